From an optimization exercise on the open Yosys and OpenROAD flow, aimed at small area, a short achievable clock period and few clock cycles per item; shortcuts taken in it are not production practice.
RTL that was checked went through simulation tests only; none was proved equivalent to the original.
Order is by start time. A run may have started before the one above it ended, and the first run may already hold edits.
Some runs may be left out. An edit can pass the tests and still lose a function that they never use.
No functional check of the RTL was part of runs 3 to 5, 11 to 13, 15, 16, 21 and 22.
Power is estimated from default activity; no workload was simulated.

===== design/flow/config.mk =====
export PLATFORM = sky130hd
export DESIGN_NAME = exact_pattern_stream_matcher
export DESIGN_NICKNAME = exact_pattern_stream_matcher
export VERILOG_FILES = /design/flow/design.v
export SDC_FILE = /design/flow/constraint.sdc
export NUM_CORES = 4
export LEC_CHECK = 0
export CAP_MARGIN = 20
export CORE_MARGIN = 2
export CORE_UTILIZATION = 40
export SLEW_MARGIN = 20

===== design/flow/constraint.sdc =====
create_clock -name core_clock -period 5.0 [get_ports {clk}]
set_input_delay 1.0000 -clock core_clock [delete_from_list [all_inputs] [get_ports {clk}]]
set_output_delay 1.0000 -clock core_clock [all_outputs]
set_load 0.01 [all_outputs]

===== design/flow/design.v =====
`timescale 1ns / 1ps
package epsm_pkg;
	localparam int MAX_PAT = 64;
	localparam int PAT_AW  = $clog2(MAX_PAT);
	localparam int LEN_W   = PAT_AW + 1;
	localparam int IDX_W   = 32;
	localparam int SYM_W   = 8;
	localparam logic [LEN_W-1:0] LEN_MAX = LEN_W'(MAX_PAT);
	typedef enum logic [1:0] {
		FUNC_START  = 2'd0,
		FUNC_APPEND = 2'd1,
		FUNC_TEXT   = 2'd2,
		FUNC_NONE   = 2'd3
	} epsm_func_t;
	typedef enum logic [1:0] {
		ST_IDLE,
		ST_FETCH,
		ST_CHECK,
		ST_EMIT
	} epsm_state_t;
	typedef struct packed {
		logic accept;
		logic fetch;
		logic advance;
		logic load_out;
	} epsm_cmd_t;
	typedef struct packed {
		logic scan_req;
		logic equal;
		logic last;
		logic out_free;
	} epsm_status_t;
endpackage
`timescale 1ns / 1ps
module epsm_ctrl (
	input  logic                  clk,
	input  logic                  arst_n,
	input  logic                  in_valid,
	output logic                  in_stall,
	input  epsm_pkg::epsm_status_t status,
	output epsm_pkg::epsm_cmd_t    cmd
);
	epsm_pkg::epsm_state_t state_q;
	epsm_pkg::epsm_state_t state_d;
	always_ff @(posedge clk or negedge arst_n) begin
		if (!arst_n) begin
			state_q <= epsm_pkg::ST_IDLE;
		end else begin
			state_q <= state_d;
		end
	end
	always_comb begin
		state_d  = state_q;
		cmd      = '0;
		in_stall = 1'b1;
		unique case (state_q)
			epsm_pkg::ST_IDLE: begin
				in_stall = 1'b0;
				if (in_valid) begin
					cmd.accept = 1'b1;
					if (status.scan_req) begin
						state_d = epsm_pkg::ST_FETCH;
					end
				end
			end
			epsm_pkg::ST_FETCH: begin
				cmd.fetch = 1'b1;
				state_d   = epsm_pkg::ST_CHECK;
			end
			epsm_pkg::ST_CHECK: begin
				if (!status.equal) begin
					state_d = epsm_pkg::ST_IDLE;
				end else if (status.last) begin
					state_d = epsm_pkg::ST_EMIT;
				end else begin
					cmd.advance = 1'b1;
					state_d     = epsm_pkg::ST_FETCH;
				end
			end
			epsm_pkg::ST_EMIT: begin
				if (status.out_free) begin
					cmd.load_out = 1'b1;
					state_d      = epsm_pkg::ST_IDLE;
				end
			end
			default: begin
				state_d = epsm_pkg::ST_IDLE;
			end
		endcase
	end
endmodule
`timescale 1ns / 1ps
module epsm_datapath (
	input  logic                         clk,
	input  logic                         arst_n,
	input  logic [1:0]                   func,
	input  logic [epsm_pkg::SYM_W-1:0]   symbol,
	input  epsm_pkg::epsm_cmd_t          cmd,
	output epsm_pkg::epsm_status_t       status,
	output logic                         out_valid,
	input  logic                         out_stall,
	output logic [epsm_pkg::IDX_W-1:0]   match_start,
	output logic                         pattern_overflow
);
	logic [epsm_pkg::SYM_W-1:0]  pat_mem [epsm_pkg::MAX_PAT];
	logic [epsm_pkg::SYM_W-1:0]  win_mem [epsm_pkg::MAX_PAT];
	logic [epsm_pkg::LEN_W-1:0]  len_q;
	logic [epsm_pkg::LEN_W-1:0]  fill_q;
	logic [epsm_pkg::LEN_W-1:0]  fill_plus;
	logic [epsm_pkg::PAT_AW-1:0] wptr_q;
	logic [epsm_pkg::PAT_AW-1:0] base_q;
	logic [epsm_pkg::PAT_AW-1:0] k_q;
	logic [epsm_pkg::PAT_AW-1:0] win_ra;
	logic [epsm_pkg::IDX_W-1:0]  count_q;
	logic [epsm_pkg::IDX_W-1:0]  idx_q;
	logic [epsm_pkg::IDX_W-1:0]  match_q;
	logic              ovf_q;
	logic              ovf_out_q;
	logic              out_valid_q;
	logic [epsm_pkg::SYM_W-1:0]  pat_rd_q;
	logic [epsm_pkg::SYM_W-1:0]  win_rd_q;
	logic              pat_we;
	logic [epsm_pkg::PAT_AW-1:0] pat_wa;
	logic              win_we;
	assign fill_plus = (fill_q == epsm_pkg::LEN_MAX) ? fill_q : fill_q + epsm_pkg::LEN_W'(1);
	assign win_ra    = base_q + k_q;
	assign pat_we = cmd.accept && ((func == epsm_pkg::FUNC_START) ||
		((func == epsm_pkg::FUNC_APPEND) && (len_q < epsm_pkg::LEN_MAX)));
	assign pat_wa = (func == epsm_pkg::FUNC_START) ? '0 : len_q[epsm_pkg::PAT_AW-1:0];
	assign win_we = cmd.accept && (func == epsm_pkg::FUNC_TEXT);
	always_ff @(posedge clk) begin
		if (pat_we) begin
			pat_mem[pat_wa] <= symbol;
		end
	end
	always_ff @(posedge clk) begin
		if (win_we) begin
			win_mem[wptr_q] <= symbol;
		end
	end
	always_ff @(posedge clk) begin
		if (cmd.fetch) begin
			pat_rd_q <= pat_mem[k_q];
			win_rd_q <= win_mem[win_ra];
		end
	end
	always_ff @(posedge clk or negedge arst_n) begin
		if (!arst_n) begin
			len_q   <= '0;
			fill_q  <= '0;
			wptr_q  <= '0;
			count_q <= '0;
			ovf_q   <= 1'b0;
			k_q     <= '0;
		end else begin
			if (cmd.accept) begin
				k_q <= '0;
				case (func)
					epsm_pkg::FUNC_START: begin
						len_q   <= epsm_pkg::LEN_W'(1);
						ovf_q   <= 1'b0;
						count_q <= '0;
						fill_q  <= '0;
					end
					epsm_pkg::FUNC_APPEND: begin
						if (len_q < epsm_pkg::LEN_MAX) begin
							len_q <= len_q + epsm_pkg::LEN_W'(1);
						end else begin
							ovf_q <= 1'b1;
						end
					end
					epsm_pkg::FUNC_TEXT: begin
						wptr_q  <= wptr_q + epsm_pkg::PAT_AW'(1);
						fill_q  <= fill_plus;
						count_q <= count_q + epsm_pkg::IDX_W'(1);
					end
					default: begin
					end
				endcase
			end else if (cmd.advance) begin
				k_q <= k_q + epsm_pkg::PAT_AW'(1);
			end
		end
	end
	always_ff @(posedge clk) begin
		if (cmd.accept) begin
			base_q <= wptr_q + epsm_pkg::PAT_AW'(1) - len_q[epsm_pkg::PAT_AW-1:0];
			idx_q  <= count_q;
		end
	end
	always_ff @(posedge clk or negedge arst_n) begin
		if (!arst_n) begin
			out_valid_q <= 1'b0;
		end else if (cmd.load_out) begin
			out_valid_q <= 1'b1;
		end else if (out_valid_q && !out_stall) begin
			out_valid_q <= 1'b0;
		end
	end
	always_ff @(posedge clk) begin
		if (cmd.load_out) begin
			match_q   <= idx_q - epsm_pkg::IDX_W'(len_q) + epsm_pkg::IDX_W'(1);
			ovf_out_q <= ovf_q;
		end
	end
	assign status.scan_req = (func == epsm_pkg::FUNC_TEXT) && (len_q != '0) && (fill_plus >= len_q);
	assign status.equal    = (pat_rd_q == win_rd_q);
	assign status.last     = ({1'b0, k_q} == (len_q - epsm_pkg::LEN_W'(1)));
	assign status.out_free = !out_valid_q || !out_stall;
	assign out_valid        = out_valid_q;
	assign match_start      = match_q;
	assign pattern_overflow = ovf_out_q;
endmodule
`timescale 1ns / 1ps
module exact_pattern_stream_matcher (
	input  logic                       clk,
	input  logic                       arst_n,
	input  logic                       in_valid,
	output logic                       in_stall,
	input  logic [1:0]                 func,
	input  logic [epsm_pkg::SYM_W-1:0] symbol,
	output logic                       out_valid,
	input  logic                       out_stall,
	output logic [epsm_pkg::IDX_W-1:0] match_start,
	output logic                       pattern_overflow
);
	epsm_pkg::epsm_cmd_t    cmd;
	epsm_pkg::epsm_status_t status;
	epsm_ctrl u_ctrl (
		.clk      (clk),
		.arst_n   (arst_n),
		.in_valid (in_valid),
		.in_stall (in_stall),
		.status   (status),
		.cmd      (cmd)
	);
	epsm_datapath u_datapath (
		.clk              (clk),
		.arst_n           (arst_n),
		.func             (func),
		.symbol           (symbol),
		.cmd              (cmd),
		.status           (status),
		.out_valid        (out_valid),
		.out_stall        (out_stall),
		.match_start      (match_start),
		.pattern_overflow (pattern_overflow)
	);
endmodule

===== design/flow/run.sh =====
#!/bin/bash
# synth_recipe.tcl (not shown) runs the flow's synth.tcl, then flattens the netlist and writes it again
# the make line also repeats each setting of config.mk as NAME=value (left out here)
make -C /OpenROAD-flow-scripts/flow DESIGN_CONFIG=/design/flow/config.mk WORK_HOME=/design/flow/orfs CLKGATE_MAP_FILE= SYNTH_SCRIPT=/design/flow/synth_recipe.tcl finish

==> impl_results.rst, run 1 <==
.. list-table::
   :header-rows: 1

   * - Metric
     - Value
   * - Result of the run
     - no timing/DRC/antenna violations
   * - Area growth from synthesis to final layout
     - 14.5%
   * - Hold Buf Count CTS
     - 0
   * - Type of element launching the critical path
     - primary input
   * - Yosys top cell area share
     - 69.5%
   * - Vertical die dimension
     - 350 um
   * - Post-synthesis instance area
     - 0.0480 mm2
   * - HPWL reported at the end of detailed placement
     - 70.2 mm
   * - Power Total
     - 26000 uW
   * - Post-synth top area cell
     - edfxtp_1
   * - Placement-stage cell area
     - 0.0508 mm2
   * - Final Cell Area
     - 0.0550 mm2
   * - Ordered cell list for the critical path
     - clkdlybuf4s50_1 -> nor4b_4 -> nand2_1 -> buf_4 -> nor2_1 -> nand3_1 -> nor2_1
   * - Max Cap Viol
     - 0
   * - Yosys Warn Count
     - 2
   * - Worst path slowest cell
     - nor2_1
   * - Worst Path Required
     - 5.30 ns
   * - Number of buffers created by CTS
     - 119
   * - Post-Route WL
     - 112 mm
   * - Rel. slew slack
     - 32.5%
   * - P per Cell Area
     - 472 mW/mm2
   * - Vias per inst
     - 5.54
   * - First-pass GRT wire length
     - 165 mm
   * - Largest incremental delay on the critical path
     - 0.76 ns
   * - Vias in the first global route
     - 24500
   * - Arrival @ worst endpoint
     - 4.29 ns
   * - H-tree lvl count
     - 3
   * - Largest driver fanout on the critical path
     - 9
   * - Number of inserted diodes
     - 0
   * - Top achievable clock speed
     - 251 MHz
   * - Antenna-violating nets left
     - 0
   * - Worst hold margin
     - 0.414 ns
   * - Number of enable flip-flop cells after synthesis
     - 1111
   * - Number of gates resized after CTS
     - 0
   * - Clock Pin Slew Worst Setup and Hold Paths
     - 0.07 ns
   * - Layout Nets
     - 2714
   * - Slew @ Worst Pin
     - 1.01 ns
   * - Register area share after synthesis
     - 72.7%
   * - Final RePlAce weighted congestion
     - 0.847
   * - Number of iterations in the first detailed-routing pass
     - 6
   * - Global-route usage over all layers
     - 18.3%
   * - Number of buffers inserted by post-CTS setup repair
     - 0
   * - Max Clock Skew
     - 0.0628 ns
   * - Maximum buffer depth of the clock tree
     - 3
   * - Cell types with the largest area share after synthesis
     - edfxtp_1, mux4_2, dfrtp_1
   * - Final Hold Viols
     - 0
   * - Lkg Pwr
     - 0.0176 uW
   * - Final Max Slew Viols
     - 0
   * - Post-route DRC violation count
     - 0
   * - Final number of setup-violating endpoints
     - 0
   * - Post-DR wirelength/cell
     - 25.7 um
   * - Kind of end point of the critical path
     - flip-flop
   * - Initial detailed-routing violation count
     - 2631
   * - Fraction of layout cells with a size suffix above 1
     - 22.9%
   * - Total number of placement rows
     - 127
   * - Fraction of synthesis flops using an asynchronous set or reset pin
     - 5.29%
   * - Total of flip-flops plus latches after synthesis
     - 1173
   * - Overflow left after global routing
     - 0
   * - Clock latency on the worst-skew pair
     - 0.73 ns
   * - Final critical-path share of the clock period
     - 79.8%
   * - Largest net degree at the start of global routing
     - 102
   * - Sum of negative setup slack
     - 0 ns
   * - Dominant cell type by count on the critical path
     - nor2_1
   * - Total nets after synthesis
     - 2561
   * - Clock tree from TritonCTS
     - built
   * - Gate Count Post-Synth
     - 2482
   * - Most instantiated flip-flop cell in the synthesis netlist
     - edfxtp_1
   * - Number of placed I/O pins
     - 49
   * - Clk sink count
     - 1173
   * - Initial antenna violation count
     - 3
   * - Width of the die
     - 350 um
   * - Root buffer cell
     - clkbuf_16
   * - Average size of a mapped cell
     - 19.3 um2
   * - Final worst path period need
     - 3.99 ns
   * - Starting density of the core
     - 40.2%
   * - Core region area
     - 0.119 mm2
   * - Distinct cell type count after synthesis
     - 75
   * - Via count
     - 24100
   * - Hold Crit Class
     - in2async
   * - Die Footprint
     - 0.123 mm2
   * - Input/output buffers
     - 48
   * - Setup repair after global routing missed its margin
     - no
   * - Worst IR drop on VDD
     - 329 uV
   * - Crit Path Category
     - in2reg
==> critical path: cells and delay by family <==
family	cells	cell delay (ns)
buffers and inverters	2	0.78
AND/OR/NAND/NOR	5	2.51
==> path summary, 6_finish.rpt <==
kind / from / endpoint / slack [ns] / depth (start not counted)
max: func[0] / u_datapath.win_mem[3][6] / 1.01 / 7
min in group core_clock: u_datapath.count_q[20] / u_datapath.idx_q[20] / 0.45 / 0
max in group asynchronous: arst_n / u_datapath.k_q[3] / 3.60 / 2
min: arst_n / u_datapath.count_q[28] / 0.41 / 1
min reg2reg: u_datapath.count_q[20] / u_datapath.idx_q[20] / 0.45 / 0
max reg2reg: u_datapath.len_q[3] / u_datapath.match_q[28] / 1.03 / 9
==> cells in the mapped netlist (8+ instances only) <==
cell	instances
mux4_2	296
buf_2	29
nand2_1	84
mux2_2	15
xnor2_1	51
dfrtp_1	62
nor2b_1	14
edfxtp_1	1111
or3_1	9
clkbuf_1	43
a211oi_1	8
inv_1	54
nor2_1	189
a21oi_1	70
xor2_1	38
buf_1	19
ha_1	62
buf_6	9
nand4_1	17
mux2i_1	71
nand3_1	44
nor3_1	9
a21o_1	10
o21ai_0	40
==> area by class of cell <==
class | instances | area, um2
clock buffer | 150 | 3160
clock inverter | 77 | 966
fill | 9979 | 64500
inverter | 55 | 206
multi-input combinational | 1148 | 12400
sequential | 1173 | 34900
tap | 1612 | 2020
timing repair buffer | 138 | 1280
==> sequential cells by signal (all words and copies together), names as in the netlist, 2 cells and up <==
| register | cells |
|---|---|
| u_datapath.pat_rd_q | 8 |
| u_datapath.base_q | 6 |
| u_ctrl.state_q | 2 |
| u_datapath.win_mem | 512 |
| u_datapath.count_q | 32 |
| u_datapath.win_rd_q | 8 |
| u_datapath.idx_q | 32 |
| u_datapath.k_q | 6 |
| u_datapath.match_q | 32 |
| u_datapath.len_q | 7 |
| u_datapath.pat_mem | 512 |
| u_datapath.fill_q | 7 |
| u_datapath.wptr_q | 6 |
==> through the flow <==
step	setup WS (ns)	util, %	instances
2_1_floorplan	1.79	-	2482
3_3_place_gp	0.367	42.5	4125
3_5_place_dp	0.294	42.5	4125
4_1_cts	1.01	46.0	4352
5_1_grt	0.682	46.0	4353
6_report	1.01	46.0	4353
==> cells in the final DEF (no fill, tap or decap), types with 14 or more instances in the layout <==
master,n
clkbuf_16,120
xnor2_1,50
clkinv_1,14
nor2b_1,14
nand2_1,84
mux4_2,296
ha_1,61
dfrtp_1,58
o21ai_0,40
nand4_1,17
clkinv_2,26
bufinv_16,17
mux2i_1,71
mux2_2,15
buf_4,87
edfxtp_1,1111
a21oi_1,69
inv_1,54
clkbuf_1,26
xor2_1,36
clkdlybuf4s50_1,39
nor2_1,188
nand3_1,44
==> where the power goes <==
| group | switching [uW] | total, uW | internal (uW) |
|---|---|---|---|
| Sequential | 226 | 11400 | 11100 |
| Clock | 3850 | 9250 | 5390 |
| Combinational | 3060 | 5350 | 2290 |
| Total | 7140 | 26000 | 18800 |
==> per-layer routing <==
| metal | track usage (%) | routed length [um] | vias to the layer above |
|---|---|---|---|
| met2 | 28.8 | 53200 | 928 |
| li1 | - | - | 10400 |
| met1 | 26.2 | 48600 | 12600 |
| met4 | 4.83 | 2480 | 4 |
| met5 | 0 | 15 | - |
| met3 | 3.48 | 7770 | 170 |
==> cells by family after synthesis <==
family	synth area share (%)
DFF	72.7
AOI/OAI and AO/OA	2.58
and+or+nand+nor	4.07
muxes	15.7
buffers and inverters	1.56
adders and majority gates	1.74
xor gates and xnor gates	1.62
Testbench counts, summed over its fixed seeds: cycles 116,311, items 23,488.
==> run 2, diff against run 1 <==
==> design/flow/design.v (replaced) <==
`timescale 1ns / 1ps
package epsm_pkg;
	localparam int MAX_PAT = 64;
	localparam int LEN_W   = $clog2(MAX_PAT) + 1;
	localparam int IDX_W   = 32;
	localparam int SYM_W   = 8;
	localparam logic [LEN_W-1:0] LEN_MAX = LEN_W'(MAX_PAT);
	localparam logic [1:0] FUNC_START  = 2'd0;
	localparam logic [1:0] FUNC_APPEND = 2'd1;
	localparam logic [1:0] FUNC_TEXT   = 2'd2;
	localparam logic [1:0] FUNC_NONE   = 2'd3;
endpackage
`timescale 1ns / 1ps
module exact_pattern_stream_matcher (
	input  logic                       clk,
	input  logic                       arst_n,
	input  logic                       in_valid,
	output logic                       in_stall,
	input  logic [1:0]                 func,
	input  logic [epsm_pkg::SYM_W-1:0] symbol,
	output logic                       out_valid,
	input  logic                       out_stall,
	output logic [epsm_pkg::IDX_W-1:0] match_start,
	output logic                       pattern_overflow
);
	localparam int N   = epsm_pkg::MAX_PAT;
	localparam int LW  = epsm_pkg::LEN_W;
	localparam int SW  = epsm_pkg::SYM_W;
	localparam int IW  = epsm_pkg::IDX_W;
	logic          block_q;
	logic          ir_v;
	logic [1:0]    ir_f;
	logic [SW-1:0] ir_s;
	always_ff @(posedge clk or negedge arst_n) begin
		if (!arst_n) begin
			ir_v <= 1'b0;
		end else if (!block_q) begin
			ir_v <= in_valid;
		end
	end
	always_ff @(posedge clk) begin
		if (!block_q) begin
			ir_f <= func;
			ir_s <= symbol;
		end
	end
	logic go;
	logic is_start, is_append, is_text;
	assign go        = ir_v && !block_q;
	assign is_start  = go && (ir_f == epsm_pkg::FUNC_START);
	assign is_append = go && (ir_f == epsm_pkg::FUNC_APPEND);
	assign is_text   = go && (ir_f == epsm_pkg::FUNC_TEXT);
	logic [LW-1:0] len_q;
	logic [LW-1:0] fill_q;
	logic          ovf_q;
	logic [IW-1:0] sc_q;       
	logic          len_full;
	logic          pat_shift;
	assign len_full  = (len_q == epsm_pkg::LEN_MAX);
	assign pat_shift = is_start || (is_append && !len_full);
	always_ff @(posedge clk or negedge arst_n) begin
		if (!arst_n) begin
			len_q  <= '0;
			fill_q <= '0;
			ovf_q  <= 1'b0;
			sc_q   <= IW'(1);
		end else if (is_start) begin
			len_q  <= LW'(1);
			fill_q <= '0;
			ovf_q  <= 1'b0;
			sc_q   <= '0;
		end else if (is_append) begin
			if (len_full) begin
				ovf_q <= 1'b1;
			end else begin
				len_q <= len_q + LW'(1);
				sc_q  <= sc_q - IW'(1);
			end
		end else if (is_text) begin
			if (fill_q != epsm_pkg::LEN_MAX) begin
				fill_q <= fill_q + LW'(1);
			end
			sc_q <= sc_q + IW'(1);
		end
	end
	logic [SW-1:0] pat_q [N];
	logic [SW-1:0] win_q [N-1];
	always_ff @(posedge clk) begin
		if (pat_shift) begin
			for (int j = 0; j < N - 1; j++) pat_q[j] <= pat_q[j+1];
			pat_q[N-1] <= ir_s;
		end
	end
	always_ff @(posedge clk) begin
		if (is_text) begin
			for (int j = 0; j < N - 2; j++) win_q[j] <= win_q[j+1];
			win_q[N-2] <= ir_s;
		end
	end
	logic [N-1:0] slot_ok;
	always_comb begin
		for (int j = 0; j < N; j++) begin
			slot_ok[j] = (LW'(N - 1 - j) >= len_q) ||
				(pat_q[j] == ((j == N - 1) ? ir_s : win_q[j]));
		end
	end
	logic hit;
	assign hit = is_text && (len_q != '0) && ((fill_q + LW'(1)) >= len_q) && (&slot_ok);
	logic          v0, v1;
	logic [IW-1:0] st0, st1;
	logic          ov0, ov1;
	logic          pop;
	assign pop = v0 && !out_stall;
	always_ff @(posedge clk or negedge arst_n) begin
		if (!arst_n) begin
			v0      <= 1'b0;
			v1      <= 1'b0;
			block_q <= 1'b0;
		end else begin
			v0      <= v1 || hit || (v0 && !pop);
			v1      <= v1 ? !pop : (v0 && !pop && hit);
			block_q <= (32'(v0) + 32'(v1) - 32'(pop) + 32'(is_text)) >= 2;
		end
	end
	always_ff @(posedge clk) begin
		if (!v0 || pop) begin
			st0 <= v1 ? st1 : sc_q;
			ov0 <= v1 ? ov1 : ovf_q;
		end
		if (!v1) begin
			st1 <= sc_q;
			ov1 <= ovf_q;
		end
	end
	assign in_stall         = block_q;
	assign out_valid        = v0;
	assign match_start      = st0;
	assign pattern_overflow = ov0;
endmodule
==> impl_results.rst, run 2 <==
.. list-table::
   :header-rows: 1

   * - Metric
     - Value
   * - Register area share after synthesis
     - 77.7% (+5.0 points)
   * - Hold Crit Class
     - reg2reg
   * - Clock latency on the worst-skew pair
     - 0.70 ns (-0.03 ns)
   * - Worst R2R Setup Slack
     - 0.63 ns (-0.40 ns)
   * - Global-route usage over all layers
     - 15.2% (-3.1 points)
   * - Number of buffers created by CTS
     - 115 (-3.4%)
   * - Width of the die
     - 333 um (-4.9%)
   * - Most used cells in the layout excluding fill and tap cells
     - edfxtp_1, xor2_1, xnor2_1, clkbuf_16, nor4_1
   * - Largest driver fanout on the critical path
     - 19 (+10)
   * - Max Cap Viol
     - 0 (unchanged)
   * - Core region area
     - 0.107 mm2 (-10%)
   * - Clock Pin Slew Worst Setup and Hold Paths
     - 0.06 ns (about the same)
   * - Clk sink count
     - 1143 (-2.6%)
   * - Clock tree from TritonCTS
     - built
   * - Final worst path period need
     - 4.37 ns (+0.383 ns)
   * - Launching point of the worst reg2reg path
     - ir_f[0]
   * - Hold Buf Count CTS
     - 0 (unchanged)
   * - Sum of negative setup slack
     - 0 ns (unchanged)
   * - Top cells by instance count after synthesis
     - edfxtp_1, xor2_1, xnor2_1
   * - Final RePlAce weighted congestion
     - 0.875 (+3.3%)
   * - Number of iterations in the first detailed-routing pass
     - 5 (-1)
   * - Vias per inst
     - 5.18 (-6.4%)
   * - Type of element launching the critical path
     - flip-flop
   * - Final critical-path share of the clock period
     - 87.5% (+7.7 points)
   * - Total of flip-flops plus latches after synthesis
     - 1143 (-2.6%)
   * - Maximum buffer depth of the clock tree
     - 3 (unchanged)
   * - Result of the run
     - no timing/DRC/antenna violations
   * - Multi-input gate area in the final layout
     - 0.00956 mm2 (-23%)
   * - Post-DR wirelength/cell
     - 20.7 um (-20%)
   * - Reg-to-reg endpoint
     - sc_q[28]
   * - H-tree lvl count
     - 3 (unchanged)
   * - Input/output buffers
     - 48 (unchanged)
   * - Dominant cell type by count on the critical path
     - o21ai_0
   * - Number of instances on the worst hold path
     - 0
   * - Area growth from synthesis to final layout
     - 14.5% (about the same)
   * - Storage element area
     - 0.0337 mm2 (-3.4%)
   * - Starting density of the core
     - 40.4% (+0.26 points)
   * - Post-synth top area cell
     - edfxtp_1
   * - Buffer and inverter count on the worst path
     - 0 (-2)
   * - Distinct cell type count after synthesis
     - 64 (-15%)
   * - Overflow left after global routing
     - 0 (unchanged)
   * - Max Clock Skew
     - 0.0362 ns (-0.0266 ns)
   * - Top achievable clock speed
     - 229 MHz (-8.7%)
   * - Yosys Warn Count
     - 3 (+1)
   * - Layout Nets
     - 2663 (-1.9%)
   * - Category of cells accounting for the largest share of critical-path delay
     - compound AO/OA/AOI/OAI gates
   * - Number of gates resized after CTS
     - 0 (unchanged)
   * - Initial detailed-routing violation count
     - 2022 (-23%)
   * - Most instantiated flip-flop cell in the synthesis netlist
     - edfxtp_1
   * - Worst hold margin
     - 0.442 ns (+0.0272 ns)
   * - Arrival @ worst endpoint
     - 4.95 ns (+0.66 ns)
   * - Worst IR drop on VDD
     - 315 uV (-4.2%)
   * - Placement-stage cell area
     - 0.0459 mm2 (-9.7%)
   * - Largest register FFs
     - 512
   * - Final Max Slew Viols
     - 0 (unchanged)
   * - Final Cell Area
     - 0.0497 mm2 (-9.6%)
   * - Average size of a mapped cell
     - 17.8 um2 (-8.1%)
   * - Final Hold Viols
     - 0 (unchanged)
   * - Number of inserted diodes
     - 0 (unchanged)
   * - Crit Path Category
     - reg2reg
   * - Most common cell after layout, fill and taps aside
     - edfxtp_1
   * - Met2 WL
     - 41.1 mm (-23%)
   * - First-pass GRT wire length
     - 130 mm (-21%)
   * - Vias in the first global route
     - 22000 (-10%)
   * - Worst path slowest cell
     - and2_1
   * - Post-synthesis instance area
     - 0.0434 mm2 (-9.6%)
   * - HPWL reported at the end of detailed placement
     - 55.2 mm (-21%)
   * - Largest net degree at the start of global routing
     - 186 (+82%)
   * - Setup repair after global routing missed its margin
     - no
   * - Kind of end point of the critical path
     - flip-flop
   * - Post-Route WL
     - 84.8 mm (-24%)
   * - Path depth of the worst reg2reg path
     - 10 (+1)
   * - Initial antenna violation count
     - 0 (-3)
   * - Number of placed I/O pins
     - 49 (unchanged)
   * - Final number of setup-violating endpoints
     - 0 (unchanged)
   * - Total number of placement rows
     - 120 (-5.5%)
   * - Most repeated cell in the gate-level netlist after synthesis
     - edfxtp_1
   * - Die Footprint
     - 0.111 mm2 (-9.5%)
   * - Fraction of synthesis flops using an asynchronous set or reset pin
     - 4.46% (-0.82 points)
   * - Regs by FF count
     - pat_q: 512 flops, win_q: 504 flops
   * - Register name with the most flops
     - pat_q
   * - Cell types with the largest area share after synthesis
     - edfxtp_1, xor2_1, xnor2_1
   * - Via count
     - 21200 (-12%)
   * - P per Cell Area
     - 553 mW/mm2 (+17%)
   * - Total routed wire length on the met1 layer
     - 37.3 mm (-23%)
   * - Fill cell count
     - 8999 (-9.8%)
   * - Number of enable flip-flop cells after synthesis
     - 1059 (-4.7%)
   * - Gate Count Post-Synth
     - 2441 (-1.7%)
   * - Number of buffers inserted by post-CTS setup repair
     - 0 (unchanged)
   * - Startpoint of the tightest hold check path
     - win_q[4][4]
   * - Vertical die dimension
     - 333 um (-4.9%)
   * - Yosys top cell area share
     - 73.3% (+3.8 points)
   * - Slew @ Worst Pin
     - 1.14 ns (+0.124 ns)
   * - Largest incremental delay on the critical path
     - 0.81 ns (+0.05 ns)
   * - Root buffer cell
     - clkbuf_16
   * - Post-route DRC violation count
     - 0 (unchanged)
   * - Fraction of layout cells with a size suffix above 1
     - 9.75% (-13 points)
   * - Lkg Pwr
     - 0.0168 uW (-4.9%)
   * - Total nets after synthesis
     - 2505 (-2.2%)
   * - Ordered cell list for the critical path
     - and2_1 -> ha_1 -> a211oi_1 -> o21ai_0 -> a221oi_1 -> nor3_1 -> nor2_1 -> o21ai_0 -> mux2_2 -> a211o_1
   * - Top layer in use
     - met4
   * - Rel. slew slack
     - 24.3% (-8.3 points)
   * - Antenna-violating nets left
     - 0 (unchanged)
   * - Worst Path Required
     - 5.58 ns (+0.28 ns)
   * - Destination of the worst hold path
     - win_q[3][4]
   * - WL met3
     - 4.67 mm (-40%)
run 2: cell count changes after synthesis, moves of 70 or more:
| cell | change |
|---|---|
| xnor2_1 | +134 |
| mux2i_1 | -70 |
| nor2_1 | -137 |
| nor4_1 | +90 |
| mux4_2 | -296 |
| xor2_1 | +314 |
run 2: stage by stage:
| step | util (%) | total power (uW) | worst slack (ns) | cells |
|---|---|---|---|---|
| after floorplan | - | 17600 | -6.38 | 2441 |
| after global placement | 42.7 | 19000 | 0.843 | 3884 |
| after detailed placement | 42.8 | 19100 | 0.692 | 3885 |
| after CTS | 46.3 | 27800 | 0.670 | 4101 |
| after global routing | 46.3 | 28700 | 0.318 | 4101 |
| final | 46.3 | 27500 | 0.626 | 4101 |
run 2: layout make-up:
class                           count  area share [%]
Clock buffer                      146            6.08
Clock inverter                     70            1.57
Inverter                           23           0.191
Multi-Input combinational cell   1243            19.2
Sequential cell                  1143            67.9
Tap cell                         1403            3.53
Timing Repair Buffer               73            1.51
run 2: where the power goes:
group	leakage, uW	internal, uW	switching [uW]	total [uW]
combinational	0.00409	1750	2770	4520
sequential	0.0108	13100	1290	14400
clock	0.00185	4970	3580	8550
run 2: cells by family (layout without fill, tap and decap cells):
logic type	after synthesis	after routing	share of synthesized area, %
flip-flops	1143	1143	77.7
XOR/XNOR	537	537	10.8
AND/OR/NAND/NOR	371	371	4.68
AO/OA/AOI/OAI	246	246	3.82
buffers and inverters	55	312	0.476
adder cells (fa/ha/maj)	51	51	1.48
multiplexers	38	38	0.992
run 2: worst max-delay path by stage:
stage	depth (start not counted)	endpoint	slack, ns	start
after detailed placement	10	sc_q[28]	0.69	ir_f[0]
after global placement	12	sc_q[28]	0.84	block_q
after CTS	10	sc_q[28]	0.67	ir_f[0]
final	10	sc_q[28]	0.63	ir_f[0]
after global routing	10	sc_q[28]	0.32	ir_f[0]
after floorplan	9	sc_q[27]	-6.38	len_q[0]
run 2: routing by layer:
layer	up-vias	GRT usage (%)
li1	9688	-
met1	10800	20.6
met2	609	25.0
met3	123	2.67
met4	0	4.21
met5	-	0
run 2: worst register-to-register path: stages (launching register included):
cell      delay (ns)
edfxtp_1        0.67
and2_1          0.81
ha_1            0.46
a211oi_1        0.37
o21ai_0         0.24
a221oi_1        0.48
nor3_1          0.16
nor2_1          0.21
o21ai_0         0.27
mux2_2          0.35
a211o_1         0.26
Testbench counts for the RTL of run 2, summed over its fixed seeds: cycles 23,488, items 23,488.
==> run 3, diff against run 2 <==
==> design/flow/design.v (replaced) <==
`timescale 1ns / 1ps
package epsm_pkg;
	localparam int MAX_PAT = 64;
	localparam int LEN_W   = $clog2(MAX_PAT) + 1;
	localparam int IDX_W   = 32;
	localparam int SYM_W   = 8;
	localparam logic [LEN_W-1:0] LEN_MAX = LEN_W'(MAX_PAT);
	localparam logic [1:0] FUNC_START  = 2'd0;
	localparam logic [1:0] FUNC_APPEND = 2'd1;
	localparam logic [1:0] FUNC_TEXT   = 2'd2;
	localparam logic [1:0] FUNC_NONE   = 2'd3;
endpackage
`timescale 1ns / 1ps
module exact_pattern_stream_matcher (
	input  logic                       clk,
	input  logic                       arst_n,
	input  logic                       in_valid,
	output logic                       in_stall,
	input  logic [1:0]                 func,
	input  logic [epsm_pkg::SYM_W-1:0] symbol,
	output logic                       out_valid,
	input  logic                       out_stall,
	output logic [epsm_pkg::IDX_W-1:0] match_start,
	output logic                       pattern_overflow
);
	localparam int N  = epsm_pkg::MAX_PAT;
	localparam int LW = epsm_pkg::LEN_W;
	localparam int PW = LW - 1;
	localparam int SW = epsm_pkg::SYM_W;
	localparam int IW = epsm_pkg::IDX_W;
	logic          in_stall_q;
	logic          ir_v;
	logic [1:0]    ir_f;
	logic [SW-1:0] ir_s;
	logic [SW-1:0] csym_q;     
	logic          gt_q;       
	logic          rc_q;       
	logic          gs_q;       
	logic          gw_q;       
	logic          gf_q;       
	logic          gv_q;       
	logic [PW-1:0] cyc_q;      
	logic [PW-1:0] zz_q;       
	logic [PW-1:0] sm_q;       
	logic [LW-1:0] len_q;
	logic [LW-1:0] fill_q;     
	logic [PW-1:0] tp_q;       
	logic          ovf_q;
	logic [IW-1:0] sc_q;       
	logic [SW-1:0] pat_q [N];
	logic [SW-1:0] txt_q [N];
	logic [N-1:0]  d_q;
	logic          v0, v1, block_q;
	logic [IW-1:0] st0, st1;
	logic          ov0, ov1;
	logic len0, len_full, fill0;
	assign len0     = (len_q == '0);
	assign len_full = (len_q == epsm_pkg::LEN_MAX);
	assign fill0    = (fill_q == '0);
	logic [N-1:0] oh_zz, oh_sm;
	always_comb begin
		for (int s = 0; s < N; s++) begin
			oh_zz[s] = (zz_q == PW'(s));
			oh_sm[s] = (sm_q == PW'(s));
		end
	end
	logic         consume;
	logic [N-1:0] eq, d_step;
	assign consume = gt_q || rc_q;
	always_comb begin
		for (int s = 0; s < N; s++) begin
			eq[s] = (pat_q[s] == csym_q);
		end
		for (int s = 0; s < N; s++) begin
			d_step[s] = (d_q[s] || oh_zz[s]) && eq[(s + N - 1) % N];
		end
	end
	logic hit;
	assign hit = gt_q && !len0 && |(d_step & oh_sm);
	logic [PW-1:0] cyc_d, zz_d, sm_d, tp_d;
	logic [LW-1:0] len_d, fill_d;
	logic [IW-1:0] sc_inc, sc_dec;
	assign cyc_d = cyc_q + PW'(1);
	assign zz_d  = gf_q ? PW'(1) : zz_q + PW'(1);
	assign sm_d  = gf_q ? PW'(1) : (gw_q ? sm_q : sm_q + PW'(1));
	assign tp_d  = gt_q ? cyc_d : tp_q;
	assign len_d = gs_q ? LW'(1) : (gw_q ? len_q + LW'(1) : len_q);
	assign fill_d = gs_q ? '0 : ((gt_q && !fill_q[LW-1]) ? fill_q + LW'(1) : fill_q);
	always_comb begin
		for (int i = 0; i < IW; i++) begin
			sc_inc[i] = sc_q[i] ^ (&(sc_q | ~IW'((64'd1 << i) - 1)));
			sc_dec[i] = sc_q[i] ^ ~(|(sc_q & IW'((64'd1 << i) - 1)));
		end
	end
	logic pop, v0_d, v1_d, block_d;
	assign pop     = v0 && !out_stall;
	assign v0_d    = v1 || hit || (v0 && !pop);
	assign v1_d    = v1 ? !pop : (v0 && !pop && hit);
	assign block_d = (v1 && !pop) || (v1 && gt_q) || (v0 && !pop && gt_q);
	logic          irv_d;
	logic [1:0]    irf_d;
	logic [SW-1:0] irs_d;
	assign irv_d = in_stall_q ? ir_v : in_valid;
	assign irf_d = in_stall_q ? ir_f : func;
	assign irs_d = in_stall_q ? ir_s : symbol;
	logic n_text, n_app, n_start;
	assign n_text  = irv_d && (irf_d == epsm_pkg::FUNC_TEXT);
	assign n_app   = irv_d && (irf_d == epsm_pkg::FUNC_APPEND);
	assign n_start = irv_d && (irf_d == epsm_pkg::FUNC_START);
	logic app_ok_d, len0_d, lenf_d, txt_ok_d, rp_start_d, rc_d, gt_d, ga_d, wait_d;
	logic [PW-1:0] rlen;
	assign len0_d   = (len_d == '0);
	assign lenf_d   = (len_d == epsm_pkg::LEN_MAX);
	assign app_ok_d = len0_d || lenf_d || (sm_d == PW'(1));
	assign txt_ok_d = gs_q || (fill0 && !gt_q) || gt_q || (rc_q && (cyc_d == tp_q));
	assign rlen     = fill_q[LW-1] ? PW'(N - 1) : fill_q[PW-1:0];
	assign rp_start_d = (cyc_d == PW'(tp_q - rlen));
	assign rc_d     = n_text && !txt_ok_d && (rp_start_d || (rc_q && (cyc_d != tp_q)));
	assign gt_d     = n_text && txt_ok_d && !block_d;
	assign ga_d     = n_app && app_ok_d;
	assign wait_d   = (n_text && !gt_d) || (n_app && !app_ok_d);
	always_ff @(posedge clk or negedge arst_n) begin
		if (!arst_n) begin
			in_stall_q <= 1'b0;
			ir_v       <= 1'b0;
			gt_q       <= 1'b0;
			rc_q       <= 1'b0;
			gs_q       <= 1'b0;
			gw_q       <= 1'b0;
			gf_q       <= 1'b0;
			gv_q       <= 1'b0;
			cyc_q      <= '0;
			zz_q       <= '0;
			sm_q       <= '0;
			len_q      <= '0;
			fill_q     <= '0;
			tp_q       <= '0;
			ovf_q      <= 1'b0;
			sc_q       <= IW'(1);
			v0         <= 1'b0;
			v1         <= 1'b0;
			block_q    <= 1'b0;
		end else begin
			in_stall_q <= wait_d;
			ir_v       <= irv_d;
			gt_q       <= gt_d;
			rc_q       <= rc_d;
			gs_q       <= n_start;
			gw_q       <= n_start || (ga_d && !lenf_d);
			gf_q       <= n_start || (ga_d && len0_d);
			gv_q       <= ga_d && lenf_d;
			cyc_q      <= cyc_d;
			zz_q       <= zz_d;
			sm_q       <= sm_d;
			len_q      <= len_d;
			fill_q     <= fill_d;
			tp_q       <= tp_d;
			v0         <= v0_d;
			v1         <= v1_d;
			block_q    <= block_d;
			if (gs_q) begin
				ovf_q <= 1'b0;
				sc_q  <= '0;
			end else if (gv_q) begin
				ovf_q <= 1'b1;
			end else if (gw_q) begin
				sc_q <= sc_dec;
			end else if (gt_q) begin
				sc_q <= sc_inc;
			end
		end
	end
	always_ff @(posedge clk) begin
		ir_f   <= irf_d;
		ir_s   <= irs_d;
		csym_q <= rc_d ? txt_q[N-2] : irs_d;
	end
	always_ff @(posedge clk) begin
		for (int s = 1; s < N; s++) begin
			pat_q[s] <= pat_q[s-1];
			txt_q[s] <= txt_q[s-1];
		end
		pat_q[0] <= gw_q ? ir_s : pat_q[N-1];
		txt_q[0] <= gt_q ? ir_s : txt_q[N-1];
	end
	always_ff @(posedge clk) begin
		d_q <= consume ? d_step : '0;
	end
	always_ff @(posedge clk) begin
		if (!v0 || pop) begin
			st0 <= v1 ? st1 : sc_q;
			ov0 <= v1 ? ov1 : ovf_q;
		end
		if (!v1) begin
			st1 <= sc_q;
			ov1 <= ovf_q;
		end
	end
	assign in_stall         = in_stall_q;
	assign out_valid        = v0;
	assign match_start      = st0;
	assign pattern_overflow = ov0;
endmodule
==> impl_results.rst, run 3 <==
.. list-table::
   :header-rows: 1

   * - Metric
     - Value
   * - Path depth of the worst reg2reg path
     - 8 (-2)
   * - Slew @ Worst Pin
     - 1.03 ns (-0.106 ns)
   * - Utilization of the core after routing
     - 46.4% (+0.15 points)
   * - Int Power
     - 19000 uW (-4.0%)
   * - Total of flip-flops plus latches after synthesis
     - 1253 (+9.6%)
   * - Number of gates resized after CTS
     - 0 (unchanged)
   * - Yosys Warn Count
     - 3 (unchanged)
   * - Share of power burned in registers
     - 50.3% (-2.1 points)
   * - Hold Buf Count CTS
     - 0 (unchanged)
   * - Yosys top cell area share
     - 63.2% (-10 points)
   * - Core region area
     - 0.0897 mm2 (-16%)
   * - Vias in the first global route
     - 19400 (-12%)
   * - Vertical die dimension
     - 304 um (-8.7%)
   * - Vias per inst
     - 4.65 (-10%)
   * - Initial antenna violation count
     - 0 (unchanged)
   * - Final RePlAce weighted congestion
     - 0.840 (-4.0%)
   * - Kind of end point of the critical path
     - flip-flop
   * - Number of iterations in the first detailed-routing pass
     - 7 (+2)
   * - Final Max Slew Viols
     - 0 (unchanged)
   * - Most common cell after layout, fill and taps aside
     - dfxtp_1
   * - Post-route DRC violation count
     - 0 (unchanged)
   * - Logic pwr share
     - 17.3% (+0.8 points)
   * - Final number of setup-violating endpoints
     - 0 (unchanged)
   * - Launching point of the worst reg2reg path
     - zz_q[5]
   * - Final Hold Viols
     - 0 (unchanged)
   * - Clock group share of total power
     - 32.3% (+1.2 points)
   * - Register area share after synthesis
     - 71.6% (-6.2 points)
   * - HPWL reported at the end of detailed placement
     - 43.3 mm (-22%)
   * - Overflow left after global routing
     - 0 (unchanged)
   * - Gate Count Post-Synth
     - 2675 (+9.6%)
   * - First-pass GRT wire length
     - 109 mm (-16%)
   * - Max Clock Skew
     - 0.0605 ns (+0.0243 ns)
   * - Worst R2R Setup Slack
     - 1.76 ns (+1.14 ns)
   * - Layout Nets
     - 2810 (+5.5%)
   * - Net load switching power
     - 7520 uW (-1.6%)
   * - Lkg Pwr
     - 0.0155 uW (-7.9%)
   * - P per Cell Area
     - 637 mW/mm2 (+15%)
   * - Max Cap Viol
     - 0 (unchanged)
   * - Worst path slowest cell
     - nor2b_1
   * - Worst Path Required
     - 5.60 ns (+0.02 ns)
   * - Ordered cell list for the critical path
     - nor2b_1 -> a31oi_1 -> nor4_1 -> a41oi_1 -> nand3_1 -> or4_1 -> o21ai_0 -> o21ai_0
   * - Top cells by instance count after synthesis
     - dfxtp_1, xnor2_1, nand4_1
   * - Post-Route WL
     - 68.5 mm (-19%)
   * - Setup repair after global routing missed its margin
     - no
   * - Arrival @ worst endpoint
     - 3.84 ns (-1.11 ns)
   * - Post-DR wirelength/cell
     - 16.9 um (-18%)
   * - Most used cells in the layout excluding fill and tap cells
     - dfxtp_1, xnor2_1, clkbuf_16, nand4_1, nor2_1
   * - Number of inserted diodes
     - 0 (unchanged)
   * - Largest driver fanout on the critical path
     - 18 (-1)
   * - Top achievable clock speed
     - 309 MHz (+35%)
   * - Number of buffers created by CTS
     - 113 (-1.7%)
   * - Width of the die
     - 304 um (-8.7%)
   * - Clock latency on the worst-skew pair
     - 0.72 ns (+0.02 ns)
   * - Dominant cell type by count on the critical path
     - o21ai_0
   * - Starting density of the core
     - 40.2% (-0.23 points)
   * - Largest net degree at the start of global routing
     - 82 (-56%)
   * - Hold Crit Class
     - in2async
   * - Largest incremental delay on the critical path
     - 0.89 ns (+0.08 ns)
   * - Initial detailed-routing violation count
     - 1106 (-45%)
   * - Cell types with the largest area share after synthesis
     - dfxtp_1, xnor2_1, dfrtp_1
   * - Fraction of synthesis flops using an asynchronous set or reset pin
     - 6.46% (+2.0 points)
   * - Most instantiated flip-flop cell in the synthesis netlist
     - dfxtp_1
   * - Worst hold margin
     - 0.300 ns (-0.142 ns)
   * - H-tree lvl count
     - 3 (unchanged)
   * - Antenna-violating nets left
     - 0 (unchanged)
   * - Final critical-path share of the clock period
     - 64.8% (-23 points)
   * - Final worst path period need
     - 3.24 ns (-1.14 ns)
   * - Clk sink count
     - 1253 (+9.6%)
   * - Global-route usage over all layers
     - 14.9% (-0.28 points)
   * - Reg-to-reg endpoint
     - v0
   * - Via count
     - 18800 (-11%)
   * - Post-synth top area cell
     - dfxtp_1
   * - Clock tree from TritonCTS
     - built
   * - Sum of negative setup slack
     - 0 ns (unchanged)
   * - Number of placed I/O pins
     - 49 (unchanged)
   * - Switching Fraction
     - 28.3% (+0.50 points)
   * - Total nets after synthesis
     - 2714 (+8.3%)
   * - Type of element launching the critical path
     - flip-flop
   * - Maximum buffer depth of the clock tree
     - 3 (unchanged)
   * - Rel. slew slack
     - 31.2% (+6.9 points)
   * - Area growth from synthesis to final layout
     - 15.5%
   * - Average size of a mapped cell
     - 13.5 um2 (-24%)
   * - Distinct cell type count after synthesis
     - 67 (+4.7%)
   * - Number of enable flip-flop cells after synthesis
     - 33 (-97%)
   * - Number of buffers inserted by post-CTS setup repair
     - 0 (unchanged)
   * - Die Footprint
     - 0.0926 mm2 (-17%)
   * - Input/output buffers
     - 48 (unchanged)
   * - Worst IR drop on VDD
     - 347 uV (+10%)
   * - Regs by FF count
     - pat_q: 512 flops, txt_q: 512 flops, d_q: 64 flops
   * - Crit path launch
     - zz_q[5]
   * - Crit Path Category
     - reg2reg
   * - Most repeated cell in the gate-level netlist after synthesis
     - dfxtp_1
   * - Root buffer cell
     - clkbuf_16
   * - Total number of placement rows
     - 110 (-8.3%)
   * - Result of the run
     - no timing/DRC/antenna violations
   * - Clock Pin Slew Worst Setup and Hold Paths
     - 0.07 ns (about the same)
   * - Fraction of layout cells with a size suffix above 1
     - 10.5% (+0.74 points)
   * - Post-synthesis instance area
     - 0.0361 mm2 (-17%)
run 3: metrics by stage:
step / instances / setup slack (ns) / power [uW] / area, um2
2_1_floorplan: 2675 / 2.19 / 16600 / 36100
3_3_place_gp: 3832 / 1.79 / 18100 / 37900
4_1_cts: 4046 / 1.74 / 26800 / 41700
5_1_grt: 4046 / 1.57 / 27900 / 41700
3_5_place_dp: 3832 / 1.77 / 18200 / 37900
6_report: 4046 / 1.76 / 26600 / 41700
run 3: critical path: cells and delay by family (launching register included):
family / cells / cell delay (ns)
AND/OR/NAND/NOR: 4 / 1.72
flip-flops: 1 / 0.73
AO/OA/AOI/OAI: 4 / 0.69
run 3: cells by family (layout without fill, tap and decap cells):
family,Yosys count,after routing,share of synthesized area (%)
flip-flops,1253,1253,71.6
XOR/XNOR,573,573,13.9
AND/OR/NAND/NOR,491,491,7.53
AO/OA/AOI/OAI,138,138,2.37
buffers and inverters,127,322,1.59
multiplexers,68,68,2.11
adder cells (fa/ha/maj),25,25,0.888
run 3: cell type report:
type	count	area, um2
inverter	26	97.6
clock buffer	165	3250
multi-input combinational	1295	9690
clock inverter	49	554
tap	1176	1470
fill	7933	48100
sequential	1253	25900
timing repair buffer	82	762
run 3: worst max path at each step:
stage                 to  depth (start not counted)
2_1_floorplan  csym_q[0]                         14
3_3_place_gp   csym_q[7]                          6
3_5_place_dp   csym_q[7]                          6
4_1_cts         in_stall                          1
5_1_grt               v0                          8
6_report              v0                          8
run 3: per-layer routing:
layer	wire length, um	track usage, %
met5	0	0
met4	1670	4.90
met2	30900	23.2
met1	32800	20.7
met3	3110	3.02
run 3: power groups by stage:
stage | registers (uW) | logic, uW | clock network, uW
after global placement | 13500 | 4540 | 0
after floorplan | 12800 | 3780 | 0
final | 13400 | 4600 | 8580
after detailed placement | 13600 | 4610 | 0
after CTS | 13400 | 4640 | 8800
after global routing | 13600 | 5050 | 9220
==> run 4, diff against run 3 <==
--- a/design/flow/config.mk
+++ b/design/flow/config.mk
@@ -5,7 +5,9 @@
 export SDC_FILE = /design/flow/constraint.sdc
 export NUM_CORES = 4
 export LEC_CHECK = 0
+export ABC_CLOCK_PERIOD_IN_PS = 2000
 export CAP_MARGIN = 20
 export CORE_MARGIN = 2
 export CORE_UTILIZATION = 40
+export SETUP_SLACK_MARGIN = 2.8
 export SLEW_MARGIN = 20
==> impl_results.rst, run 4 <==
.. list-table::
   :header-rows: 1

   * - Metric
     - Value
   * - Worst setup slack after placement
     - 1.78 ns (+0.00715 ns)
   * - Fraction of synthesis flops using an asynchronous set or reset pin
     - 6.46% (unchanged)
   * - Final Hold Viols
     - 0 (unchanged)
   * - Largest net degree at the start of global routing
     - 52 (-37%)
   * - Worst R2R Setup Slack
     - 2.33 ns (+0.57 ns)
   * - Total nets after synthesis
     - 2714 (unchanged)
   * - Number of iterations in the first detailed-routing pass
     - 5 (-2)
   * - Simple-Gate Fraction of Synth Area
     - 7.53% (unchanged)
   * - Utilization of the core after routing
     - 48.2% (+1.8 points)
   * - Net load switching power
     - 8020 uW (+6.6%)
   * - Die Footprint
     - 0.0926 mm2 (unchanged)
   * - Total of flip-flops plus latches after synthesis
     - 1253 (unchanged)
   * - Worst Path Required
     - 5.55 ns (-0.05 ns)
   * - Slack of the critical path
     - 2.33 ns (+0.570 ns)
   * - Final RePlAce weighted congestion
     - 0.846 (+0.69%)
   * - Rel. slew slack
     - 49.4% (+18 points)
   * - P per Cell Area
     - 650 mW/mm2 (+2.0%)
   * - Global route hottest layer
     - met2
   * - Post-route DRC violation count
     - 0 (unchanged)
   * - Max Clock Skew
     - 0.0840 ns (+0.0235 ns)
   * - Int Power
     - 20100 uW (+5.7%)
   * - Fraction of layout cells with a size suffix above 1
     - 17.4% (+6.9 points)
   * - Yosys Warn Count
     - 3 (unchanged)
   * - Final Max Slew Viols
     - 0 (unchanged)
   * - Layout Nets
     - 2887 (+2.7%)
   * - Global routing usage on met2
     - 25.1% (+1.9 points)
   * - Clock latency on the worst-skew pair
     - 0.71 ns (about the same)
   * - Final worst path period need
     - 2.67 ns (-0.570 ns)
   * - Post-synth top area cell
     - dfxtp_1
   * - Xor and xnor area share after synthesis
     - 13.9% (unchanged)
   * - Largest incremental delay on the critical path
     - 0.43 ns (-0.46 ns)
   * - Most used cells in the layout excluding fill and tap cells
     - dfxtp_1, xnor2_1, clkbuf_16, nand4_1, nor2_1
   * - Vias in the first global route
     - 20100 (+3.5%)
   * - Top achievable clock speed
     - 375 MHz (+21%)
   * - Logic pwr share
     - 20.7% (+3.4 points)
   * - H-tree lvl count
     - 3 (unchanged)
   * - Largest driver fanout on the critical path
     - 4 (-14)
   * - Input/output buffers
     - 48 (unchanged)
   * - Area share of fa/ha/maj cells after synthesis
     - 0.888% (unchanged)
   * - Width of the die
     - 304 um (unchanged)
   * - Path depth of the worst reg2reg path
     - 10 (+2)
   * - Clk sink count
     - 1253 (unchanged)
   * - Sum of negative setup slack
     - 0 ns (unchanged)
   * - Overflow left after global routing
     - 0 (unchanged)
   * - Max Cap Viol
     - 0 (unchanged)
   * - Result of the run
     - no timing/DRC/antenna violations
   * - Clock Pin Slew Worst Setup and Hold Paths
     - 0.06 ns (about the same)
   * - Fill cell count
     - 7773 (-2.0%)
   * - Hold Crit Class
     - in2async
   * - Final critical-path share of the clock period
     - 53.4% (-11 points)
   * - Arrival @ worst endpoint
     - 3.22 ns (-0.62 ns)
   * - Met3 Resource Use GR
     - 2.86% (-0.15 points)
   * - Multiplexer share of the synthesized area
     - 2.11% (unchanged)
   * - Gate Count Post-Synth
     - 2675 (unchanged)
   * - Share of power burned in registers
     - 46.2% (-4.1 points)
   * - Root buffer cell
     - clkbuf_16
   * - Type of element launching the critical path
     - flip-flop
   * - Clock tree from TritonCTS
     - built
   * - Most repeated cell in the gate-level netlist after synthesis
     - dfxtp_1
   * - Number of inserted diodes
     - 0 (unchanged)
   * - Maximum buffer depth of the clock tree
     - 3 (unchanged)
   * - Area growth from synthesis to final layout
     - 19.9%
   * - Switching Fraction
     - 28.5% (+0.19 points)
   * - Clock group share of total power
     - 33.1% (+0.8 points)
   * - Slew @ Worst Pin
     - 0.758 ns (-0.272 ns)
   * - Initial antenna violation count
     - 0 (unchanged)
   * - Antenna-violating nets left
     - 0 (unchanged)
   * - Fraction of the mapped netlist area in compound gates
     - 2.37% (unchanged)
   * - Fraction of met1 tracks used by global routing
     - 22.4% (+1.8 points)
   * - Worst hold margin
     - 0.214 ns (-0.0854 ns)
   * - Post-synthesis instance area
     - 0.0361 mm2 (unchanged)
   * - Top cells by instance count after synthesis
     - dfxtp_1, xnor2_1, nand4_1
   * - Number of placed I/O pins
     - 49 (unchanged)
   * - Dominant combinational cell family by area after synthesis
     - XOR/XNOR gates
   * - Kind of end point of the critical path
     - flip-flop
   * - Worst path slowest cell
     - or4_4
   * - Number of enable flip-flop cells after synthesis
     - 33 (unchanged)
   * - First-pass GRT wire length
     - 117 mm (+6.8%)
   * - Final number of setup-violating endpoints
     - 0 (unchanged)
   * - Vertical die dimension
     - 304 um (unchanged)
   * - Core region area
     - 0.0897 mm2 (unchanged)
   * - Vias per inst
     - 4.66 (+0.24%)
   * - Lkg Pwr
     - 0.0163 uW (+5.3%)
   * - Total number of placement rows
     - 110 (unchanged)
   * - Register area share after synthesis
     - 71.6% (unchanged)
   * - Post-DR wirelength/cell
     - 17.9 um (+5.9%)
   * - Yosys top cell area share
     - 63.2% (unchanged)
   * - Worst IR drop on VDD
     - 417 uV (+20%)
   * - Initial detailed-routing violation count
     - 1099 (-0.63%)
   * - Number of buffers created by CTS
     - 115 (+1.8%)
   * - Crit Path Category
     - reg2reg
   * - Ordered cell list for the critical path
     - inv_2 -> ha_4 -> or3b_4 -> nor4b_4 -> nand4_2 -> nor3b_4 -> nand2_2 -> or4_4 -> xor2_1 -> nor2_1
   * - Setup repair after global routing missed its margin
     - yes
   * - Most common cell after layout, fill and taps aside
     - dfxtp_1
   * - Regs by FF count
     - pat_q: 512 flops, txt_q: 512 flops, d_q: 64 flops
   * - Cell types with the largest area share after synthesis
     - dfxtp_1, xnor2_1, dfrtp_1
   * - Global-route usage over all layers
     - 16.0% (+1.2 points)
   * - Average size of a mapped cell
     - 13.5 um2 (unchanged)
   * - Post-Route WL
     - 73.9 mm (+7.9%)
   * - HPWL reported at the end of detailed placement
     - 43.8 mm (+1.1%)
   * - Distinct cell type count after synthesis
     - 67 (unchanged)
   * - Launching point of the worst reg2reg path
     - sc_q[1]
   * - Reg-to-reg endpoint
     - sc_q[27]
   * - Starting density of the core
     - 40.2% (unchanged)
   * - Most instantiated flip-flop cell in the synthesis netlist
     - dfxtp_1
   * - Via count
     - 19200 (+2.1%)
[run 4: cell families (layout without fill, tap and decap cells)]
kind of cell             count (synthesis)  after routing
AO/OA/AOI/OAI                          138            138
XOR/XNOR                               573            573
adder cells (fa/ha/maj)                 25             25
buffers and inverters                  127            398
flip-flops                            1253           1253
multiplexers                            68             68
AND/OR/NAND/NOR                        491            492
[run 4: worst max-delay path, delay by kind of cell (launching register included)]
kind / cells / cell delay (ns)
and+or+nand+nor: 7 / 1.79
DFF: 1 / 0.39
xor gates and xnor gates: 1 / 0.15
adders and majority gates: 1 / 0.12
buffers and inverters: 1 / 0.08
[run 4: per-layer routing]
layer | routed length, um | share of wire (%) | vias up
met4 | 1920 | 2.6 | 0
met2 | 33300 | 45 | 371
met3 | 3040 | 4.1 | 141
met1 | 35600 | 48 | 9408
li1 | - | - | 9284
met5 | 0 | 0 | -
[run 4: through the flow]
step / power (uW) / cells / instance area, um2
CTS: 28200 / 4114 / 43000
floorplan: 16600 / 2675 / 36100
global placement: 18100 / 3833 / 37900
global route: 29500 / 4123 / 43300
finish: 28100 / 4123 / 43300
detailed placement: 18200 / 3833 / 37900
[run 4: how the worst max path moves through the flow]
stage | from | slack (ns) | end | depth (start not counted)
after CTS | sc_q[0] | 2.25 | sc_q[27] | 10
final | sc_q[1] | 2.33 | sc_q[27] | 10
after global placement | func[0] | 1.74 | csym_q[7] | 6
after global routing | sc_q[1] | 2.21 | sc_q[27] | 10
after detailed placement | func[0] | 1.78 | csym_q[1] | 6
after floorplan | sc_q[1] | 2.44 | sc_q[27] | 10
[run 4: timing repair]
action / CTS / global route
pin swaps: 13 / 14
resized for setup: 217 / 40
cloned: 1 / 0
setup buffers: 64 / 9
hold buffers: 0 / 0
endpoints found under the setup margin: 117 / 74
[run 4: area by class of cell]
type / instances / area [um2] / area share (%)
Clock buffer: 166 / 3440 / 7.96
Clock inverter: 50 / 761 / 1.76
Inverter: 26 / 100 / 0.231
Multi-Input combinational cell: 1296 / 10100 / 23.5
Sequential cell: 1253 / 25900 / 59.8
Tap cell: 1176 / 1470 / 3.40
Timing Repair Buffer: 156 / 1470 / 3.39
[run 4: power by group through the flow]
stage / Combinational (uW) / Sequential (uW) / Clock [uW]
final: 5820 / 13000 / 9300
after global routing: 6310 / 13200 / 9930
after CTS: 5730 / 13000 / 9490
after detailed placement: 4660 / 13500 / 0
after global placement: 4600 / 13500 / 0
after floorplan: 3800 / 12800 / 0
==> run 5, diff against run 4 <==
--- a/design/flow/design.v
+++ b/design/flow/design.v
@@ -39,6 +39,10 @@
 	logic          gw_q;       
 	logic          gf_q;       
 	logic          gv_q;       
+	logic          xr_q;       
+	logic          yr_q;       
+	logic [SW-1:0] plast_q;    
+	logic          len1_q;     
 	logic [PW-1:0] cyc_q;      
 	logic [PW-1:0] zz_q;       
 	logic [PW-1:0] sm_q;       
@@ -76,7 +80,7 @@
 		end
 	end
 	logic hit;
-	assign hit = gt_q && !len0 && |(d_step & oh_sm);
+	assign hit = gt_q && !len0 && (len1_q || |(d_q & oh_sm)) && (plast_q == csym_q);
 	logic [PW-1:0] cyc_d, zz_d, sm_d, tp_d;
 	logic [LW-1:0] len_d, fill_d;
 	logic [IW-1:0] sc_inc, sc_dec;
@@ -86,10 +90,19 @@
 	assign tp_d  = gt_q ? cyc_d : tp_q;
 	assign len_d = gs_q ? LW'(1) : (gw_q ? len_q + LW'(1) : len_q);
 	assign fill_d = gs_q ? '0 : ((gt_q && !fill_q[LW-1]) ? fill_q + LW'(1) : fill_q);
+	logic [IW/4-1:0] g1, g0, gc1, gc0;
 	always_comb begin
+		for (int j = 0; j < IW / 4; j++) begin
+			g1[j] = &sc_q[4*j +: 4];
+			g0[j] = ~|sc_q[4*j +: 4];
+		end
+		for (int j = 0; j < IW / 4; j++) begin
+			gc1[j] = &(g1 | ~((IW/4)'((32'd1 << j) - 1)));
+			gc0[j] = &(g0 | ~((IW/4)'((32'd1 << j) - 1)));
+		end
 		for (int i = 0; i < IW; i++) begin
-			sc_inc[i] = sc_q[i] ^ (&(sc_q | ~IW'((64'd1 << i) - 1)));
-			sc_dec[i] = sc_q[i] ^ ~(|(sc_q & IW'((64'd1 << i) - 1)));
+			sc_inc[i] = sc_q[i] ^ (gc1[i/4] && (&(sc_q[4*(i/4) +: 4] | ~4'((32'd1 << (i%4)) - 1))));
+			sc_dec[i] = sc_q[i] ^ (gc0[i/4] && (&(~sc_q[4*(i/4) +: 4] | ~4'((32'd1 << (i%4)) - 1))));
 		end
 	end
 	logic pop, v0_d, v1_d, block_d;
@@ -107,15 +120,17 @@
 	assign n_text  = irv_d && (irf_d == epsm_pkg::FUNC_TEXT);
 	assign n_app   = irv_d && (irf_d == epsm_pkg::FUNC_APPEND);
 	assign n_start = irv_d && (irf_d == epsm_pkg::FUNC_START);
-	logic app_ok_d, len0_d, lenf_d, txt_ok_d, rp_start_d, rc_d, gt_d, ga_d, wait_d;
+	logic app_ok_d, len0_d, lenf_d, txt_ok_d, rc_d, gt_d, ga_d, wait_d;
 	logic [PW-1:0] rlen;
 	assign len0_d   = (len_d == '0);
 	assign lenf_d   = (len_d == epsm_pkg::LEN_MAX);
 	assign app_ok_d = len0_d || lenf_d || (sm_d == PW'(1));
-	assign txt_ok_d = gs_q || (fill0 && !gt_q) || gt_q || (rc_q && (cyc_d == tp_q));
-	assign rlen     = fill_q[LW-1] ? PW'(N - 1) : fill_q[PW-1:0];
-	assign rp_start_d = (cyc_d == PW'(tp_q - rlen));
-	assign rc_d     = n_text && !txt_ok_d && (rp_start_d || (rc_q && (cyc_d != tp_q)));
+	assign txt_ok_d = gs_q || (fill0 && !gt_q) || gt_q || (rc_q && yr_q);
+	assign rc_d     = n_text && !txt_ok_d && (xr_q || (rc_q && !yr_q));
+	logic xr_d, yr_d;
+	assign rlen = fill_d[LW-1] ? PW'(N - 1) : fill_d[PW-1:0];
+	assign xr_d = (PW'(cyc_q + PW'(2)) == PW'(tp_d - rlen));
+	assign yr_d = (PW'(cyc_q + PW'(2)) == tp_d);
 	assign gt_d     = n_text && txt_ok_d && !block_d;
 	assign ga_d     = n_app && app_ok_d;
 	assign wait_d   = (n_text && !gt_d) || (n_app && !app_ok_d);
@@ -129,6 +144,9 @@
 			gw_q       <= 1'b0;
 			gf_q       <= 1'b0;
 			gv_q       <= 1'b0;
+			xr_q       <= 1'b0;
+			yr_q       <= 1'b0;
+			len1_q     <= 1'b0;
 			cyc_q      <= '0;
 			zz_q       <= '0;
 			sm_q       <= '0;
@@ -149,6 +167,9 @@
 			gw_q       <= n_start || (ga_d && !lenf_d);
 			gf_q       <= n_start || (ga_d && len0_d);
 			gv_q       <= ga_d && lenf_d;
+			xr_q       <= xr_d;
+			yr_q       <= yr_d;
+			len1_q     <= (len_d == LW'(1));
 			cyc_q      <= cyc_d;
 			zz_q       <= zz_d;
 			sm_q       <= sm_d;
@@ -174,6 +195,9 @@
 		ir_f   <= irf_d;
 		ir_s   <= irs_d;
 		csym_q <= rc_d ? txt_q[N-2] : irs_d;
+		if (gw_q) begin
+			plast_q <= ir_s;
+		end
 	end
 	always_ff @(posedge clk) begin
 		for (int s = 1; s < N; s++) begin
==> design/flow/config.mk (replaced) <==
export PLATFORM = sky130hd
export DESIGN_NAME = exact_pattern_stream_matcher
export DESIGN_NICKNAME = exact_pattern_stream_matcher
export VERILOG_FILES = /design/flow/design.v
export SDC_FILE = /design/flow/constraint.sdc
export NUM_CORES = 4
export LEC_CHECK = 0
export CAP_MARGIN = 20
export CORE_MARGIN = 2
export CORE_UTILIZATION = 55
export PLACE_DENSITY = 0.7
export SETUP_SLACK_MARGIN = 3.2
export SLEW_MARGIN = 20
==> impl_results.rst, run 5 <==
.. list-table::
   :header-rows: 1

   * - Metric
     - Value
   * - Total number of placement rows
     - 93 (-15%)
   * - Yosys top cell area share
     - 63.1% (-0.14 points)
   * - Type of element launching the critical path
     - flip-flop
   * - Post-DR wirelength/cell
     - 21.3 um (+19%)
   * - Input/output buffers
     - 48 (unchanged)
   * - Number of enable flip-flop cells after synthesis
     - 41 (+24%)
   * - Final number of setup-violating endpoints
     - 0 (unchanged)
   * - Layout Nets
     - 2922 (+1.2%)
   * - Most common cell after layout, fill and taps aside
     - dfxtp_1
   * - P per Cell Area
     - 634 mW/mm2 (-2.5%)
   * - Clock tree from TritonCTS
     - built
   * - Initial antenna violation count
     - 0 (unchanged)
   * - Die Footprint
     - 0.0678 mm2 (-27%)
   * - Post-Route WL
     - 81.7 mm (+10%)
   * - Antenna-violating nets left
     - 0 (unchanged)
   * - Post-synth top area cell
     - dfxtp_1
   * - Utilization of the core after routing
     - 68.8% (+21 points)
   * - Maximum buffer depth of the clock tree
     - 3 (unchanged)
   * - Average size of a mapped cell
     - 13.7 um2 (+1.5%)
   * - Register area share after synthesis
     - 72.3% (+0.72 points)
   * - First-pass GRT wire length
     - 124 mm (+5.8%)
   * - Fraction of synthesis flops using an asynchronous set or reset pin
     - 6.65% (+0.18 points)
   * - Setup repair after global routing missed its margin
     - yes
   * - Final worst path period need
     - 2.48 ns (-0.188 ns)
   * - Max Clock Skew
     - 0.0705 ns (-0.0135 ns)
   * - Fill cell count
     - 4284 (-45%)
   * - Largest driver fanout on the critical path
     - 3 (-1)
   * - H-tree lvl count
     - 3 (unchanged)
   * - Slew @ Worst Pin
     - 0.810 ns (+0.0521 ns)
   * - Total of flip-flops plus latches after synthesis
     - 1264 (+0.88%)
   * - Result of the run
     - no timing/DRC/antenna violations
   * - Starting density of the core
     - 55.9% (+16 points)
   * - Rel. slew slack
     - 45.9% (-3.6 points)
   * - Worst IR drop on VDD
     - 471 uV (+13%)
   * - Cell types with the largest area share after synthesis
     - dfxtp_1, xnor2_1, xor2_1
   * - Clock latency on the worst-skew pair
     - 0.72 ns (about the same)
   * - Clock Pin Slew Worst Setup and Hold Paths
     - 0.07 ns (about the same)
   * - Width of the die
     - 260 um (-14%)
   * - Distinct cell type count after synthesis
     - 74 (+10%)
   * - Total nets after synthesis
     - 2676 (-1.4%)
   * - Storage element area
     - 0.0262 mm2 (+1.2%)
   * - Hold Buf Count CTS
     - 0 (unchanged)
   * - Top achievable clock speed
     - 403 MHz (+7.6%)
   * - Number of buffers created by CTS
     - 112 (-2.6%)
   * - Lkg Pwr
     - 0.0177 uW (+8.8%)
   * - Final Max Slew Viols
     - 0 (unchanged)
   * - Post-route DRC violation count
     - 0 (unchanged)
   * - Gate Count Post-Synth
     - 2642 (-1.2%)
   * - Yosys Warn Count
     - 3 (unchanged)
   * - Most used cells in the layout excluding fill and tap cells
     - dfxtp_1, xnor2_1, xor2_1, clkbuf_16, buf_4
   * - Worst Path Required
     - 5.65 ns (+0.10 ns)
   * - Multi-input gate area in the final layout
     - 0.0106 mm2 (+4.5%)
   * - Arrival @ worst endpoint
     - 3.14 ns (-0.08 ns)
   * - Initial detailed-routing violation count
     - 1237 (+13%)
   * - Area growth from synthesis to final layout
     - 23.1%
   * - Global-route usage over all layers
     - 23.8% (+7.7 points)
   * - Post-synthesis instance area
     - 0.0362 mm2 (+0.22%)
   * - Root buffer cell
     - clkbuf_16
   * - Final RePlAce weighted congestion
     - 0.847 (+0.12%)
   * - Number of iterations in the first detailed-routing pass
     - 5 (unchanged)
   * - Hold Crit Class
     - reg2reg
   * - Overflow left after global routing
     - 0 (unchanged)
   * - Core region area
     - 0.0647 mm2 (-28%)
   * - Vias per inst
     - 5.20 (+12%)
   * - Crit Path Category
     - reg2reg
   * - Vertical die dimension
     - 260 um (-14%)
   * - Largest net degree at the start of global routing
     - 57 (+9.6%)
   * - Sum of negative setup slack
     - 0 ns (unchanged)
   * - Fraction of layout cells with a size suffix above 1
     - 23.2% (+5.9 points)
   * - Regs by FF count
     - pat_q: 512 flops, txt_q: 512 flops, d_q: 64 flops
   * - HPWL reported at the end of detailed placement
     - 42.3 mm (-3.5%)
   * - Clk sink count
     - 1264 (+0.88%)
   * - Number of placed I/O pins
     - 49 (unchanged)
   * - Via count
     - 20000 (+4.0%)
   * - Max Cap Viol
     - 0 (unchanged)
   * - Kind of end point of the critical path
     - flip-flop
   * - Vias in the first global route
     - 21000 (+4.7%)
   * - Most instantiated flip-flop cell in the synthesis netlist
     - dfxtp_1
   * - Final critical-path share of the clock period
     - 49.6% (-3.8 points)
   * - Final Hold Viols
     - 0 (unchanged)
   * - Top cells by instance count after synthesis
     - dfxtp_1, xnor2_1, xor2_1
   * - Number of inserted diodes
     - 0 (unchanged)
   * - Most repeated cell in the gate-level netlist after synthesis
     - dfxtp_1
==> run 5: cell types whose count changed in the layout (fill, tap and decap cells not counted), moves of 35 or more <==
cell,change
nand4_1,-35
nor4_1,-59
xnor2_1,-196
buf_6,+39
xor2_1,+184
or4_1,+40
==> run 5: through the flow <==
stage | power, uW | area, um2 | hold WS [ns] | instances | worst slack (ns)
finish | 28200 | 44500 | 0.258 | 3837 | 2.52
global route | 29200 | 44500 | 0.265 | 3837 | 2.37
CTS | 27800 | 43600 | 0.255 | 3808 | 2.51
detailed placement | 17400 | 37500 | 0.312 | 3464 | 1.66
global placement | 17300 | 37500 | 0.312 | 3464 | 1.72
floorplan | 16000 | 36200 | 0.310 | 2642 | 2.63
==> run 5: report_power, final <==
group | internal (uW) | switching, uW
Combinational | 2850 | 3120
Clock | 5290 | 3870
Sequential | 11900 | 1160
Total | 20100 | 8160
==> run 5: per-layer routing <==
metal	wire (um)	part of all wire (%)	global-route usage, %	up-vias
met1	36000	44	31.4	9921
met2	39500	48	39.6	531
met5	0	0	0	-
li1	-	-	-	9307
met4	3100	3.8	9.05	0
met3	3100	3.8	3.55	207
==> run 5: what timing repair did <==
| action | CTS | global route |
|---|---|---|
| gates resized for setup | 340 | 124 |
| setup buffers | 132 | 27 |
| endpoints found under the setup margin | 181 | 127 |
| pin swaps | 105 | 90 |
| cloned | 4 | 2 |
==> run 5: final timing paths <==
| check | start | to | slack [ns] | cells after the start |
|---|---|---|---|---|
| worst max-delay path | fill_q[1] | xr_q | 2.52 | 11 |
| worst min-delay path | txt_q[53][0] | txt_q[54][0] | 0.26 | 0 |
| worst max register to register | fill_q[1] | xr_q | 2.52 | 11 |
| worst min register to register | txt_q[53][0] | txt_q[54][0] | 0.26 | 0 |
| max in group asynchronous | arst_n | gw_q | 3.66 | 2 |
| min in group asynchronous | arst_n | rc_q | 0.38 | 1 |
==> run 5: worst max-delay path: stages (launching register included) <==
cell and delay (ns):
dfrtp_1 0.37, ha_2 0.20, nand2_2 0.07, o31a_1 0.35, a21oi_2 0.17, ha_2 0.21, inv_2 0.04, fa_2 0.55
xnor2_2 0.07, nor3_2 0.18, nand3_1 0.11, a21oi_2 0.11
==> run 5: area by class of cell <==
type,count,share of cell area [%]
clock buffer,164,7.55
clock inverter,44,1.59
inverter,34,0.312
multi-input combinational,1244,23.8
sequential,1264,58.8
tap,855,2.40
timing repair buffer,232,5.48
==> run 5: logic make-up (layout without fill, tap and decap cells) <==
| family | Yosys count | after routing | synth area share (%) |
|---|---|---|---|
| buffers and inverters | 135 | 474 | 1.62 |
| multiplexers | 68 | 68 | 2.10 |
| AND/OR/NAND/NOR | 411 | 412 | 6.72 |
| flip-flops | 1264 | 1264 | 72.3 |
| XOR/XNOR | 559 | 559 | 13.6 |
| adder cells (fa/ha/maj) | 20 | 20 | 0.713 |
| AO/OA/AOI/OAI | 185 | 185 | 2.99 |
==> run 6, diff against run 5 <==
--- a/design/flow/design.v
+++ b/design/flow/design.v
@@ -91,20 +91,28 @@
 	assign len_d = gs_q ? LW'(1) : (gw_q ? len_q + LW'(1) : len_q);
 	assign fill_d = gs_q ? '0 : ((gt_q && !fill_q[LW-1]) ? fill_q + LW'(1) : fill_q);
 	logic [IW/4-1:0] g1, g0, gc1, gc0;
-	always_comb begin
-		for (int j = 0; j < IW / 4; j++) begin
-			g1[j] = &sc_q[4*j +: 4];
-			g0[j] = ~|sc_q[4*j +: 4];
-		end
-		for (int j = 0; j < IW / 4; j++) begin
-			gc1[j] = &(g1 | ~((IW/4)'((32'd1 << j) - 1)));
-			gc0[j] = &(g0 | ~((IW/4)'((32'd1 << j) - 1)));
-		end
-		for (int i = 0; i < IW; i++) begin
-			sc_inc[i] = sc_q[i] ^ (gc1[i/4] && (&(sc_q[4*(i/4) +: 4] | ~4'((32'd1 << (i%4)) - 1))));
-			sc_dec[i] = sc_q[i] ^ (gc0[i/4] && (&(~sc_q[4*(i/4) +: 4] | ~4'((32'd1 << (i%4)) - 1))));
-		end
-	end
+	logic [IW-1:0]   c1, c0;
+	for (genvar j = 0; j < IW / 4; j++) begin : g_grp
+		assign g1[j] = &sc_q[4*j +: 4];
+		assign g0[j] = ~|sc_q[4*j +: 4];
+		if (j == 0) begin : g_first
+			assign gc1[j] = 1'b1;
+			assign gc0[j] = 1'b1;
+		end else begin : g_rest
+			assign gc1[j] = &g1[j-1:0];
+			assign gc0[j] = &g0[j-1:0];
+		end
+		assign c1[4*j]   = gc1[j];
+		assign c0[4*j]   = gc0[j];
+		assign c1[4*j+1] = gc1[j] & sc_q[4*j];
+		assign c0[4*j+1] = gc0[j] & ~sc_q[4*j];
+		assign c1[4*j+2] = gc1[j] & sc_q[4*j] & sc_q[4*j+1];
+		assign c0[4*j+2] = gc0[j] & ~sc_q[4*j] & ~sc_q[4*j+1];
+		assign c1[4*j+3] = gc1[j] & sc_q[4*j] & sc_q[4*j+1] & sc_q[4*j+2];
+		assign c0[4*j+3] = gc0[j] & ~sc_q[4*j] & ~sc_q[4*j+1] & ~sc_q[4*j+2];
+	end
+	assign sc_inc = sc_q ^ c1;
+	assign sc_dec = sc_q ^ c0;
 	logic pop, v0_d, v1_d, block_d;
 	assign pop     = v0 && !out_stall;
 	assign v0_d    = v1 || hit || (v0 && !pop);
--- a/design/flow/config.mk
+++ b/design/flow/config.mk
@@ -7,7 +7,6 @@
 export LEC_CHECK = 0
 export CAP_MARGIN = 20
 export CORE_MARGIN = 2
-export CORE_UTILIZATION = 55
-export PLACE_DENSITY = 0.7
-export SETUP_SLACK_MARGIN = 3.2
+export CORE_UTILIZATION = 40
+export SETUP_SLACK_MARGIN = 2.9
 export SLEW_MARGIN = 20
==> impl_results.rst, run 6 <==
.. list-table::
   :header-rows: 1

   * - Metric
     - Value
   * - Worst Path Required
     - 5.57 ns (-0.08 ns)
   * - Placement-stage cell area
     - 0.0387 mm2 (+3.1%)
   * - Total number of placement rows
     - 111 (+19%)
   * - Vias in the first global route
     - 21200 (+0.73%)
   * - Launching point of the worst reg2reg path
     - gt_q
   * - Crit path launch
     - gt_q
   * - Width of the die
     - 308 um (+18%)
   * - Total of flip-flops plus latches after synthesis
     - 1264 (unchanged)
   * - Clock Pin Slew Worst Setup and Hold Paths
     - 0.06 ns (about the same)
   * - Die Footprint
     - 0.0947 mm2 (+40%)
   * - Antenna-violating nets left
     - 0 (unchanged)
   * - Kind of end point of the critical path
     - flip-flop
   * - Setup repair after global routing missed its margin
     - yes
   * - Multiplexer share of the synthesized area
     - 2.43% (+0.33 points)
   * - Area growth from synthesis to final layout
     - 21.1%
   * - Vias per inst
     - 4.80 (-7.8%)
   * - P per Cell Area
     - 636 mW/mm2 (+0.26%)
   * - Clock latency on the worst-skew pair
     - 0.70 ns (-0.02 ns)
   * - Average size of a mapped cell
     - 13.4 um2 (-1.8%)
   * - Number of iterations in the first detailed-routing pass
     - 5 (unchanged)
   * - Clock tree from TritonCTS
     - built
   * - Fill cell count
     - 7789 (+82%)
   * - Worst R2R Setup Slack
     - 2.56 ns (+0.04 ns)
   * - Max Cap Viol
     - 0 (unchanged)
   * - Slack of the critical path
     - 2.56 ns (+0.0358 ns)
   * - Buffer and inverter count on the worst path
     - 1 (unchanged)
   * - Post-synth top area cell
     - dfxtp_1
   * - Final Hold Viols
     - 0 (unchanged)
   * - Reg-to-reg endpoint
     - xr_q
   * - Ordered cell list for the critical path
     - buf_12 -> nand2b_4 -> or3_1 -> a21oi_2 -> nor2_1 -> ha_1 -> a21boi_1 -> o21ai_1 -> a21o_1 -> a2111oi_2
   * - Top cells by instance count after synthesis
     - dfxtp_1, xnor2_1, xor2_1
   * - Gate Count Post-Synth
     - 2747 (+4.0%)
   * - Top achievable clock speed
     - 409 MHz (+1.5%)
   * - Xor and xnor area share after synthesis
     - 14.0% (+0.49 points)
   * - Path depth of the worst reg2reg path
     - 10 (-1)
   * - Final critical-path share of the clock period
     - 48.9% (-0.72 points)
   * - Fraction of synthesis flops using an asynchronous set or reset pin
     - 6.65% (unchanged)
   * - Global-route usage over all layers
     - 17.3% (-6.5 points)
   * - Rel. slew slack
     - 26.3% (-20 points)
   * - Fraction of the mapped netlist area in compound gates
     - 3.10% (+0.11 points)
   * - Worst IR drop on VDD
     - 381 uV (-19%)
   * - Sum of negative setup slack
     - 0 ns (unchanged)
   * - Slew @ Worst Pin
     - 1.10 ns (+0.295 ns)
   * - H-tree lvl count
     - 3 (unchanged)
   * - Lkg Pwr
     - 0.0175 uW (-1.4%)
   * - Most used cells in the layout excluding fill and tap cells
     - dfxtp_1, xnor2_1, xor2_1, clkbuf_16, buf_4
   * - Most repeated cell in the gate-level netlist after synthesis
     - dfxtp_1
   * - Fraction of layout cells with a size suffix above 1
     - 20.4% (-2.8 points)
   * - Largest net degree at the start of global routing
     - 60 (+5.3%)
   * - Post-synthesis instance area
     - 0.0369 mm2 (+2.1%)
   * - Initial detailed-routing violation count
     - 1102 (-11%)
   * - Maximum buffer depth of the clock tree
     - 3 (unchanged)
   * - Vertical die dimension
     - 308 um (+18%)
   * - Layout Nets
     - 2982 (+2.1%)
   * - Input/output buffers
     - 48 (unchanged)
   * - Post-DR wirelength/cell
     - 19.6 um (-8.1%)
   * - HPWL reported at the end of detailed placement
     - 46.1 mm (+9.0%)
   * - Most instantiated flip-flop cell in the synthesis netlist
     - dfxtp_1
   * - Type of element launching the critical path
     - flip-flop
   * - Post-route DRC violation count
     - 0 (unchanged)
   * - Category of cells accounting for the largest share of critical-path delay
     - compound AO/OA/AOI/OAI gates
   * - Simple-Gate Fraction of Synth Area
     - 7.24% (+0.53 points)
   * - Post-Route WL
     - 82.8 mm (+1.4%)
   * - Regs by FF count
     - pat_q: 512 flops, txt_q: 512 flops, d_q: 64 flops
   * - Area share of fa/ha/maj cells after synthesis
     - 0.698% (-0.015 points)
   * - Final Cell Area
     - 0.0447 mm2 (+0.44%)
   * - Result of the run
     - no timing/DRC/antenna violations
   * - Register area share after synthesis
     - 70.8% (-1.5 points)
   * - Final worst path period need
     - 2.44 ns (-0.0358 ns)
   * - Via count
     - 20300 (+1.7%)
   * - Max Clock Skew
     - 0.0528 ns (-0.0177 ns)
   * - Total nets after synthesis
     - 2781 (+3.9%)
   * - Number of inserted diodes
     - 0 (unchanged)
   * - Setup crit end
     - xr_q
   * - Number of placed I/O pins
     - 49 (unchanged)
   * - Clk sink count
     - 1264 (unchanged)
   * - Distinct cell type count after synthesis
     - 76 (+2.7%)
   * - Crit Path Category
     - reg2reg
   * - Final RePlAce weighted congestion
     - 0.818 (-3.4%)
   * - Worst setup slack after placement
     - 2.06 ns (+0.399 ns)
   * - Starting density of the core
     - 40.3% (-16 points)
   * - Worst path slowest cell
     - dfrtp_2
   * - Yosys Warn Count
     - 3 (unchanged)
   * - Cell depth of the worst setup path
     - 10 (-1)
   * - Most common cell after layout, fill and taps aside
     - dfxtp_1
   * - Utilization of the core after routing
     - 48.8% (-20 points)
   * - Arrival @ worst endpoint
     - 3.02 ns (-0.12 ns)
   * - Number of buffers created by CTS
     - 116 (+3.6%)
   * - Core region area
     - 0.0915 mm2 (+41%)
   * - Number of enable flip-flop cells after synthesis
     - 41 (unchanged)
   * - Initial antenna violation count
     - 0 (unchanged)
   * - Final Max Slew Viols
     - 0 (unchanged)
   * - Root buffer cell
     - clkbuf_16
   * - Dominant combinational cell family by area after synthesis
     - XOR/XNOR gates
   * - Cell types with the largest area share after synthesis
     - dfxtp_1, xnor2_1, xor2_1
   * - First-pass GRT wire length
     - 127 mm (+2.8%)
   * - Overflow left after global routing
     - 0 (unchanged)
   * - Largest driver fanout on the critical path
     - 10 (+7)
   * - Final number of setup-violating endpoints
     - 0 (unchanged)
   * - Largest incremental delay on the critical path
     - 0.40 ns (-0.15 ns)
   * - Hold Crit Class
     - reg2reg
   * - Yosys top cell area share
     - 61.8% (-1.3 points)
==> run 6: how the worst min path moves through the flow <==
stage / from / end / cells after the start
floorplan: txt_q[9][0] / txt_q[10][0] / 0
global placement: txt_q[61][2] / txt_q[62][2] / 0
detailed placement: txt_q[11][6] / txt_q[12][6] / 0
CTS: txt_q[22][2] / txt_q[23][2] / 0
global route: txt_q[43][5] / txt_q[44][5] / 0
finish: txt_q[39][5] / txt_q[40][5] / 0
==> run 6: final cells by class <==
cell class              instances  area, um2  area share, %
inverters                      32        123          0.274
multi-input cells            1336      11000           24.7
well taps                    1186       1480           3.32
clock inverters                54        681           1.52
flip-flops and latches       1264      26200           58.6
clock buffers                 161       3270           7.32
repair buffers                198       1900           4.24
==> run 6: cells by family after synthesis <==
kind of cell | after synthesis
buf+inv | 149
xor+xnor | 592
compound gates | 187
simple gates | 454
mux | 81
flops | 1264
fa+ha+maj | 20
==> run 6: per-layer routing <==
metal  share of wire (%)  track usage [%]
met5                   0                0
met4                 3.0             5.94
met3                 4.6             3.10
met2                  46             27.5
met1                  47             23.6
==> run 6: repair_timing <==
item	4_1_cts	5_1_grt
endpoints found under the setup margin	147	108
setup buffers	72	50
pin swaps	36	37
hold buffers	0	0
cloned	5	0
resized for setup	304	80
==> run 6: metrics by stage <==
step / hold slack, ns / power [uW] / instances
finish: 0.310 / 28400 / 4231
global route: 0.312 / 29700 / 4231
CTS: 0.305 / 28100 / 4181
detailed placement: 0.312 / 18200 / 3889
global placement: 0.310 / 18100 / 3889
floorplan: 0.310 / 16600 / 2747
==> run 6: power by group <==
part	leakage [uW]	internal, uW	switching [uW]	total, uW
registers	0.0108	11900	1230	13100
logic	0.00475	2930	3430	6370
clock network	0.00191	5080	3810	8900
Testbench counts for the RTL of run 6, summed over its fixed seeds: cycles 23,488, items 23,488.
==> run 7, diff against run 6 <==
--- a/design/flow/design.v
+++ b/design/flow/design.v
@@ -43,6 +43,8 @@
 	logic          yr_q;       
 	logic [SW-1:0] plast_q;    
 	logic          len1_q;     
+	logic          fill0_q;    
+	logic          tok_q;      
 	logic [PW-1:0] cyc_q;      
 	logic [PW-1:0] zz_q;       
 	logic [PW-1:0] sm_q;       
@@ -57,10 +59,9 @@
 	logic          v0, v1, block_q;
 	logic [IW-1:0] st0, st1;
 	logic          ov0, ov1;
-	logic len0, len_full, fill0;
+	logic len0, len_full;
 	assign len0     = (len_q == '0);
 	assign len_full = (len_q == epsm_pkg::LEN_MAX);
-	assign fill0    = (fill_q == '0);
 	logic [N-1:0] oh_zz, oh_sm;
 	always_comb begin
 		for (int s = 0; s < N; s++) begin
@@ -133,12 +134,15 @@
 	assign len0_d   = (len_d == '0);
 	assign lenf_d   = (len_d == epsm_pkg::LEN_MAX);
 	assign app_ok_d = len0_d || lenf_d || (sm_d == PW'(1));
-	assign txt_ok_d = gs_q || (fill0 && !gt_q) || gt_q || (rc_q && yr_q);
+	assign txt_ok_d = tok_q;
 	assign rc_d     = n_text && !txt_ok_d && (xr_q || (rc_q && !yr_q));
 	logic xr_d, yr_d;
-	assign rlen = fill_d[LW-1] ? PW'(N - 1) : fill_d[PW-1:0];
-	assign xr_d = (PW'(cyc_q + PW'(2)) == PW'(tp_d - rlen));
-	assign yr_d = (PW'(cyc_q + PW'(2)) == tp_d);
+	assign rlen = fill_q[LW-1] ? PW'(N - 1) : fill_q[PW-1:0];
+	assign xr_d = !gt_q && !gs_q && (PW'(cyc_q + PW'(2)) == PW'(tp_q - rlen));
+	assign yr_d = !gt_q && (PW'(cyc_q + PW'(2)) == tp_q);
+	logic fill0_d, tok_d;
+	assign fill0_d = gs_q || (fill0_q && !gt_q);
+	assign tok_d   = n_start || (fill0_d && !gt_d) || gt_d || (rc_d && yr_d);
 	assign gt_d     = n_text && txt_ok_d && !block_d;
 	assign ga_d     = n_app && app_ok_d;
 	assign wait_d   = (n_text && !gt_d) || (n_app && !app_ok_d);
@@ -155,6 +159,8 @@
 			xr_q       <= 1'b0;
 			yr_q       <= 1'b0;
 			len1_q     <= 1'b0;
+			fill0_q    <= 1'b1;
+			tok_q      <= 1'b1;
 			cyc_q      <= '0;
 			zz_q       <= '0;
 			sm_q       <= '0;
@@ -178,6 +184,8 @@
 			xr_q       <= xr_d;
 			yr_q       <= yr_d;
 			len1_q     <= (len_d == LW'(1));
+			fill0_q    <= fill0_d;
+			tok_q      <= tok_d;
 			cyc_q      <= cyc_d;
 			zz_q       <= zz_d;
 			sm_q       <= sm_d;
--- a/design/flow/config.mk
+++ b/design/flow/config.mk
@@ -8,5 +8,7 @@
 export CAP_MARGIN = 20
 export CORE_MARGIN = 2
 export CORE_UTILIZATION = 40
+export CTS_BUF_LIST = sky130_fd_sc_hd__clkbuf_8
+export CTS_CLUSTER_SIZE = 30
 export SETUP_SLACK_MARGIN = 2.9
 export SLEW_MARGIN = 20
==> impl_results.rst, run 7 <==
.. list-table::
   :header-rows: 1

   * - Metric
     - Value
   * - Area growth from synthesis to final layout
     - 18.9%
   * - First-pass GRT wire length
     - 123 mm (-3.2%)
   * - Maximum buffer depth of the clock tree
     - 3 (unchanged)
   * - Initial antenna violation count
     - 1 (+1)
   * - Vias in the first global route
     - 21800 (+3.0%)
   * - Post-Route WL
     - 78.4 mm (-5.3%)
   * - Post-synthesis instance area
     - 0.0368 mm2 (-0.22%)
   * - HPWL reported at the end of detailed placement
     - 45.8 mm (-0.62%)
   * - Result of the run
     - no timing/DRC/antenna violations
   * - Root buffer cell
     - clkbuf_8
   * - Number of buffers created by CTS
     - 185 (+59%)
   * - Post-route DRC violation count
     - 0 (unchanged)
   * - Path depth of the worst reg2reg path
     - 9 (-1)
   * - Hold Crit Class
     - in2async
   * - Crit Path Category
     - reg2out
   * - Most common cell after layout, fill and taps aside
     - dfxtp_1
   * - Regs by FF count
     - pat_q: 512 flops, txt_q: 512 flops, d_q: 64 flops
   * - P per Cell Area
     - 582 mW/mm2 (-8.5%)
   * - Fraction of synthesis flops using an asynchronous set or reset pin
     - 6.79% (+0.15 points)
   * - Arrival @ worst endpoint
     - 1.44 ns (-1.58 ns)
   * - Post-synth top area cell
     - dfxtp_1
   * - Fraction of layout cells with a size suffix above 1
     - 20.4% (about the same)
   * - Worst path slowest cell
     - dfrtp_4
   * - Final number of setup-violating endpoints
     - 0 (unchanged)
   * - Total number of placement rows
     - 111 (unchanged)
   * - Via count
     - 20200 (-0.44%)
   * - Final worst path period need
     - 2.44 ns (-0.00641 ns)
   * - Launching point of the worst reg2reg path
     - sc_q[1]
   * - Vertical die dimension
     - 307 um (-0.11%)
   * - Total nets after synthesis
     - 2757 (-0.86%)
   * - Distinct cell type count after synthesis
     - 67 (-12%)
   * - Worst R2R Setup Slack
     - 2.78 ns (+0.22 ns)
   * - Cell types with the largest area share after synthesis
     - dfxtp_1, xor2_1, xnor2_1
   * - Most instantiated flip-flop cell in the synthesis netlist
     - dfxtp_1
   * - Register area share after synthesis
     - 71.1% (+0.30 points)
   * - Setup repair after global routing missed its margin
     - yes
   * - Largest net degree at the start of global routing
     - 62 (+3.3%)
   * - Number of iterations in the first detailed-routing pass
     - 5 (unchanged)
   * - Width of the die
     - 307 um (-0.11%)
   * - Sum of negative setup slack
     - 0 ns (unchanged)
   * - Layout Nets
     - 2988 (+0.20%)
   * - Kind of end point of the critical path
     - output pin
   * - Buffer and inverter count on the worst path
     - 1 (unchanged)
   * - Rel. slew slack
     - 42.3% (+16 points)
   * - Largest driver fanout on the critical path
     - 2 (-8)
   * - Die Footprint
     - 0.0945 mm2 (-0.22%)
   * - Category of cells accounting for the largest share of critical-path delay
     - flip-flops
   * - Input/output buffers
     - 48 (unchanged)
   * - Number of enable flip-flop cells after synthesis
     - 41 (unchanged)
   * - Largest incremental delay on the critical path
     - 0.48 ns (+0.08 ns)
   * - Clk sink count
     - 1266 (+0.16%)
   * - Clock Pin Slew Worst Setup and Hold Paths
     - 0.06 ns (about the same)
   * - Type of element launching the critical path
     - flip-flop
   * - Top achievable clock speed
     - 410 MHz (+0.26%)
   * - Most used cells in the layout excluding fill and tap cells
     - dfxtp_1, xor2_1, xnor2_1, clkbuf_8, a21oi_1
   * - Most repeated cell in the gate-level netlist after synthesis
     - dfxtp_1
   * - Yosys top cell area share
     - 61.9% (+0.14 points)
   * - Final Max Slew Viols
     - 0 (unchanged)
   * - Yosys Warn Count
     - 3 (unchanged)
   * - Worst IR drop on VDD
     - 344 uV (-9.5%)
   * - Clock tree from TritonCTS
     - built
   * - Max Clock Skew
     - 0.0359 ns (-0.0169 ns)
   * - Final critical-path share of the clock period
     - 48.8% (-0.13 points)
   * - Clock latency on the worst-skew pair
     - 0.83 ns (+0.13 ns)
   * - Reg-to-reg endpoint
     - sc_q[19]
   * - Average size of a mapped cell
     - 13.5 um2 (+0.62%)
   * - Slew @ Worst Pin
     - 0.865 ns (-0.240 ns)
   * - Initial detailed-routing violation count
     - 969 (-12%)
   * - Core region area
     - 0.0914 mm2 (-0.15%)
   * - Lkg Pwr
     - 0.0174 uW (-0.38%)
   * - Vias per inst
     - 4.72 (-1.5%)
   * - Max Cap Viol
     - 0 (unchanged)
   * - Ordered cell list for the critical path
     - buf_6
   * - Gate Count Post-Synth
     - 2724 (-0.84%)
   * - Total of flip-flops plus latches after synthesis
     - 1266 (+0.16%)
   * - Starting density of the core
     - 40.3% (about the same)
   * - Utilization of the core after routing
     - 47.9% (-0.91 points)
   * - Antenna-violating nets left
     - 0 (unchanged)
   * - Final Hold Viols
     - 0 (unchanged)
   * - H-tree lvl count
     - 4 (+1)
   * - Overflow left after global routing
     - 0 (unchanged)
   * - Number of placed I/O pins
     - 49 (unchanged)
   * - Final RePlAce weighted congestion
     - 0.862 (+5.4%)
   * - Worst Path Required
     - 4.00 ns (-1.57 ns)
   * - Top cells by instance count after synthesis
     - dfxtp_1, xor2_1, xnor2_1
   * - Global-route usage over all layers
     - 16.7% (-0.59 points)
   * - Post-DR wirelength/cell
     - 18.3 um (-6.3%)
[run 7: cell types whose count changed after synthesis, moves of 5 or more]
cell	change
inv_1	-12
or4_1	-5
nor2_1	+8
o21ai_0	-8
a41oi_1	-5
nor3b_1	+6
xor2_1	+6
[run 7: report_power, final]
group	switching (uW)	internal, uW
Combinational	2570	2220
Clock	3850	4250
Sequential	1010	11600
[run 7: stage by stage]
stage	cells	total power (uW)	hold WS, ns	setup WS (ns)	area, um2
floorplan	2724	15400	0.310	2.87	36900
finish	4278	25500	0.249	2.56	43800
global route	4278	26700	0.267	2.49	43800
detailed placement	3865	16600	0.312	2.09	38600
global placement	3865	16500	0.310	2.11	38600
CTS	4236	25400	0.228	2.47	43100
[run 7: cells by family (layout without fill, tap and decap cells)]
logic type	Yosys count	after routing	synth area share (%)
multiplexers	85	85	2.54
AND/OR/NAND/NOR	454	455	7.22
adder cells (fa/ha/maj)	19	19	0.666
other	0	1	0
buffers and inverters	136	502	1.47
AO/OA/AOI/OAI	169	169	2.83
flip-flops	1266	1266	71.1
XOR/XNOR	595	595	14.1
[run 7: final cells by class]
cell class | count | area, um2
inverter | 20 | 78.8
sequential | 1266 | 26300
clock buffer | 224 | 3080
fill | 8005 | 47600
clock inverter | 99 | 629
timing repair buffer | 159 | 1450
multi-input combinational | 1323 | 10800
antenna | 1 | 2.50
tap | 1186 | 1480
[run 7: worst max-delay path by stage]
stage	start	endpoint	slack [ns]	depth (start not counted)
after global placement	in_valid	csym_q[5]	2.11	6
after global routing	in_stall_q	in_stall	2.49	1
final	in_stall_q	in_stall	2.56	1
after detailed placement	in_valid	csym_q[6]	2.09	6
after CTS	in_stall_q	in_stall	2.47	1
after floorplan	in_valid	csym_q[0]	2.87	6
[run 7: timing repair]
item                                    in CTS  in global routing
setup buffers                               48                 40
endpoints found under the setup margin     143                122
resized for setup                          266                 83
gates cloned                                 0                  1
hold buffers                                 0                  0
pin swaps                                   32                 38
[run 7: routing by layer]
metal | track usage [%] | vias to the layer above | part of all wire [%]
li1 | - | 9611 | -
met1 | 21.4 | 9975 | 45
met2 | 27.4 | 438 | 48
met3 | 3.15 | 184 | 3.8
met4 | 7.34 | 0 | 3.1
met5 | 0 | - | 0
Testbench counts for the RTL of run 7, summed over its fixed seeds: cycles 23,488, items 23,488.
==> run 8, diff against run 7 <==
--- a/design/flow/config.mk
+++ b/design/flow/config.mk
@@ -8,7 +8,7 @@
 export CAP_MARGIN = 20
 export CORE_MARGIN = 2
 export CORE_UTILIZATION = 40
-export CTS_BUF_LIST = sky130_fd_sc_hd__clkbuf_8
-export CTS_CLUSTER_SIZE = 30
+export CTS_CLUSTER_DIAMETER = 100
+export CTS_CLUSTER_SIZE = 28
 export SETUP_SLACK_MARGIN = 2.9
 export SLEW_MARGIN = 20
==> impl_results.rst, run 8 <==
.. list-table::
   :header-rows: 1

   * - Metric
     - Value
   * - Result of the run
     - no timing/DRC/antenna violations
   * - Number of inserted diodes
     - 0 (-1)
   * - Die Footprint
     - 0.0945 mm2 (unchanged)
   * - Number of enable flip-flop cells after synthesis
     - 41 (unchanged)
   * - Worst setup slack after placement
     - 2.09 ns (unchanged)
   * - Yosys Warn Count
     - 3 (unchanged)
   * - Final worst path period need
     - 2.26 ns (-0.176 ns)
   * - Largest incremental delay on the critical path
     - 0.50 ns (+0.02 ns)
   * - Max Clock Skew
     - 0.0430 ns (+0.00707 ns)
   * - Arrival @ worst endpoint
     - 1.26 ns (-0.18 ns)
   * - Final RePlAce weighted congestion
     - 0.862 (unchanged)
   * - Global-route usage over all layers
     - 15.9% (-0.79 points)
   * - P per Cell Area
     - 538 mW/mm2 (-7.5%)
   * - Total of flip-flops plus latches after synthesis
     - 1266 (unchanged)
   * - Initial detailed-routing violation count
     - 1014 (+4.6%)
   * - Post-synthesis instance area
     - 0.0368 mm2 (unchanged)
   * - Total number of placement rows
     - 111 (unchanged)
   * - Average size of a mapped cell
     - 13.5 um2 (unchanged)
   * - Final Cell Area
     - 0.0416 mm2 (-5.0%)
   * - H-tree lvl count
     - 2 (-2)
   * - Gate Count Post-Synth
     - 2724 (unchanged)
   * - Category of cells accounting for the largest share of critical-path delay
     - flip-flops
   * - Most used cells in the layout excluding fill and tap cells
     - dfxtp_1, xor2_1, xnor2_1, a21oi_1, buf_4
   * - Clk sink count
     - 1266 (unchanged)
   * - Switching Fraction
     - 29.5% (+0.34 points)
   * - Total nets after synthesis
     - 2757 (unchanged)
   * - Slack of the critical path
     - 2.74 ns (+0.176 ns)
   * - Share of power burned in registers
     - 56.0% (+6.6 points)
   * - Top achievable clock speed
     - 442 MHz (+7.8%)
   * - Vias in the first global route
     - 20500 (-6.1%)
   * - Post-DR wirelength/cell
     - 18.8 um (+2.8%)
   * - Hold Crit Class
     - reg2reg
   * - Worst hold margin
     - 0.320 ns (+0.0712 ns)
   * - Clock tree from TritonCTS
     - built
   * - Type of element launching the critical path
     - flip-flop
   * - Worst Path Required
     - 4.00 ns (about the same)
   * - Area growth from synthesis to final layout
     - 13.0%
   * - Distinct cell type count after synthesis
     - 67 (unchanged)
   * - Most repeated cell in the gate-level netlist after synthesis
     - dfxtp_1
   * - Clock latency on the worst-skew pair
     - 0.67 ns (-0.16 ns)
   * - Input/output buffers
     - 48 (unchanged)
   * - Most common cell after layout, fill and taps aside
     - dfxtp_1
   * - Core region area
     - 0.0914 mm2 (unchanged)
   * - Maximum buffer depth of the clock tree
     - 3 (unchanged)
   * - HPWL reported at the end of detailed placement
     - 45.8 mm (unchanged)
   * - Post-route DRC violation count
     - 0 (unchanged)
   * - Rel. slew slack
     - 45.0% (+2.8 points)
   * - Ordered cell list for the critical path
     - buf_6
   * - Largest driver fanout on the critical path
     - 2 (unchanged)
   * - Antenna-violating nets left
     - 0 (unchanged)
   * - Worst path slowest cell
     - dfrtp_4
   * - Vertical die dimension
     - 307 um (unchanged)
   * - Starting density of the core
     - 40.3% (unchanged)
   * - Worst IR drop on VDD
     - 411 uV (+19%)
   * - Number of buffers created by CTS
     - 52 (-72%)
   * - Sum of negative setup slack
     - 0 ns (unchanged)
   * - Number of iterations in the first detailed-routing pass
     - 5 (unchanged)
   * - First-pass GRT wire length
     - 118 mm (-3.7%)
   * - Crit Path Category
     - reg2out
   * - Via count
     - 19200 (-4.8%)
   * - Register area share after synthesis
     - 71.1% (unchanged)
   * - Largest net degree at the start of global routing
     - 62 (unchanged)
   * - Met2 WL
     - 36.6 mm (-2.2%)
   * - Vias per inst
     - 4.78 (+1.1%)
   * - Fraction of synthesis flops using an asynchronous set or reset pin
     - 6.79% (unchanged)
   * - Kind of end point of the critical path
     - output pin
   * - Yosys top cell area share
     - 61.9% (unchanged)
   * - Slew @ Worst Pin
     - 0.825 ns (-0.0406 ns)
   * - Top layer in use
     - met4
   * - WL met3
     - 1.85 mm (-38%)
   * - Logic pwr share
     - 21.6% (+2.8 points)
   * - Number of placed I/O pins
     - 49 (unchanged)
   * - Total routed wire length on the met1 layer
     - 35.5 mm (-0.44%)
   * - Clock group share of total power
     - 22.4% (-9.4 points)
   * - Layout Nets
     - 2857 (-4.4%)
   * - Root buffer cell
     - clkbuf_16
   * - Int Power
     - 15800 uW (-13%)
   * - Final Hold Viols
     - 0 (unchanged)
   * - Final number of setup-violating endpoints
     - 0 (unchanged)
   * - Net load switching power
     - 6610 uW (-11%)
   * - Lkg Pwr
     - 0.0160 uW (-8.2%)
   * - Cell types with the largest area share after synthesis
     - dfxtp_1, xor2_1, xnor2_1
   * - Regs by FF count
     - pat_q: 512 flops, txt_q: 512 flops, d_q: 64 flops
   * - Placement-stage cell area
     - 0.0386 mm2 (unchanged)
   * - Initial antenna violation count
     - 0 (-1)
   * - Power Total
     - 22400 uW (-12%)
   * - Final critical-path share of the clock period
     - 45.3% (-3.5 points)
   * - Most instantiated flip-flop cell in the synthesis netlist
     - dfxtp_1
   * - Width of the die
     - 307 um (unchanged)
   * - Fraction of layout cells with a size suffix above 1
     - 15.9% (-4.5 points)
   * - Final Max Slew Viols
     - 0 (unchanged)
   * - Overflow left after global routing
     - 0 (unchanged)
   * - Top cells by instance count after synthesis
     - dfxtp_1, xor2_1, xnor2_1
   * - Post-Route WL
     - 75.9 mm (-3.2%)
   * - Clock Pin Slew Worst Setup and Hold Paths
     - 0.11 ns (+0.05 ns)
   * - Buffer and inverter count on the worst path
     - 1 (unchanged)
   * - Setup repair after global routing missed its margin
     - yes
   * - Post-synth top area cell
     - dfxtp_1
   * - Max Cap Viol
     - 0 (unchanged)
## run 8: cell counts after synthesis
No cell type changed its count.
## run 8: cell families after synthesis
group,count (synthesis),synth area share [%]
DFF,1266,71.1
and+or+nand+nor,454,7.22
adders and majority gates,19,0.666
xor gates and xnor gates,595,14.1
buffers and inverters,136,1.47
muxes,85,2.54
AOI/OAI and AO/OA,169,2.83
## run 8: metal layers
| metal | track usage (%) | vias up |
|---|---|---|
| li1 | - | 9244 |
| met1 | 21.3 | 9619 |
| met2 | 26.9 | 258 |
| met3 | 1.93 | 121 |
| met4 | 4.71 | 0 |
| met5 | 0 | - |
## run 8: power by group through the flow
| stage | combinational (uW) | sequential, uW | clock (uW) |
|---|---|---|---|
| after detailed placement | 3610 | 13000 | 0 |
| after global placement | 3520 | 13000 | 0 |
| after CTS | 4490 | 12600 | 5160 |
| after global routing | 5230 | 12700 | 5540 |
| final | 4830 | 12500 | 5010 |
| after floorplan | 3090 | 12300 | 0 |
## run 8: layout make-up
type,instances,area [um2]
Inverter,20,82.6
Timing Repair Buffer,161,1400
Sequential cell,1266,26300
Clock inverter,9,150
Fill cell,8094,49800
Multi-Input combinational cell,1323,10900
Tap cell,1186,1480
Clock buffer,64,1350
## run 8: worst paths after layout
| kind | start | endpoint | slack, ns | cells after the start |
|---|---|---|---|---|
| hold reg to reg | txt_q[34][4] | txt_q[35][4] | 0.32 | 0 |
| max in group asynchronous | arst_n | sc_q[0] | 3.61 | 2 |
| setup / recovery | in_stall_q | in_stall | 2.74 | 1 |
| setup reg to reg | sc_q[2] | sc_q[20] | 2.77 | 6 |
| min in group asynchronous | arst_n | ir_v | 0.44 | 1 |
| hold / removal | txt_q[34][4] | txt_q[35][4] | 0.32 | 0 |
## run 8: timing repair
action,CTS,global route
cloned,0,1
setup buffers,63,27
pin swaps,38,25
setup endpoints to repair,144,110
gates resized for setup,271,87
hold buffers,0,0
## run 8: per-stage QoR
step                util [%]  std cells
floorplan                  -       2724
global placement        42.2       3865
detailed placement      42.2       3865
CTS                     44.9       4001
global route            45.5       4029
finish                  45.5       4029
==> run 9, diff against run 8 <==
--- a/design/flow/config.mk
+++ b/design/flow/config.mk
@@ -9,6 +9,6 @@
 export CORE_MARGIN = 2
 export CORE_UTILIZATION = 40
 export CTS_CLUSTER_DIAMETER = 100
-export CTS_CLUSTER_SIZE = 28
+export CTS_CLUSTER_SIZE = 33
 export SETUP_SLACK_MARGIN = 2.9
 export SLEW_MARGIN = 20
==> impl_results.rst, run 9 <==
.. list-table::
   :header-rows: 1

   * - Metric
     - Value
   * - Result of the run
     - no timing/DRC/antenna violations
   * - Hold Crit Class
     - reg2reg
   * - Worst IR drop on VDD
     - 377 uV (-8.3%)
   * - H-tree lvl count
     - 2 (unchanged)
   * - Post-synthesis instance area
     - 0.0368 mm2 (unchanged)
   * - Share of power burned in registers
     - 56.7% (+0.7 points)
   * - Worst path slowest cell
     - dfrtp_4
   * - Clock Pin Slew Worst Setup and Hold Paths
     - 0.12 ns (about the same)
   * - Worst Path Required
     - 4.00 ns (about the same)
   * - Setup repair after global routing missed its margin
     - yes
   * - Clock latency on the worst-skew pair
     - 0.66 ns (about the same)
   * - First-pass GRT wire length
     - 118 mm (-0.45%)
   * - Most instantiated flip-flop cell in the synthesis netlist
     - dfxtp_1
   * - Area growth from synthesis to final layout
     - 12.5%
   * - Number of placed I/O pins
     - 49 (unchanged)
   * - Startpoint of the tightest hold check path
     - txt_q[9][4]
   * - HPWL reported at the end of detailed placement
     - 45.8 mm (unchanged)
   * - Total nets after synthesis
     - 2757 (unchanged)
   * - Worst hold margin
     - 0.313 ns (-0.00701 ns)
   * - Lkg Pwr
     - 0.0159 uW (-0.51%)
   * - Multiplexer share of the synthesized area
     - 2.54% (unchanged)
   * - Int Power
     - 15500 uW (-1.6%)
   * - Cell types with the largest area share after synthesis
     - dfxtp_1, xor2_1, xnor2_1
   * - Hold Buf Count CTS
     - 0 (unchanged)
   * - Post-synth top area cell
     - dfxtp_1
   * - Register area share after synthesis
     - 71.1% (unchanged)
   * - Max Cap Viol
     - 0 (unchanged)
   * - Largest incremental delay on the critical path
     - 0.50 ns (about the same)
   * - Max Clock Skew
     - 0.0477 ns (+0.00470 ns)
   * - Crit Path Category
     - reg2out
   * - Arrival @ worst endpoint
     - 1.25 ns (about the same)
   * - Input/output buffers
     - 48 (unchanged)
   * - Root buffer cell
     - clkbuf_16
   * - Initial detailed-routing violation count
     - 1081 (+6.6%)
   * - Via count
     - 19200 (-0.33%)
   * - Yosys Warn Count
     - 3 (unchanged)
   * - Clock tree from TritonCTS
     - built
   * - Number of iterations in the first detailed-routing pass
     - 7 (+2)
   * - Starting density of the core
     - 40.3% (unchanged)
   * - P per Cell Area
     - 533 mW/mm2 (-0.98%)
   * - Total number of placement rows
     - 111 (unchanged)
   * - Simple-Gate Fraction of Synth Area
     - 7.22% (unchanged)
   * - Post-route DRC violation count
     - 0 (unchanged)
   * - Category of cells accounting for the largest share of critical-path delay
     - flip-flops
   * - Net load switching power
     - 6540 uW (-1.0%)
   * - Final RePlAce weighted congestion
     - 0.862 (unchanged)
   * - Rel. slew slack
     - 44.1% (-0.95 points)
   * - Crit path launch
     - in_stall_q
   * - Clk sink count
     - 1266 (unchanged)
   * - Clock group share of total power
     - 20.9% (-1.5 points)
   * - Switching Fraction
     - 29.6% (+0.11 points)
   * - Ordered cell list for the critical path
     - buf_6
   * - Final Hold Viols
     - 0 (unchanged)
   * - Most repeated cell in the gate-level netlist after synthesis
     - dfxtp_1
   * - Area share of fa/ha/maj cells after synthesis
     - 0.666% (unchanged)
   * - Total of flip-flops plus latches after synthesis
     - 1266 (unchanged)
   * - Most used cells in the layout excluding fill and tap cells
     - dfxtp_1, xor2_1, xnor2_1, buf_4, a21oi_1
   * - Yosys top cell area share
     - 61.9% (unchanged)
   * - Xor and xnor area share after synthesis
     - 14.1% (unchanged)
   * - Global-route usage over all layers
     - 15.8% (-0.040 points)
   * - Vias in the first global route
     - 20200 (-1.4%)
   * - Kind of end point of the critical path
     - output pin
   * - Largest net degree at the start of global routing
     - 62 (unchanged)
   * - Top cells by instance count after synthesis
     - dfxtp_1, xor2_1, xnor2_1
   * - Vertical die dimension
     - 307 um (unchanged)
   * - Buffer and inverter count on the worst path
     - 1 (unchanged)
   * - Fraction of the mapped netlist area in compound gates
     - 2.83% (unchanged)
   * - Type of element launching the critical path
     - flip-flop
   * - Final Cell Area
     - 0.0414 mm2 (-0.42%)
   * - Launching point of the worst reg2reg path
     - sm_q[0]
   * - Fraction of layout cells with a size suffix above 1
     - 15.8% (-0.14 points)
   * - Width of the die
     - 307 um (unchanged)
   * - Storage element area
     - 0.0262 mm2 (about the same)
   * - Distinct cell type count after synthesis
     - 67 (unchanged)
   * - Final Max Slew Viols
     - 0 (unchanged)
   * - Core region area
     - 0.0914 mm2 (unchanged)
   * - Die Footprint
     - 0.0945 mm2 (unchanged)
   * - Logic pwr share
     - 22.4% (+0.8 points)
   * - Final worst path period need
     - 2.25 ns (-0.0111 ns)
   * - Slew @ Worst Pin
     - 0.839 ns (+0.0142 ns)
   * - Fraction of synthesis flops using an asynchronous set or reset pin
     - 6.79% (unchanged)
   * - Post-DR wirelength/cell
     - 18.8 um (-0.23%)
   * - Largest driver fanout on the critical path
     - 2 (unchanged)
   * - Layout Nets
     - 2857 (unchanged)
   * - Gate Count Post-Synth
     - 2724 (unchanged)
   * - Number of inserted diodes
     - 0 (unchanged)
   * - Most common cell after layout, fill and taps aside
     - dfxtp_1
   * - Antenna-violating nets left
     - 0 (unchanged)
   * - Maximum buffer depth of the clock tree
     - 3 (unchanged)
   * - Vias per inst
     - 4.76 (-0.31%)
   * - Number of enable flip-flop cells after synthesis
     - 41 (unchanged)
   * - Average size of a mapped cell
     - 13.5 um2 (unchanged)
   * - Fill cell count
     - 8123 (+0.36%)
   * - Utilization of the core after routing
     - 45.3% (-0.19 points)
   * - Sum of negative setup slack
     - 0 ns (unchanged)
   * - Multi-input gate area in the final layout
     - 0.0109 mm2 (-0.30%)
   * - Final critical-path share of the clock period
     - 45.0% (-0.22 points)
   * - Number of buffers created by CTS
     - 44 (-15%)
   * - Initial antenna violation count
     - 1 (+1)
   * - Final number of setup-violating endpoints
     - 0 (unchanged)
   * - Regs by FF count
     - pat_q: 512 flops, txt_q: 512 flops, d_q: 64 flops
   * - Dominant combinational cell family by area after synthesis
     - XOR/XNOR gates
   * - Top achievable clock speed
     - 444 MHz (+0.49%)
   * - Post-Route WL
     - 75.7 mm (-0.26%)
   * - Overflow left after global routing
     - 0 (unchanged)
   * - Placement-stage cell area
     - 0.0386 mm2 (unchanged)
==> run 9: cell counts after synthesis <==
No cell type changed its count.
==> run 9: routing by layer <==
metal | track usage [%] | vias up | wire [um]
li1 | - | 9229 | -
met5 | 0 | - | 0
met3 | 1.98 | 106 | 2330
met1 | 21.4 | 9581 | 35300
met2 | 27.0 | 262 | 36500
met4 | 4.10 | 0 | 1650
==> run 9: what timing repair did <==
item / 4_1_cts / 5_1_grt
setup endpoints to repair: 144 / 110
setup buffers: 58 / 40
cloned: 0 / 1
gates resized for setup: 254 / 103
endpoints found under the hold margin: 0 / 0
pin swaps: 26 / 45
==> run 9: final cells by class <==
cell class                 count  share of cell area [%]
clock buffer                  57                    2.77
clock inverter                 7                   0.284
inverter                      20                   0.196
multi-input combinational   1323                    26.2
sequential                  1266                    63.3
tap                         1186                    3.58
timing repair buffer         169                    3.60
==> run 9: cells by family (layout without fill, tap and decap cells) <==
group,Yosys count,in the layout
flops,1266,1266
compound gates,169,169
xor+xnor,595,595
simple gates,454,455
buf+inv,136,253
mux,85,85
fa+ha+maj,19,19
==> run 9: worst paths after layout <==
kind,slack [ns],to,cells past startpoint
setup / recovery,2.75,in_stall,1
hold / removal,0.31,txt_q[10][4],0
setup reg to reg,2.77,v1,10
hold reg to reg,0.31,txt_q[10][4],0
max in group asynchronous,3.58,sm_q[3],2
min in group asynchronous,0.42,ir_v,1
==> run 9: power by group through the flow <==
stage	clock, uW	combinational (uW)	sequential, uW
6_report	4610	4950	12500
5_1_grt	5120	5340	12700
2_1_floorplan	0	3090	12300
3_5_place_dp	0	3610	13000
4_1_cts	4750	4500	12500
3_3_place_gp	0	3520	13000
==> run 9: through the flow <==
stage	power, uW	std cells	setup WS, ns
finish	22100	4028	2.75
global route	23100	4028	2.68
detailed placement	16600	3865	2.09
floorplan	15400	2724	2.87
CTS	21800	3987	2.72
global placement	16500	3865	2.11
==> run 10, diff against run 9 <==
--- a/design/flow/config.mk
+++ b/design/flow/config.mk
@@ -7,8 +7,8 @@
 export LEC_CHECK = 0
 export CAP_MARGIN = 20
 export CORE_MARGIN = 2
-export CORE_UTILIZATION = 40
+export CORE_UTILIZATION = 60
 export CTS_CLUSTER_DIAMETER = 100
-export CTS_CLUSTER_SIZE = 33
+export CTS_CLUSTER_SIZE = 28
 export SETUP_SLACK_MARGIN = 2.9
 export SLEW_MARGIN = 20
==> impl_results.rst, run 10 <==
.. list-table::
   :header-rows: 1

   * - Metric
     - Value
   * - Result of the run
     - no timing/DRC/antenna violations
   * - Met2 WL
     - 36.3 mm (-0.52%)
   * - Global-route usage over all layers
     - 23.8% (+7.9 points)
   * - Rel. slew slack
     - 43.9% (-0.16 points)
   * - Setup repair after global routing missed its margin
     - yes
   * - Most used cells in the layout excluding fill and tap cells
     - dfxtp_1, xor2_1, xnor2_1, a21oi_1, nor2_1
   * - Initial antenna violation count
     - 0 (-1)
   * - Total routed wire length on the met1 layer
     - 35.7 mm (+1.4%)
   * - Final Max Slew Viols
     - 0 (unchanged)
   * - Input/output buffers
     - 48 (unchanged)
   * - Ordered cell list for the critical path
     - buf_6
   * - Die Footprint
     - 0.0634 mm2 (-33%)
   * - Starting density of the core
     - 60.9% (+21 points)
   * - Final critical-path share of the clock period
     - 45.6% (+0.61 points)
   * - Regs by FF count
     - pat_q: 512 flops, txt_q: 512 flops, d_q: 64 flops
   * - Kind of end point of the critical path
     - output pin
   * - Arrival @ worst endpoint
     - 1.28 ns (+0.03 ns)
   * - Most repeated cell in the gate-level netlist after synthesis
     - dfxtp_1
   * - Clock tree from TritonCTS
     - built
   * - Final worst path period need
     - 2.28 ns (+0.0303 ns)
   * - Largest incremental delay on the critical path
     - 0.51 ns (about the same)
   * - Initial detailed-routing violation count
     - 1108 (+2.5%)
   * - Vias per inst
     - 5.29 (+11%)
   * - Distinct cell type count after synthesis
     - 67 (unchanged)
   * - Worst hold margin
     - 0.319 ns (+0.00525 ns)
   * - Crit Path Category
     - reg2out
   * - Fraction of layout cells with a size suffix above 1
     - 14.8% (-0.93 points)
   * - Total nets after synthesis
     - 2757 (unchanged)
   * - Root buffer cell
     - clkbuf_16
   * - Hold Crit Class
     - reg2reg
   * - H-tree lvl count
     - 2 (unchanged)
   * - Post-synth top area cell
     - dfxtp_1
   * - Number of inserted diodes
     - 0 (unchanged)
   * - Clock Pin Slew Worst Setup and Hold Paths
     - 0.10 ns (-0.02 ns)
   * - Number of buffers created by CTS
     - 51 (+16%)
   * - Category of cells accounting for the largest share of critical-path delay
     - flip-flops
   * - Core region area
     - 0.0605 mm2 (-34%)
   * - Most instantiated flip-flop cell in the synthesis netlist
     - dfxtp_1
   * - Via count
     - 19100 (-0.40%)
   * - Top layer in use
     - met4
   * - Max Cap Viol
     - 0 (unchanged)
   * - Number of enable flip-flop cells after synthesis
     - 41 (unchanged)
   * - Layout Nets
     - 2850 (-0.25%)
   * - Worst Path Required
     - 4.00 ns (about the same)
   * - Post-DR wirelength/cell
     - 21.0 um (+12%)
   * - Slew @ Worst Pin
     - 0.841 ns (+0.00247 ns)
   * - Area growth from synthesis to final layout
     - 11.1%
   * - Power Total
     - 22300 uW (+0.82%)
   * - Simple-Gate Fraction of Synth Area
     - 7.22% (unchanged)
   * - Overflow left after global routing
     - 0 (unchanged)
   * - Number of placed I/O pins
     - 49 (unchanged)
   * - Yosys Warn Count
     - 3 (unchanged)
   * - Final Hold Viols
     - 0 (unchanged)
   * - Yosys top cell area share
     - 61.9% (unchanged)
   * - Worst path slowest cell
     - dfrtp_4
   * - Final RePlAce weighted congestion
     - 0.853 (-0.97%)
   * - Vertical die dimension
     - 252 um (-18%)
   * - Gate Count Post-Synth
     - 2724 (unchanged)
   * - Top achievable clock speed
     - 438 MHz (-1.3%)
   * - Width of the die
     - 252 um (-18%)
   * - Dominant combinational cell family by area after synthesis
     - XOR/XNOR gates
   * - Type of element launching the critical path
     - flip-flop
   * - P per Cell Area
     - 544 mW/mm2 (+2.1%)
   * - Antenna-violating nets left
     - 0 (unchanged)
   * - Clk sink count
     - 1266 (unchanged)
   * - Clock latency on the worst-skew pair
     - 0.65 ns (about the same)
   * - Post-route DRC violation count
     - 0 (unchanged)
   * - Area share of fa/ha/maj cells after synthesis
     - 0.666% (unchanged)
   * - Number of iterations in the first detailed-routing pass
     - 5 (-2)
   * - Final number of setup-violating endpoints
     - 0 (unchanged)
   * - Largest driver fanout on the critical path
     - 2 (unchanged)
   * - Fraction of the mapped netlist area in compound gates
     - 2.83% (unchanged)
   * - Max Clock Skew
     - 0.0223 ns (-0.0254 ns)
   * - Fraction of synthesis flops using an asynchronous set or reset pin
     - 6.79% (unchanged)
   * - Maximum buffer depth of the clock tree
     - 3 (unchanged)
   * - Worst IR drop on VDD
     - 505 uV (+34%)
   * - Sum of negative setup slack
     - 0 ns (unchanged)
   * - Average size of a mapped cell
     - 13.5 um2 (unchanged)
   * - Post-synthesis instance area
     - 0.0368 mm2 (unchanged)
   * - Total of flip-flops plus latches after synthesis
     - 1266 (unchanged)
   * - Vias in the first global route
     - 19500 (-3.3%)
   * - Post-Route WL
     - 76.0 mm (+0.37%)
   * - Register area share after synthesis
     - 71.1% (unchanged)
   * - Cell types with the largest area share after synthesis
     - dfxtp_1, xor2_1, xnor2_1
   * - Total number of placement rows
     - 90 (-19%)
   * - Buffer and inverter count on the worst path
     - 1 (unchanged)
   * - Top cells by instance count after synthesis
     - dfxtp_1, xor2_1, xnor2_1
   * - Fill cell count
     - 4317 (-47%)
   * - Most common cell after layout, fill and taps aside
     - dfxtp_1
   * - Largest net degree at the start of global routing
     - 64 (+3.2%)
   * - First-pass GRT wire length
     - 116 mm (-1.3%)
   * - HPWL reported at the end of detailed placement
     - 44.4 mm (-3.1%)
   * - WL met3
     - 2.66 mm (+14%)
   * - Xor and xnor area share after synthesis
     - 14.1% (unchanged)
   * - Lkg Pwr
     - 0.0159 uW (+0.17%)
   * - Multiplexer share of the synthesized area
     - 2.54% (unchanged)
run 10: changes by cell type in the layout (fill, tap and decap cells not counted), sizes merged:
| cell | delta |
|---|---|
| buf | -15 |
| clkbuf | +9 |
| clkinv | -2 |
| inv | -2 |
run 10: per-layer routing:
| metal | global-route usage (%) | up-vias |
|---|---|---|
| met5 | 0 | - |
| met4 | 5.15 | 0 |
| met3 | 2.76 | 82 |
| met2 | 39.8 | 289 |
| met1 | 33.5 | 9511 |
| li1 | - | 9219 |
run 10: per-stage QoR:
step	worst slack (ns)	instances	cell area, um2	utilization, %
2_1_floorplan	2.87	2724	36900	-
3_3_place_gp	1.96	3456	38100	62.9
3_5_place_dp	1.90	3456	38100	62.9
4_1_cts	2.68	3567	40200	66.5
5_1_grt	2.69	3614	40900	67.7
6_report	2.72	3614	40900	67.7
run 10: layout make-up:
cell class,instances,area (um2),share of cell area (%)
Clock buffer,65,1350,3.30
Clock inverter,3,80.1,0.196
Inverter,20,85.1,0.208
Multi-Input combinational cell,1323,10800,26.3
Sequential cell,1266,26300,64.2
Tap cell,782,978,2.39
Timing Repair Buffer,155,1410,3.45
run 10: logic make-up after synthesis:
group                      count (synthesis)
buffers and inverters                    136
and+or+nand+nor                          454
DFF                                     1266
adders and majority gates                 19
AOI/OAI and AO/OA                        169
muxes                                     85
xor gates and xnor gates                 595
run 10: repair_timing:
action	4_1_cts	5_1_grt
pin swaps	22	35
hold buffers	0	0
endpoints found under the setup margin	152	120
resized for setup	242	99
cloned	0	1
setup buffers	43	46
run 10: final timing paths:
kind,startpoint,endpoint,slack [ns],cells past startpoint
min in group asynchronous,arst_n,sc_q[7],0.43,1
min reg2reg,txt_q[23][3],txt_q[24][3],0.32,0
max,in_stall_q,in_stall,2.72,1
max in group asynchronous,arst_n,sm_q[2],3.64,2
min,txt_q[23][3],txt_q[24][3],0.32,0
max reg2reg,sc_q[1],sc_q[24],2.80,6
run 10: power breakdown:
part / leakage [uW] / total [uW] / switching, uW / internal, uW
combinational: 0.00440 / 4760 / 2560 / 2190
sequential: 0.0108 / 12600 / 1050 / 11600
clock: 0.000689 / 4900 / 2950 / 1940
total: 0.0159 / 22300 / 6570 / 15700
==> run 11, diff against run 10 <==
--- a/design/flow/design.v
+++ b/design/flow/design.v
@@ -57,8 +57,8 @@
 	logic [SW-1:0] txt_q [N];
 	logic [N-1:0]  d_q;
 	logic          v0, v1, block_q;
-	logic [IW-1:0] st0, st1;
-	logic          ov0, ov1;
+	logic [IW-1:0] st0;
+	logic          ov0;
 	logic len0, len_full;
 	assign len0     = (len_q == '0);
 	assign len_full = (len_q == epsm_pkg::LEN_MAX);
@@ -129,7 +129,7 @@
 	assign n_text  = irv_d && (irf_d == epsm_pkg::FUNC_TEXT);
 	assign n_app   = irv_d && (irf_d == epsm_pkg::FUNC_APPEND);
 	assign n_start = irv_d && (irf_d == epsm_pkg::FUNC_START);
-	logic app_ok_d, len0_d, lenf_d, txt_ok_d, rc_d, gt_d, ga_d, wait_d;
+	logic app_ok_d, len0_d, lenf_d, txt_ok_d, rc_d, gt_d, ga_d, gs_d, wait_d;
 	logic [PW-1:0] rlen;
 	assign len0_d   = (len_d == '0);
 	assign lenf_d   = (len_d == epsm_pkg::LEN_MAX);
@@ -142,13 +142,13 @@
 	assign yr_d = !gt_q && (PW'(cyc_q + PW'(2)) == tp_q);
 	logic fill0_d, tok_d;
 	assign fill0_d = gs_q || (fill0_q && !gt_q);
-	assign tok_d   = n_start || (fill0_d && !gt_d) || gt_d || (rc_d && yr_d);
+	assign tok_d   = gs_d || (fill0_d && !gt_d) || gt_d || (rc_d && yr_d);
 	assign gt_d     = n_text && txt_ok_d && !block_d;
-	assign ga_d     = n_app && app_ok_d;
-	assign wait_d   = (n_text && !gt_d) || (n_app && !app_ok_d);
+	assign ga_d     = n_app && app_ok_d && !block_d;
+	assign gs_d     = n_start && !block_d;
+	assign wait_d   = (n_text && !gt_d) || (n_app && !ga_d) || (n_start && block_d);
 	always_ff @(posedge clk or negedge arst_n) begin
 		if (!arst_n) begin
-			in_stall_q <= 1'b0;
 			ir_v       <= 1'b0;
 			gt_q       <= 1'b0;
 			rc_q       <= 1'b0;
@@ -173,13 +173,12 @@
 			v1         <= 1'b0;
 			block_q    <= 1'b0;
 		end else begin
-			in_stall_q <= wait_d;
 			ir_v       <= irv_d;
 			gt_q       <= gt_d;
 			rc_q       <= rc_d;
-			gs_q       <= n_start;
-			gw_q       <= n_start || (ga_d && !lenf_d);
-			gf_q       <= n_start || (ga_d && len0_d);
+			gs_q       <= gs_d;
+			gw_q       <= gs_d || (ga_d && !lenf_d);
+			gf_q       <= gs_d || (ga_d && len0_d);
 			gv_q       <= ga_d && lenf_d;
 			xr_q       <= xr_d;
 			yr_q       <= yr_d;
@@ -208,6 +207,7 @@
 		end
 	end
 	always_ff @(posedge clk) begin
+		in_stall_q <= wait_d;
 		ir_f   <= irf_d;
 		ir_s   <= irs_d;
 		csym_q <= rc_d ? txt_q[N-2] : irs_d;
@@ -228,12 +228,8 @@
 	end
 	always_ff @(posedge clk) begin
 		if (!v0 || pop) begin
-			st0 <= v1 ? st1 : sc_q;
-			ov0 <= v1 ? ov1 : ovf_q;
-		end
-		if (!v1) begin
-			st1 <= sc_q;
-			ov1 <= ovf_q;
+			st0 <= v1 ? sc_dec : sc_q;
+			ov0 <= ovf_q;
 		end
 	end
 	assign in_stall         = in_stall_q;
--- a/design/flow/config.mk
+++ b/design/flow/config.mk
@@ -7,8 +7,8 @@
 export LEC_CHECK = 0
 export CAP_MARGIN = 20
 export CORE_MARGIN = 2
-export CORE_UTILIZATION = 60
+export CORE_UTILIZATION = 40
 export CTS_CLUSTER_DIAMETER = 100
 export CTS_CLUSTER_SIZE = 28
-export SETUP_SLACK_MARGIN = 2.9
+export SETUP_SLACK_MARGIN = 2.75
 export SLEW_MARGIN = 20
==> impl_results.rst, run 11 <==
.. list-table::
   :header-rows: 1

   * - Metric
     - Value
   * - Placement-stage cell area
     - 0.0383 mm2 (+0.67%)
   * - Number of enable flip-flop cells after synthesis
     - 41 (unchanged)
   * - Initial antenna violation count
     - 6 (+6)
   * - Number of iterations in the first detailed-routing pass
     - 5 (unchanged)
   * - Vertical die dimension
     - 307 um (+22%)
   * - Logic pwr share
     - 24.2% (+2.8 points)
   * - Global-route usage over all layers
     - 16.1% (-7.7 points)
   * - Fraction of synthesis flops using an asynchronous set or reset pin
     - 6.89% (+0.10 points)
   * - Top layer in use
     - met5
   * - Total nets after synthesis
     - 2840 (+3.0%)
   * - Clock group share of total power
     - 21.0% (-1.0 points)
   * - Initial detailed-routing violation count
     - 1102 (-0.54%)
   * - DP Cell Count
     - 3903 (+13%)
   * - Most instantiated flip-flop cell in the synthesis netlist
     - dfxtp_1
   * - Int Power
     - 16000 uW (+2.2%)
   * - Overflow left after global routing
     - 0 (unchanged)
   * - Yosys Warn Count
     - 3 (unchanged)
   * - Max Cap Viol
     - 0 (unchanged)
   * - Final Max Slew Viols
     - 0 (unchanged)
   * - Largest driver fanout on the critical path
     - 2 (unchanged)
   * - Final number of setup-violating endpoints
     - 0 (unchanged)
   * - Average size of a mapped cell
     - 13.3 um2 (-1.8%)
   * - Launching point of the worst reg2reg path
     - sc_q[11]
   * - Via count
     - 19400 (+1.7%)
   * - Slew @ Worst Pin
     - 0.740 ns (-0.101 ns)
   * - Yosys top cell area share
     - 60.5% (-1.4 points)
   * - HPWL reported at the end of detailed placement
     - 46.0 mm (+3.7%)
   * - Setup repair after global routing missed its margin
     - yes
   * - Sum of negative setup slack
     - 0 ns (unchanged)
   * - Post-DR wirelength/cell
     - 18.9 um (-10%)
   * - Power Total
     - 23200 uW (+4.3%)
   * - Starting density of the core
     - 40.2% (-21 points)
   * - Register area share after synthesis
     - 69.6% (-1.5 points)
   * - Vias per inst
     - 4.80 (-9.2%)
   * - Total number of placement rows
     - 111 (+23%)
   * - Total routed wire length on the met1 layer
     - 35.9 mm (+0.52%)
   * - Switching Fraction
     - 30.9% (+1.4 points)
   * - Final Cell Area
     - 0.0408 mm2 (-0.28%)
   * - Destination of the worst hold path
     - txt_q[58][7]
   * - Final critical-path share of the clock period
     - 56.1% (+10 points)
   * - Worst Path Required
     - 5.56 ns (+1.56 ns)
   * - Arrival @ worst endpoint
     - 3.36 ns (+2.08 ns)
   * - Top achievable clock speed
     - 357 MHz (-19%)
   * - First-pass GRT wire length
     - 119 mm (+1.9%)
   * - Regs by FF count
     - pat_q: 512 flops, txt_q: 512 flops, d_q: 64 flops
   * - Worst R2R Setup Slack
     - 2.20 ns (-0.60 ns)
   * - Met2 WL
     - 35.3 mm (-2.6%)
   * - Crit path launch
     - sc_q[11]
   * - Post-route DRC violation count
     - 0 (unchanged)
   * - Gate Count Post-Synth
     - 2761 (+1.4%)
   * - WL met3
     - 2.97 mm (+12%)
   * - Most common cell after layout, fill and taps aside
     - dfxtp_1
   * - Root buffer cell
     - clkbuf_16
   * - Largest net degree at the start of global routing
     - 58 (-9.4%)
   * - P per Cell Area
     - 568 mW/mm2 (+4.5%)
   * - Final worst path period need
     - 2.80 ns (+0.521 ns)
   * - Kind of end point of the critical path
     - flip-flop
   * - Hold Buf Count CTS
     - 0 (unchanged)
   * - Distinct cell type count after synthesis
     - 67 (unchanged)
   * - Number of inserted diodes
     - 0 (unchanged)
   * - Clock latency on the worst-skew pair
     - 0.67 ns (+0.02 ns)
   * - Result of the run
     - no timing/DRC/antenna violations
   * - Share of power burned in registers
     - 54.8% (-1.8 points)
   * - H-tree lvl count
     - 2 (unchanged)
   * - Width of the die
     - 307 um (+22%)
   * - Clock Pin Slew Worst Setup and Hold Paths
     - 0.10 ns (about the same)
   * - Number of placed I/O pins
     - 49 (unchanged)
   * - Path depth of the worst reg2reg path
     - 11 (+5)
   * - Worst IR drop on VDD
     - 327 uV (-35%)
   * - Most used cells in the layout excluding fill and tap cells
     - dfxtp_1, xnor2_1, xor2_1, a21oi_1, nor2_1
   * - Startpoint of the tightest hold check path
     - txt_q[57][7]
   * - Antenna-violating nets left
     - 0 (unchanged)
   * - Most repeated cell in the gate-level netlist after synthesis
     - dfxtp_1
   * - Net load switching power
     - 7170 uW (+9.2%)
   * - Post-synth top area cell
     - dfxtp_1
   * - Rel. slew slack
     - 50.5% (+6.6 points)
   * - Clock tree from TritonCTS
     - built
   * - Lkg Pwr
     - 0.0159 uW (about the same)
   * - Cell types with the largest area share after synthesis
     - dfxtp_1, xnor2_1, xor2_1
   * - Layout Nets
     - 2920 (+2.5%)
   * - Max Clock Skew
     - 0.0471 ns (+0.0248 ns)
   * - Post-synthesis instance area
     - 0.0366 mm2 (-0.50%)
   * - Final Hold Viols
     - 0 (unchanged)
   * - Type of element launching the critical path
     - flip-flop
   * - Post-Route WL
     - 76.5 mm (+0.72%)
   * - Clk sink count
     - 1233 (-2.6%)
   * - Total of flip-flops plus latches after synthesis
     - 1233 (-2.6%)
   * - Reg-to-reg endpoint
     - sc_q[31]
   * - Maximum buffer depth of the clock tree
     - 3 (unchanged)
   * - Number of instances on the worst hold path
     - 0 (unchanged)
   * - Final std cells w/o fill
     - 4046 (+12%)
   * - Die Footprint
     - 0.0941 mm2 (+48%)
   * - Crit Path Category
     - reg2reg
   * - Area growth from synthesis to final layout
     - 11.4%
   * - Vias in the first global route
     - 20300 (+3.8%)
   * - Core region area
     - 0.0912 mm2 (+51%)
   * - Final RePlAce weighted congestion
     - 0.844 (-1.1%)
   * - Number of buffers created by CTS
     - 50 (-2.0%)
   * - Fraction of layout cells with a size suffix above 1
     - 11.6% (-3.3 points)
   * - Top cells by instance count after synthesis
     - dfxtp_1, xnor2_1, xor2_1
   * - Hold Crit Class
     - reg2reg
   * - Input/output buffers
     - 48 (unchanged)
==> run 11: stage by stage <==
step	util, %	worst slack (ns)	hold WS [ns]
after floorplan	-	2.40	0.310
after global placement	42.0	2.00	0.310
after global routing	44.7	2.14	0.308
after CTS	44.3	2.21	0.307
final	44.7	2.20	0.316
after detailed placement	42.0	1.91	0.312
==> run 11: worst max path at each step <==
stage                            to  slack [ns]  cells after the start
final                      sc_q[31]        2.20                     11
after detailed placement  csym_q[6]        1.91                      5
after CTS                  sc_q[31]        2.21                     11
after floorplan            sc_q[31]        2.40                     11
after global routing       sc_q[31]        2.14                     11
after global placement    csym_q[3]        2.00                      5
==> run 11: logic make-up (layout without fill, tap and decap cells) <==
group	Yosys count	count (layout)	synth area share [%]
xor+xnor	569	569	13.6
compound gates	200	200	3.39
flops	1233	1233	69.6
fa+ha+maj	65	65	2.24
buf+inv	175	274	2.13
simple gates	448	448	6.93
mux	71	71	2.06
==> run 11: power by group through the flow <==
stage               combinational, uW  sequential, uW  clock, uW
floorplan                        3750           12400          0
global route                     6130           12900       5320
global placement                 4370           13200          0
finish                           5620           12700       4860
detailed placement               4500           13300          0
CTS                              5360           12800       5000
==> run 11: routing by layer <==
layer,global-route usage [%],vias up
met4,5.53,4
met3,2.37,131
met1,21.9,9625
met2,26.2,330
met5,0,-
li1,-,9329
==> run 11: worst max-delay path, cell delays in order, from the launching register on <==
cell     delay [ns]
dfrtp_1        0.41
or4_4          0.55
nor3_4         0.22
and3_4         0.23
and4_4         0.21
and4_4         0.22
ha_4           0.13
ha_4           0.12
ha_4           0.11
mux2i_1        0.07
or3_1          0.33
a21oi_2        0.12
==> run 11: cell type report <==
type	instances	area [um2]
clock buffer	63	1300
clock inverter	8	133
fill	8033	50400
inverter	63	239
multi-input combinational	1353	10800
sequential	1233	25600
tap	1186	1480
timing repair buffer	140	1240
==> run 11: what timing repair did <==
action | in CTS | in global routing
setup buffers | 46 | 26
pin swaps | 18 | 24
gates resized for setup | 216 | 55
endpoints found under the setup margin | 157 | 73
==> run 12, diff against run 11 <==
--- a/design/flow/design.v
+++ b/design/flow/design.v
@@ -57,8 +57,8 @@
 	logic [SW-1:0] txt_q [N];
 	logic [N-1:0]  d_q;
 	logic          v0, v1, block_q;
-	logic [IW-1:0] st0;
-	logic          ov0;
+	logic [IW-1:0] st0, st1;
+	logic          ov0, ov1;
 	logic len0, len_full;
 	assign len0     = (len_q == '0);
 	assign len_full = (len_q == epsm_pkg::LEN_MAX);
@@ -129,7 +129,7 @@
 	assign n_text  = irv_d && (irf_d == epsm_pkg::FUNC_TEXT);
 	assign n_app   = irv_d && (irf_d == epsm_pkg::FUNC_APPEND);
 	assign n_start = irv_d && (irf_d == epsm_pkg::FUNC_START);
-	logic app_ok_d, len0_d, lenf_d, txt_ok_d, rc_d, gt_d, ga_d, gs_d, wait_d;
+	logic app_ok_d, len0_d, lenf_d, txt_ok_d, rc_d, gt_d, ga_d, wait_d;
 	logic [PW-1:0] rlen;
 	assign len0_d   = (len_d == '0);
 	assign lenf_d   = (len_d == epsm_pkg::LEN_MAX);
@@ -142,11 +142,10 @@
 	assign yr_d = !gt_q && (PW'(cyc_q + PW'(2)) == tp_q);
 	logic fill0_d, tok_d;
 	assign fill0_d = gs_q || (fill0_q && !gt_q);
-	assign tok_d   = gs_d || (fill0_d && !gt_d) || gt_d || (rc_d && yr_d);
+	assign tok_d   = n_start || (fill0_d && !gt_d) || gt_d || (rc_d && yr_d);
 	assign gt_d     = n_text && txt_ok_d && !block_d;
-	assign ga_d     = n_app && app_ok_d && !block_d;
-	assign gs_d     = n_start && !block_d;
-	assign wait_d   = (n_text && !gt_d) || (n_app && !ga_d) || (n_start && block_d);
+	assign ga_d     = n_app && app_ok_d;
+	assign wait_d   = (n_text && !gt_d) || (n_app && !app_ok_d);
 	always_ff @(posedge clk or negedge arst_n) begin
 		if (!arst_n) begin
 			ir_v       <= 1'b0;
@@ -176,9 +175,9 @@
 			ir_v       <= irv_d;
 			gt_q       <= gt_d;
 			rc_q       <= rc_d;
-			gs_q       <= gs_d;
-			gw_q       <= gs_d || (ga_d && !lenf_d);
-			gf_q       <= gs_d || (ga_d && len0_d);
+			gs_q       <= n_start;
+			gw_q       <= n_start || (ga_d && !lenf_d);
+			gf_q       <= n_start || (ga_d && len0_d);
 			gv_q       <= ga_d && lenf_d;
 			xr_q       <= xr_d;
 			yr_q       <= yr_d;
@@ -228,8 +227,12 @@
 	end
 	always_ff @(posedge clk) begin
 		if (!v0 || pop) begin
-			st0 <= v1 ? sc_dec : sc_q;
-			ov0 <= ovf_q;
+			st0 <= v1 ? st1 : sc_q;
+			ov0 <= v1 ? ov1 : ovf_q;
+		end
+		if (!v1) begin
+			st1 <= sc_q;
+			ov1 <= ovf_q;
 		end
 	end
 	assign in_stall         = in_stall_q;
==> impl_results.rst, run 12 <==
.. list-table::
   :header-rows: 1

   * - Metric
     - Value
   * - Final Hold Viols
     - 0 (unchanged)
   * - Area growth from synthesis to final layout
     - 11.6%
   * - Most repeated cell in the gate-level netlist after synthesis
     - dfxtp_1
   * - Top achievable clock speed
     - 433 MHz (+21%)
   * - Final number of setup-violating endpoints
     - 0 (unchanged)
   * - Multi-input gate area in the final layout
     - 0.0105 mm2 (-3.2%)
   * - Max Cap Viol
     - 0 (unchanged)
   * - Total of flip-flops plus latches after synthesis
     - 1266 (+2.7%)
   * - Global-route usage over all layers
     - 15.7% (-0.39 points)
   * - Worst R2R Setup Slack
     - 2.69 ns (+0.49 ns)
   * - Hold Crit Class
     - reg2reg
   * - Slew @ Worst Pin
     - 0.670 ns (-0.0699 ns)
   * - Hold Buf Count CTS
     - 0 (unchanged)
   * - Input/output buffers
     - 48 (unchanged)
   * - Root buffer cell
     - clkbuf_16
   * - Clock Pin Slew Worst Setup and Hold Paths
     - 0.11 ns (about the same)
   * - Vias in the first global route
     - 19600 (-3.1%)
   * - Total nets after synthesis
     - 2746 (-3.3%)
   * - Number of enable flip-flop cells after synthesis
     - 41 (unchanged)
   * - Post-synth top area cell
     - dfxtp_1
   * - Fraction of synthesis flops using an asynchronous set or reset pin
     - 6.71% (-0.18 points)
   * - Yosys top cell area share
     - 62.1% (+1.6 points)
   * - Worst IR drop on VDD
     - 318 uV (-2.8%)
   * - Yosys Warn Count
     - 3 (unchanged)
   * - Largest driver fanout on the critical path
     - 8 (+6)
   * - Number of iterations in the first detailed-routing pass
     - 6 (+1)
   * - Number of placed I/O pins
     - 49 (unchanged)
   * - Fraction of layout cells with a size suffix above 1
     - 12.5% (+0.88 points)
   * - Storage element area
     - 0.0262 mm2 (+2.6%)
   * - Register area share after synthesis
     - 71.2% (+1.6 points)
   * - Vertical die dimension
     - 307 um (+0.15%)
   * - Regs by FF count
     - pat_q: 512 flops, txt_q: 512 flops, d_q: 64 flops
   * - Width of the die
     - 307 um (+0.15%)
   * - Largest net degree at the start of global routing
     - 53 (-8.6%)
   * - H-tree lvl count
     - 2 (unchanged)
   * - Slack of the critical path
     - 2.69 ns (+0.493 ns)
   * - Lkg Pwr
     - 0.0159 uW (-0.16%)
   * - P per Cell Area
     - 545 mW/mm2 (-4.1%)
   * - Starting density of the core
     - 40.2% (+0.062 points)
   * - Worst setup slack after placement
     - 1.78 ns (-0.133 ns)
   * - Vias per inst
     - 4.77 (-0.69%)
   * - Maximum buffer depth of the clock tree
     - 3 (unchanged)
   * - Average size of a mapped cell
     - 13.5 um2 (+2.1%)
   * - Number of buffers created by CTS
     - 52 (+4.0%)
   * - Final Max Slew Viols
     - 0 (unchanged)
   * - Cell types with the largest area share after synthesis
     - dfxtp_1, xnor2_1, xor2_1
   * - Sum of negative setup slack
     - 0 ns (unchanged)
   * - Top cells by instance count after synthesis
     - dfxtp_1, xnor2_1, xor2_1
   * - Final worst path period need
     - 2.31 ns (-0.493 ns)
   * - Most common cell after layout, fill and taps aside
     - dfxtp_1
   * - Post-synthesis instance area
     - 0.0368 mm2 (+0.31%)
   * - Post-route DRC violation count
     - 0 (unchanged)
   * - Post-Route WL
     - 75.3 mm (-1.6%)
   * - Antenna-violating nets left
     - 0 (unchanged)
   * - Post-DR wirelength/cell
     - 18.9 um (-0.18%)
   * - Core region area
     - 0.0914 mm2 (+0.15%)
   * - Initial detailed-routing violation count
     - 1174 (+6.5%)
   * - Worst Path Required
     - 5.52 ns (-0.04 ns)
   * - Most used cells in the layout excluding fill and tap cells
     - dfxtp_1, xnor2_1, xor2_1, a21oi_1, nor2_1
   * - Clock latency on the worst-skew pair
     - 0.66 ns (about the same)
   * - Clock tree from TritonCTS
     - built
   * - Rel. slew slack
     - 55.3% (+4.8 points)
   * - Layout Nets
     - 2816 (-3.6%)
   * - Die Footprint
     - 0.0943 mm2 (+0.30%)
   * - Gate Count Post-Synth
     - 2713 (-1.7%)
   * - Type of element launching the critical path
     - flip-flop
   * - Kind of end point of the critical path
     - flip-flop
   * - Arrival @ worst endpoint
     - 2.83 ns (-0.53 ns)
   * - Max Clock Skew
     - 0.0279 ns (-0.0192 ns)
   * - Most instantiated flip-flop cell in the synthesis netlist
     - dfxtp_1
   * - Clk sink count
     - 1266 (+2.7%)
   * - Setup repair after global routing missed its margin
     - yes
   * - Distinct cell type count after synthesis
     - 71 (+6.0%)
   * - Overflow left after global routing
     - 0 (unchanged)
   * - Total number of placement rows
     - 111 (unchanged)
   * - Crit Path Category
     - reg2reg
   * - Result of the run
     - no timing/DRC/antenna violations
   * - First-pass GRT wire length
     - 116 mm (-2.0%)
   * - Number of inserted diodes
     - 0 (unchanged)
   * - Initial antenna violation count
     - 0 (-6)
   * - Via count
     - 19000 (-2.1%)
   * - HPWL reported at the end of detailed placement
     - 44.5 mm (-3.4%)
   * - Fill cell count
     - 8084 (+0.63%)
   * - Final critical-path share of the clock period
     - 46.2% (-9.9 points)
   * - Final RePlAce weighted congestion
     - 0.837 (-0.87%)
run 12: cell types whose count changed in the layout (fill, tap and decap cells not counted), sizes merged, moves of 11 or more:
cell	previous run	this run
dfxtp	1107	1140
a21oi	106	87
a211oi	22	2
xor2	279	291
nor2	99	85
xnor2	290	302
mux2	36	71
ha	64	18
inv	66	22
buf	126	115
mux2i	35	13
run 12: worst max-delay path, stage by stage, from the launching register on:
cell and delay, ns:
dfrtp_1 0.41, buf_6 0.13, buf_6 0.12, ha_4 0.19
buf_4 0.15, a22oi_1 0.19, nor2_1 0.08, o31ai_2 0.34
a211oi_2 0.13, a311oi_2 0.20, buf_4 0.18, o31ai_1 0.07
run 12: worst paths after layout:
path,endpoint,cells past startpoint,start
min reg2reg,txt_q[38][7],0,txt_q[37][7]
min in group asynchronous,sc_q[9],1,arst_n
max,v1,11,sm_q[0]
max in group asynchronous,sc_q[0],2,arst_n
max reg2reg,v1,11,sm_q[0]
min,txt_q[38][7],0,txt_q[37][7]
run 12: logic make-up (layout without fill, tap and decap cells):
logic type	Yosys count	after routing	share of synthesized area [%]
AO/OA/AOI/OAI	168	169	2.82
XOR/XNOR	593	593	14.1
adder cells (fa/ha/maj)	19	19	0.667
buffers and inverters	134	222	1.43
flip-flops	1266	1266	71.2
multiplexers	84	84	2.53
AND/OR/NAND/NOR	449	449	7.20
run 12: final cells by class:
class                      count  area share (%)
sequential                  1266            64.0
inverter                      20           0.189
clock buffer                  65            3.32
multi-input combinational   1314            25.6
clock inverter                 8           0.409
timing repair buffer         129            2.93
tap                         1186            3.62
run 12: through the flow:
step                hold slack [ns]  instances  instance area (um2)  power (uW)  util [%]
detailed placement            0.312       3855                38500       16700      42.2
finish                        0.316       3988                41000       22400      44.9
CTS                           0.316       3961                40500       22200      44.3
global placement              0.310       3854                38500       16600      42.1
global route                  0.314       3988                41000       23400      44.9
floorplan                     0.310       2713                36800       15500         -
run 12: layer usage:
layer | GRT usage (%) | wire, um | up-vias | part of all wire [%]
met4 | 5.50 | 2570 | 0 | 3.4
met2 | 25.3 | 34600 | 363 | 46
met5 | 0 | 0 | - | 0
li1 | - | - | 9144 | -
met3 | 2.36 | 3400 | 129 | 4.5
met1 | 21.4 | 34700 | 9372 | 46
run 12: what timing repair did:
| action | in CTS | in global routing |
|---|---|---|
| setup endpoints to repair | 122 | 67 |
| setup buffers | 31 | 26 |
| gates cloned | 2 | 1 |
| pin swaps | 10 | 27 |
| resized for setup | 194 | 56 |
run 12: where the power goes:
part | total, uW | switching (uW) | internal (uW)
Combinational | 4590 | 2420 | 2170
Sequential | 12700 | 1160 | 11600
Clock | 5040 | 3010 | 2030
Total | 22400 | 6590 | 15800
==> run 13, diff against run 12 <==
--- a/design/flow/design.v
+++ b/design/flow/design.v
@@ -57,8 +57,8 @@
 	logic [SW-1:0] txt_q [N];
 	logic [N-1:0]  d_q;
 	logic          v0, v1, block_q;
-	logic [IW-1:0] st0, st1;
-	logic          ov0, ov1;
+	logic [IW-1:0] st0;
+	logic          ov0;
 	logic len0, len_full;
 	assign len0     = (len_q == '0);
 	assign len_full = (len_q == epsm_pkg::LEN_MAX);
@@ -103,14 +103,19 @@
 			assign gc1[j] = &g1[j-1:0];
 			assign gc0[j] = &g0[j-1:0];
 		end
+		logic a01, a012, z01, z012;
+		assign a01  = sc_q[4*j] & sc_q[4*j+1];
+		assign a012 = a01 & sc_q[4*j+2];
+		assign z01  = ~sc_q[4*j] & ~sc_q[4*j+1];
+		assign z012 = z01 & ~sc_q[4*j+2];
 		assign c1[4*j]   = gc1[j];
 		assign c0[4*j]   = gc0[j];
 		assign c1[4*j+1] = gc1[j] & sc_q[4*j];
 		assign c0[4*j+1] = gc0[j] & ~sc_q[4*j];
-		assign c1[4*j+2] = gc1[j] & sc_q[4*j] & sc_q[4*j+1];
-		assign c0[4*j+2] = gc0[j] & ~sc_q[4*j] & ~sc_q[4*j+1];
-		assign c1[4*j+3] = gc1[j] & sc_q[4*j] & sc_q[4*j+1] & sc_q[4*j+2];
-		assign c0[4*j+3] = gc0[j] & ~sc_q[4*j] & ~sc_q[4*j+1] & ~sc_q[4*j+2];
+		assign c1[4*j+2] = gc1[j] & a01;
+		assign c0[4*j+2] = gc0[j] & z01;
+		assign c1[4*j+3] = gc1[j] & a012;
+		assign c0[4*j+3] = gc0[j] & z012;
 	end
 	assign sc_inc = sc_q ^ c1;
 	assign sc_dec = sc_q ^ c0;
@@ -129,7 +134,7 @@
 	assign n_text  = irv_d && (irf_d == epsm_pkg::FUNC_TEXT);
 	assign n_app   = irv_d && (irf_d == epsm_pkg::FUNC_APPEND);
 	assign n_start = irv_d && (irf_d == epsm_pkg::FUNC_START);
-	logic app_ok_d, len0_d, lenf_d, txt_ok_d, rc_d, gt_d, ga_d, wait_d;
+	logic app_ok_d, len0_d, lenf_d, txt_ok_d, rc_d, gt_d, ga_d, gs_d, wait_d;
 	logic [PW-1:0] rlen;
 	assign len0_d   = (len_d == '0);
 	assign lenf_d   = (len_d == epsm_pkg::LEN_MAX);
@@ -142,10 +147,11 @@
 	assign yr_d = !gt_q && (PW'(cyc_q + PW'(2)) == tp_q);
 	logic fill0_d, tok_d;
 	assign fill0_d = gs_q || (fill0_q && !gt_q);
-	assign tok_d   = n_start || (fill0_d && !gt_d) || gt_d || (rc_d && yr_d);
+	assign tok_d   = gs_d || (fill0_d && !gt_d) || gt_d || (rc_d && yr_d);
 	assign gt_d     = n_text && txt_ok_d && !block_d;
-	assign ga_d     = n_app && app_ok_d;
-	assign wait_d   = (n_text && !gt_d) || (n_app && !app_ok_d);
+	assign ga_d     = n_app && app_ok_d && !block_d;
+	assign gs_d     = n_start && !block_d;
+	assign wait_d   = (n_text && !gt_d) || (n_app && !ga_d) || (n_start && block_d);
 	always_ff @(posedge clk or negedge arst_n) begin
 		if (!arst_n) begin
 			ir_v       <= 1'b0;
@@ -167,7 +173,7 @@
 			fill_q     <= '0;
 			tp_q       <= '0;
 			ovf_q      <= 1'b0;
-			sc_q       <= IW'(1);
+			sc_q       <= '0;
 			v0         <= 1'b0;
 			v1         <= 1'b0;
 			block_q    <= 1'b0;
@@ -175,9 +181,9 @@
 			ir_v       <= irv_d;
 			gt_q       <= gt_d;
 			rc_q       <= rc_d;
-			gs_q       <= n_start;
-			gw_q       <= n_start || (ga_d && !lenf_d);
-			gf_q       <= n_start || (ga_d && len0_d);
+			gs_q       <= gs_d;
+			gw_q       <= gs_d || (ga_d && !lenf_d);
+			gf_q       <= gs_d || (ga_d && len0_d);
 			gv_q       <= ga_d && lenf_d;
 			xr_q       <= xr_d;
 			yr_q       <= yr_d;
@@ -195,7 +201,7 @@
 			block_q    <= block_d;
 			if (gs_q) begin
 				ovf_q <= 1'b0;
-				sc_q  <= '0;
+				sc_q  <= '1;
 			end else if (gv_q) begin
 				ovf_q <= 1'b1;
 			end else if (gw_q) begin
@@ -227,12 +233,8 @@
 	end
 	always_ff @(posedge clk) begin
 		if (!v0 || pop) begin
-			st0 <= v1 ? st1 : sc_q;
-			ov0 <= v1 ? ov1 : ovf_q;
-		end
-		if (!v1) begin
-			st1 <= sc_q;
-			ov1 <= ovf_q;
+			st0 <= v1 ? sc_q : sc_inc;
+			ov0 <= ovf_q;
 		end
 	end
 	assign in_stall         = in_stall_q;
==> impl_results.rst, run 13 <==
.. list-table::
   :header-rows: 1

   * - Metric
     - Value
   * - Number of enable flip-flop cells after synthesis
     - 41 (unchanged)
   * - Yosys top cell area share
     - 60.5% (-1.5 points)
   * - Layout Nets
     - 2896 (+2.8%)
   * - Yosys Warn Count
     - 3 (unchanged)
   * - Final Max Slew Viols
     - 0 (unchanged)
   * - Root buffer cell
     - clkbuf_16
   * - Most instantiated flip-flop cell in the synthesis netlist
     - dfxtp_1
   * - Number of iterations in the first detailed-routing pass
     - 5 (-1)
   * - Total nets after synthesis
     - 2817 (+2.6%)
   * - Final worst path period need
     - 2.45 ns (+0.137 ns)
   * - Largest net degree at the start of global routing
     - 55 (+3.8%)
   * - Top cells by instance count after synthesis
     - dfxtp_1, xnor2_1, xor2_1
   * - Vias per inst
     - 4.85 (+1.7%)
   * - Regs by FF count
     - pat_q: 512 flops, txt_q: 512 flops, d_q: 64 flops
   * - Lkg Pwr
     - 0.0155 uW (-2.5%)
   * - Hold Crit Class
     - reg2reg
   * - Die Footprint
     - 0.0940 mm2 (-0.40%)
   * - Most common cell after layout, fill and taps aside
     - dfxtp_1
   * - Max Cap Viol
     - 0 (unchanged)
   * - Most repeated cell in the gate-level netlist after synthesis
     - dfxtp_1
   * - Vertical die dimension
     - 307 um (-0.20%)
   * - H-tree lvl count
     - 2 (unchanged)
   * - Antenna-violating nets left
     - 0 (unchanged)
   * - Clock tree from TritonCTS
     - built
   * - Max Clock Skew
     - 0.0625 ns (+0.0347 ns)
   * - Core region area
     - 0.0904 mm2 (-1.1%)
   * - Fraction of layout cells with a size suffix above 1
     - 12.9% (+0.40 points)
   * - Rel. slew slack
     - 49.3% (-6.0 points)
   * - Maximum buffer depth of the clock tree
     - 3 (unchanged)
   * - Setup crit end
     - st0[28]
   * - Total number of placement rows
     - 110 (-0.90%)
   * - Gate Count Post-Synth
     - 2766 (+2.0%)
   * - Distinct cell type count after synthesis
     - 76 (+7.0%)
   * - Crit path launch
     - sc_q[13]
   * - Width of the die
     - 307 um (-0.20%)
   * - P per Cell Area
     - 576 mW/mm2 (+5.6%)
   * - Arrival @ worst endpoint
     - 2.83 ns (about the same)
   * - Post-synthesis instance area
     - 0.0366 mm2 (-0.41%)
   * - Clock latency on the worst-skew pair
     - 0.68 ns (+0.02 ns)
   * - Vias in the first global route
     - 20400 (+3.6%)
   * - Final critical-path share of the clock period
     - 48.9% (+2.7 points)
   * - Starting density of the core
     - 40.5% (+0.26 points)
   * - Clk sink count
     - 1233 (-2.6%)
   * - Launching point of the worst reg2reg path
     - sc_q[13]
   * - Overflow left after global routing
     - 0 (unchanged)
   * - Post-DR wirelength/cell
     - 19.1 um (+1.0%)
   * - Post-Route WL
     - 77.1 mm (+2.3%)
   * - Fraction of synthesis flops using an asynchronous set or reset pin
     - 6.89% (+0.18 points)
   * - Setup repair after global routing missed its margin
     - yes
   * - Top achievable clock speed
     - 409 MHz (-5.6%)
   * - Reg-to-reg endpoint
     - st0[28]
   * - Utilization of the core after routing
     - 45.3% (+0.42 points)
   * - Global-route usage over all layers
     - 16.1% (+0.40 points)
   * - Clock Pin Slew Worst Setup and Hold Paths
     - 0.10 ns (about the same)
   * - First-pass GRT wire length
     - 119 mm (+2.7%)
   * - Most used cells in the layout excluding fill and tap cells
     - dfxtp_1, xnor2_1, xor2_1, nand4_1, a21oi_1
   * - Initial detailed-routing violation count
     - 1155 (-1.6%)
   * - Startpoint of the tightest hold check path
     - txt_q[55][7]
   * - Post-synth top area cell
     - dfxtp_1
   * - Via count
     - 19600 (+3.0%)
   * - Kind of end point of the critical path
     - flip-flop
   * - Total of flip-flops plus latches after synthesis
     - 1233 (-2.6%)
   * - Result of the run
     - no timing/DRC/antenna violations
   * - Number of buffers created by CTS
     - 51 (-1.9%)
   * - Post-route DRC violation count
     - 0 (unchanged)
   * - Area growth from synthesis to final layout
     - 11.9%
   * - Initial antenna violation count
     - 2 (+2)
   * - Final RePlAce weighted congestion
     - 0.811 (-3.0%)
   * - Largest driver fanout on the critical path
     - 5 (-3)
   * - Type of element launching the critical path
     - flip-flop
   * - HPWL reported at the end of detailed placement
     - 46.4 mm (+4.3%)
   * - Final Hold Viols
     - 0 (unchanged)
   * - Number of placed I/O pins
     - 49 (unchanged)
   * - Average size of a mapped cell
     - 13.2 um2 (-2.3%)
   * - Cell types with the largest area share after synthesis
     - dfxtp_1, xnor2_1, xor2_1
   * - Worst IR drop on VDD
     - 341 uV (+7.4%)
   * - Worst R2R Setup Slack
     - 2.55 ns (-0.14 ns)
   * - Input/output buffers
     - 48 (unchanged)
   * - Worst Path Required
     - 5.39 ns (-0.13 ns)
   * - Final number of setup-violating endpoints
     - 0 (unchanged)
   * - Register area share after synthesis
     - 69.7% (-1.5 points)
   * - Crit Path Category
     - reg2reg
   * - Sum of negative setup slack
     - 0 ns (unchanged)
   * - Slew @ Worst Pin
     - 0.756 ns (+0.0862 ns)
   * - Path depth of the worst reg2reg path
     - 6 (-5)
-- run 13: cell types whose count changed in the layout (fill, tap and decap cells not counted), sizes merged, moves of 8 or more --
cell	previous run	this run
nand2	34	63
ha	18	36
mux2	71	46
nor2	85	64
inv	22	35
o211ai	0	9
buf	115	130
nor3	10	18
dfxtp	1140	1107
o21ai	24	33
nand3	14	37
or3	6	18
-- run 13: area by class of cell --
type	count	area [um2]
inverter	35	140
tap	1176	1470
fill	8001	49500
clock inverter	8	154
sequential	1233	25600
clock buffer	63	1340
timing repair buffer	143	1290
multi-input combinational	1380	11000
timing repair inverter	1	5.00
antenna	1	2.50
-- run 13: per-stage QoR --
step | area (um2) | power, uW | setup slack (ns) | cells | hold slack (ns)
final | 41000 | 23600 | 2.55 | 4040 | 0.299
after global routing | 41000 | 24800 | 2.42 | 4039 | 0.294
after CTS | 40400 | 23400 | 2.51 | 4008 | 0.286
after detailed placement | 38400 | 18100 | 1.97 | 3894 | 0.312
after global placement | 38400 | 18000 | 2.07 | 3894 | 0.310
after floorplan | 36600 | 16400 | 2.55 | 2766 | 0.310
-- run 13: cell families (layout without fill, tap and decap cells) --
| kind of cell | after synthesis | in the layout | synth area share [%] |
|---|---|---|---|
| other | 0 | 1 | 0 |
| and+or+nand+nor | 501 | 501 | 8.04 |
| xor gates and xnor gates | 591 | 591 | 14.1 |
| buffers and inverters | 153 | 250 | 1.67 |
| AOI/OAI and AO/OA | 185 | 185 | 3.16 |
| muxes | 66 | 66 | 2.00 |
| DFF | 1233 | 1233 | 69.7 |
| adders and majority gates | 37 | 37 | 1.29 |
-- run 13: power by group --
| part | leakage (uW) | internal, uW | switching (uW) |
|---|---|---|---|
| combinational | 0.00442 | 2610 | 3060 |
| sequential | 0.0103 | 11600 | 1400 |
| clock | 0.000718 | 1960 | 2940 |
-- run 13: worst min path at each step --
| stage | to | slack [ns] | depth (start not counted) |
|---|---|---|---|
| after global placement | txt_q[14][3] | 0.31 | 0 |
| after floorplan | txt_q[10][0] | 0.31 | 0 |
| after CTS | txt_q[56][7] | 0.29 | 0 |
| final | txt_q[56][7] | 0.30 | 0 |
| after global routing | txt_q[61][6] | 0.29 | 0 |
| after detailed placement | txt_q[15][7] | 0.31 | 0 |
-- run 13: critical path, stage by stage (launching register included) --
cell	delay, ns
dfrtp_1	0.46
nand4_1	0.20
or3_1	0.52
nor4_2	0.28
and3_1	0.22
ha_2	0.29
mux2_2	0.25
-- run 13: repair_timing --
| action | in CTS | in global routing |
|---|---|---|
| endpoints found under the hold margin | 0 | 0 |
| gates cloned | 1 | 0 |
| gates resized for setup | 210 | 68 |
| setup buffers | 42 | 31 |
| pin swaps | 13 | 22 |
| endpoints found under the setup margin | 160 | 95 |
| hold buffers | 0 | 0 |
-- run 13: routing by layer --
| layer | wire length, um | GRT usage (%) | up-vias | share of wire, % |
|---|---|---|---|---|
| met5 | 0 | 0 | - | 0 |
| met4 | 2170 | 4.64 | 0 | 2.8 |
| met3 | 3020 | 2.17 | 124 | 3.9 |
| met2 | 35600 | 26.6 | 390 | 46 |
| met1 | 36300 | 22.0 | 9670 | 47 |
| li1 | - | - | 9396 | - |
==> run 14, diff against run 13 <==
==> design/flow/design.v: back to that of run 7 <==
==> impl_results.rst, run 14 <==
.. list-table::
   :header-rows: 1

   * - Metric
     - Value
   * - Clock latency on the worst-skew pair
     - 0.67 ns (about the same)
   * - Hold Buf Count CTS
     - 0 (unchanged)
   * - Vias in the first global route
     - 19700 (-3.4%)
   * - Total of flip-flops plus latches after synthesis
     - 1266 (+2.7%)
   * - Total nets after synthesis
     - 2757 (-2.1%)
   * - Width of the die
     - 307 um (+0.30%)
   * - Input/output buffers
     - 48 (unchanged)
   * - Cell types with the largest area share after synthesis
     - dfxtp_1, xor2_1, xnor2_1
   * - Most repeated cell in the gate-level netlist after synthesis
     - dfxtp_1
   * - Hold Crit Class
     - reg2reg
   * - Distinct cell type count after synthesis
     - 67 (-12%)
   * - Final number of setup-violating endpoints
     - 0 (unchanged)
   * - Fraction of synthesis flops using an asynchronous set or reset pin
     - 6.79% (-0.10 points)
   * - Via count
     - 19000 (-3.2%)
   * - Most instantiated flip-flop cell in the synthesis netlist
     - dfxtp_1
   * - Final worst path period need
     - 2.29 ns (-0.153 ns)
   * - Final critical-path share of the clock period
     - 45.9% (-3.1 points)
   * - Final Hold Viols
     - 0 (unchanged)
   * - Root buffer cell
     - clkbuf_16
   * - Vias per inst
     - 4.77 (-1.6%)
   * - P per Cell Area
     - 535 mW/mm2 (-7.1%)
   * - Cell depth of the worst setup path
     - 1 (-5)
   * - Max Cap Viol
     - 0 (unchanged)
   * - Clk sink count
     - 1266 (+2.7%)
   * - Starting density of the core
     - 40.3% (-0.18 points)
   * - Final Cell Area
     - 0.0407 mm2 (-0.67%)
   * - Number of placed I/O pins
     - 49 (unchanged)
   * - Max Clock Skew
     - 0.0502 ns (-0.0124 ns)
   * - Power Total
     - 21800 uW (-7.7%)
   * - Clock Pin Slew Worst Setup and Hold Paths
     - 0.11 ns (about the same)
   * - Most used cells in the layout excluding fill and tap cells
     - dfxtp_1, xor2_1, xnor2_1, a21oi_1, nor2_1
   * - Layout Nets
     - 2804 (-3.2%)
   * - Type of element launching the critical path
     - flip-flop
   * - Crit path launch
     - in_stall_q
   * - Rel. slew slack
     - 41.3% (-8.0 points)
   * - Number of enable flip-flop cells after synthesis
     - 41 (unchanged)
   * - Core region area
     - 0.0914 mm2 (+1.1%)
   * - Worst hold margin
     - 0.296 ns (-0.00254 ns)
   * - Setup repair after global routing missed its margin
     - yes
   * - Most common cell after layout, fill and taps aside
     - dfxtp_1
   * - Buffer and inverter count on the worst path
     - 1 (+1)
   * - Yosys top cell area share
     - 61.9% (+1.4 points)
   * - Final Max Slew Viols
     - 0 (unchanged)
   * - Regs by FF count
     - pat_q: 512 flops, txt_q: 512 flops, d_q: 64 flops
   * - Overflow left after global routing
     - 0 (unchanged)
   * - Clock tree from TritonCTS
     - built
   * - Reg-to-reg endpoint
     - v1
   * - Die Footprint
     - 0.0945 mm2 (+0.59%)
   * - Largest incremental delay on the critical path
     - 0.50 ns (-0.02 ns)
   * - Number of inserted diodes
     - 0 (-1)
   * - Kind of end point of the critical path
     - output pin
   * - Number of buffers created by CTS
     - 51 (unchanged)
   * - Yosys Warn Count
     - 3 (unchanged)
   * - Maximum buffer depth of the clock tree
     - 3 (unchanged)
   * - First-pass GRT wire length
     - 115 mm (-3.9%)
   * - Worst R2R Setup Slack
     - 2.77 ns (+0.22 ns)
   * - Number of iterations in the first detailed-routing pass
     - 7 (+2)
   * - Total number of placement rows
     - 111 (+0.91%)
   * - Largest net degree at the start of global routing
     - 62 (+13%)
   * - Post-route DRC violation count
     - 0 (unchanged)
   * - Worst IR drop on VDD
     - 366 uV (+7.3%)
   * - Slew @ Worst Pin
     - 0.880 ns (+0.124 ns)
   * - Fraction of layout cells with a size suffix above 1
     - 11.8% (-1.1 points)
   * - Area growth from synthesis to final layout
     - 10.5%
   * - Top achievable clock speed
     - 436 MHz (+6.7%)
   * - Sum of negative setup slack
     - 0 ns (unchanged)
   * - Worst path slowest cell
     - dfrtp_4
   * - Global-route usage over all layers
     - 15.4% (-0.64 points)
   * - H-tree lvl count
     - 2 (unchanged)
   * - Post-Route WL
     - 73.3 mm (-4.8%)
   * - Final RePlAce weighted congestion
     - 0.845 (+4.2%)
   * - Post-synth top area cell
     - dfxtp_1
   * - Average size of a mapped cell
     - 13.5 um2 (+2.2%)
   * - Category of cells accounting for the largest share of critical-path delay
     - flip-flops
   * - Largest driver fanout on the critical path
     - 2 (-3)
   * - Lkg Pwr
     - 0.0156 uW (+0.63%)
   * - Arrival @ worst endpoint
     - 1.29 ns (-1.54 ns)
   * - Post-synthesis instance area
     - 0.0368 mm2 (+0.60%)
   * - Launching point of the worst reg2reg path
     - sm_q[1]
   * - Post-DR wirelength/cell
     - 18.4 um (-3.3%)
   * - Gate Count Post-Synth
     - 2724 (-1.5%)
   * - Ordered cell list for the critical path
     - buf_6
   * - Register area share after synthesis
     - 71.1% (+1.4 points)
   * - Setup crit end
     - in_stall
   * - Vertical die dimension
     - 307 um (+0.30%)
   * - Placement-stage cell area
     - 0.0385 mm2 (+0.45%)
   * - Worst Path Required
     - 4.00 ns (-1.39 ns)
   * - Initial detailed-routing violation count
     - 1135 (-1.7%)
   * - Top cells by instance count after synthesis
     - dfxtp_1, xor2_1, xnor2_1
   * - Path depth of the worst reg2reg path
     - 10 (+4)
   * - Crit Path Category
     - reg2out
   * - Antenna-violating nets left
     - 0 (unchanged)
   * - HPWL reported at the end of detailed placement
     - 44.9 mm (-3.2%)
   * - Result of the run
     - no timing/DRC/antenna violations
   * - Initial antenna violation count
     - 1 (-1)
run 14: cell types whose count changed in the layout (fill, tap and decap cells not counted), moves of 13 or more:
cell,change
buf_4,-28
mux2_2,+23
nand3_1,-13
dfxtp_1,+33
nor2_1,+24
nand2_1,-29
run 14: area by class of cell:
type                            instances  area (um2)
Fill cell                            8205       50700
Sequential cell                      1266       26200
Multi-Input combinational cell       1323       10500
Tap cell                             1186        1480
Clock buffer                           66        1330
Timing Repair Buffer                  109         937
Clock inverter                          5         118
Inverter                               20        76.3
run 14: what timing repair did:
item                       CTS  global route
setup buffers               14            25
pin swaps                    3            13
setup endpoints to repair  148            78
hold endpoints to repair     0             0
cloned                       0             1
gates resized for setup    188            67
run 14: how the worst min path moves through the flow:
| stage | start | end | slack, ns | cells after the start |
|---|---|---|---|---|
| 3_5_place_dp | txt_q[19][1] | txt_q[20][1] | 0.31 | 0 |
| 3_3_place_gp | txt_q[41][1] | txt_q[42][1] | 0.31 | 0 |
| 6_report | txt_q[19][6] | txt_q[20][6] | 0.30 | 0 |
| 5_1_grt | txt_q[19][6] | txt_q[20][6] | 0.29 | 0 |
| 2_1_floorplan | txt_q[9][0] | txt_q[10][0] | 0.31 | 0 |
| 4_1_cts | txt_q[19][6] | txt_q[20][6] | 0.29 | 0 |
run 14: cell families after synthesis:
family / after synthesis / share of synthesized area [%]
flops: 1266 / 71.1
xor+xnor: 595 / 14.1
simple gates: 454 / 7.22
compound gates: 169 / 2.83
buf+inv: 136 / 1.47
mux: 85 / 2.54
fa+ha+maj: 19 / 0.666
run 14: power by group:
part,switching [uW],total (uW),internal (uW)
clock,2950,4880,1930
combinational,2280,4230,1950
sequential,1110,12700,11500
run 14: through the flow:
stage / std cells / utilization, % / setup slack (ns)
final: 3975 / 44.5 / 2.71
after global routing: 3975 / 44.5 / 2.64
after CTS: 3949 / 44.0 / 2.64
after detailed placement: 3864 / 42.2 / 1.83
after global placement: 3864 / 42.2 / 1.81
after floorplan: 2724 / - / 2.77
run 14: metal layers:
metal  share of wire, %  vias up  global-route usage (%)
met3                3.8      135                    2.35
met5                  0        -                       0
met1                 48     9372                    21.2
met2                 45      325                    24.9
li1                   -     9131                       -
met4                3.3        0                    5.22
Testbench counts for the RTL of run 14, summed over its fixed seeds: cycles 23,488, items 23,488.
==> run 15, diff against run 14 <==
--- a/design/flow/design.v
+++ b/design/flow/design.v
@@ -33,6 +33,8 @@
 	logic [1:0]    ir_f;
 	logic [SW-1:0] ir_s;
 	logic [SW-1:0] csym_q;     
+	logic [SW-1:0] csymb_q;    
+	logic [7:0]    smh_q, sml_q;  
 	logic          gt_q;       
 	logic          rc_q;       
 	logic          gs_q;       
@@ -62,11 +64,10 @@
 	logic len0, len_full;
 	assign len0     = (len_q == '0);
 	assign len_full = (len_q == epsm_pkg::LEN_MAX);
-	logic [N-1:0] oh_zz, oh_sm;
+	logic [N-1:0] oh_zz;
 	always_comb begin
 		for (int s = 0; s < N; s++) begin
 			oh_zz[s] = (zz_q == PW'(s));
-			oh_sm[s] = (sm_q == PW'(s));
 		end
 	end
 	logic         consume;
@@ -74,14 +75,20 @@
 	assign consume = gt_q || rc_q;
 	always_comb begin
 		for (int s = 0; s < N; s++) begin
-			eq[s] = (pat_q[s] == csym_q);
+			eq[s] = (s < N / 2) ? (pat_q[s] == csym_q) : (pat_q[s] == ~csymb_q);
 		end
 		for (int s = 0; s < N; s++) begin
 			d_step[s] = (d_q[s] || oh_zz[s]) && eq[(s + N - 1) % N];
 		end
 	end
 	logic hit;
-	assign hit = gt_q && !len0 && (len1_q || |(d_q & oh_sm)) && (plast_q == csym_q);
+	logic [7:0] dsel_h;
+	always_comb begin
+		for (int h = 0; h < 8; h++) begin
+			dsel_h[h] = smh_q[h] && |(d_q[8*h +: 8] & sml_q);
+		end
+	end
+	assign hit = gt_q && !len0 && (len1_q || |dsel_h) && (plast_q == csym_q);
 	logic [PW-1:0] cyc_d, zz_d, sm_d, tp_d;
 	logic [LW-1:0] len_d, fill_d;
 	logic [IW-1:0] sc_inc, sc_dec;
@@ -148,7 +155,6 @@
 	assign wait_d   = (n_text && !gt_d) || (n_app && !app_ok_d);
 	always_ff @(posedge clk or negedge arst_n) begin
 		if (!arst_n) begin
-			in_stall_q <= 1'b0;
 			ir_v       <= 1'b0;
 			gt_q       <= 1'b0;
 			rc_q       <= 1'b0;
@@ -173,7 +179,6 @@
 			v1         <= 1'b0;
 			block_q    <= 1'b0;
 		end else begin
-			in_stall_q <= wait_d;
 			ir_v       <= irv_d;
 			gt_q       <= gt_d;
 			rc_q       <= rc_d;
@@ -208,9 +213,15 @@
 		end
 	end
 	always_ff @(posedge clk) begin
+		in_stall_q <= wait_d;
 		ir_f   <= irf_d;
 		ir_s   <= irs_d;
 		csym_q <= rc_d ? txt_q[N-2] : irs_d;
+		csymb_q <= ~(rc_d ? txt_q[N-2] : irs_d);
+		for (int h = 0; h < 8; h++) begin
+			smh_q[h] <= (sm_d[5:3] == 3'(h));
+			sml_q[h] <= (sm_d[2:0] == 3'(h));
+		end
 		if (gw_q) begin
 			plast_q <= ir_s;
 		end
--- a/design/flow/config.mk
+++ b/design/flow/config.mk
@@ -10,5 +10,5 @@
 export CORE_UTILIZATION = 40
 export CTS_CLUSTER_DIAMETER = 100
 export CTS_CLUSTER_SIZE = 28
-export SETUP_SLACK_MARGIN = 2.75
+export SETUP_SLACK_MARGIN = 2.8
 export SLEW_MARGIN = 20
==> impl_results.rst, run 15 <==
.. list-table::
   :header-rows: 1

   * - Metric
     - Value
   * - Result of the run
     - no timing/DRC/antenna violations
   * - Regs by FF count
     - pat_q: 512 flops, txt_q: 512 flops, d_q: 64 flops
   * - Fraction of synthesis flops using an asynchronous set or reset pin
     - 6.59% (-0.20 points)
   * - Average size of a mapped cell
     - 13.5 um2 (about the same)
   * - Clock tree from TritonCTS
     - built
   * - Storage element area
     - 0.0267 mm2 (+1.9%)
   * - Final critical-path share of the clock period
     - 46.2% (+0.26 points)
   * - Number of placed I/O pins
     - 49 (unchanged)
   * - Post-synthesis instance area
     - 0.0372 mm2 (+1.1%)
   * - Distinct cell type count after synthesis
     - 61 (-9.0%)
   * - Clock latency on the worst-skew pair
     - 0.67 ns (about the same)
   * - HPWL reported at the end of detailed placement
     - 45.4 mm (+1.2%)
   * - Post-synth top area cell
     - dfxtp_1
   * - Fraction of layout cells with a size suffix above 1
     - 11.8% (+0.017 points)
   * - Starting density of the core
     - 40.5% (+0.21 points)
   * - Post-DR wirelength/cell
     - 17.8 um (-3.7%)
   * - Top cells by instance count after synthesis
     - dfxtp_1, xnor2_1, xor2_1
   * - Arrival @ worst endpoint
     - 2.87 ns (+1.58 ns)
   * - Crit path launch
     - gw_q
   * - Final Hold Viols
     - 0 (unchanged)
   * - Post-route DRC violation count
     - 0 (unchanged)
   * - Utilization of the core after routing
     - 44.7% (+0.19 points)
   * - Total nets after synthesis
     - 2783 (+0.94%)
   * - Number of iterations in the first detailed-routing pass
     - 5 (-2)
   * - Register area share after synthesis
     - 71.6% (+0.49 points)
   * - H-tree lvl count
     - 2 (unchanged)
   * - Post-Route WL
     - 71.8 mm (-2.0%)
   * - Number of buffers created by CTS
     - 52 (+2.0%)
   * - P per Cell Area
     - 559 mW/mm2 (+4.5%)
   * - Hold Crit Class
     - reg2reg
   * - Max Clock Skew
     - 0.0477 ns (-0.00253 ns)
   * - Crit Path Category
     - reg2reg
   * - Destination of the worst hold path
     - txt_q[22][0]
   * - Area growth from synthesis to final layout
     - 10.4% (about the same)
   * - Startpoint of the tightest hold check path
     - txt_q[21][0]
   * - Width of the die
     - 309 um (+0.55%)
   * - Overflow left after global routing
     - 0 (unchanged)
   * - Worst Path Required
     - 5.57 ns (+1.57 ns)
   * - Path depth of the worst reg2reg path
     - 8 (-2)
   * - Vias per inst
     - 4.68 (-1.9%)
   * - Lkg Pwr
     - 0.0158 uW (+1.6%)
   * - Yosys top cell area share
     - 62.6% (+0.66 points)
   * - Layout Nets
     - 2814 (+0.36%)
   * - Worst IR drop on VDD
     - 343 uV (-6.4%)
   * - Clock Pin Slew Worst Setup and Hold Paths
     - 0.11 ns (about the same)
   * - Top achievable clock speed
     - 433 MHz (-0.57%)
   * - Fill cell count
     - 8378 (+2.1%)
   * - Clk sink count
     - 1290 (+1.9%)
   * - Vertical die dimension
     - 309 um (+0.55%)
   * - Initial antenna violation count
     - 0 (-1)
   * - Kind of end point of the critical path
     - flip-flop
   * - Root buffer cell
     - clkbuf_16
   * - Final Max Slew Viols
     - 0 (unchanged)
   * - Placement-stage cell area
     - 0.0390 mm2 (+1.2%)
   * - Multi-input gate area in the final layout
     - 0.0104 mm2 (-1.3%)
   * - Fraction of met1 tracks used by global routing
     - 21.0% (-0.15 points)
   * - Antenna-violating nets left
     - 0 (unchanged)
   * - Cell types with the largest area share after synthesis
     - dfxtp_1, xnor2_1, xor2_1
   * - Total number of placement rows
     - 111 (unchanged)
   * - Reg-to-reg endpoint
     - sc_q[19]
   * - Global routing usage on met2
     - 24.6% (-0.34 points)
   * - Most common cell after layout, fill and taps aside
     - dfxtp_1
   * - Met3 Resource Use GR
     - 1.97% (-0.39 points)
   * - Most repeated cell in the gate-level netlist after synthesis
     - dfxtp_1
   * - Core region area
     - 0.0919 mm2 (+0.61%)
   * - Number of instances on the worst hold path
     - 0 (unchanged)
   * - Yosys Warn Count
     - 3 (unchanged)
   * - Initial detailed-routing violation count
     - 1136 (+0.088%)
   * - Final Cell Area
     - 0.0411 mm2 (+1.0%)
   * - Setup repair after global routing missed its margin
     - yes
   * - Final worst path period need
     - 2.31 ns (+0.0131 ns)
   * - Number of inserted diodes
     - 0 (unchanged)
   * - First-pass GRT wire length
     - 113 mm (-1.2%)
   * - Rel. slew slack
     - 42.9% (+1.6 points)
   * - Type of element launching the critical path
     - flip-flop
   * - Total of flip-flops plus latches after synthesis
     - 1290 (+1.9%)
   * - Via count
     - 18900 (-0.16%)
   * - Most used cells in the layout excluding fill and tap cells
     - dfxtp_1, xnor2_1, xor2_1, nor2_1, nand4_1
   * - Number of enable flip-flop cells after synthesis
     - 41 (unchanged)
   * - Maximum buffer depth of the clock tree
     - 3 (unchanged)
   * - Input/output buffers
     - 48 (unchanged)
   * - Largest driver fanout on the critical path
     - 6 (+4)
   * - Vias in the first global route
     - 19600 (-0.17%)
   * - Max Cap Viol
     - 0 (unchanged)
   * - Sum of negative setup slack
     - 0 ns (unchanged)
   * - Global-route usage over all layers
     - 15.0% (-0.42 points)
   * - Gate Count Post-Synth
     - 2753 (+1.1%)
   * - Final number of setup-violating endpoints
     - 0 (unchanged)
   * - Most instantiated flip-flop cell in the synthesis netlist
     - dfxtp_1
   * - Worst hold margin
     - 0.314 ns (+0.0180 ns)
   * - Final RePlAce weighted congestion
     - 0.781 (-7.6%)
   * - Die Footprint
     - 0.0956 mm2 (+1.1%)
   * - Worst R2R Setup Slack
     - 2.69 ns (-0.08 ns)
   * - Largest net degree at the start of global routing
     - 58 (-6.5%)
   * - Slew @ Worst Pin
     - 0.850 ns (-0.0305 ns)
   * - Global route hottest layer
     - met2
   * - Launching point of the worst reg2reg path
     - gw_q
-- run 15: power breakdown --
group / total [uW] / switching [uW] / internal (uW)
Clock: 5040 / 3000 / 2040
Sequential: 13400 / 1380 / 12000
Combinational: 4570 / 2410 / 2160
Total: 23000 / 6790 / 16200
-- run 15: layout make-up --
type / instances / area share [%]
Clock buffer: 67 / 3.35
Sequential cell: 1290 / 65.0
Multi-Input combinational cell: 1311 / 25.2
Timing Repair Buffer: 100 / 2.05
Clock inverter: 5 / 0.307
Inverter: 29 / 0.268
Tap cell: 1243 / 3.78
-- run 15: cell families (layout without fill, tap and decap cells) --
logic type | Yosys count | after routing | share of synthesized area [%]
adders and majority gates | 16 | 16 | 0.558
xor gates and xnor gates | 597 | 597 | 14.0
buffers and inverters | 154 | 201 | 1.67
and+or+nand+nor | 455 | 456 | 7.13
AOI/OAI and AO/OA | 165 | 166 | 2.76
DFF | 1290 | 1290 | 71.6
muxes | 76 | 76 | 2.25
-- run 15: what timing repair did --
item                       CTS  global route
setup buffers               16            11
pin swaps                    7            27
gates resized for setup    214            69
gates cloned                 1             2
setup endpoints to repair  147           102
hold buffers                 0             0
-- run 15: worst max path at each step --
| stage | endpoint | slack [ns] | cells after the start |
|---|---|---|---|
| final | sc_q[19] | 2.69 | 8 |
| after global routing | sc_q[18] | 2.64 | 8 |
| after CTS | in_stall | 2.66 | 1 |
| after detailed placement | tok_q | 1.91 | 7 |
| after global placement | csym_q[6] | 2.00 | 7 |
| after floorplan | csym_q[0] | 2.81 | 7 |
-- run 15: stage by stage --
stage	std cells	setup slack, ns	total power (uW)
2_1_floorplan	2753	2.81	16200
3_3_place_gp	3942	2.00	17600
3_5_place_dp	3943	1.91	17700
4_1_cts	4032	2.66	22900
5_1_grt	4045	2.64	24200
6_report	4045	2.69	23000
-- run 15: layer usage --
metal | up-vias | routed length [um]
met5 | - | 0
met4 | 0 | 1690
met3 | 89 | 2750
met2 | 309 | 33300
met1 | 9350 | 34100
li1 | 9184 | -
-- run 15: critical path: stages (launching register included) --
cell      delay [ns]
dfrtp_4         0.46
buf_12          0.12
or4b_4          0.48
nor4_4          0.25
buf_6           0.17
nand3b_1        0.19
a211oi_2        0.33
xnor2_1         0.15
nor2_1          0.06
==> run 16, diff against run 15 <==
--- a/design/flow/design.v
+++ b/design/flow/design.v
@@ -98,29 +98,24 @@
 	assign tp_d  = gt_q ? cyc_d : tp_q;
 	assign len_d = gs_q ? LW'(1) : (gw_q ? len_q + LW'(1) : len_q);
 	assign fill_d = gs_q ? '0 : ((gt_q && !fill_q[LW-1]) ? fill_q + LW'(1) : fill_q);
-	logic [IW/4-1:0] g1, g0, gc1, gc0;
-	logic [IW-1:0]   c1, c0;
-	for (genvar j = 0; j < IW / 4; j++) begin : g_grp
-		assign g1[j] = &sc_q[4*j +: 4];
-		assign g0[j] = ~|sc_q[4*j +: 4];
-		if (j == 0) begin : g_first
-			assign gc1[j] = 1'b1;
-			assign gc0[j] = 1'b1;
-		end else begin : g_rest
-			assign gc1[j] = &g1[j-1:0];
-			assign gc0[j] = &g0[j-1:0];
-		end
-		assign c1[4*j]   = gc1[j];
-		assign c0[4*j]   = gc0[j];
-		assign c1[4*j+1] = gc1[j] & sc_q[4*j];
-		assign c0[4*j+1] = gc0[j] & ~sc_q[4*j];
-		assign c1[4*j+2] = gc1[j] & sc_q[4*j] & sc_q[4*j+1];
-		assign c0[4*j+2] = gc0[j] & ~sc_q[4*j] & ~sc_q[4*j+1];
-		assign c1[4*j+3] = gc1[j] & sc_q[4*j] & sc_q[4*j+1] & sc_q[4*j+2];
-		assign c0[4*j+3] = gc0[j] & ~sc_q[4*j] & ~sc_q[4*j+1] & ~sc_q[4*j+2];
-	end
-	assign sc_inc = sc_q ^ c1;
-	assign sc_dec = sc_q ^ c0;
+	logic [7:0]    lo_c1, lo_c0, sc_lo_d;
+	logic [IW-9:0] hi_c1, hi_c0;
+	logic          lo_ff_q, lo_00_q;
+	assign lo_c1[0] = 1'b1;
+	assign lo_c0[0] = 1'b1;
+	for (genvar i = 1; i < 8; i++) begin : g_lo
+		assign lo_c1[i] = &sc_q[i-1:0];
+		assign lo_c0[i] = ~|sc_q[i-1:0];
+	end
+	assign hi_c1[0] = 1'b1;
+	assign hi_c0[0] = 1'b1;
+	for (genvar i = 1; i < IW - 8; i++) begin : g_hi
+		assign hi_c1[i] = &sc_q[8 +: i];
+		assign hi_c0[i] = ~|sc_q[8 +: i];
+	end
+	assign sc_inc = {sc_q[IW-1:8] ^ (hi_c1 & {(IW-8){lo_ff_q}}), sc_q[7:0] ^ lo_c1};
+	assign sc_dec = {sc_q[IW-1:8] ^ (hi_c0 & {(IW-8){lo_00_q}}), sc_q[7:0] ^ lo_c0};
+	assign sc_lo_d = gs_q ? 8'h00 : (gv_q ? sc_q[7:0] : (gw_q ? sc_dec[7:0] : (gt_q ? sc_inc[7:0] : sc_q[7:0])));
 	logic pop, v0_d, v1_d, block_d;
 	assign pop     = v0 && !out_stall;
 	assign v0_d    = v1 || hit || (v0 && !pop);
@@ -175,6 +170,8 @@
 			tp_q       <= '0;
 			ovf_q      <= 1'b0;
 			sc_q       <= IW'(1);
+			lo_ff_q    <= 1'b0;
+			lo_00_q    <= 1'b0;
 			v0         <= 1'b0;
 			v1         <= 1'b0;
 			block_q    <= 1'b0;
@@ -200,6 +197,8 @@
 			v0         <= v0_d;
 			v1         <= v1_d;
 			block_q    <= block_d;
+			lo_ff_q    <= (sc_lo_d == 8'hff);
+			lo_00_q    <= (sc_lo_d == 8'h00);
 			if (gs_q) begin
 				ovf_q <= 1'b0;
 				sc_q  <= '0;
==> impl_results.rst, run 16 <==
.. list-table::
   :header-rows: 1

   * - Metric
     - Value
   * - Result of the run
     - no timing/DRC/antenna violations
   * - Vias in the first global route
     - 20100 (+2.4%)
   * - DP Cell Count
     - 3993 (+1.3%)
   * - Gate Count Post-Synth
     - 2779 (+0.94%)
   * - Kind of end point of the critical path
     - flip-flop
   * - Number of iterations in the first detailed-routing pass
     - 4 (-1)
   * - Clock latency on the worst-skew pair
     - 0.66 ns (about the same)
   * - Most common cell after layout, fill and taps aside
     - dfxtp_1
   * - Largest net degree at the start of global routing
     - 51 (-12%)
   * - Number of enable flip-flop cells after synthesis
     - 41 (unchanged)
   * - Multi-input gate area in the final layout
     - 0.0104 mm2 (+0.46%)
   * - Multiplexer share of the synthesized area
     - 2.21% (-0.042 points)
   * - Overflow left after global routing
     - 0 (unchanged)
   * - Final Max Slew Viols
     - 0 (unchanged)
   * - Vias per inst
     - 4.71 (+0.56%)
   * - Root buffer cell
     - clkbuf_16
   * - Antenna-violating nets left
     - 0 (unchanged)
   * - Yosys Warn Count
     - 3 (unchanged)
   * - Register area share after synthesis
     - 71.5% (-0.14 points)
   * - Vertical die dimension
     - 310 um (+0.19%)
   * - Global-route usage over all layers
     - 15.2% (+0.19 points)
   * - Hold Buf Count CTS
     - 0 (unchanged)
   * - Path depth of the worst reg2reg path
     - 7 (-1)
   * - Number of inserted diodes
     - 0 (unchanged)
   * - Regs by FF count
     - pat_q: 512 flops, txt_q: 512 flops, d_q: 64 flops
   * - Initial detailed-routing violation count
     - 978 (-14%)
   * - Number of buffers created by CTS
     - 52 (unchanged)
   * - Xor and xnor area share after synthesis
     - 13.7% (-0.31 points)
   * - Fraction of the mapped netlist area in compound gates
     - 2.90% (+0.14 points)
   * - Width of the die
     - 310 um (+0.19%)
   * - Lkg Pwr
     - 0.0160 uW (+1.4%)
   * - Max Cap Viol
     - 0 (unchanged)
   * - Post-synthesis instance area
     - 0.0374 mm2 (+0.39%)
   * - Cell types with the largest area share after synthesis
     - dfxtp_1, xnor2_1, xor2_1
   * - Via count
     - 19300 (+2.1%)
   * - Yosys top cell area share
     - 62.3% (-0.24 points)
   * - Core region area
     - 0.0929 mm2 (+1.1%)
   * - Rel. slew slack
     - 46.0% (+3.0 points)
   * - Final std cells w/o fill
     - 4107 (+1.5%)
   * - Most used cells in the layout excluding fill and tap cells
     - dfxtp_1, xnor2_1, xor2_1, nor2_1, a21oi_1
   * - Total of flip-flops plus latches after synthesis
     - 1292 (+0.16%)
   * - Fraction of layout cells with a size suffix above 1
     - 12.1% (+0.35 points)
   * - Post-route DRC violation count
     - 0 (unchanged)
   * - Fill cell count
     - 8393 (+0.18%)
   * - Arrival @ worst endpoint
     - 2.92 ns (+0.05 ns)
   * - Crit Path Category
     - reg2reg
   * - Starting density of the core
     - 40.2% (-0.27 points)
   * - Sum of negative setup slack
     - 0 ns (unchanged)
   * - Fraction of synthesis flops using an asynchronous set or reset pin
     - 6.73% (+0.14 points)
   * - Final worst path period need
     - 2.33 ns (+0.0252 ns)
   * - Total number of placement rows
     - 112 (+0.90%)
   * - Number of placed I/O pins
     - 49 (unchanged)
   * - Number of instances on the worst hold path
     - 0 (unchanged)
   * - Maximum buffer depth of the clock tree
     - 3 (unchanged)
   * - Most repeated cell in the gate-level netlist after synthesis
     - dfxtp_1
   * - Area share of fa/ha/maj cells after synthesis
     - 0.756% (+0.20 points)
   * - First-pass GRT wire length
     - 115 mm (+1.7%)
   * - Largest driver fanout on the critical path
     - 10 (+4)
   * - Type of element launching the critical path
     - flip-flop
   * - Input/output buffers
     - 48 (unchanged)
   * - Final critical-path share of the clock period
     - 46.7% (+0.50 points)
   * - Top achievable clock speed
     - 429 MHz (-1.1%)
   * - Clock tree from TritonCTS
     - built
   * - Hold Crit Class
     - reg2reg
   * - Top cells by instance count after synthesis
     - dfxtp_1, xnor2_1, xor2_1
   * - Storage element area
     - 0.0268 mm2 (+0.20%)
   * - Worst Path Required
     - 5.59 ns (+0.02 ns)
   * - P per Cell Area
     - 541 mW/mm2 (-3.2%)
   * - Layout Nets
     - 2873 (+2.1%)
   * - Max Clock Skew
     - 0.0243 ns (-0.0234 ns)
   * - Most instantiated flip-flop cell in the synthesis netlist
     - dfxtp_1
   * - HPWL reported at the end of detailed placement
     - 46.3 mm (+1.9%)
   * - Die Footprint
     - 0.0959 mm2 (+0.39%)
   * - Distinct cell type count after synthesis
     - 57 (-6.6%)
   * - Setup repair after global routing missed its margin
     - yes
   * - Clk sink count
     - 1292 (+0.16%)
   * - Final Hold Viols
     - 0 (unchanged)
   * - H-tree lvl count
     - 2 (unchanged)
   * - Post-DR wirelength/cell
     - 17.7 um (-0.10%)
   * - Clock Pin Slew Worst Setup and Hold Paths
     - 0.11 ns (about the same)
   * - Slew @ Worst Pin
     - 0.810 ns (-0.0392 ns)
   * - Final number of setup-violating endpoints
     - 0 (unchanged)
   * - Total nets after synthesis
     - 2815 (+1.1%)
   * - Initial antenna violation count
     - 0 (unchanged)
   * - Final RePlAce weighted congestion
     - 0.793 (+1.5%)
   * - Dominant combinational cell family by area after synthesis
     - XOR/XNOR gates
   * - Post-Route WL
     - 72.9 mm (+1.4%)
   * - Post-synth top area cell
     - dfxtp_1
   * - Average size of a mapped cell
     - 13.5 um2 (-0.55%)
   * - Simple-Gate Fraction of Synth Area
     - 7.31% (+0.18 points)
   * - Area growth from synthesis to final layout
     - 10.5%
   * - Worst IR drop on VDD
     - 346 uV (+1.1%)
run 16: changes by cell type in the layout (fill, tap and decap cells not counted), sizes merged, moves of 4 or more:
cell,before,now
a211oi,9,5
a21oi,86,92
ha,15,21
nand3,20,16
buf,87,109
inv,29,36
o21ai,10,17
or3,8,12
nand2,25,32
xnor2,310,306
xor2,287,280
run 16: repair_timing:
item / CTS / global route
setup buffers: 13 / 29
endpoints found under the setup margin: 146 / 100
pin swaps: 11 / 22
resized for setup: 208 / 66
gates cloned: 1 / 1
run 16: worst paths after layout:
path | start | to | slack, ns
max in group asynchronous | arst_n | gw_q | 3.65
worst max register to register | gw_q | sc_q[31] | 2.67
worst min register to register | txt_q[54][0] | txt_q[55][0] | 0.32
min in group asynchronous | arst_n | sc_q[14] | 0.39
worst max-delay path | gw_q | sc_q[31] | 2.67
worst min-delay path | txt_q[54][0] | txt_q[55][0] | 0.32
run 16: where the power goes:
group	switching [uW]	internal, uW	total [uW]	leakage, uW
logic	2210	1990	4210	0.00428
clock network	3030	1960	4990	0.000704
registers	1280	11900	13200	0.0111
run 16: cells by family after synthesis:
logic type      Yosys count
buf+inv                 155
fa+ha+maj                22
mux                      75
compound gates          178
simple gates            471
xor+xnor                586
flops                  1292
run 16: metrics by stage:
step           setup slack [ns]  hold WS, ns  util, %  total power, uW  instance area [um2]
5_1_grt                    2.57        0.331     44.5            23500                41300
2_1_floorplan              2.81        0.310        -            15800                37400
4_1_cts                    2.65        0.321     44.0            22300                40800
3_3_place_gp               2.00        0.313     42.2            17100                39200
6_report                   2.67        0.317     44.5            22400                41300
3_5_place_dp               1.94        0.312     42.2            17200                39200
run 16: layer usage:
| layer | vias to the layer above | part of all wire (%) | routed length (um) | track usage, % |
|---|---|---|---|---|
| li1 | 9322 | - | - | - |
| met1 | 9604 | 49 | 35300 | 21.7 |
| met2 | 312 | 46 | 33300 | 24.2 |
| met3 | 91 | 3.8 | 2800 | 2.06 |
| met4 | 0 | 2.0 | 1450 | 4.10 |
| met5 | - | 0 | 0 | 0 |
run 16: layout make-up:
cell class,count,share of cell area [%]
inverter,35,0.321
clock inverter,5,0.248
multi-input combinational,1333,25.2
timing repair buffer,123,2.36
tap,1254,3.80
sequential,1292,64.8
clock buffer,65,3.28
run 16: critical path, cell delays in order (launching register included):
cell	delay [ns]
dfrtp_4	0.46
buf_12	0.14
or4b_4	0.50
nor4_4	0.26
nand4_1	0.15
mux2_4	0.30
or3_4	0.33
a21oi_2	0.12
==> run 17, diff against run 16 <==
==> design/flow/design.v: back to that of run 7 <==
--- a/design/flow/config.mk
+++ b/design/flow/config.mk
@@ -10,5 +10,5 @@
 export CORE_UTILIZATION = 40
 export CTS_CLUSTER_DIAMETER = 100
 export CTS_CLUSTER_SIZE = 28
-export SETUP_SLACK_MARGIN = 2.8
+export SETUP_SLACK_MARGIN = 2.6
 export SLEW_MARGIN = 20
==> impl_results.rst, run 17 <==
.. list-table::
   :header-rows: 1

   * - Metric
     - Value
   * - Result of the run
     - no timing/DRC/antenna violations
   * - Max Cap Viol
     - 0 (unchanged)
   * - Startpoint of the tightest hold check path
     - txt_q[2][0]
   * - Initial antenna violation count
     - 1 (+1)
   * - Buffer and inverter count on the worst path
     - 1 (unchanged)
   * - Total of flip-flops plus latches after synthesis
     - 1266 (-2.0%)
   * - Total routed wire length on the met1 layer
     - 34.4 mm (-2.6%)
   * - Total number of placement rows
     - 111 (-0.89%)
   * - Number of enable flip-flop cells after synthesis
     - 41 (unchanged)
   * - Overflow left after global routing
     - 0 (unchanged)
   * - Antenna-violating nets left
     - 0 (unchanged)
   * - Vias per inst
     - 4.73 (+0.40%)
   * - Hold Crit Class
     - reg2reg
   * - Regs by FF count
     - pat_q: 512 flops, txt_q: 512 flops, d_q: 64 flops
   * - Most common cell after layout, fill and taps aside
     - dfxtp_1
   * - First-pass GRT wire length
     - 113 mm (-1.7%)
   * - Via count
     - 18700 (-3.4%)
   * - Register area share after synthesis
     - 71.1% (-0.34 points)
   * - Worst path slowest cell
     - edfxtp_1
   * - Placement-stage cell area
     - 0.0385 mm2 (-1.8%)
   * - Cell types with the largest area share after synthesis
     - dfxtp_1, xor2_1, xnor2_1
   * - Top cells by instance count after synthesis
     - dfxtp_1, xor2_1, xnor2_1
   * - Post-route DRC violation count
     - 0 (unchanged)
   * - Fraction of synthesis flops using an asynchronous set or reset pin
     - 6.79% (+0.059 points)
   * - Clk sink count
     - 1266 (-2.0%)
   * - Gate Count Post-Synth
     - 2724 (-2.0%)
   * - Lkg Pwr
     - 0.0155 uW (-3.4%)
   * - Core region area
     - 0.0914 mm2 (-1.6%)
   * - Number of buffers created by CTS
     - 51 (-1.9%)
   * - Final RePlAce weighted congestion
     - 0.848 (+7.0%)
   * - Number of inserted diodes
     - 0 (unchanged)
   * - Crit Path Category
     - reg2out
   * - Yosys top cell area share
     - 61.9% (-0.41 points)
   * - Maximum buffer depth of the clock tree
     - 3 (unchanged)
   * - Final worst path period need
     - 2.32 ns (-0.0110 ns)
   * - Number of placed I/O pins
     - 49 (unchanged)
   * - Fraction of layout cells with a size suffix above 1
     - 8.10% (-4.0 points)
   * - Vertical die dimension
     - 307 um (-0.74%)
   * - Initial detailed-routing violation count
     - 1139 (+16%)
   * - Hold Buf Count CTS
     - 0 (unchanged)
   * - Worst IR drop on VDD
     - 315 uV (-9.1%)
   * - P per Cell Area
     - 535 mW/mm2 (-1.2%)
   * - Launching point of the worst reg2reg path
     - zz_q[2]
   * - Global-route usage over all layers
     - 15.3% (+0.075 points)
   * - Arrival @ worst endpoint
     - 1.32 ns (-1.60 ns)
   * - Average size of a mapped cell
     - 13.5 um2 (+0.49%)
   * - Die Footprint
     - 0.0945 mm2 (-1.5%)
   * - WL met3
     - 2.61 mm (-6.9%)
   * - Top achievable clock speed
     - 431 MHz (+0.47%)
   * - Most used cells in the layout excluding fill and tap cells
     - dfxtp_1, xor2_1, xnor2_1, a21oi_1, nor2_1
   * - Crit path launch
     - st0[9]
   * - Final number of setup-violating endpoints
     - 0 (unchanged)
   * - Distinct cell type count after synthesis
     - 67 (+18%)
   * - Fill cell count
     - 8183 (-2.5%)
   * - H-tree lvl count
     - 2 (unchanged)
   * - Final Hold Viols
     - 0 (unchanged)
   * - Final Cell Area
     - 0.0403 mm2 (-2.5%)
   * - Rel. slew slack
     - 46.3% (+0.29 points)
   * - Sum of negative setup slack
     - 0 ns (unchanged)
   * - Width of the die
     - 307 um (-0.74%)
   * - Starting density of the core
     - 40.3% (+0.059 points)
   * - Clock tree from TritonCTS
     - built
   * - Kind of end point of the critical path
     - output pin
   * - Worst Path Required
     - 4.00 ns (-1.59 ns)
   * - Setup repair after global routing missed its margin
     - yes
   * - Layout Nets
     - 2780 (-3.2%)
   * - Root buffer cell
     - clkbuf_16
   * - Slew @ Worst Pin
     - 0.806 ns (-0.00433 ns)
   * - Input/output buffers
     - 48 (unchanged)
   * - Clock latency on the worst-skew pair
     - 0.66 ns (about the same)
   * - Post-Route WL
     - 73.2 mm (+0.45%)
   * - Top layer in use
     - met4
   * - Number of iterations in the first detailed-routing pass
     - 5 (+1)
   * - Post-synth top area cell
     - dfxtp_1
   * - Post-DR wirelength/cell
     - 18.5 um (+4.4%)
   * - Largest net degree at the start of global routing
     - 62 (+22%)
   * - Total nets after synthesis
     - 2757 (-2.1%)
   * - Final critical-path share of the clock period
     - 46.4% (-0.22 points)
   * - Slack of the critical path
     - 2.68 ns (+0.0110 ns)
   * - Area growth from synthesis to final layout
     - 9.45%
   * - Largest driver fanout on the critical path
     - 1 (-9)
   * - Vias in the first global route
     - 19400 (-3.5%)
   * - Clock Pin Slew Worst Setup and Hold Paths
     - 0.11 ns (about the same)
   * - Post-synthesis instance area
     - 0.0368 mm2 (-1.5%)
   * - Most instantiated flip-flop cell in the synthesis netlist
     - dfxtp_1
   * - Most repeated cell in the gate-level netlist after synthesis
     - dfxtp_1
   * - Final Max Slew Viols
     - 0 (unchanged)
   * - Yosys Warn Count
     - 3 (unchanged)
   * - Max Clock Skew
     - 0.0335 ns (+0.00928 ns)
   * - Ordered cell list for the critical path
     - dlygate4sd2_1
   * - Largest incremental delay on the critical path
     - 0.39 ns (-0.11 ns)
   * - Met2 WL
     - 33.8 mm (+1.6%)
   * - Worst setup slack after placement
     - 1.98 ns (+0.0351 ns)
   * - HPWL reported at the end of detailed placement
     - 44.9 mm (-2.9%)
   * - Type of element launching the critical path
     - flip-flop
   * - Category of cells accounting for the largest share of critical-path delay
     - flip-flops
   * - Worst R2R Setup Slack
     - 2.69 ns (+0.02 ns)
==> run 17: cell count changes in the layout (fill, tap and decap cells not counted), sizes merged, moves of 12 or more <==
cell / delta
dlygate4sd2: +33
dfxtp: -25
nor2: -14
xor2: +19
inv: -16
nand4: -12
buf: -70
a22oi: -24
==> run 17: power breakdown <==
part	total [uW]	switching, uW	internal, uW	leakage (uW)
sequential	12700	1170	11500	0.0108
combinational	3940	2120	1820	0.00395
clock	4910	2960	1950	0.000698
==> run 17: area by class of cell <==
type	count	area, um2	area share (%)
sequential	1266	26200	65.1
multi-input combinational	1322	10200	25.3
tap	1186	1480	3.68
clock buffer	66	1350	3.36
timing repair buffer	86	871	2.16
clock inverter	5	101	0.251
inverter	20	76.3	0.189
==> run 17: kinds of logic after synthesis <==
logic type,Yosys count,share of synthesized area [%]
flip-flops,1266,71.1
AO/OA/AOI/OAI,169,2.83
multiplexers,85,2.54
adder cells (fa/ha/maj),19,0.666
buffers and inverters,136,1.47
AND/OR/NAND/NOR,454,7.22
XOR/XNOR,595,14.1
==> run 17: per-layer routing <==
layer,vias up,track usage [%]
li1,9084,-
met1,9151,20.8
met2,309,25.2
met3,126,1.96
met4,0,5.15
met5,-,0
==> run 17: worst paths after layout <==
path / end / cells after the start
max in group asynchronous: sc_q[0] / 2
worst min register to register: txt_q[3][0] / 0
min in group asynchronous: sc_q[6] / 1
worst min-delay path: txt_q[3][0] / 0
worst max-delay path: match_start[9] / 1
worst max register to register: d_q[35] / 5
==> run 17: stage by stage <==
| stage | util, % | power (uW) | cells | hold slack, ns |
|---|---|---|---|---|
| 2_1_floorplan | - | 15400 | 2724 | 0.310 |
| 3_3_place_gp | 42.2 | 16500 | 3864 | 0.311 |
| 3_5_place_dp | 42.2 | 16600 | 3864 | 0.312 |
| 4_1_cts | 44.0 | 21600 | 3946 | 0.327 |
| 5_1_grt | 44.1 | 22600 | 3951 | 0.333 |
| 6_report | 44.1 | 21600 | 3951 | 0.326 |
==> run 17: what timing repair did <==
item / in CTS / in global routing
endpoints found under the setup margin: 93 / 40
setup buffers: 11 / 5
resized for setup: 55 / 19
pin swaps: 1 / 3
Testbench counts for the RTL of run 17, summed over its fixed seeds: cycles 23,488, items 23,488.
==> run 18, diff against run 17 <==
--- a/design/flow/config.mk
+++ b/design/flow/config.mk
@@ -7,8 +7,9 @@
 export LEC_CHECK = 0
 export CAP_MARGIN = 20
 export CORE_MARGIN = 2
-export CORE_UTILIZATION = 40
-export CTS_CLUSTER_DIAMETER = 100
+export CORE_UTILIZATION = 50
+export CTS_CLUSTER_DIAMETER = 80
 export CTS_CLUSTER_SIZE = 28
-export SETUP_SLACK_MARGIN = 2.6
+export PLACE_DENSITY = 0.65
+export SETUP_SLACK_MARGIN = 2.75
 export SLEW_MARGIN = 20
==> impl_results.rst, run 18 <==
.. list-table::
   :header-rows: 1

   * - Metric
     - Value
   * - Result of the run
     - no timing/DRC/antenna violations
   * - Fraction of layout cells with a size suffix above 1
     - 11.9% (+3.8 points)
   * - Buffer and inverter count on the worst path
     - 1 (unchanged)
   * - Final worst path period need
     - 2.27 ns (-0.0512 ns)
   * - Total of flip-flops plus latches after synthesis
     - 1266 (unchanged)
   * - Max Cap Viol
     - 0 (unchanged)
   * - Total nets after synthesis
     - 2757 (unchanged)
   * - Post-route DRC violation count
     - 0 (unchanged)
   * - Final number of setup-violating endpoints
     - 0 (unchanged)
   * - Final Cell Area
     - 0.0406 mm2 (+0.69%)
   * - Clock tree from TritonCTS
     - built
   * - Average size of a mapped cell
     - 13.5 um2 (unchanged)
   * - Logic pwr share
     - 19.7% (+1.4 points)
   * - Largest net degree at the start of global routing
     - 63 (+1.6%)
   * - Final Max Slew Viols
     - 0 (unchanged)
   * - Regs by FF count
     - pat_q: 512 flops, txt_q: 512 flops, d_q: 64 flops
   * - Layout Nets
     - 2814 (+1.2%)
   * - Switching Fraction
     - 29.3% (+0.36 points)
   * - Area growth from synthesis to final layout
     - 10.2%
   * - Worst path slowest cell
     - dfrtp_4
   * - Arrival @ worst endpoint
     - 1.27 ns (-0.05 ns)
   * - Number of placed I/O pins
     - 49 (unchanged)
   * - Largest incremental delay on the critical path
     - 0.50 ns (+0.11 ns)
   * - Number of inserted diodes
     - 0 (unchanged)
   * - Kind of end point of the critical path
     - output pin
   * - Number of enable flip-flop cells after synthesis
     - 41 (unchanged)
   * - Vias per inst
     - 5.09 (+7.8%)
   * - Initial antenna violation count
     - 0 (-1)
   * - Clock Pin Slew Worst Setup and Hold Paths
     - 0.10 ns (about the same)
   * - Int Power
     - 15600 uW (+1.8%)
   * - Global routing usage on met2
     - 31.8% (+6.6 points)
   * - Number of buffers created by CTS
     - 53 (+3.9%)
   * - Category of cells accounting for the largest share of critical-path delay
     - flip-flops
   * - Final RePlAce weighted congestion
     - 0.897 (+5.8%)
   * - Most used cells in the layout excluding fill and tap cells
     - dfxtp_1, xor2_1, xnor2_1, a21oi_1, nor2_1
   * - Placement-stage cell area
     - 0.0382 mm2 (-0.81%)
   * - H-tree lvl count
     - 2 (unchanged)
   * - Input/output buffers
     - 48 (unchanged)
   * - Vias in the first global route
     - 19800 (+2.2%)
   * - Distinct cell type count after synthesis
     - 67 (unchanged)
   * - Yosys top cell area share
     - 61.9% (unchanged)
   * - Post-synthesis instance area
     - 0.0368 mm2 (unchanged)
   * - Ordered cell list for the critical path
     - buf_6
   * - Maximum buffer depth of the clock tree
     - 3 (unchanged)
   * - Clk sink count
     - 1266 (unchanged)
   * - Root buffer cell
     - clkbuf_16
   * - Max Clock Skew
     - 0.0271 ns (-0.00640 ns)
   * - Gate Count Post-Synth
     - 2724 (unchanged)
   * - Power Total
     - 22100 uW (+2.3%)
   * - Type of element launching the critical path
     - flip-flop
   * - Final Hold Viols
     - 0 (unchanged)
   * - Net load switching power
     - 6470 uW (+3.6%)
   * - Cell types with the largest area share after synthesis
     - dfxtp_1, xor2_1, xnor2_1
   * - Slew @ Worst Pin
     - 0.829 ns (+0.0235 ns)
   * - Initial detailed-routing violation count
     - 1176 (+3.2%)
   * - P per Cell Area
     - 543 mW/mm2 (+1.6%)
   * - Hold Buf Count CTS
     - 0 (unchanged)
   * - Core region area
     - 0.0730 mm2 (-20%)
   * - Yosys Warn Count
     - 3 (unchanged)
   * - Clock group share of total power
     - 23.1% (+0.3 points)
   * - Lkg Pwr
     - 0.0157 uW (+1.3%)
   * - Slack of the critical path
     - 2.73 ns (+0.0512 ns)
   * - Via count
     - 19200 (+2.6%)
   * - First-pass GRT wire length
     - 115 mm (+1.5%)
   * - Rel. slew slack
     - 44.7% (-1.6 points)
   * - Crit Path Category
     - reg2out
   * - Vertical die dimension
     - 275 um (-10%)
   * - Fill cell count
     - 5844 (-29%)
   * - Met3 Resource Use GR
     - 2.54% (+0.58 points)
   * - Top cells by instance count after synthesis
     - dfxtp_1, xor2_1, xnor2_1
   * - Worst Path Required
     - 4.00 ns (about the same)
   * - Most instantiated flip-flop cell in the synthesis netlist
     - dfxtp_1
   * - Most common cell after layout, fill and taps aside
     - dfxtp_1
   * - Post-DR wirelength/cell
     - 19.7 um (+6.3%)
   * - Antenna-violating nets left
     - 0 (unchanged)
   * - Clock latency on the worst-skew pair
     - 0.66 ns (about the same)
   * - Worst IR drop on VDD
     - 398 uV (+26%)
   * - Fraction of met1 tracks used by global routing
     - 26.7% (+5.9 points)
   * - Largest driver fanout on the critical path
     - 2 (+1)
   * - Share of power burned in registers
     - 57.2% (-1.8 points)
   * - Sum of negative setup slack
     - 0 ns (unchanged)
   * - Die Footprint
     - 0.0758 mm2 (-20%)
   * - Fraction of synthesis flops using an asynchronous set or reset pin
     - 6.79% (unchanged)
   * - Worst setup slack after placement
     - 2.01 ns (+0.0323 ns)
   * - Top achievable clock speed
     - 440 MHz (+2.3%)
   * - Global-route usage over all layers
     - 19.4% (+4.1 points)
   * - Total number of placement rows
     - 99 (-11%)
   * - Setup repair after global routing missed its margin
     - yes
   * - Post-synth top area cell
     - dfxtp_1
   * - Global route hottest layer
     - met2
   * - Width of the die
     - 275 um (-10%)
   * - Most repeated cell in the gate-level netlist after synthesis
     - dfxtp_1
   * - Post-Route WL
     - 74.1 mm (+1.2%)
   * - Overflow left after global routing
     - 0 (unchanged)
   * - Final critical-path share of the clock period
     - 45.4% (-1.0 points)
   * - Number of iterations in the first detailed-routing pass
     - 5 (unchanged)
   * - Hold Crit Class
     - reg2reg
   * - Starting density of the core
     - 50.5% (+10 points)
   * - Register area share after synthesis
     - 71.1% (unchanged)
   * - HPWL reported at the end of detailed placement
     - 44.2 mm (-1.6%)
==> run 18: cell families (layout without fill, tap and decap cells) <==
| group | after synthesis | after routing | share of synthesized area, % |
|---|---|---|---|
| DFF | 1266 | 1266 | 71.1 |
| xor gates and xnor gates | 595 | 595 | 14.1 |
| and+or+nand+nor | 454 | 454 | 7.22 |
| AOI/OAI and AO/OA | 169 | 170 | 2.83 |
| buffers and inverters | 136 | 215 | 1.47 |
| muxes | 85 | 85 | 2.54 |
| adders and majority gates | 19 | 19 | 0.666 |
==> run 18: layer usage <==
layer,vias to the layer above,part of all wire (%)
li1,9160,-
met3,136,4.0
met5,-,0
met1,9513,46
met2,355,47
met4,0,2.9
==> run 18: final cells by class <==
cell class	count	area, um2	area share (%)
clock buffers	65	1370	3.38
clock inverters	13	190	0.469
inverters	20	80.1	0.197
multi-input cells	1323	10400	25.7
flip-flops and latches	1266	26200	64.7
well taps	959	1200	2.96
repair buffers	117	1070	2.63
==> run 18: what timing repair did <==
action | CTS | global route
setup buffers | 24 | 25
pin swaps | 3 | 10
setup endpoints to repair | 147 | 60
cloned | 0 | 1
gates resized for setup | 186 | 50
==> run 18: worst paths after layout <==
kind	startpoint	to	slack, ns	depth (start not counted)
hold reg to reg	txt_q[20][1]	txt_q[21][1]	0.32	0
hold / removal	txt_q[20][1]	txt_q[21][1]	0.32	0
max in group asynchronous	arst_n	sc_q[13]	3.66	2
min in group asynchronous	arst_n	rc_q	0.44	1
setup / recovery	in_stall_q	in_stall	2.73	1
setup reg to reg	zz_q[3]	d_q[8]	2.79	5
==> run 18: worst reg2reg max path, stage by stage, from the launching register on <==
cell and delay, ns:
dfrtp_1 0.51, nor2b_1 0.29, and2_2 0.37, a21oi_1 0.13, or4_1 0.53, nor4_1 0.28
==> run 18: metrics by stage <==
stage                     std cells  hold WS (ns)  utilization [%]
after floorplan                2724         0.310                -
after global placement         3635         0.312             52.4
after detailed placement       3635         0.312             52.4
after CTS                      3737         0.323             55.0
after global routing           3763         0.320             55.6
final                          3763         0.319             55.6
==> run 18: power by group through the flow <==
stage | clock (uW) | combinational [uW] | sequential, uW
after floorplan | 0 | 3070 | 12300
after global placement | 0 | 3390 | 13100
after detailed placement | 0 | 3490 | 13100
after CTS | 5220 | 4020 | 12700
after global routing | 5610 | 4730 | 12800
final | 5090 | 4340 | 12600
==> run 19, diff against run 18 <==
--- a/design/flow/config.mk
+++ b/design/flow/config.mk
@@ -7,9 +7,9 @@
 export LEC_CHECK = 0
 export CAP_MARGIN = 20
 export CORE_MARGIN = 2
-export CORE_UTILIZATION = 50
+export CORE_UTILIZATION = 60
 export CTS_CLUSTER_DIAMETER = 80
 export CTS_CLUSTER_SIZE = 28
-export PLACE_DENSITY = 0.65
-export SETUP_SLACK_MARGIN = 2.75
+export PLACE_DENSITY = 0.72
+export SETUP_SLACK_MARGIN = 2.8
 export SLEW_MARGIN = 20
==> impl_results.rst, run 19 <==
.. list-table::
   :header-rows: 1

   * - Metric
     - Value
   * - Buffer and inverter count on the worst path
     - 1 (unchanged)
   * - Overflow left after global routing
     - 0 (unchanged)
   * - Hold Buf Count CTS
     - 0 (unchanged)
   * - Max Cap Viol
     - 0 (unchanged)
   * - Register area share after synthesis
     - 71.1% (unchanged)
   * - Gate Count Post-Synth
     - 2724 (unchanged)
   * - Number of inserted diodes
     - 0 (unchanged)
   * - Starting density of the core
     - 60.9% (+10 points)
   * - Ordered cell list for the critical path
     - buf_2
   * - Vias per inst
     - 5.37 (+5.4%)
   * - Regs by FF count
     - pat_q: 512 flops, txt_q: 512 flops, d_q: 64 flops
   * - Post-DR wirelength/cell
     - 21.0 um (+6.6%)
   * - Logic pwr share
     - 19.6% (about the same)
   * - Int Power
     - 15500 uW (-0.36%)
   * - Crit path launch
     - st0[7]
   * - Number of buffers created by CTS
     - 52 (-1.9%)
   * - Root buffer cell
     - clkbuf_16
   * - Layout Nets
     - 2804 (-0.36%)
   * - Clk sink count
     - 1266 (unchanged)
   * - Top achievable clock speed
     - 442 MHz (+0.26%)
   * - Die Footprint
     - 0.0634 mm2 (-16%)
   * - Global-route usage over all layers
     - 23.7% (+4.3 points)
   * - Clock group share of total power
     - 22.8% (-0.3 points)
   * - Result of the run
     - no timing/DRC/antenna violations
   * - Core region area
     - 0.0605 mm2 (-17%)
   * - Worst path slowest cell
     - edfxtp_1
   * - Largest driver fanout on the critical path
     - 1 (-1)
   * - Kind of end point of the critical path
     - output pin
   * - Net load switching power
     - 6490 uW (+0.39%)
   * - Final number of setup-violating endpoints
     - 0 (unchanged)
   * - Largest net degree at the start of global routing
     - 63 (unchanged)
   * - Input/output buffers
     - 48 (unchanged)
   * - Post-synth top area cell
     - dfxtp_1
   * - Clock tree from TritonCTS
     - built
   * - Worst Path Required
     - 4.00 ns (about the same)
   * - Final RePlAce weighted congestion
     - 0.902 (+0.51%)
   * - Arrival @ worst endpoint
     - 1.26 ns (about the same)
   * - Lkg Pwr
     - 0.0156 uW (-0.39%)
   * - Post-route DRC violation count
     - 0 (unchanged)
   * - Clock Pin Slew Worst Setup and Hold Paths
     - 0.11 ns (about the same)
   * - Number of iterations in the first detailed-routing pass
     - 5 (unchanged)
   * - Most repeated cell in the gate-level netlist after synthesis
     - dfxtp_1
   * - Number of placed I/O pins
     - 49 (unchanged)
   * - Launching point of the worst reg2reg path
     - gs_q
   * - Category of cells accounting for the largest share of critical-path delay
     - flip-flops
   * - Clock latency on the worst-skew pair
     - 0.66 ns (about the same)
   * - Antenna-violating nets left
     - 0 (unchanged)
   * - Most used cells in the layout excluding fill and tap cells
     - dfxtp_1, xor2_1, xnor2_1, a21oi_1, nor2_1
   * - Final critical-path share of the clock period
     - 45.3% (-0.12 points)
   * - Hold Crit Class
     - reg2reg
   * - Max Clock Skew
     - 0.0292 ns (+0.00210 ns)
   * - Vias in the first global route
     - 20100 (+1.3%)
   * - Power Total
     - 22000 uW (-0.14%)
   * - H-tree lvl count
     - 2 (unchanged)
   * - Post-Route WL
     - 75.0 mm (+1.2%)
   * - Fraction of layout cells with a size suffix above 1
     - 12.2% (+0.27 points)
   * - Total nets after synthesis
     - 2757 (unchanged)
   * - Total number of placement rows
     - 90 (-9.1%)
   * - Initial detailed-routing violation count
     - 1188 (+1.0%)
   * - Fraction of synthesis flops using an asynchronous set or reset pin
     - 6.79% (unchanged)
   * - Area growth from synthesis to final layout
     - 9.53%
   * - Vertical die dimension
     - 252 um (-8.6%)
   * - Top cells by instance count after synthesis
     - dfxtp_1, xor2_1, xnor2_1
   * - Rel. slew slack
     - 41.1% (-3.6 points)
   * - Final Hold Viols
     - 0 (unchanged)
   * - Crit Path Category
     - reg2out
   * - Width of the die
     - 252 um (-8.6%)
   * - Most instantiated flip-flop cell in the synthesis netlist
     - dfxtp_1
   * - Cell types with the largest area share after synthesis
     - dfxtp_1, xor2_1, xnor2_1
   * - Via count
     - 19200 (+0.031%)
   * - HPWL reported at the end of detailed placement
     - 43.6 mm (-1.3%)
   * - Number of enable flip-flop cells after synthesis
     - 41 (unchanged)
   * - Final Max Slew Viols
     - 0 (unchanged)
   * - Worst IR drop on VDD
     - 391 uV (-1.7%)
   * - Most common cell after layout, fill and taps aside
     - dfxtp_1
   * - Switching Fraction
     - 29.5% (+0.16 points)
   * - Average size of a mapped cell
     - 13.5 um2 (unchanged)
   * - Post-synthesis instance area
     - 0.0368 mm2 (unchanged)
   * - Type of element launching the critical path
     - flip-flop
   * - Total of flip-flops plus latches after synthesis
     - 1266 (unchanged)
   * - Initial antenna violation count
     - 1 (+1)
   * - P per Cell Area
     - 546 mW/mm2 (+0.48%)
   * - First-pass GRT wire length
     - 116 mm (+0.51%)
   * - Final worst path period need
     - 2.26 ns (-0.00593 ns)
   * - Share of power burned in registers
     - 57.6% (+0.4 points)
   * - Slew @ Worst Pin
     - 0.884 ns (+0.0544 ns)
   * - Yosys Warn Count
     - 3 (unchanged)
   * - Yosys top cell area share
     - 61.9% (unchanged)
   * - Sum of negative setup slack
     - 0 ns (unchanged)
   * - Maximum buffer depth of the clock tree
     - 3 (unchanged)
   * - Largest incremental delay on the critical path
     - 0.44 ns (-0.06 ns)
   * - Setup repair after global routing missed its margin
     - yes
   * - Startpoint of the tightest hold check path
     - txt_q[55][4]
   * - Distinct cell type count after synthesis
     - 67 (unchanged)
## run 19: through the flow
stage	hold slack, ns	cells	instance area (um2)	setup slack [ns]	util [%]
floorplan	0.310	2724	36800	2.80	-
global placement	0.310	3455	38000	1.89	62.8
detailed placement	0.312	3455	38000	1.76	62.8
CTS	0.323	3549	39900	2.69	65.9
global route	0.331	3573	40300	2.69	66.7
finish	0.322	3573	40300	2.74	66.7
## run 19: final timing paths
kind                                  end  cells past startpoint  slack [ns]
min reg2reg                  txt_q[56][4]                      0        0.32
max                        match_start[7]                      1        2.74
min                          txt_q[56][4]                      0        0.32
max reg2reg                      sc_q[20]                      5        2.81
max in group asynchronous         fill0_q                      2        3.63
min in group asynchronous        sc_q[13]                      1        0.44
## run 19: kinds of logic after synthesis
| family | Yosys count | share of synthesized area [%] |
|---|---|---|
| AO/OA/AOI/OAI | 169 | 2.83 |
| XOR/XNOR | 595 | 14.1 |
| adder cells (fa/ha/maj) | 19 | 0.666 |
| AND/OR/NAND/NOR | 454 | 7.22 |
| buffers and inverters | 136 | 1.47 |
| multiplexers | 85 | 2.54 |
| flip-flops | 1266 | 71.1 |
## run 19: layout make-up
class	count	area, um2
flip-flops and latches	1266	26200
well taps	782	978
fillers	4230	20100
repair buffers	108	1010
inverters	20	78.8
clock buffers	66	1370
clock inverters	8	125
multi-input cells	1323	10500
## run 19: what timing repair did
| action | in CTS | in global routing |
|---|---|---|
| endpoints found under the setup margin | 147 | 84 |
| setup buffers | 20 | 23 |
| gates resized for setup | 208 | 64 |
| gates cloned | 0 | 1 |
| pin swaps | 5 | 25 |
## run 19: routing by layer
layer | wire [um] | up-vias | GRT usage (%)
met1 | 33500 | 9514 | 31.9
met2 | 35800 | 385 | 39.4
met5 | 9 | - | 0
met4 | 2290 | 2 | 8.04
li1 | - | 9126 | -
met3 | 3390 | 143 | 3.53
## run 19: power by group through the flow
stage / logic (uW) / clock network [uW] / registers (uW)
final: 4320 / 5020 / 12700
after global routing: 4700 / 5460 / 12800
after global placement: 3340 / 0 / 13100
after detailed placement: 3450 / 0 / 13100
after CTS: 3980 / 5110 / 12800
after floorplan: 3070 / 0 / 12300
==> run 20, diff against run 19 <==
--- a/design/flow/config.mk
+++ b/design/flow/config.mk
@@ -7,9 +7,9 @@
 export LEC_CHECK = 0
 export CAP_MARGIN = 20
 export CORE_MARGIN = 2
-export CORE_UTILIZATION = 60
-export CTS_CLUSTER_DIAMETER = 80
+export CORE_UTILIZATION = 70
+export CTS_CLUSTER_DIAMETER = 70
 export CTS_CLUSTER_SIZE = 28
-export PLACE_DENSITY = 0.72
-export SETUP_SLACK_MARGIN = 2.8
+export PLACE_DENSITY = 0.8
+export SETUP_SLACK_MARGIN = 2.85
 export SLEW_MARGIN = 20
==> impl_results.rst, run 20 <==
.. list-table::
   :header-rows: 1

   * - Metric
     - Value
   * - Setup crit end
     - match_start[28]
   * - Cell depth of the worst setup path
     - 1 (unchanged)
   * - Initial detailed-routing violation count
     - 1410 (+19%)
   * - HPWL reported at the end of detailed placement
     - 46.0 mm (+5.6%)
   * - H-tree lvl count
     - 2 (unchanged)
   * - Post-synth top area cell
     - dfxtp_1
   * - Lkg Pwr
     - 0.0158 uW (+0.90%)
   * - Clock tree from TritonCTS
     - built
   * - Yosys Warn Count
     - 3 (unchanged)
   * - Most instantiated flip-flop cell in the synthesis netlist
     - dfxtp_1
   * - First-pass GRT wire length
     - 121 mm (+4.7%)
   * - Category of cells accounting for the largest share of critical-path delay
     - flip-flops
   * - Most repeated cell in the gate-level netlist after synthesis
     - dfxtp_1
   * - Global route hottest layer
     - met2
   * - Via count
     - 19700 (+2.7%)
   * - Layout Nets
     - 2820 (+0.57%)
   * - Number of iterations in the first detailed-routing pass
     - 6 (+1)
   * - Setup repair after global routing missed its margin
     - yes
   * - Crit path launch
     - st0[28]
   * - Area growth from synthesis to final layout
     - 9.94%
   * - Maximum buffer depth of the clock tree
     - 3 (unchanged)
   * - Regs by FF count
     - pat_q: 512 flops, txt_q: 512 flops, d_q: 64 flops
   * - Final Max Slew Viols
     - 0 (unchanged)
   * - Number of enable flip-flop cells after synthesis
     - 41 (unchanged)
   * - Type of element launching the critical path
     - flip-flop
   * - Post-route DRC violation count
     - 0 (unchanged)
   * - Result of the run
     - no timing/DRC/antenna violations
   * - Final critical-path share of the clock period
     - 44.8% (-0.51 points)
   * - Vertical die dimension
     - 233 um (-7.3%)
   * - Post-synthesis instance area
     - 0.0368 mm2 (unchanged)
   * - Total number of placement rows
     - 84 (-6.7%)
   * - Global-route usage over all layers
     - 29.4% (+5.7 points)
   * - Distinct cell type count after synthesis
     - 67 (unchanged)
   * - Sum of negative setup slack
     - 0 ns (unchanged)
   * - Antenna-violating nets left
     - 0 (unchanged)
   * - Core region area
     - 0.0522 mm2 (-14%)
   * - Average size of a mapped cell
     - 13.5 um2 (unchanged)
   * - Top achievable clock speed
     - 447 MHz (+1.1%)
   * - Yosys top cell area share
     - 61.9% (unchanged)
   * - Fraction of layout cells with a size suffix above 1
     - 13.0% (+0.86 points)
   * - Most used cells in the layout excluding fill and tap cells
     - dfxtp_1, xor2_1, xnor2_1, a21oi_1, nor2_1
   * - Die Footprint
     - 0.0545 mm2 (-14%)
   * - Number of placed I/O pins
     - 49 (unchanged)
   * - Register area share after synthesis
     - 71.1% (unchanged)
   * - Largest net degree at the start of global routing
     - 52 (-17%)
   * - Path depth of the worst reg2reg path
     - 6 (+1)
   * - Buffer and inverter count on the worst path
     - 1 (unchanged)
   * - Root buffer cell
     - clkbuf_16
   * - Kind of end point of the critical path
     - output pin
   * - Hold Crit Class
     - reg2reg
   * - Clock Pin Slew Worst Setup and Hold Paths
     - 0.13 ns (+0.02 ns)
   * - Starting density of the core
     - 70.5% (+9.6 points)
   * - Vias per inst
     - 5.64 (+5.1%)
   * - Hold Buf Count CTS
     - 0 (unchanged)
   * - P per Cell Area
     - 554 mW/mm2 (+1.5%)
   * - Post-Route WL
     - 80.8 mm (+7.7%)
   * - Cell types with the largest area share after synthesis
     - dfxtp_1, xor2_1, xnor2_1
   * - Largest incremental delay on the critical path
     - 0.43 ns (about the same)
   * - Max Clock Skew
     - 0.0538 ns (+0.0246 ns)
   * - Total nets after synthesis
     - 2757 (unchanged)
   * - Reg-to-reg endpoint
     - sc_q[20]
   * - Largest driver fanout on the critical path
     - 1 (unchanged)
   * - Clock latency on the worst-skew pair
     - 0.68 ns (+0.02 ns)
   * - Arrival @ worst endpoint
     - 1.24 ns (-0.02 ns)
   * - Max Cap Viol
     - 0 (unchanged)
   * - Final RePlAce weighted congestion
     - 0.924 (+2.5%)
   * - Final worst path period need
     - 2.24 ns (-0.0254 ns)
   * - Launching point of the worst reg2reg path
     - sc_q[1]
   * - Overflow left after global routing
     - 0 (unchanged)
   * - Slew @ Worst Pin
     - 0.835 ns (-0.0487 ns)
   * - Ordered cell list for the critical path
     - buf_2
   * - Final Hold Viols
     - 0 (unchanged)
   * - Crit Path Category
     - reg2out
   * - Fraction of met1 tracks used by global routing
     - 39.0% (+7.1 points)
   * - Initial antenna violation count
     - 0 (-1)
   * - Post-DR wirelength/cell
     - 23.1 um (+10%)
   * - Fill cell count
     - 2961 (-30%)
   * - Worst R2R Setup Slack
     - 2.77 ns (-0.04 ns)
   * - Gate Count Post-Synth
     - 2724 (unchanged)
   * - Width of the die
     - 233 um (-7.3%)
   * - Vias in the first global route
     - 20100 (+0.080%)
   * - Final number of setup-violating endpoints
     - 0 (unchanged)
   * - Worst Path Required
     - 4.00 ns (about the same)
   * - Rel. slew slack
     - 44.2% (+3.1 points)
   * - Number of buffers created by CTS
     - 53 (+1.9%)
   * - Input/output buffers
     - 48 (unchanged)
   * - Number of instances on the worst hold path
     - 0 (unchanged)
   * - Global routing usage on met2
     - 49.9% (+10 points)
   * - Utilization of the core after routing
     - 77.5% (+11 points)
   * - Number of inserted diodes
     - 0 (unchanged)
   * - Total of flip-flops plus latches after synthesis
     - 1266 (unchanged)
   * - Worst IR drop on VDD
     - 364 uV (-7.1%)
   * - Most common cell after layout, fill and taps aside
     - dfxtp_1
   * - Clk sink count
     - 1266 (unchanged)
   * - Met3 Resource Use GR
     - 4.05% (+0.52 points)
   * - Top cells by instance count after synthesis
     - dfxtp_1, xor2_1, xnor2_1
   * - Worst hold margin
     - 0.317 ns (-0.00491 ns)
   * - Fraction of synthesis flops using an asynchronous set or reset pin
     - 6.79% (unchanged)
   * - Worst path slowest cell
     - edfxtp_1
[run 20: cell counts after synthesis]
Identical to the previous run, type by type.
[run 20: stage by stage]
stage	cells	worst slack [ns]	total power [uW]	cell area, um2
2_1_floorplan	2724	2.85	15400	36800
3_3_place_gp	3363	2.10	16400	37900
3_5_place_dp	3363	2.01	16600	37900
4_1_cts	3468	2.73	22100	40000
5_1_grt	3494	2.70	23300	40500
6_report	3494	2.76	22400	40500
[run 20: area by class of cell]
cell class                 count  area (um2)  share of cell area [%]
inverter                      20        78.8                   0.195
tap                          688         861                    2.13
timing repair buffer         123        1170                    2.88
clock inverter                11         159                   0.392
clock buffer                  63        1390                    3.42
sequential                  1266       26200                    64.8
multi-input combinational   1323       10600                    26.2
[run 20: worst min-delay path by stage]
stage / slack (ns) / startpoint / end
after global routing: 0.33 / txt_q[59][5] / txt_q[60][5]
after detailed placement: 0.31 / txt_q[26][3] / txt_q[27][3]
after CTS: 0.33 / txt_q[27][5] / txt_q[28][5]
final: 0.32 / txt_q[32][6] / txt_q[33][6]
after floorplan: 0.31 / txt_q[9][0] / txt_q[10][0]
after global placement: 0.31 / txt_q[59][0] / txt_q[60][0]
[run 20: timing repair]
action / in CTS / in global routing
resized for setup: 216 / 63
setup buffers: 30 / 26
pin swaps: 11 / 24
gates cloned: 1 / 0
endpoints found under the setup margin: 141 / 94
[run 20: power by group]
group          total, uW  switching (uW)  internal, uW
combinational       4560            2480          2080
clock               5120            3090          2040
sequential         12700            1190         11600
total              22400            6760         15700
[run 20: routing by layer]
metal / share of wire (%) / vias up
li1: - / 9173
met1: 43 / 9782
met2: 49 / 569
met3: 4.5 / 171
met4: 3.6 / 0
met5: 0 / -
[run 20: cell families after synthesis]
group / share of synthesized area [%]
mux: 2.54
buf+inv: 1.47
compound gates: 2.83
simple gates: 7.22
xor+xnor: 14.1
flops: 71.1
fa+ha+maj: 0.666
==> run 21, diff against run 20 <==
==> design/flow/design.v: back to that of run 16 <==
--- a/design/flow/config.mk
+++ b/design/flow/config.mk
@@ -7,9 +7,9 @@
 export LEC_CHECK = 0
 export CAP_MARGIN = 20
 export CORE_MARGIN = 2
-export CORE_UTILIZATION = 70
-export CTS_CLUSTER_DIAMETER = 70
+export CORE_UTILIZATION = 60
+export CTS_CLUSTER_DIAMETER = 80
 export CTS_CLUSTER_SIZE = 28
-export PLACE_DENSITY = 0.8
-export SETUP_SLACK_MARGIN = 2.85
+export PLACE_DENSITY = 0.72
+export SETUP_SLACK_MARGIN = 2.8
 export SLEW_MARGIN = 20
==> impl_results.rst, run 21 <==
.. list-table::
   :header-rows: 1

   * - Metric
     - Value
   * - Total nets after synthesis
     - 2815 (+2.1%)
   * - Reg-to-reg endpoint
     - lo_00_q
   * - Type of element launching the critical path
     - flip-flop
   * - Top achievable clock speed
     - 417 MHz (-6.6%)
   * - Worst Path Required
     - 5.58 ns (+1.58 ns)
   * - Number of enable flip-flop cells after synthesis
     - 41 (unchanged)
   * - HPWL reported at the end of detailed placement
     - 44.1 mm (-4.2%)
   * - Total number of placement rows
     - 91 (+8.3%)
   * - Worst path slowest cell
     - dfstp_2
   * - Kind of end point of the critical path
     - flip-flop
   * - Starting density of the core
     - 60.6% (-9.9 points)
   * - Path depth of the worst reg2reg path
     - 9 (+3)
   * - Hold Crit Class
     - reg2reg
   * - Layout Nets
     - 2868 (+1.7%)
   * - Largest net degree at the start of global routing
     - 65 (+25%)
   * - Worst IR drop on VDD
     - 377 uV (+3.6%)
   * - Fraction of synthesis flops using an asynchronous set or reset pin
     - 6.73% (-0.059 points)
   * - Arrival @ worst endpoint
     - 2.98 ns (+1.74 ns)
   * - Dominant cell type by count on the critical path
     - ha_4
   * - Worst R2R Setup Slack
     - 2.60 ns (-0.17 ns)
   * - Final worst path period need
     - 2.40 ns (+0.157 ns)
   * - Switching Fraction
     - 28.9% (-1.2 points)
   * - Distinct cell type count after synthesis
     - 57 (-15%)
   * - Total of flip-flops plus latches after synthesis
     - 1292 (+2.1%)
   * - Most instantiated flip-flop cell in the synthesis netlist
     - dfxtp_1
   * - Average size of a mapped cell
     - 13.5 um2 (-0.49%)
   * - Slew @ Worst Pin
     - 0.915 ns (+0.0797 ns)
   * - Hold Buf Count CTS
     - 0 (unchanged)
   * - Crit Path Category
     - reg2reg
   * - Maximum buffer depth of the clock tree
     - 3 (unchanged)
   * - Most common cell after layout, fill and taps aside
     - dfxtp_1
   * - Cell types with the largest area share after synthesis
     - dfxtp_1, xnor2_1, xor2_1
   * - Launching point of the worst reg2reg path
     - sc_q[0]
   * - Result of the run
     - no timing/DRC/antenna violations
   * - Via count
     - 19300 (-1.8%)
   * - Storage element area
     - 0.0268 mm2 (+2.1%)
   * - Lkg Pwr
     - 0.0160 uW (+1.4%)
   * - Post-DR wirelength/cell
     - 19.0 um (-18%)
   * - Final critical-path share of the clock period
     - 47.9% (+3.1 points)
   * - Area growth from synthesis to final layout
     - 8.76%
   * - Vias in the first global route
     - 19600 (-2.7%)
   * - P per Cell Area
     - 547 mW/mm2 (-1.2%)
   * - Antenna-violating nets left
     - 0 (unchanged)
   * - Final RePlAce weighted congestion
     - 0.844 (-8.7%)
   * - Final Hold Viols
     - 0 (unchanged)
   * - Top cells by instance count after synthesis
     - dfxtp_1, xnor2_1, xor2_1
   * - Gate Count Post-Synth
     - 2779 (+2.0%)
   * - Post-Route WL
     - 70.2 mm (-13%)
   * - Most repeated cell in the gate-level netlist after synthesis
     - dfxtp_1
   * - Int Power
     - 15800 uW (+0.93%)
   * - Slack of the critical path
     - 2.60 ns (-0.157 ns)
   * - Crit path launch
     - sc_q[0]
   * - Initial detailed-routing violation count
     - 1309 (-7.2%)
   * - Max Cap Viol
     - 0 (unchanged)
   * - Largest driver fanout on the critical path
     - 3 (+2)
   * - Clk sink count
     - 1292 (+2.1%)
   * - Post-synthesis instance area
     - 0.0374 mm2 (+1.5%)
   * - First-pass GRT wire length
     - 110 mm (-9.3%)
   * - Rel. slew slack
     - 39.0% (-5.2 points)
   * - Sum of negative setup slack
     - 0 ns (unchanged)
   * - Clock Pin Slew Worst Setup and Hold Paths
     - 0.11 ns (-0.02 ns)
   * - Final Cell Area
     - 0.0407 mm2 (+0.43%)
   * - Overflow left after global routing
     - 0 (unchanged)
   * - Setup repair after global routing missed its margin
     - yes
   * - Vertical die dimension
     - 254 um (+8.7%)
   * - Die Footprint
     - 0.0643 mm2 (+18%)
   * - Yosys Warn Count
     - 3 (unchanged)
   * - Number of iterations in the first detailed-routing pass
     - 5 (-1)
   * - Multi-input gate area in the final layout
     - 0.0103 mm2 (-2.4%)
   * - Fraction of layout cells with a size suffix above 1
     - 11.8% (-1.3 points)
   * - Max Clock Skew
     - 0.0384 ns (-0.0154 ns)
   * - H-tree lvl count
     - 2 (unchanged)
   * - Post-synth top area cell
     - dfxtp_1
   * - Number of buffers created by CTS
     - 52 (-1.9%)
   * - Placement-stage cell area
     - 0.0386 mm2 (+1.9%)
   * - Clock group share of total power
     - 22.2% (-0.6 points)
   * - Share of power burned in registers
     - 59.6% (+2.8 points)
   * - Largest incremental delay on the critical path
     - 0.59 ns (+0.16 ns)
   * - Input/output buffers
     - 48 (unchanged)
   * - Setup crit end
     - lo_00_q
   * - Yosys top cell area share
     - 62.3% (+0.41 points)
   * - Final number of setup-violating endpoints
     - 0 (unchanged)
   * - Worst setup slack after placement
     - 1.76 ns (-0.253 ns)
   * - Register area share after synthesis
     - 71.5% (+0.34 points)
   * - Clock tree from TritonCTS
     - built
   * - Number of placed I/O pins
     - 49 (unchanged)
   * - Initial antenna violation count
     - 2 (+2)
   * - Root buffer cell
     - clkbuf_16
   * - Post-route DRC violation count
     - 0 (unchanged)
   * - Global-route usage over all layers
     - 21.9% (-7.5 points)
   * - Fill cell count
     - 4548 (+54%)
   * - Regs by FF count
     - pat_q: 512 flops, txt_q: 512 flops, d_q: 64 flops
   * - Worst hold margin
     - 0.314 ns (-0.00322 ns)
   * - Final std cells w/o fill
     - 3685 (+5.5%)
   * - Core region area
     - 0.0617 mm2 (+18%)
   * - DP Cell Count
     - 3567 (+6.1%)
   * - Logic pwr share
     - 18.2% (-2.1 points)
   * - Final Max Slew Viols
     - 0 (unchanged)
   * - Most used cells in the layout excluding fill and tap cells
     - dfxtp_1, xnor2_1, xor2_1, nor2_1, a21oi_1
   * - Width of the die
     - 254 um (+8.7%)
   * - Clock latency on the worst-skew pair
     - 0.68 ns (about the same)
   * - Vias per inst
     - 5.25 (-6.9%)
   * - Net load switching power
     - 6440 uW (-4.7%)
   * - Ordered cell list for the critical path
     - ha_4 -> and3_4 -> ha_4 -> nand3b_1 -> a21oi_2 -> xnor2_2 -> nor2_1 -> or4_1 -> nor4_2
[run 21: cell types whose count changed after synthesis, moves of 12 or more]
| cell | change |
|---|---|
| nand4_1 | +12 |
| nor2_1 | +13 |
| dfxtp_1 | +25 |
| a22oi_1 | +24 |
| xor2_1 | -19 |
| inv_1 | +15 |
[run 21: area by class of cell]
cell class | instances | area share, %
clock buffers | 62 | 3.29
flip-flops and latches | 1292 | 65.9
diodes | 1 | 0.00615
well taps | 837 | 2.58
inverters | 35 | 0.326
repair buffers | 118 | 2.16
multi-input cells | 1333 | 25.4
clock inverters | 7 | 0.298
[run 21: through the flow]
stage	utilization [%]	power (uW)
final	65.9	22300
after global routing	65.9	23300
after CTS	65.2	22200
after detailed placement	62.6	17100
after global placement	62.6	17000
after floorplan	-	15800
[run 21: critical path: cells and delay by family (launching register included)]
| kind | cells | cell delay (ns) |
|---|---|---|
| simple gates | 5 | 1.10 |
| xor+xnor | 1 | 0.14 |
| fa+ha+maj | 2 | 0.26 |
| compound gates | 1 | 0.21 |
| flops | 1 | 0.59 |
[run 21: kinds of logic after synthesis]
| kind of cell | after synthesis | synth area share (%) |
|---|---|---|
| adder cells (fa/ha/maj) | 22 | 0.756 |
| AO/OA/AOI/OAI | 178 | 2.90 |
| flip-flops | 1292 | 71.5 |
| buffers and inverters | 155 | 1.65 |
| AND/OR/NAND/NOR | 471 | 7.31 |
| multiplexers | 75 | 2.21 |
| XOR/XNOR | 586 | 13.7 |
[run 21: timing repair]
item                                    CTS  global route
endpoints found under the setup margin  141            97
cloned                                    0             1
gates resized for setup                 197            63
pin swaps                                13            13
setup buffers                            20            27
hold endpoints to repair                  0             0
[run 21: per-layer routing]
layer / GRT usage [%] / part of all wire, % / up-vias / routed length (um)
met2: 34.4 / 46 / 391 / 32000
met1: 31.1 / 46 / 9506 / 32500
met3: 3.35 / 4.9 / 116 / 3450
met4: 7.61 / 3.1 / 2 / 2180
met5: 0 / 0.019 / - / 13
li1: - / - / 9324 / -
[run 21: power groups by stage]
stage / logic, uW / clock network (uW) / registers, uW
CTS: 3850 / 5060 / 13300
finish: 4060 / 4930 / 13300
detailed placement: 3620 / 0 / 13500
floorplan: 3140 / 0 / 12700
global placement: 3530 / 0 / 13500
global route: 4460 / 5390 / 13400
[run 21: worst min path at each step]
| stage | start | end | cells past startpoint |
|---|---|---|---|
| after global routing | txt_q[49][6] | txt_q[50][6] | 0 |
| final | txt_q[60][5] | txt_q[61][5] | 0 |
| after CTS | txt_q[13][7] | txt_q[14][7] | 0 |
| after detailed placement | txt_q[15][0] | txt_q[16][0] | 0 |
| after global placement | txt_q[1][4] | txt_q[2][4] | 0 |
| after floorplan | txt_q[9][0] | txt_q[10][0] | 0 |
==> run 22, diff against run 21 <==
==> design/flow/design.v: back to that of run 12 <==
==> impl_results.rst, run 22 <==
.. list-table::
   :header-rows: 1

   * - Metric
     - Value
   * - Result of the run
     - no timing/DRC/antenna violations
   * - Rel. slew slack
     - 46.8% (+7.8 points)
   * - Die Footprint
     - 0.0633 mm2 (-1.7%)
   * - Via count
     - 19100 (-1.4%)
   * - Hold Buf Count CTS
     - 0 (unchanged)
   * - Vias in the first global route
     - 19700 (+0.95%)
   * - Initial antenna violation count
     - 0 (-2)
   * - Input/output buffers
     - 48 (unchanged)
   * - Total nets after synthesis
     - 2746 (-2.5%)
   * - Layout Nets
     - 2810 (-2.0%)
   * - Most repeated cell in the gate-level netlist after synthesis
     - dfxtp_1
   * - Root buffer cell
     - clkbuf_16
   * - Width of the die
     - 252 um (-0.83%)
   * - Fill cell count
     - 4204 (-7.6%)
   * - Total number of placement rows
     - 90 (-1.1%)
   * - Yosys Warn Count
     - 3 (unchanged)
   * - Number of iterations in the first detailed-routing pass
     - 5 (unchanged)
   * - Clock latency on the worst-skew pair
     - 0.66 ns (-0.02 ns)
   * - Setup repair after global routing missed its margin
     - yes
   * - Max Clock Skew
     - 0.0331 ns (-0.00532 ns)
   * - Worst Path Required
     - 5.51 ns (-0.07 ns)
   * - Top cells by instance count after synthesis
     - dfxtp_1, xnor2_1, xor2_1
   * - Sum of negative setup slack
     - 0 ns (unchanged)
   * - Global-route usage over all layers
     - 23.3% (+1.4 points)
   * - P per Cell Area
     - 550 mW/mm2 (+0.41%)
   * - Final RePlAce weighted congestion
     - 0.895 (+6.1%)
   * - HPWL reported at the end of detailed placement
     - 44.1 mm (about the same)
   * - Overflow left after global routing
     - 0 (unchanged)
   * - Final number of setup-violating endpoints
     - 0 (unchanged)
   * - Starting density of the core
     - 60.8% (+0.20 points)
   * - Total of flip-flops plus latches after synthesis
     - 1266 (-2.0%)
   * - Initial detailed-routing violation count
     - 1093 (-17%)
   * - Final critical-path share of the clock period
     - 45.0% (-3.0 points)
   * - Clock Pin Slew Worst Setup and Hold Paths
     - 0.10 ns (about the same)
   * - Worst IR drop on VDD
     - 461 uV (+22%)
   * - Final Hold Viols
     - 0 (unchanged)
   * - Number of enable flip-flop cells after synthesis
     - 41 (unchanged)
   * - Max Cap Viol
     - 0 (unchanged)
   * - H-tree lvl count
     - 2 (unchanged)
   * - Post-synthesis instance area
     - 0.0368 mm2 (-1.7%)
   * - Arrival @ worst endpoint
     - 2.76 ns (-0.22 ns)
   * - Kind of end point of the critical path
     - flip-flop
   * - Number of inserted diodes
     - 0 (-1)
   * - Clock tree from TritonCTS
     - built
   * - Fraction of synthesis flops using an asynchronous set or reset pin
     - 6.71% (-0.020 points)
   * - Power Total
     - 22200 uW (-0.45%)
   * - Fraction of layout cells with a size suffix above 1
     - 12.2% (+0.41 points)
   * - Core region area
     - 0.0605 mm2 (-2.0%)
   * - Post-synth top area cell
     - dfxtp_1
   * - Register area share after synthesis
     - 71.2% (-0.22 points)
   * - Antenna-violating nets left
     - 0 (unchanged)
   * - Number of buffers created by CTS
     - 51 (-1.9%)
   * - Vias per inst
     - 5.33 (+1.7%)
   * - Final worst path period need
     - 2.25 ns (-0.149 ns)
   * - Yosys top cell area share
     - 62.1% (-0.24 points)
   * - Most common cell after layout, fill and taps aside
     - dfxtp_1
   * - Crit Path Category
     - reg2reg
   * - Regs by FF count
     - pat_q: 512 flops, txt_q: 512 flops, d_q: 64 flops
   * - Post-route DRC violation count
     - 0 (unchanged)
   * - Most instantiated flip-flop cell in the synthesis netlist
     - dfxtp_1
   * - Lkg Pwr
     - 0.0158 uW (-1.2%)
   * - Final Max Slew Viols
     - 0 (unchanged)
   * - Average size of a mapped cell
     - 13.5 um2 (+0.71%)
   * - Area growth from synthesis to final layout
     - 9.68%
   * - Worst R2R Setup Slack
     - 2.75 ns (+0.15 ns)
   * - Slew @ Worst Pin
     - 0.799 ns (-0.116 ns)
   * - Top achievable clock speed
     - 445 MHz (+6.6%)
   * - Post-DR wirelength/cell
     - 20.8 um (+9.5%)
   * - Cell types with the largest area share after synthesis
     - dfxtp_1, xnor2_1, xor2_1
   * - First-pass GRT wire length
     - 114 mm (+4.2%)
   * - Post-Route WL
     - 74.5 mm (+6.2%)
   * - Clk sink count
     - 1266 (-2.0%)
   * - Type of element launching the critical path
     - flip-flop
   * - Gate Count Post-Synth
     - 2713 (-2.4%)
   * - Largest net degree at the start of global routing
     - 62 (-4.6%)
   * - Distinct cell type count after synthesis
     - 71 (+25%)
   * - Number of placed I/O pins
     - 49 (unchanged)
   * - Most used cells in the layout excluding fill and tap cells
     - dfxtp_1, xnor2_1, xor2_1, a21oi_1, nor2_1
   * - Hold Crit Class
     - reg2reg
   * - Largest driver fanout on the critical path
     - 8 (+5)
   * - Vertical die dimension
     - 252 um (-0.83%)
   * - Maximum buffer depth of the clock tree
     - 3 (unchanged)
[run 22: repair_timing]
item	in CTS	in global routing
pin swaps	13	21
cloned	1	0
endpoints found under the setup margin	126	89
setup buffers	25	27
resized for setup	196	48
[run 22: report_power, final]
| part | internal (uW) | total [uW] | switching, uW |
|---|---|---|---|
| Sequential | 11600 | 12800 | 1170 |
| Combinational | 2110 | 4480 | 2370 |
| Clock | 1960 | 4920 | 2970 |
| Total | 15600 | 22200 | 6510 |
[run 22: path summary, 6_finish.rpt]
path,endpoint,start,depth (start not counted)
max,sc_q[25],sc_q[1],7
min,txt_q[5][0],txt_q[4][0],0
max reg2reg,sc_q[25],sc_q[1],7
min reg2reg,txt_q[5][0],txt_q[4][0],0
max in group asynchronous,sm_q[2],arst_n,2
min in group asynchronous,sc_q[15],arst_n,1
[run 22: area by class of cell]
class / instances / area (um2) / area share (%)
well taps: 782 / 978 / 2.43
clock inverters: 5 / 108 / 0.267
repair buffers: 124 / 1100 / 2.74
multi-input cells: 1314 / 10500 / 25.9
inverters: 20 / 77.6 / 0.192
flip-flops and latches: 1266 / 26200 / 65.1
clock buffers: 63 / 1350 / 3.36
[run 22: per-layer routing]
| metal | track usage, % | up-vias | share of wire [%] |
|---|---|---|---|
| li1 | - | 9132 | - |
| met1 | 31.4 | 9418 | 45 |
| met2 | 39.5 | 378 | 48 |
| met3 | 2.87 | 138 | 3.8 |
| met4 | 7.11 | 0 | 3.2 |
| met5 | 0 | - | 0 |
[run 22: cell families after synthesis]
logic type                 share of synthesized area, %
AOI/OAI and AO/OA                                  2.82
DFF                                                71.2
and+or+nand+nor                                    7.20
adders and majority gates                         0.667
buffers and inverters                              1.43
muxes                                              2.53
xor gates and xnor gates                           14.1
[run 22: per-stage QoR]
| stage | hold WS (ns) | area [um2] | utilization [%] | setup slack [ns] | cells |
|---|---|---|---|---|---|
| after detailed placement | 0.312 | 38100 | 62.9 | 1.88 | 3453 |
| after global placement | 0.310 | 38100 | 62.9 | 1.99 | 3453 |
| after CTS | 0.316 | 39900 | 65.9 | 2.73 | 3547 |
| final | 0.323 | 40300 | 66.7 | 2.75 | 3574 |
| after global routing | 0.325 | 40300 | 66.7 | 2.67 | 3574 |
| after floorplan | 0.310 | 36800 | - | 2.80 | 2713 |
[run 22: critical path: stages, from the launching register on]
cell and delay [ns]:
dfrtp_2 0.47, o41a_1 0.49, a221o_2 0.41, a21o_4 0.25, buf_4 0.15, nor4_4 0.14
xnor2_1 0.15, nor2_1 0.05
==> run 23, diff against run 22 <==
--- a/design/flow/design.v
+++ b/design/flow/design.v
@@ -148,6 +148,7 @@
 	assign wait_d   = (n_text && !gt_d) || (n_app && !app_ok_d);
 	always_ff @(posedge clk or negedge arst_n) begin
 		if (!arst_n) begin
+			in_stall_q <= 1'b0;
 			ir_v       <= 1'b0;
 			gt_q       <= 1'b0;
 			rc_q       <= 1'b0;
@@ -172,6 +173,7 @@
 			v1         <= 1'b0;
 			block_q    <= 1'b0;
 		end else begin
+			in_stall_q <= wait_d;
 			ir_v       <= irv_d;
 			gt_q       <= gt_d;
 			rc_q       <= rc_d;
@@ -206,7 +208,6 @@
 		end
 	end
 	always_ff @(posedge clk) begin
-		in_stall_q <= wait_d;
 		ir_f   <= irf_d;
 		ir_s   <= irs_d;
 		csym_q <= rc_d ? txt_q[N-2] : irs_d;
--- a/design/flow/config.mk
+++ b/design/flow/config.mk
@@ -11,5 +11,5 @@
 export CTS_CLUSTER_DIAMETER = 80
 export CTS_CLUSTER_SIZE = 28
 export PLACE_DENSITY = 0.72
-export SETUP_SLACK_MARGIN = 2.8
+export SETUP_SLACK_MARGIN = 2.9
 export SLEW_MARGIN = 20
==> impl_results.rst, run 23 <==
.. list-table::
   :header-rows: 1

   * - Metric
     - Value
   * - Result of the run
     - no timing/DRC/antenna violations
   * - Post-Route WL
     - 77.7 mm (+4.4%)
   * - Most used cells in the layout excluding fill and tap cells
     - dfxtp_1, xor2_1, xnor2_1, a21oi_1, nor2_1
   * - Starting density of the core
     - 60.9% (+0.12 points)
   * - Vertical die dimension
     - 252 um (about the same)
   * - Post-synth top area cell
     - dfxtp_1
   * - Most repeated cell in the gate-level netlist after synthesis
     - dfxtp_1
   * - HPWL reported at the end of detailed placement
     - 43.7 mm (-1.1%)
   * - Kind of end point of the critical path
     - output pin
   * - Average size of a mapped cell
     - 13.5 um2 (-0.21%)
   * - Setup repair after global routing missed its margin
     - yes
   * - Distinct cell type count after synthesis
     - 67 (-5.6%)
   * - Hold Crit Class
     - reg2reg
   * - Initial detailed-routing violation count
     - 1276 (+17%)
   * - Final Hold Viols
     - 0 (unchanged)
   * - Largest net degree at the start of global routing
     - 62 (unchanged)
   * - Sum of negative setup slack
     - 0 ns (unchanged)
   * - Yosys Warn Count
     - 3 (unchanged)
   * - Number of iterations in the first detailed-routing pass
     - 6 (+1)
   * - Final RePlAce weighted congestion
     - 0.892 (-0.39%)
   * - Vias per inst
     - 5.40 (+1.2%)
   * - Lkg Pwr
     - 0.0160 uW (+0.95%)
   * - Worst setup slack after placement
     - 1.97 ns (+0.0853 ns)
   * - Layout Nets
     - 2852 (+1.5%)
   * - Vias in the first global route
     - 20000 (+1.2%)
   * - Clock latency on the worst-skew pair
     - 0.67 ns (about the same)
   * - Overflow left after global routing
     - 0 (unchanged)
   * - Gate Count Post-Synth
     - 2724 (+0.41%)
   * - H-tree lvl count
     - 2 (unchanged)
   * - Placement-stage cell area
     - 0.0380 mm2 (about the same)
   * - P per Cell Area
     - 548 mW/mm2 (-0.36%)
   * - Slew @ Worst Pin
     - 0.857 ns (+0.0587 ns)
   * - Largest incremental delay on the critical path
     - 0.50 ns (about the same)
   * - Maximum buffer depth of the clock tree
     - 3 (unchanged)
   * - Category of cells accounting for the largest share of critical-path delay
     - flip-flops
   * - Max Clock Skew
     - 0.0386 ns (+0.00553 ns)
   * - Clock tree from TritonCTS
     - built
   * - Startpoint of the tightest hold check path
     - txt_q[57][7]
   * - Number of buffers created by CTS
     - 52 (+2.0%)
   * - Launching point of the worst reg2reg path
     - sc_q[1]
   * - Ordered cell list for the critical path
     - buf_6
   * - First-pass GRT wire length
     - 118 mm (+3.2%)
   * - Cell types with the largest area share after synthesis
     - dfxtp_1, xor2_1, xnor2_1
   * - Worst IR drop on VDD
     - 389 uV (-16%)
   * - Number of placed I/O pins
     - 49 (unchanged)
   * - Final Cell Area
     - 0.0410 mm2 (+1.7%)
   * - Post-synthesis instance area
     - 0.0368 mm2 (+0.19%)
   * - Root buffer cell
     - clkbuf_16
   * - Type of element launching the critical path
     - flip-flop
   * - Die Footprint
     - 0.0634 mm2 (+0.19%)
   * - Antenna-violating nets left
     - 0 (unchanged)
   * - Width of the die
     - 252 um (about the same)
   * - Core region area
     - 0.0605 mm2 (unchanged)
   * - Max Cap Viol
     - 0 (unchanged)
   * - Most instantiated flip-flop cell in the synthesis netlist
     - dfxtp_1
   * - Rel. slew slack
     - 42.8% (-3.9 points)
   * - Final number of setup-violating endpoints
     - 0 (unchanged)
   * - Total number of placement rows
     - 90 (unchanged)
   * - Most common cell after layout, fill and taps aside
     - dfxtp_1
   * - Largest driver fanout on the critical path
     - 2 (-6)
   * - Worst path slowest cell
     - dfrtp_4
   * - Number of enable flip-flop cells after synthesis
     - 41 (unchanged)
   * - Number of inserted diodes
     - 0 (unchanged)
   * - Final Max Slew Viols
     - 0 (unchanged)
   * - Crit Path Category
     - reg2out
   * - Initial antenna violation count
     - 3 (+3)
   * - Via count
     - 19600 (+2.6%)
   * - Regs by FF count
     - pat_q: 512 flops, txt_q: 512 flops, d_q: 64 flops
   * - Global-route usage over all layers
     - 24.2% (+0.95 points)
   * - Arrival @ worst endpoint
     - 1.28 ns (-1.48 ns)
   * - Slack of the critical path
     - 2.72 ns (-0.0303 ns)
   * - Hold Buf Count CTS
     - 0 (unchanged)
   * - Fraction of synthesis flops using an asynchronous set or reset pin
     - 6.79% (+0.079 points)
   * - Fraction of layout cells with a size suffix above 1
     - 14.8% (+2.6 points)
   * - Total nets after synthesis
     - 2757 (+0.40%)
   * - Top achievable clock speed
     - 439 MHz (-1.3%)
   * - Post-route DRC violation count
     - 0 (unchanged)
   * - Worst Path Required
     - 4.00 ns (-1.51 ns)
   * - Post-DR wirelength/cell
     - 21.5 um (+3.0%)
   * - Input/output buffers
     - 48 (unchanged)
   * - Total of flip-flops plus latches after synthesis
     - 1266 (unchanged)
   * - Final critical-path share of the clock period
     - 45.6% (+0.61 points)
   * - Register area share after synthesis
     - 71.1% (-0.12 points)
   * - Yosys top cell area share
     - 61.9% (-0.17 points)
   * - Clk sink count
     - 1266 (unchanged)
   * - Final worst path period need
     - 2.28 ns (+0.0303 ns)
   * - Area growth from synthesis to final layout
     - 11.4%
   * - Top cells by instance count after synthesis
     - dfxtp_1, xor2_1, xnor2_1
   * - Clock Pin Slew Worst Setup and Hold Paths
     - 0.10 ns (about the same)
   * - Final std cells w/o fill
     - 3622 (+1.3%)
   * - DP Cell Count
     - 3454 (+0.029%)
   * - Buffer and inverter count on the worst path
     - 1 (unchanged)
   * - Crit path launch
     - in_stall_q
==> run 23: timing repair <==
action,CTS,global route
resized for setup,237,91
endpoints found under the setup margin,153,121
gates cloned,1,0
setup buffers,38,54
pin swaps,18,33
==> run 23: path summary, 6_finish.rpt <==
| check | end | slack [ns] | cells after the start |
|---|---|---|---|
| setup / recovery | in_stall | 2.72 | 1 |
| hold / removal | txt_q[58][7] | 0.32 | 0 |
| setup reg to reg | sc_q[24] | 2.74 | 6 |
| hold reg to reg | txt_q[58][7] | 0.32 | 0 |
| max in group asynchronous | tok_q | 3.64 | 2 |
| min in group asynchronous | sc_q[25] | 0.44 | 1 |
==> run 23: cell families (layout without fill, tap and decap cells) <==
| family | after synthesis | in the layout | share of synthesized area [%] |
|---|---|---|---|
| flip-flops | 1266 | 1266 | 71.1 |
| adder cells (fa/ha/maj) | 19 | 19 | 0.666 |
| XOR/XNOR | 595 | 595 | 14.1 |
| AND/OR/NAND/NOR | 454 | 455 | 7.22 |
| AO/OA/AOI/OAI | 169 | 169 | 2.83 |
| multiplexers | 85 | 85 | 2.54 |
| buffers and inverters | 136 | 251 | 1.47 |
==> run 23: area by class of cell <==
type | count | area (um2)
multi-input combinational | 1323 | 10800
inverter | 20 | 82.6
fill | 4132 | 19500
tap | 782 | 978
timing repair buffer | 156 | 1450
sequential | 1266 | 26300
clock buffer | 66 | 1350
clock inverter | 9 | 136
==> run 23: layer usage <==
metal	vias to the layer above	GRT usage [%]	routed length (um)
met5	-	0	13
met4	2	8.27	2760
li1	9233	-	-
met2	471	39.7	36700
met3	155	3.99	3610
met1	9692	32.9	34700
==> run 23: per-stage QoR <==
stage	total power [uW]	utilization, %	hold slack, ns
floorplan	15400	-	0.310
global placement	16500	62.9	0.312
detailed placement	16600	62.9	0.312
CTS	22100	66.5	0.317
global route	23400	67.8	0.322
finish	22500	67.8	0.321
==> run 23: where the power goes <==
| group | switching, uW | leakage (uW) | total, uW | internal [uW] |
|---|---|---|---|---|
| clock | 3050 | 0.000721 | 5020 | 1970 |
| combinational | 2580 | 0.00441 | 4790 | 2210 |
| sequential | 1100 | 0.0108 | 12700 | 11600 |
| total | 6720 | 0.0159 | 22500 | 15700 |
Testbench counts for the RTL of run 23, summed over its fixed seeds: cycles 23,488, items 23,488.
==> run 24, diff against run 23 <==
--- a/design/flow/config.mk
+++ b/design/flow/config.mk
@@ -8,8 +8,8 @@
 export CAP_MARGIN = 20
 export CORE_MARGIN = 2
 export CORE_UTILIZATION = 60
-export CTS_CLUSTER_DIAMETER = 80
+export CTS_CLUSTER_DIAMETER = 100
 export CTS_CLUSTER_SIZE = 28
 export PLACE_DENSITY = 0.72
-export SETUP_SLACK_MARGIN = 2.9
+export SETUP_SLACK_MARGIN = 2.7
 export SLEW_MARGIN = 20
==> impl_results.rst, run 24 <==
.. list-table::
   :header-rows: 1

   * - Metric
     - Value
   * - Vias in the first global route
     - 20000 (+0.22%)
   * - Type of element launching the critical path
     - flip-flop
   * - Max Clock Skew
     - 0.0344 ns (-0.00420 ns)
   * - Input/output buffers
     - 48 (unchanged)
   * - Kind of end point of the critical path
     - output pin
   * - Reg-to-reg endpoint
     - v1
   * - Arrival @ worst endpoint
     - 1.30 ns (+0.02 ns)
   * - Setup repair after global routing missed its margin
     - yes
   * - Ordered cell list for the critical path
     - clkbuf_2
   * - Worst IR drop on VDD
     - 456 uV (+17%)
   * - Fraction of synthesis flops using an asynchronous set or reset pin
     - 6.79% (unchanged)
   * - Layout Nets
     - 2798 (-1.9%)
   * - Initial detailed-routing violation count
     - 1342 (+5.2%)
   * - Regs by FF count
     - pat_q: 512 flops, txt_q: 512 flops, d_q: 64 flops
   * - Width of the die
     - 252 um (unchanged)
   * - Placement-stage cell area
     - 0.0380 mm2 (about the same)
   * - Average size of a mapped cell
     - 13.5 um2 (unchanged)
   * - First-pass GRT wire length
     - 117 mm (-0.86%)
   * - Sum of negative setup slack
     - 0 ns (unchanged)
   * - Most instantiated flip-flop cell in the synthesis netlist
     - dfxtp_1
   * - Post-DR wirelength/cell
     - 21.2 um (-1.4%)
   * - Area growth from synthesis to final layout
     - 8.74%
   * - Largest driver fanout on the critical path
     - 2 (unchanged)
   * - Vertical die dimension
     - 252 um (unchanged)
   * - Final RePlAce weighted congestion
     - 0.900 (+0.96%)
   * - Yosys top cell area share
     - 61.9% (unchanged)
   * - Largest net degree at the start of global routing
     - 62 (unchanged)
   * - Starting density of the core
     - 60.9% (unchanged)
   * - Total nets after synthesis
     - 2757 (unchanged)
   * - Launching point of the worst reg2reg path
     - sm_q[1]
   * - Overflow left after global routing
     - 0 (unchanged)
   * - Largest incremental delay on the critical path
     - 0.50 ns (about the same)
   * - Global-route usage over all layers
     - 23.7% (-0.47 points)
   * - Core region area
     - 0.0605 mm2 (unchanged)
   * - Startpoint of the tightest hold check path
     - txt_q[44][2]
   * - Number of inserted diodes
     - 0 (unchanged)
   * - Initial antenna violation count
     - 1 (-2)
   * - Yosys Warn Count
     - 3 (unchanged)
   * - Gate Count Post-Synth
     - 2724 (unchanged)
   * - Fraction of layout cells with a size suffix above 1
     - 10.7% (-4.0 points)
   * - Buffer and inverter count on the worst path
     - 1 (unchanged)
   * - H-tree lvl count
     - 2 (unchanged)
   * - Clock tree from TritonCTS
     - built
   * - Antenna-violating nets left
     - 0 (unchanged)
   * - Post-synthesis instance area
     - 0.0368 mm2 (unchanged)
   * - Clock Pin Slew Worst Setup and Hold Paths
     - 0.10 ns (about the same)
   * - Lkg Pwr
     - 0.0155 uW (-2.7%)
   * - Top cells by instance count after synthesis
     - dfxtp_1, xor2_1, xnor2_1
   * - Worst R2R Setup Slack
     - 2.75 ns (about the same)
   * - Number of instances on the worst hold path
     - 0 (unchanged)
   * - Final Hold Viols
     - 0 (unchanged)
   * - Worst hold margin
     - 0.304 ns (-0.0173 ns)
   * - Number of enable flip-flop cells after synthesis
     - 41 (unchanged)
   * - Total number of placement rows
     - 90 (unchanged)
   * - Post-Route WL
     - 75.4 mm (-3.0%)
   * - Path depth of the worst reg2reg path
     - 10 (+4)
   * - Top achievable clock speed
     - 436 MHz (-0.75%)
   * - Most common cell after layout, fill and taps aside
     - dfxtp_1
   * - Via count
     - 19200 (-1.7%)
   * - Number of placed I/O pins
     - 49 (unchanged)
   * - Final Max Slew Viols
     - 0 (unchanged)
   * - Worst Path Required
     - 4.00 ns (about the same)
   * - Post-synth top area cell
     - dfxtp_1
   * - Register area share after synthesis
     - 71.1% (unchanged)
   * - Number of iterations in the first detailed-routing pass
     - 5 (-1)
   * - Distinct cell type count after synthesis
     - 67 (unchanged)
   * - Number of buffers created by CTS
     - 51 (-1.9%)
   * - Hold Crit Class
     - reg2reg
   * - Clk sink count
     - 1266 (unchanged)
   * - Post-route DRC violation count
     - 0 (unchanged)
   * - Final number of setup-violating endpoints
     - 0 (unchanged)
   * - Hold Buf Count CTS
     - 0 (unchanged)
   * - Final Cell Area
     - 0.0400 mm2 (-2.4%)
   * - Most repeated cell in the gate-level netlist after synthesis
     - dfxtp_1
   * - Category of cells accounting for the largest share of critical-path delay
     - flip-flops
   * - Die Footprint
     - 0.0634 mm2 (unchanged)
   * - Slew @ Worst Pin
     - 0.882 ns (+0.0249 ns)
   * - Destination of the worst hold path
     - txt_q[45][2]
   * - Crit Path Category
     - reg2out
   * - P per Cell Area
     - 546 mW/mm2 (-0.33%)
   * - Vias per inst
     - 5.39 (-0.11%)
   * - Cell types with the largest area share after synthesis
     - dfxtp_1, xor2_1, xnor2_1
   * - Result of the run
     - no timing/DRC/antenna violations
   * - Clock latency on the worst-skew pair
     - 0.66 ns (about the same)
   * - Root buffer cell
     - clkbuf_16
   * - Most used cells in the layout excluding fill and tap cells
     - dfxtp_1, xor2_1, xnor2_1, a21oi_1, nor2_1
   * - HPWL reported at the end of detailed placement
     - 44.0 mm (+0.67%)
   * - Final critical-path share of the clock period
     - 45.9% (+0.35 points)
   * - Worst path slowest cell
     - dfrtp_4
   * - Total of flip-flops plus latches after synthesis
     - 1266 (unchanged)
   * - Max Cap Viol
     - 0 (unchanged)
   * - Final worst path period need
     - 2.30 ns (+0.0173 ns)
   * - Rel. slew slack
     - 41.2% (-1.7 points)
   * - Maximum buffer depth of the clock tree
     - 3 (unchanged)
==> run 24: cell counts after synthesis <==
No cell type changed its count.
==> run 24: per-layer routing <==
metal | track usage (%) | routed length, um | vias up
met5 | 0 | 0 | -
met4 | 6.28 | 1920 | 0
met3 | 3.22 | 3450 | 108
met2 | 39.6 | 35800 | 463
met1 | 32.8 | 34200 | 9539
li1 | - | - | 9115
==> run 24: cells by family after synthesis <==
group,after synthesis,synth area share (%)
adders and majority gates,19,0.666
AOI/OAI and AO/OA,169,2.83
buffers and inverters,136,1.47
and+or+nand+nor,454,7.22
muxes,85,2.54
xor gates and xnor gates,595,14.1
DFF,1266,71.1
==> run 24: how the worst max path moves through the flow <==
stage / startpoint / slack, ns / to / depth (start not counted)
after floorplan: in_valid / 2.73 / csym_q[0] / 6
after global placement: gt_q / 1.95 / v1 / 6
after detailed placement: gt_q / 1.96 / v1 / 6
after CTS: in_stall_q / 2.56 / in_stall / 1
after global routing: sm_q[1] / 2.60 / v1 / 9
final: in_stall_q / 2.70 / in_stall / 1
==> run 24: stage by stage <==
| step | power [uW] | util (%) | std cells | setup WS (ns) |
|---|---|---|---|---|
| after floorplan | 15400 | - | 2724 | 2.73 |
| after global placement | 16400 | 62.9 | 3458 | 1.95 |
| after detailed placement | 16600 | 62.9 | 3458 | 1.96 |
| after CTS | 21700 | 65.8 | 3546 | 2.56 |
| after global routing | 22800 | 66.2 | 3565 | 2.60 |
| final | 21900 | 66.2 | 3565 | 2.70 |
==> run 24: power breakdown <==
group | switching [uW] | internal (uW) | leakage [uW] | total [uW]
combinational | 2280 | 1930 | 0.00398 | 4210
clock | 3000 | 1930 | 0.000693 | 4930
sequential | 1170 | 11500 | 0.0108 | 12700
==> run 24: area by class of cell <==
cell class / instances / area, um2
clock buffer: 67 / 1340
clock inverter: 4 / 120
fill: 4212 / 20400
inverter: 20 / 76.3
multi-input combinational: 1323 / 10400
sequential: 1266 / 26200
tap: 782 / 978
timing repair buffer: 103 / 916
==> run 24: what timing repair did <==
item,in CTS,in global routing
gates cloned,1,0
pin swaps,3,11
setup buffers,16,19
resized for setup,133,66
endpoints found under the setup margin,132,87

-- what the ideal ports hide --
The flow's constraints put no driver on any port. The routed layouts listed below were extracted and timed again, unchanged, in two steps. Step 1 (the two cells are an assumption about what drives the block):
set clk [get_ports {clk}]
set_driving_cell -lib_cell sky130_fd_sc_hd__clkbuf_16 $clk
set_driving_cell -lib_cell sky130_fd_sc_hd__buf_2 [delete_from_list [all_inputs] $clk]
Step 2 adds t to the input delays and takes it off the output delays; t is the mean of the earliest and latest rising clock arrival at the registers after step 1. Input paths then give back, and output paths get back, about the clock's delay inside the block. Three values: no drivers, after step 1, after step 2; two values: the first two.
run	t, ns	setup slack, ns	worst hold slack (ns)	clock arrival spread, ns	slew at the worst register clock pin (ns)
run 1	0.775	1.008 / 1.029 / 0.263	0.414 / 0.368 / 0.449	0.077 / 0.078	0.07 / 0.07
run 2	0.754	0.626 / 0.626 / 0.626	0.442 / 0.409 / 0.442	0.043 / 0.043	0.07 / 0.07
run 3	0.755	1.761 / 1.761 / 1.761	0.300 / 0.275 / 0.314	0.062 / 0.062	0.07 / 0.07
run 4	0.740	2.331 / 2.331 / 2.037	0.214 / 0.174 / 0.309	0.097 / 0.097	0.07 / 0.07
run 5	0.754	2.519 / 2.519 / 2.126	0.258 / 0.258 / 0.258	0.081 / 0.081	0.08 / 0.08
run 6	0.740	2.555 / 2.555 / 2.293	0.310 / 0.310 / 0.310	0.058 / 0.058	0.07 / 0.07
run 7	0.876	2.562 / 2.502 / 2.235	0.249 / 0.215 / 0.295	0.042 / 0.042	0.07 / 0.07
run 8	0.709	2.737 / 2.672 / 2.258	0.320 / 0.320 / 0.320	0.045 / 0.045	0.11 / 0.11
run 9	0.705	2.748 / 2.681 / 2.281	0.313 / 0.313 / 0.313	0.054 / 0.054	0.13 / 0.13
run 10	0.702	2.718 / 2.654 / 2.268	0.319 / 0.319 / 0.319	0.039 / 0.039	0.11 / 0.11
run 11	0.702	2.197 / 2.197 / 2.197	0.316 / 0.316 / 0.316	0.049 / 0.050	0.11 / 0.11
run 12	0.708	2.690 / 2.663 / 2.180	0.316 / 0.299 / 0.316	0.033 / 0.033	0.11 / 0.11
run 13	0.708	2.553 / 2.553 / 2.052	0.299 / 0.299 / 0.299	0.069 / 0.069	0.11 / 0.11
run 14	0.711	2.705 / 2.643 / 2.296	0.296 / 0.296 / 0.296	0.055 / 0.055	0.12 / 0.12
run 15	0.706	2.692 / 2.688 / 2.166	0.314 / 0.314 / 0.314	0.051 / 0.050	0.11 / 0.11
run 16	0.712	2.667 / 2.667 / 2.167	0.317 / 0.317 / 0.317	0.025 / 0.025	0.12 / 0.12
run 17	0.700	2.678 / 2.617 / 2.053	0.326 / 0.326 / 0.326	0.037 / 0.036	0.11 / 0.11
run 18	0.718	2.729 / 2.663 / 2.233	0.319 / 0.319 / 0.319	0.028 / 0.029	0.11 / 0.11
run 19	0.706	2.735 / 2.677 / 2.292	0.322 / 0.322 / 0.322	0.036 / 0.035	0.11 / 0.11
run 20	0.716	2.761 / 2.697 / 2.273	0.317 / 0.317 / 0.317	0.058 / 0.058	0.13 / 0.13
run 21	0.721	2.603 / 2.603 / 2.094	0.314 / 0.314 / 0.314	0.042 / 0.042	0.11 / 0.11
run 22	0.705	2.752 / 2.717 / 2.265	0.323 / 0.323 / 0.323	0.036 / 0.035	0.11 / 0.11
run 23	0.711	2.722 / 2.663 / 2.282	0.321 / 0.321 / 0.321	0.046 / 0.046	0.11 / 0.11
run 24	0.708	2.705 / 2.643 / 2.226	0.304 / 0.304 / 0.304	0.041 / 0.040	0.11 / 0.11
After both steps every run listed still meets setup and hold. For run 1, which loses most, drivers alone change the setup slack by +0.021 ns; drivers and shift together by -0.745 ns.
